Context: an optimization exercise on an open-source flow, tuned for small area. The choices shown serve that exercise and are no tape-out recipe. At most, simulation tests tie the RTL to the original design; equivalence was not proved. Runs are listed by start time; runs that overlapped did not see each other's results, and the first one shown may already differ from the original design. Some runs may be left out. An edit can pass the tests and still lose a function that they never use. Function not checked in run 1: the RTL went through the layout flow alone. No activity file was given, so power comes from the tool's default toggle rates.

### run.sh
#!/bin/bash
# synth_recipe.tcl (not shown) runs the flow's synth.tcl, then flattens the netlist and writes it again
# the make line also repeats each setting of config.mk as NAME=value (left out here)
make -C /OpenROAD-flow-scripts/flow DESIGN_CONFIG=/design/flow/config.mk WORK_HOME=/design/flow/orfs CLKGATE_MAP_FILE= SYNTH_SCRIPT=/design/flow/synth_recipe.tcl finish
### config.mk
export PLATFORM = sky130hd
export DESIGN_NAME = alu_rs_cluster
export DESIGN_NICKNAME = alu_rs_cluster
export VERILOG_FILES = /design/flow/design.v
export SDC_FILE = /design/flow/constraint.sdc
export NUM_CORES = 4
export LEC_CHECK = 0
export CAP_MARGIN = 20
export CORE_MARGIN = 2
export CORE_UTILIZATION = 40
export SLEW_MARGIN = 20
### constraint.sdc
create_clock -name core_clock -period 6.0 [get_ports {clk_in}]
set_input_delay 1.2000 -clock core_clock [delete_from_list [all_inputs] [get_ports {clk_in}]]
set_output_delay 1.2000 -clock core_clock [all_outputs]
set_load 0.01 [all_outputs]
### design.v
`default_nettype none
package alu_rs_pkg;
    localparam int XLEN  = 32;
    localparam int TAG_W = 5;    
    localparam int OPND_W = 1 + TAG_W + XLEN;
    localparam logic [3:0] OP_ADD  = 4'd0;
    localparam logic [3:0] OP_SUB  = 4'd1;
    localparam logic [3:0] OP_AND  = 4'd2;
    localparam logic [3:0] OP_OR   = 4'd3;
    localparam logic [3:0] OP_XOR  = 4'd4;
    localparam logic [3:0] OP_SLL  = 4'd5;
    localparam logic [3:0] OP_SRL  = 4'd6;
    localparam logic [3:0] OP_SRA  = 4'd7;
    localparam logic [3:0] OP_SLT  = 4'd8;     
    localparam logic [3:0] OP_SLTU = 4'd9;     
endpackage
`default_nettype wire
`default_nettype none
module rs_snoop (
    input  wire [alu_rs_pkg::OPND_W-1:0]  opnd,
    input  wire               bus_valid,
    input  wire [alu_rs_pkg::TAG_W-1:0]   bus_tag,
    input  wire [alu_rs_pkg::XLEN-1:0]    bus_value,
    output logic [alu_rs_pkg::OPND_W-1:0] res
);
    always_comb
    begin
        res = opnd;
        if (!opnd[alu_rs_pkg::OPND_W-1] && bus_valid && opnd[alu_rs_pkg::XLEN +: alu_rs_pkg::TAG_W] == bus_tag)
            res = {1'b1, opnd[alu_rs_pkg::XLEN +: alu_rs_pkg::TAG_W], bus_value};
    end
endmodule
`default_nettype wire
`default_nettype none
module rs_dispatch #(
    parameter int NUM_ENTRIES = 8
) (
    input  wire                      dispatch_valid,
    input  wire [alu_rs_pkg::OPND_W-1:0]         src1,
    input  wire [alu_rs_pkg::OPND_W-1:0]         src2,
    input  wire                      result_valid,
    input  wire [alu_rs_pkg::TAG_W-1:0]          result_tag,
    input  wire [alu_rs_pkg::XLEN-1:0]           result_value,
    input  wire                      flush,
    input  wire [NUM_ENTRIES-1:0]    busy_vec,
    output logic                     full,
    output logic [NUM_ENTRIES-1:0]   alloc_oh,
    output logic [alu_rs_pkg::OPND_W-1:0]        src1_fwd,
    output logic [alu_rs_pkg::OPND_W-1:0]        src2_fwd
);
    logic [NUM_ENTRIES-1:0] free_vec;
    logic [NUM_ENTRIES-1:0] free_oh;
    logic                   accept;
    assign free_vec = ~busy_vec;
    assign free_oh  = free_vec & (~free_vec + 1'b1);     
    assign full = &busy_vec;
    assign accept   = dispatch_valid && !full && !flush;
    assign alloc_oh = accept ? free_oh : '0;
    rs_snoop snoop1_inst (
        .opnd      (src1),
        .bus_valid (result_valid),
        .bus_tag   (result_tag),
        .bus_value (result_value),
        .res       (src1_fwd)
    );
    rs_snoop snoop2_inst (
        .opnd      (src2),
        .bus_valid (result_valid),
        .bus_tag   (result_tag),
        .bus_value (result_value),
        .res       (src2_fwd)
    );
endmodule
`default_nettype wire
`default_nettype none
module rs_entry (
    input  wire               clk_in,
    input  wire               rst_in,
    input  wire               rdy_in,
    input  wire               flush,
    input  wire               result_valid,
    input  wire [alu_rs_pkg::TAG_W-1:0]   result_tag,
    input  wire [alu_rs_pkg::XLEN-1:0]    result_value,
    input  wire               alloc,
    input  wire [3:0]         alloc_op,
    input  wire [alu_rs_pkg::TAG_W-1:0]   alloc_tag,
    input  wire [alu_rs_pkg::OPND_W-1:0]  alloc_src1,
    input  wire [alu_rs_pkg::OPND_W-1:0]  alloc_src2,
    output logic              busy,
    output logic              iss_ready,
    output logic [3:0]        iss_op,
    output logic [alu_rs_pkg::TAG_W-1:0]  iss_tag,
    output logic [alu_rs_pkg::XLEN-1:0]   iss_v1,
    output logic [alu_rs_pkg::XLEN-1:0]   iss_v2,
    input  wire               iss_grant
);
    logic              busy_q;
    logic [3:0]        op_q;
    logic [alu_rs_pkg::TAG_W-1:0]  tag_q;
    logic [alu_rs_pkg::OPND_W-1:0] src1_q;
    logic [alu_rs_pkg::OPND_W-1:0] src2_q;
    logic [alu_rs_pkg::OPND_W-1:0] src1_snoop;
    logic [alu_rs_pkg::OPND_W-1:0] src2_snoop;
    rs_snoop snoop1_inst (
        .opnd      (src1_q),
        .bus_valid (result_valid),
        .bus_tag   (result_tag),
        .bus_value (result_value),
        .res       (src1_snoop)
    );
    rs_snoop snoop2_inst (
        .opnd      (src2_q),
        .bus_valid (result_valid),
        .bus_tag   (result_tag),
        .bus_value (result_value),
        .res       (src2_snoop)
    );
    always_ff @(posedge clk_in)
    begin
        if (rst_in)
        begin
            busy_q <= 1'b0;
        end
        else if (rdy_in)
        begin
            if (flush)
            begin
                busy_q <= 1'b0;
            end
            else if (alloc)
            begin
                busy_q <= 1'b1;
            end
            else if (iss_grant)
            begin
                busy_q <= 1'b0;      
            end
        end
    end
    always_ff @(posedge clk_in)
    begin
        if (rdy_in)
        begin
            if (alloc)
            begin
                op_q   <= alloc_op;
                tag_q  <= alloc_tag;
                src1_q <= alloc_src1;     
                src2_q <= alloc_src2;
            end
            else if (busy_q)
            begin
                src1_q <= src1_snoop;
                src2_q <= src2_snoop;
            end
        end
    end
    assign busy = busy_q;
    assign iss_ready = busy_q && src1_q[alu_rs_pkg::OPND_W-1] && src2_q[alu_rs_pkg::OPND_W-1];
    assign iss_op    = op_q;
    assign iss_tag   = tag_q;
    assign iss_v1    = src1_q[alu_rs_pkg::XLEN-1:0];
    assign iss_v2    = src2_q[alu_rs_pkg::XLEN-1:0];
endmodule
`default_nettype wire
`default_nettype none
module alu_issue #(
    parameter int NUM_ENTRIES = 8
) (
    input  wire                          clk_in,
    input  wire                          rst_in,
    input  wire                          rdy_in,
    input  wire                          flush,
    input  wire [NUM_ENTRIES-1:0]        ready_vec,
    input  wire [NUM_ENTRIES*4-1:0]      op_arr,
    input  wire [NUM_ENTRIES*alu_rs_pkg::TAG_W-1:0]  tag_arr,
    input  wire [NUM_ENTRIES*alu_rs_pkg::XLEN-1:0]   v1_arr,
    input  wire [NUM_ENTRIES*alu_rs_pkg::XLEN-1:0]   v2_arr,
    output logic [NUM_ENTRIES-1:0]       grant_oh,
    output logic                         result_valid,
    output logic [alu_rs_pkg::TAG_W-1:0]             result_tag,
    output logic [alu_rs_pkg::XLEN-1:0]              result_value
);
    logic              any_grant;
    logic [3:0]        sel_op;
    logic [alu_rs_pkg::TAG_W-1:0]  sel_tag;
    logic [alu_rs_pkg::XLEN-1:0]   sel_v1;
    logic [alu_rs_pkg::XLEN-1:0]   sel_v2;
    logic [4:0]        shamt;
    logic [alu_rs_pkg::XLEN-1:0]   alu_out;
    assign grant_oh  = ready_vec & (~ready_vec + 1'b1);     
    assign any_grant = |ready_vec;
    always_comb
    begin
        sel_op  = alu_rs_pkg::OP_ADD;
        sel_tag = '0;
        sel_v1  = '0;
        sel_v2  = '0;
        for (int i = 0; i < NUM_ENTRIES; i++)
        begin
            if (grant_oh[i])
            begin
                sel_op  = op_arr[i*4 +: 4];
                sel_tag = tag_arr[i*alu_rs_pkg::TAG_W +: alu_rs_pkg::TAG_W];
                sel_v1  = v1_arr[i*alu_rs_pkg::XLEN +: alu_rs_pkg::XLEN];
                sel_v2  = v2_arr[i*alu_rs_pkg::XLEN +: alu_rs_pkg::XLEN];
            end
        end
    end
    assign shamt = sel_v2[4:0];
    always_comb
    begin
        case (sel_op)
            alu_rs_pkg::OP_ADD:  alu_out = sel_v1 + sel_v2;
            alu_rs_pkg::OP_SUB:  alu_out = sel_v1 - sel_v2;
            alu_rs_pkg::OP_AND:  alu_out = sel_v1 & sel_v2;
            alu_rs_pkg::OP_OR:   alu_out = sel_v1 | sel_v2;
            alu_rs_pkg::OP_XOR:  alu_out = sel_v1 ^ sel_v2;
            alu_rs_pkg::OP_SLL:  alu_out = sel_v1 << shamt;
            alu_rs_pkg::OP_SRL:  alu_out = sel_v1 >> shamt;
            alu_rs_pkg::OP_SRA:  alu_out = $unsigned($signed(sel_v1) >>> shamt);
            alu_rs_pkg::OP_SLT:  alu_out = ($signed(sel_v1) < $signed(sel_v2)) ? 32'd1 : 32'd0;
            alu_rs_pkg::OP_SLTU: alu_out = (sel_v1 < sel_v2) ? 32'd1 : 32'd0;
            default: alu_out = '0;
        endcase
    end
    always_ff @(posedge clk_in)
    begin
        if (rst_in)
        begin
            result_valid <= 1'b0;
        end
        else if (rdy_in)
        begin
            result_valid <= any_grant && !flush;
        end
    end
    always_ff @(posedge clk_in)
    begin
        if (rdy_in && any_grant)
        begin
            result_tag   <= sel_tag;
            result_value <= alu_out;
        end
    end
endmodule
`default_nettype wire
`default_nettype none
module alu_rs_cluster #(
    parameter int NUM_ENTRIES = 8    
) (
    input  wire               clk_in,
    input  wire               rst_in,
    input  wire               rdy_in,       
    input  wire               flush,
    input  wire               dispatch_valid,
    input  wire [3:0]         dispatch_op,
    input  wire [alu_rs_pkg::TAG_W-1:0]   dispatch_tag,
    input  wire               src1_ready,
    input  wire [alu_rs_pkg::TAG_W-1:0]   src1_tag,
    input  wire [alu_rs_pkg::XLEN-1:0]    src1_value,
    input  wire               src2_ready,
    input  wire [alu_rs_pkg::TAG_W-1:0]   src2_tag,
    input  wire [alu_rs_pkg::XLEN-1:0]    src2_value,
    output logic              full,
    output logic              result_valid,
    output logic [alu_rs_pkg::TAG_W-1:0]  result_tag,
    output logic [alu_rs_pkg::XLEN-1:0]   result_value
);
    logic [alu_rs_pkg::OPND_W-1:0]            src1_fwd;
    logic [alu_rs_pkg::OPND_W-1:0]            src2_fwd;
    logic [NUM_ENTRIES-1:0]       busy_vec;
    logic [NUM_ENTRIES-1:0]       alloc_oh;
    logic [NUM_ENTRIES-1:0]       ready_vec;
    logic [NUM_ENTRIES-1:0]       grant_oh;
    logic [NUM_ENTRIES*4-1:0]     op_arr;
    logic [NUM_ENTRIES*alu_rs_pkg::TAG_W-1:0] tag_arr;
    logic [NUM_ENTRIES*alu_rs_pkg::XLEN-1:0]  v1_arr;
    logic [NUM_ENTRIES*alu_rs_pkg::XLEN-1:0]  v2_arr;
    rs_dispatch #(
        .NUM_ENTRIES (NUM_ENTRIES)
    ) rs_dispatch_inst (
        .dispatch_valid (dispatch_valid),
        .src1           ({src1_ready, src1_tag, src1_value}),
        .src2           ({src2_ready, src2_tag, src2_value}),
        .result_valid   (result_valid),
        .result_tag     (result_tag),
        .result_value   (result_value),
        .flush          (flush),
        .busy_vec       (busy_vec),
        .full           (full),
        .alloc_oh       (alloc_oh),
        .src1_fwd       (src1_fwd),
        .src2_fwd       (src2_fwd)
    );
    for (genvar i = 0; i < NUM_ENTRIES; i++)
    begin : g_entry
        rs_entry rs_entry_inst (
            .clk_in       (clk_in),
            .rst_in       (rst_in),
            .rdy_in       (rdy_in),
            .flush        (flush),
            .result_valid (result_valid),    
            .result_tag   (result_tag),
            .result_value (result_value),
            .alloc        (alloc_oh[i]),
            .alloc_op     (dispatch_op),
            .alloc_tag    (dispatch_tag),
            .alloc_src1   (src1_fwd),
            .alloc_src2   (src2_fwd),
            .busy         (busy_vec[i]),
            .iss_ready    (ready_vec[i]),
            .iss_op       (op_arr[i*4 +: 4]),
            .iss_tag      (tag_arr[i*alu_rs_pkg::TAG_W +: alu_rs_pkg::TAG_W]),
            .iss_v1       (v1_arr[i*alu_rs_pkg::XLEN +: alu_rs_pkg::XLEN]),
            .iss_v2       (v2_arr[i*alu_rs_pkg::XLEN +: alu_rs_pkg::XLEN]),
            .iss_grant    (grant_oh[i])
        );
    end
    alu_issue #(
        .NUM_ENTRIES (NUM_ENTRIES)
    ) alu_issue_inst (
        .clk_in       (clk_in),
        .rst_in       (rst_in),
        .rdy_in       (rdy_in),
        .flush        (flush),
        .ready_vec    (ready_vec),
        .op_arr       (op_arr),
        .tag_arr      (tag_arr),
        .v1_arr       (v1_arr),
        .v2_arr       (v2_arr),
        .grant_oh     (grant_oh),
        .result_valid (result_valid),
        .result_tag   (result_tag),
        .result_value (result_value)
    );
endmodule
`default_nettype wire
==> results of run 1 <==
[per-layer routing]
| metal | wire length, um | global-route usage, % |
|---|---|---|
| met3 | 15220 | 5.166 |
| met4 | 6636 | 11.37 |
| met5 | 51 | 0 |
| met1 | 72680 | 42.29 |
| met2 | 75490 | 46.12 |
[state kept, by name, indices dropped and copies added, names as in the netlist]
signal                        count
g_entry.rs_entry_inst.tag_q      40
alu_issue_inst.result_tag         5
g_entry.rs_entry_inst.src1_q    304
alu_issue_inst.result_value      32
alu_issue_inst.result_valid       1
g_entry.rs_entry_inst.busy_q      8
g_entry.rs_entry_inst.src2_q    304
g_entry.rs_entry_inst.op_q       32
[area by class of cell]
| class | count | area, um2 |
|---|---|---|
| Antenna cell | 1 | 2.502 |
| Clock buffer | 97 | 2087 |
| Clock inverter | 42 | 371.6 |
| Fill cell | 9944 | 57600 |
| Inverter | 99 | 376.6 |
| Multi-Input combinational cell | 2605 | 20070 |
| Sequential cell | 726 | 21710 |
| Tap cell | 1403 | 1755 |
| Timing Repair Buffer | 365 | 3231 |
[power groups by stage]
stage | logic (uW) | registers (uW) | clock network (uW)
5_1_grt | 560 | 5550 | 4990
4_1_cts | 518 | 5550 | 4810
3_3_place_gp | 515 | 5660 | 0
6_report | 532 | 5550 | 4770
3_5_place_dp | 515 | 5660 | 0
2_1_floorplan | 250 | 5650 | 0
[cells by family (layout without fill, tap and decap cells)]
logic type	after synthesis	in the layout	synth area share, %
and+or+nand+nor	934	934	10.44
AOI/OAI and AO/OA	791	791	13.18
DFF	726	726	50.22
muxes	663	663	17.02
buffers and inverters	387	603	3.829
xor gates and xnor gates	117	117	2.370
adders and majority gates	100	100	2.929
other	0	1	0
[stage by stage]
stage                     cell area (um2)  power, uW
final                               49600      10850
after global routing                49600      11100
after CTS                           49530      10880
after detailed placement            47070       6173
after global placement              47050       6173
after floorplan                     43230       5902
[critical path, delay by kind of cell (launching register included)]
family,cells,cell delay [ns]
compound gates,12,2.80
fa+ha+maj,1,0.47
buf+inv,3,0.71
flops,1,0.36
mux,1,0.15
simple gates,4,1.00
[cell usage in the layout, fill, tap and decap left out, drive strengths merged, types with 39 or more instances in the layout]
master         netlist  final
a21oi              162    162
a221oi              85     85
a22oi               47     47
and2               100    100
buf                150    237
clkbuf             138     97
clkdlybuf4s50        0    128
edfxtp             717    717
ha                  98     98
inv                 99    103
mux2               532    532
mux2i              127    127
nand2              268    268
nand3               56     56
nand4               51     51
nor2               267    267
nor3                55     55
o21ai              113    113
o22ai               39     39
xnor2               82     82
[how the worst max path moves through the flow]
| stage | start | to | slack, ns | depth (start not counted) |
|---|---|---|---|---|
| 2_1_floorplan | g_entry[1].rs_entry_inst.src1_q[37]$_SDFFCE_PN1P_ | alu_issue_inst.result_value[31]$_DFFE_PP_ | 0.56 | 22 |
| 3_3_place_gp | g_entry[1].rs_entry_inst.busy_q$_SDFFE_PP0P_ | alu_issue_inst.result_value[25]$_DFFE_PP_ | 0.11 | 19 |
| 3_5_place_dp | g_entry[4].rs_entry_inst.busy_q$_SDFFE_PP0P_ | alu_issue_inst.result_value[25]$_DFFE_PP_ | 0.07 | 17 |
| 4_1_cts | g_entry[4].rs_entry_inst.busy_q$_SDFFE_PP0P_ | alu_issue_inst.result_value[25]$_DFFE_PP_ | 0.02 | 17 |
| 5_1_grt | g_entry[1].rs_entry_inst.busy_q$_SDFFE_PP0P_ | alu_issue_inst.result_value[30]$_DFFE_PP_ | 0.03 | 21 |
| 6_report | g_entry[1].rs_entry_inst.busy_q$_SDFFE_PP0P_ | alu_issue_inst.result_value[31]$_DFFE_PP_ | 0.21 | 21 |
==> metrics.yaml, run 1 <==
relSlewSlack_pct: 28.48
hold_depth: 2
cap_violations: 0
min_to: "alu_issue_inst.result_tag[2]$_DFFE_PP_"
ys_ff_latch: 726
num_vias: 34310
cts_sinks: 726
die_area_um2: 110700
cts_tree: "done"
grt_pass1_wl_um: 243100
hold_ws_ns: 0.5586
p_leak_uw: 0.01719
grtUsageTotal_pct: 30.00
internal_power_uw: 8360
dp_worst_setup_slack_ns: 0.07089
synth.yosys.seq_area_share_pct: 50.22
dp.cells: 5195
cp_data_required_time_ns: 6.41
dpl.hpwl_um: 118800
power_frac_comb_pct: 4.9
worstHoldStart: "g_entry[0].rs_entry_inst.tag_q[2]$_DFFE_PP_"
cp_cell_sequence: "buf_4, and3_4, nor2_4, buf_4, a221oi_1, nor2_1, a221oi_1, nand4_1, ha_1, buf_4, a21o_1, a21o_1, a21oi_1, o31ai_1, a31o_2, o21ai_0, a21oi_1, a31o_2, o21ai_0, mux2i_1, a211o_1"
cts_max_path_buffers: 3
syn_area_um2: 43230
synth.most_common_cell: "edfxtp_1"
synthCells: 3718
clk_latency_ns: 0.67
core_um2: 107200
avgRoutedWirePerCell_um: 31.86
rows: 120
synth_cell_types: 93
status: "no timing/DRC/antenna violations"
avgViaCountPerCell: 6.427
syn_to_final_growth_pct: 14.74
cp_slowest_cell: "ha_1"
drc: 0
hold_violations: 0
worstMarginPinSlew_ns: 1.073
hold_buffers: 0
synth.top_cell.area_share_pct: 49.81
regToRegSetupSlack_ns: 0.21
synth.avg_cell_area_um2: 11.63
synth_edf_count: 717
setup_slack_ns: 0.2102
die_h_um: 332.7
rsz0062_at_grt: "no"
tns_ns: 0
antenna_found_initial: 6
final_cells: 5338
reg2reg_depth: 21
swShare_pct: 22.98
min_period_ns: 5.790
power.density_nw_per_um2: 218.8
drt_iter0_drc: 4434
maxSlewViolCount: 0
endpoint_kind: "register"
synth_fp_nets: 3908
synth.area.top_cells: "edfxtp_1 (50%), mux2_2 (14%), mux2i_1 (2.9%)"
synthArstFlopShare_pct: 0
p_seq_share_pct: 51.1
worstReg2RegStart: "g_entry[1].rs_entry_inst.busy_q$_SDFFE_PP0P_"
fmax_mhz: 172.7
final_util_pct: 46.27
numCtsBuffers: 81
cpPeakStageDelay_ns: 0.47
cp-start-kind: "register"
drive_above_1_share_pct: 25.37
crit_top_cell: "buf_4"
cts.clk_slew.worst_paths_ns: 0.06
finalSetupViolations: 0
synth_commonest_cells: "edfxtp_1 (717), mux2_2 (531), nand2_1 (266), nor2_1 (266), a21oi_1 (162)"
fp.dieW_um: 332.7
htreeDepth: 3
reg2reg_to: "alu_issue_inst.result_value[31]$_DFFE_PP_"
cts.repair.resized: 0
clock-root-buffer: "clkbuf_16"
crit_fanout: 16
start_util_pct: 40.32
drt_wl_total_um: 170100
ys.flop_type: "edfxtp_1"
clock_skew_ns: 0.03589
switchingPower_uw: 2495
grt_pass1_vias: 32990
drtPass1Iterations: 7
gp_congestion: 1.016
synth_top_area_cell: "edfxtp_1"
overflow: 0
ir_drop_v: 0.0002604
fin_crit_sh_pct: 96.50
fin_nets: 4068
grt_start_max_net_pins: 59
p_clk_share_pct: 44.0
io_buffers: 128
boundaryPins: 129
holdCritPathClass: "reg -> reg"
post-cts-setup-buffers: 0
path_class: "reg -> reg"
yosysWarnings: 3
ant_nets: 0
critPathArrivalTime_ns: 6.20
==> run 2: changes to the inputs <==
==> design.v (replaced) <==
`default_nettype none
package alu_rs_pkg;
    localparam int XLEN  = 32;
    localparam int TAG_W = 5;    
    localparam int OPND_W = 1 + TAG_W + XLEN;
    localparam logic [3:0] OP_ADD  = 4'd0;
    localparam logic [3:0] OP_SUB  = 4'd1;
    localparam logic [3:0] OP_AND  = 4'd2;
    localparam logic [3:0] OP_OR   = 4'd3;
    localparam logic [3:0] OP_XOR  = 4'd4;
    localparam logic [3:0] OP_SLL  = 4'd5;
    localparam logic [3:0] OP_SRL  = 4'd6;
    localparam logic [3:0] OP_SRA  = 4'd7;
    localparam logic [3:0] OP_SLT  = 4'd8;     
    localparam logic [3:0] OP_SLTU = 4'd9;     
endpackage
`default_nettype wire
`default_nettype none
module rs_snoop (
    input  wire                           waiting,
    input  wire [alu_rs_pkg::TAG_W-1:0]   tag,
    input  wire                           bus_valid,
    input  wire [alu_rs_pkg::TAG_W-1:0]   bus_tag,
    output logic                          hit
);
    assign hit = waiting && bus_valid && (tag == bus_tag);
endmodule
`default_nettype wire
`default_nettype none
module rs_dispatch #(
    parameter int NUM_ENTRIES = 8
) (
    input  wire                          dispatch_valid,
    input  wire                          flush,
    input  wire [NUM_ENTRIES-1:0]        busy_vec,
    input  wire                          result_valid,
    input  wire [alu_rs_pkg::TAG_W-1:0]  result_tag,
    input  wire                          src_ready,
    input  wire [alu_rs_pkg::TAG_W-1:0]  src_tag,
    input  wire [alu_rs_pkg::TAG_W-1:0]  src_value_lo,
    output logic                         full,
    output logic [NUM_ENTRIES-1:0]       alloc_oh,
    output logic                         fwd_ready,    
    output logic                         fwd_bus,      
    output logic [alu_rs_pkg::TAG_W-1:0] fwd_lo        
);
    logic [NUM_ENTRIES-1:0] free_vec;
    logic                   accept;
    logic                   hit;
    assign free_vec = ~busy_vec;
    assign full     = &busy_vec;
    assign accept   = dispatch_valid && !full && !flush;
    assign alloc_oh = accept ? (free_vec & (~free_vec + 1'b1)) : '0;
    rs_snoop snoop_inst (
        .waiting   (!src_ready),
        .tag       (src_tag),
        .bus_valid (result_valid),
        .bus_tag   (result_tag),
        .hit       (hit)
    );
    assign fwd_ready = src_ready || hit;
    assign fwd_bus   = hit;
    assign fwd_lo    = src_ready ? src_value_lo : src_tag;
endmodule
`default_nettype wire
`default_nettype none
module rs_entry (
    input  wire                          clk_in,
    input  wire                          rst_in,
    input  wire                          rdy_in,
    input  wire                          flush,
    input  wire                          result_valid,
    input  wire [alu_rs_pkg::TAG_W-1:0]  result_tag,
    input  wire [alu_rs_pkg::XLEN-1:0]   result_value,
    input  wire                          alloc,
    input  wire [3:0]                    alloc_op,
    input  wire [alu_rs_pkg::TAG_W-1:0]  alloc_tag,
    input  wire                          src1_rdy,
    input  wire                          src1_bus,
    input  wire [alu_rs_pkg::XLEN-1:0]   src1_val,    
    input  wire                          src2_rdy,
    input  wire                          src2_bus,
    input  wire [alu_rs_pkg::XLEN-1:0]   src2_val,
    output logic                         busy,
    output logic                         iss_ready,
    output logic [3:0]                   iss_op,
    output logic [alu_rs_pkg::TAG_W-1:0] iss_tag,
    output logic [alu_rs_pkg::XLEN-1:0]  iss_v1,
    output logic [alu_rs_pkg::XLEN-1:0]  iss_v2,
    input  wire                          iss_grant
);
    localparam int XLEN = alu_rs_pkg::XLEN;
    logic            busy_q;
    logic [3:0]      op_q;
    logic [alu_rs_pkg::TAG_W-1:0] tag_q;
    logic            r1_q, r2_q;
    logic [XLEN-1:0] f1_q, f2_q;
    logic            wake1, wake2;
    logic            s1, b1, h1, s2, b2, h2;
    rs_snoop snoop1_inst (
        .waiting   (!r1_q),
        .tag       (f1_q[alu_rs_pkg::TAG_W-1:0]),
        .bus_valid (result_valid),
        .bus_tag   (result_tag),
        .hit       (wake1)
    );
    rs_snoop snoop2_inst (
        .waiting   (!r2_q),
        .tag       (f2_q[alu_rs_pkg::TAG_W-1:0]),
        .bus_valid (result_valid),
        .bus_tag   (result_tag),
        .hit       (wake2)
    );
    always_ff @(posedge clk_in)
    begin
        if (rst_in)
            busy_q <= 1'b0;
        else if (rdy_in)
        begin
            if (flush)
                busy_q <= 1'b0;
            else if (alloc)
                busy_q <= 1'b1;
            else if (iss_grant)
                busy_q <= 1'b0;
        end
    end
    always_ff @(posedge clk_in)
    begin
        if (!busy_q)
        begin
            op_q  <= alloc_op;
            tag_q <= alloc_tag;
        end
    end
    assign s1 = !busy_q && !src1_bus;
    assign b1 = busy_q ? (rdy_in && wake1) : src1_bus;
    assign h1 = busy_q && !(rdy_in && wake1);
    assign s2 = !busy_q && !src2_bus;
    assign b2 = busy_q ? (rdy_in && wake2) : src2_bus;
    assign h2 = busy_q && !(rdy_in && wake2);
    always_ff @(posedge clk_in)
    begin
        r1_q <= busy_q ? (r1_q || (rdy_in && wake1)) : src1_rdy;
        r2_q <= busy_q ? (r2_q || (rdy_in && wake2)) : src2_rdy;
        f1_q <= ({XLEN{s1}} & src1_val) | ({XLEN{b1}} & result_value) | ({XLEN{h1}} & f1_q);
        f2_q <= ({XLEN{s2}} & src2_val) | ({XLEN{b2}} & result_value) | ({XLEN{h2}} & f2_q);
    end
    assign busy      = busy_q;
    assign iss_ready = busy_q && r1_q && r2_q;
    assign iss_op    = op_q;
    assign iss_tag   = tag_q;
    assign iss_v1    = f1_q;
    assign iss_v2    = f2_q;
endmodule
`default_nettype wire
`default_nettype none
module alu_issue #(
    parameter int NUM_ENTRIES = 8
) (
    input  wire                          clk_in,
    input  wire                          rst_in,
    input  wire                          rdy_in,
    input  wire                          flush,
    input  wire [NUM_ENTRIES-1:0]        ready_vec,
    input  wire [NUM_ENTRIES*4-1:0]      op_arr,
    input  wire [NUM_ENTRIES*alu_rs_pkg::TAG_W-1:0]  tag_arr,
    input  wire [NUM_ENTRIES*alu_rs_pkg::XLEN-1:0]   v1_arr,
    input  wire [NUM_ENTRIES*alu_rs_pkg::XLEN-1:0]   v2_arr,
    output logic [NUM_ENTRIES-1:0]       grant_oh,
    output logic                         result_valid,
    output logic [alu_rs_pkg::TAG_W-1:0]             result_tag,
    output logic [alu_rs_pkg::XLEN-1:0]              result_value
);
    localparam int XLEN  = alu_rs_pkg::XLEN;
    localparam int TAG_W = alu_rs_pkg::TAG_W;
    logic              any_grant;
    logic [3:0]        op;
    logic [TAG_W-1:0]  sel_tag;
    logic [XLEN-1:0]   a, b;
    logic [XLEN-1:0]   alu_out;
    assign grant_oh  = ready_vec & (~ready_vec + 1'b1);     
    assign any_grant = |ready_vec;
    always_comb
    begin
        op      = '0;
        sel_tag = '0;
        a       = '0;
        b       = '0;
        for (int i = 0; i < NUM_ENTRIES; i++)
        begin
            op      = op      | ({4{grant_oh[i]}}     & op_arr[i*4 +: 4]);
            sel_tag = sel_tag | ({TAG_W{grant_oh[i]}} & tag_arr[i*TAG_W +: TAG_W]);
            a       = a       | ({XLEN{grant_oh[i]}}  & v1_arr[i*XLEN +: XLEN]);
            b       = b       | ({XLEN{grant_oh[i]}}  & v2_arr[i*XLEN +: XLEN]);
        end
    end
    logic            sub;
    logic [XLEN-1:0] bx;
    logic [XLEN:0]   sum;
    logic            slt, sltu;
    assign sub  = (op == alu_rs_pkg::OP_SUB) || (op == alu_rs_pkg::OP_SLT) || (op == alu_rs_pkg::OP_SLTU);
    assign bx   = b ^ {XLEN{sub}};
    assign sum  = {1'b0, a} + {1'b0, bx} + {{XLEN{1'b0}}, sub};
    assign sltu = !sum[XLEN];
    assign slt  = (a[XLEN-1] ^ b[XLEN-1]) ? a[XLEN-1] : sum[XLEN-1];
    logic            is_sll;
    logic            fill;
    logic [XLEN-1:0] sh_in, sh_out, sh_rev;
    assign is_sll = (op == alu_rs_pkg::OP_SLL);
    assign fill   = (op == alu_rs_pkg::OP_SRA) && a[XLEN-1];
    always_comb
        for (int i = 0; i < XLEN; i++)
            sh_in[i] = is_sll ? a[XLEN-1-i] : a[i];
    assign sh_out = XLEN'({{XLEN{fill}}, sh_in} >> b[4:0]);
    always_comb
        for (int i = 0; i < XLEN; i++)
            sh_rev[i] = sh_out[XLEN-1-i];
    always_comb
    begin
        case (op)
            alu_rs_pkg::OP_ADD,
            alu_rs_pkg::OP_SUB:  alu_out = sum[XLEN-1:0];
            alu_rs_pkg::OP_AND:  alu_out = a & b;
            alu_rs_pkg::OP_OR:   alu_out = a | b;
            alu_rs_pkg::OP_XOR:  alu_out = a ^ b;
            alu_rs_pkg::OP_SLL:  alu_out = sh_rev;
            alu_rs_pkg::OP_SRL,
            alu_rs_pkg::OP_SRA:  alu_out = sh_out;
            alu_rs_pkg::OP_SLT:  alu_out = {{(XLEN-1){1'b0}}, slt};
            alu_rs_pkg::OP_SLTU: alu_out = {{(XLEN-1){1'b0}}, sltu};
            default:             alu_out = '0;
        endcase
    end
    always_ff @(posedge clk_in)
    begin
        if (rst_in)
            result_valid <= 1'b0;
        else if (rdy_in)
            result_valid <= any_grant && !flush;
    end
    always_ff @(posedge clk_in)
    begin
        if (rdy_in)
        begin
            result_tag   <= sel_tag;
            result_value <= alu_out;
        end
    end
endmodule
`default_nettype wire
`default_nettype none
module alu_rs_cluster #(
    parameter int NUM_ENTRIES = 8    
) (
    input  wire               clk_in,
    input  wire               rst_in,
    input  wire               rdy_in,       
    input  wire               flush,
    input  wire               dispatch_valid,
    input  wire [3:0]         dispatch_op,
    input  wire [alu_rs_pkg::TAG_W-1:0]   dispatch_tag,
    input  wire               src1_ready,
    input  wire [alu_rs_pkg::TAG_W-1:0]   src1_tag,
    input  wire [alu_rs_pkg::XLEN-1:0]    src1_value,
    input  wire               src2_ready,
    input  wire [alu_rs_pkg::TAG_W-1:0]   src2_tag,
    input  wire [alu_rs_pkg::XLEN-1:0]    src2_value,
    output logic              full,
    output logic              result_valid,
    output logic [alu_rs_pkg::TAG_W-1:0]  result_tag,
    output logic [alu_rs_pkg::XLEN-1:0]   result_value
);
    localparam int XLEN  = alu_rs_pkg::XLEN;
    localparam int TAG_W = alu_rs_pkg::TAG_W;
    logic [NUM_ENTRIES-1:0]       busy_vec;
    logic [NUM_ENTRIES-1:0]       alloc_oh;
    logic [NUM_ENTRIES-1:0]       alloc_oh2;
    logic                         full2;
    logic [NUM_ENTRIES-1:0]       ready_vec;
    logic [NUM_ENTRIES-1:0]       grant_oh;
    logic [NUM_ENTRIES*4-1:0]     op_arr;
    logic [NUM_ENTRIES*TAG_W-1:0] tag_arr;
    logic [NUM_ENTRIES*XLEN-1:0]  v1_arr;
    logic [NUM_ENTRIES*XLEN-1:0]  v2_arr;
    logic                         s1_rdy, s1_bus, s2_rdy, s2_bus;
    logic [TAG_W-1:0]             s1_lo, s2_lo;
    rs_dispatch #(
        .NUM_ENTRIES (NUM_ENTRIES)
    ) rs_dispatch1_inst (
        .dispatch_valid (dispatch_valid),
        .flush          (flush),
        .busy_vec       (busy_vec),
        .result_valid   (result_valid),
        .result_tag     (result_tag),
        .src_ready      (src1_ready),
        .src_tag        (src1_tag),
        .src_value_lo   (src1_value[TAG_W-1:0]),
        .full           (full),
        .alloc_oh       (alloc_oh),
        .fwd_ready      (s1_rdy),
        .fwd_bus        (s1_bus),
        .fwd_lo         (s1_lo)
    );
    rs_dispatch #(
        .NUM_ENTRIES (NUM_ENTRIES)
    ) rs_dispatch2_inst (
        .dispatch_valid (dispatch_valid),
        .flush          (flush),
        .busy_vec       (busy_vec),
        .result_valid   (result_valid),
        .result_tag     (result_tag),
        .src_ready      (src2_ready),
        .src_tag        (src2_tag),
        .src_value_lo   (src2_value[TAG_W-1:0]),
        .full           (full2),
        .alloc_oh       (alloc_oh2),
        .fwd_ready      (s2_rdy),
        .fwd_bus        (s2_bus),
        .fwd_lo         (s2_lo)
    );
    for (genvar i = 0; i < NUM_ENTRIES; i++)
    begin : g_entry
        rs_entry rs_entry_inst (
            .clk_in       (clk_in),
            .rst_in       (rst_in),
            .rdy_in       (rdy_in),
            .flush        (flush),
            .result_valid (result_valid),
            .result_tag   (result_tag),
            .result_value (result_value),
            .alloc        (alloc_oh[i]),
            .alloc_op     (dispatch_op),
            .alloc_tag    (dispatch_tag),
            .src1_rdy     (s1_rdy),
            .src1_bus     (s1_bus),
            .src1_val     ({src1_value[XLEN-1:TAG_W], s1_lo}),
            .src2_rdy     (s2_rdy),
            .src2_bus     (s2_bus),
            .src2_val     ({src2_value[XLEN-1:TAG_W], s2_lo}),
            .busy         (busy_vec[i]),
            .iss_ready    (ready_vec[i]),
            .iss_op       (op_arr[i*4 +: 4]),
            .iss_tag      (tag_arr[i*TAG_W +: TAG_W]),
            .iss_v1       (v1_arr[i*XLEN +: XLEN]),
            .iss_v2       (v2_arr[i*XLEN +: XLEN]),
            .iss_grant    (grant_oh[i])
        );
    end
    alu_issue #(
        .NUM_ENTRIES (NUM_ENTRIES)
    ) alu_issue_inst (
        .clk_in       (clk_in),
        .rst_in       (rst_in),
        .rdy_in       (rdy_in),
        .flush        (flush),
        .ready_vec    (ready_vec),
        .op_arr       (op_arr),
        .tag_arr      (tag_arr),
        .v1_arr       (v1_arr),
        .v2_arr       (v2_arr),
        .grant_oh     (grant_oh),
        .result_valid (result_valid),
        .result_tag   (result_tag),
        .result_value (result_value)
    );
endmodule
`default_nettype wire
==> run 2 against run 1 <==
Effect of this change:
- still clean on timing, DRC and antenna
- register-to-register slack better by 0.08 ns
- synthesized cell count is 18% higher
- sequential power is about 10% lower
- power is 1.4% lower
- final area is 17% lower
- clock skew is 0.0063 ns higher
- via count is 3.0% higher
- utilization is 0.39 points higher
- worst hold slack worse by 0.082 ns
- clock-buffer cell count is 13 higher
- die area is 18% lower
- global-route usage is 2.9 points higher
- critical endpoint is now alu_issue_inst.result_value[28]$_DFFE_PP_
- highest routed layer unchanged
==> metrics.yaml, run 2 <==
grtUsageTotal_pct: 32.87
ir_drop_v: 0.0002554
avgRoutedWirePerCell_um: 27.54
top_regs: "g_entry.rs_entry_inst.f1_q (256), g_entry.rs_entry_inst.f2_q (256), g_entry.rs_entry_inst.tag_q (40)"
finalSetupViolations: 0
p_clk_share_pct: 43.4
worstReg2RegStart: "g_entry[5].rs_entry_inst.busy_q$_SDFFE_PP0P_"
rows: 109
synth_comb_area_leader: "compound AO/OA/AOI/OAI gates"
synth_commonest_cells: "nand2_1 (1000), dfxtp_1 (537), a22oi_1 (507), clkbuf_1 (305), nor2_1 (257)"
endpoint_kind: "register"
hold_ws_ns: 0.4761
cp-start-kind: "register"
cts_max_path_buffers: 3
reg2reg_to: "alu_issue_inst.result_value[28]$_DFFE_PP_"
clock_skew_ns: 0.04215
fp.dieW_um: 301.7
drt_wl_total_um: 153600
hold_depth: 2
multi_input_area_um2: 19730
grt_pass1_vias: 33360
ys.flop_type: "dfxtp_1"
dpl.hpwl_um: 104800
antenna_found_initial: 7
switchingPower_uw: 2894
fmax_mhz: 175.2
dpl_cell_area_um2: 38360
synth_edf_count: 109
die_h_um: 301.7
fin_crit_sh_pct: 95.13
synth.yosys.seq_area_share_pct: 39.56
numCtsBuffers: 73
clk_latency_ns: 0.65
fillers: 8647
drc: 0
status: "no timing/DRC/antenna violations"
ff_latch_area_um2: 14020
synth.area.top_cells: "dfxtp_1 (30%), a22oi_1 (11%), nand2_1 (11%)"
synth_fa_ha_area_share_pct: 3.410
power_frac_comb_pct: 10.2
maxSlewViolCount: 0
fin_nets: 4538
ant_nets: 0
relSlewSlack_pct: 18.42
die_area_um2: 91010
synthCells: 4376
worstMarginPinSlew_ns: 1.224
ys_ff_latch: 646
hold_violations: 0
synth_fp_nets: 4562
critPathArrivalTime_ns: 6.10
core_um2: 88100
synth-compound-area-share_pct: 27.20
overflow: 0
synth_xor_xnor_area_share_pct: 3.484
muxShareOfSynthArea_pct: 0.9142
clock-root-buffer: "clkbuf_16"
holdCritPathClass: "reg -> reg"
final_common_cell: "nand2_1"
start_util_pct: 40.23
stdcell_area_um2: 41100
drive_above_1_share_pct: 10.25
cts_tree: "done"
drtPass1Iterations: 6
layout_common_cells: "nand2_1 (999), dfxtp_1 (537), a22oi_1 (507)"
synth.most_common_cell: "nand2_1"
hold_buffers: 0
syn_area_um2: 35450
io_buffers: 128
synth_cell_types: 96
worstHoldStart: "g_entry[0].rs_entry_inst.f1_q[30]$_DFF_P_"
synth.avg_cell_area_um2: 8.100
yosysWarnings: 2
internal_power_uw: 7814
crit_start: "g_entry[5].rs_entry_inst.busy_q$_SDFFE_PP0P_"
drt_iter0_drc: 4614
cap_violations: 0
reg2reg_depth: 24
avgViaCountPerCell: 6.334
path_class: "reg -> reg"
p_seq_share_pct: 46.4
boundaryPins: 129
yosys.area_share.simple_pct: 19.14
min_period_ns: 5.708
synthArstFlopShare_pct: 0
num_vias: 35330
crit_fanout: 15
synth_top_area_cell: "dfxtp_1"
p_leak_uw: 0.01776
cp_data_required_time_ns: 6.39
cts.clk_slew.worst_paths_ns: 0.06
htreeDepth: 3
regToRegSetupSlack_ns: 0.29
gp_congestion: 1.043
swShare_pct: 27.02
syn_to_final_growth_pct: 15.96
tns_ns: 0
cts_sinks: 646
synth.top_cell.area_share_pct: 30.33
min_to: "g_entry[0].rs_entry_inst.f1_q[30]$_DFF_P_"
grt_pass1_wl_um: 225300
grt_start_max_net_pins: 66
power.density_nw_per_um2: 260.5
run 2: layout make-up:
type                    count  area share, %
diodes                      3        0.01826
well taps                1165          3.546
inverters                 118          1.078
multi-input cells        3176          47.99
flip-flops and latches    646          34.12
clock buffers             110          5.248
repair buffers            337          7.272
clock inverters            23         0.7336
run 2: per-layer routing:
metal  vias up  routed length [um]  GRT usage (%)
met2      2005               67800          51.82
met5         -                  35              0
met3       417               15780          6.685
met4         6                7288          14.53
met1     17000               62740          43.43
li1      15900                   -              -
run 2: logic make-up after synthesis:
logic type      after synthesis
mux                          32
flops                       646
xor+xnor                    141
compound gates             1308
fa+ha+maj                    96
buf+inv                     554
simple gates               1599
run 2: worst max-delay path by stage:
stage                                           endpoint  slack [ns]  cells past startpoint
6_report       alu_issue_inst.result_value[28]$_DFFE_PP_        0.29                     24
5_1_grt        alu_issue_inst.result_value[28]$_DFFE_PP_      -0.006                     24
4_1_cts        alu_issue_inst.result_value[28]$_DFFE_PP_        0.09                     22
3_5_place_dp   alu_issue_inst.result_value[28]$_DFFE_PP_        0.14                     22
3_3_place_gp   alu_issue_inst.result_value[28]$_DFFE_PP_        0.23                     22
2_1_floorplan  alu_issue_inst.result_value[28]$_DFFE_PP_      0.0001                     26
run 2: what timing repair did:
action | in CTS | in global routing
setup endpoints to repair | 0 | 5
setup buffers | 0 | 18
gates resized for setup | 0 | 9
run 2: critical path, stage by stage, from the launching register on:
cell and delay (ns):
dfxtp_1 0.36, buf_4 0.16, nand3_1 0.24, and3_2 0.35, and3_1 0.22, a2111oi_4 0.33, buf_4 0.22, nand2_1 0.13
nor2_4 0.14, buf_12 0.14, buf_4 0.28, xnor2_1 0.12, ha_1 0.36, nor2_1 0.16, nor2_1 0.08, o21ai_0 0.16
a31oi_1 0.10, o41ai_2 0.30, a31oi_1 0.20, a221oi_2 0.32, nor2_1 0.13, or3_1 0.32, a21oi_1 0.19, xnor2_1 0.09
a221o_1 0.35
run 2: per-stage QoR:
stage | std cells | worst slack [ns] | utilization [%] | power [uW]
after floorplan | 4376 | 0.0001146 | - | 5590
after global placement | 5422 | 0.2293 | 43.54 | 6088
after detailed placement | 5422 | 0.1403 | 43.54 | 6097
after CTS | 5555 | 0.09302 | 46.33 | 10700
after global routing | 5575 | -0.006126 | 46.65 | 11010
final | 5578 | 0.2923 | 46.66 | 10710
run 2: power groups by stage:
stage	logic (uW)	clock network, uW	registers [uW]
4_1_cts	1050	4690	4960
6_report	1090	4650	4970
5_1_grt	1170	4850	4990
3_5_place_dp	1050	0	5050
3_3_place_gp	1040	0	5050
2_1_floorplan	673	0	4920
==> run 3: changes to the inputs <==
--- a/design.v
+++ b/design.v
@@ -82,7 +82,7 @@
     input  wire                          src2_bus,
     input  wire [alu_rs_pkg::XLEN-1:0]   src2_val,
     output logic                         busy,
-    output logic                         iss_ready,
+    output logic                         iss_ready_nxt,    
     output logic [3:0]                   iss_op,
     output logic [alu_rs_pkg::TAG_W-1:0] iss_tag,
     output logic [alu_rs_pkg::XLEN-1:0]  iss_v1,
@@ -90,7 +90,8 @@
     input  wire                          iss_grant
 );
     localparam int XLEN = alu_rs_pkg::XLEN;
-    logic            busy_q;
+    logic            busy_q, busy_d;
+    logic            r1_d, r2_d;
     logic [3:0]      op_q;
     logic [alu_rs_pkg::TAG_W-1:0] tag_q;
     logic            r1_q, r2_q;
@@ -111,21 +112,24 @@
         .bus_tag   (result_tag),
         .hit       (wake2)
     );
-    always_ff @(posedge clk_in)
+    always_comb
     begin
+        busy_d = busy_q;
         if (rst_in)
-            busy_q <= 1'b0;
+            busy_d = 1'b0;
         else if (rdy_in)
         begin
             if (flush)
-                busy_q <= 1'b0;
+                busy_d = 1'b0;
             else if (alloc)
-                busy_q <= 1'b1;
+                busy_d = 1'b1;
             else if (iss_grant)
-                busy_q <= 1'b0;
+                busy_d = 1'b0;
         end
     end
     always_ff @(posedge clk_in)
+        busy_q <= busy_d;
+    always_ff @(posedge clk_in)
     begin
         if (!busy_q)
         begin
@@ -139,15 +143,17 @@
     assign s2 = !busy_q && !src2_bus;
     assign b2 = busy_q ? (rdy_in && wake2) : src2_bus;
     assign h2 = busy_q && !(rdy_in && wake2);
+    assign r1_d = busy_q ? (r1_q || (rdy_in && wake1)) : src1_rdy;
+    assign r2_d = busy_q ? (r2_q || (rdy_in && wake2)) : src2_rdy;
     always_ff @(posedge clk_in)
     begin
-        r1_q <= busy_q ? (r1_q || (rdy_in && wake1)) : src1_rdy;
-        r2_q <= busy_q ? (r2_q || (rdy_in && wake2)) : src2_rdy;
+        r1_q <= r1_d;
+        r2_q <= r2_d;
         f1_q <= ({XLEN{s1}} & src1_val) | ({XLEN{b1}} & result_value) | ({XLEN{h1}} & f1_q);
         f2_q <= ({XLEN{s2}} & src2_val) | ({XLEN{b2}} & result_value) | ({XLEN{h2}} & f2_q);
     end
     assign busy      = busy_q;
-    assign iss_ready = busy_q && r1_q && r2_q;
+    assign iss_ready_nxt = busy_d && r1_d && r2_d;
     assign iss_op    = op_q;
     assign iss_tag   = tag_q;
     assign iss_v1    = f1_q;
@@ -162,7 +168,7 @@
     input  wire                          rst_in,
     input  wire                          rdy_in,
     input  wire                          flush,
-    input  wire [NUM_ENTRIES-1:0]        ready_vec,
+    input  wire [NUM_ENTRIES-1:0]        ready_nxt,    
     input  wire [NUM_ENTRIES*4-1:0]      op_arr,
     input  wire [NUM_ENTRIES*alu_rs_pkg::TAG_W-1:0]  tag_arr,
     input  wire [NUM_ENTRIES*alu_rs_pkg::XLEN-1:0]   v1_arr,
@@ -179,8 +185,9 @@
     logic [TAG_W-1:0]  sel_tag;
     logic [XLEN-1:0]   a, b;
     logic [XLEN-1:0]   alu_out;
-    assign grant_oh  = ready_vec & (~ready_vec + 1'b1);     
-    assign any_grant = |ready_vec;
+    always_ff @(posedge clk_in)
+        grant_oh <= ready_nxt & (~ready_nxt + 1'b1);     
+    assign any_grant = |grant_oh;
     always_comb
     begin
         op      = '0;
@@ -196,42 +203,40 @@
         end
     end
     logic            sub;
-    logic [XLEN-1:0] bx;
+    logic [XLEN-1:0] bx, p, g;
     logic [XLEN:0]   sum;
     logic            slt, sltu;
     assign sub  = (op == alu_rs_pkg::OP_SUB) || (op == alu_rs_pkg::OP_SLT) || (op == alu_rs_pkg::OP_SLTU);
     assign bx   = b ^ {XLEN{sub}};
+    assign p    = a ^ bx;
+    assign g    = a & bx;
     assign sum  = {1'b0, a} + {1'b0, bx} + {{XLEN{1'b0}}, sub};
     assign sltu = !sum[XLEN];
     assign slt  = (a[XLEN-1] ^ b[XLEN-1]) ? a[XLEN-1] : sum[XLEN-1];
-    logic            is_sll;
     logic            fill;
     logic [XLEN-1:0] sh_in, sh_out, sh_rev;
-    assign is_sll = (op == alu_rs_pkg::OP_SLL);
-    assign fill   = (op == alu_rs_pkg::OP_SRA) && a[XLEN-1];
+    assign fill = (op == alu_rs_pkg::OP_SRA) && a[XLEN-1];
     always_comb
         for (int i = 0; i < XLEN; i++)
-            sh_in[i] = is_sll ? a[XLEN-1-i] : a[i];
+            sh_in[i] = (op == alu_rs_pkg::OP_SLL) ? a[XLEN-1-i] : a[i];
     assign sh_out = XLEN'({{XLEN{fill}}, sh_in} >> b[4:0]);
     always_comb
         for (int i = 0; i < XLEN; i++)
             sh_rev[i] = sh_out[XLEN-1-i];
-    always_comb
-    begin
-        case (op)
-            alu_rs_pkg::OP_ADD,
-            alu_rs_pkg::OP_SUB:  alu_out = sum[XLEN-1:0];
-            alu_rs_pkg::OP_AND:  alu_out = a & b;
-            alu_rs_pkg::OP_OR:   alu_out = a | b;
-            alu_rs_pkg::OP_XOR:  alu_out = a ^ b;
-            alu_rs_pkg::OP_SLL:  alu_out = sh_rev;
-            alu_rs_pkg::OP_SRL,
-            alu_rs_pkg::OP_SRA:  alu_out = sh_out;
-            alu_rs_pkg::OP_SLT:  alu_out = {{(XLEN-1){1'b0}}, slt};
-            alu_rs_pkg::OP_SLTU: alu_out = {{(XLEN-1){1'b0}}, sltu};
-            default:             alu_out = '0;
-        endcase
-    end
+    logic k_sum, k_g, k_p, k_sl, k_sr, k_slt, k_sltu;
+    assign k_sum  = (op == alu_rs_pkg::OP_ADD) || (op == alu_rs_pkg::OP_SUB);
+    assign k_g    = (op == alu_rs_pkg::OP_AND) || (op == alu_rs_pkg::OP_OR);
+    assign k_p    = (op == alu_rs_pkg::OP_OR)  || (op == alu_rs_pkg::OP_XOR);
+    assign k_sl   = (op == alu_rs_pkg::OP_SLL);
+    assign k_sr   = (op == alu_rs_pkg::OP_SRL) || (op == alu_rs_pkg::OP_SRA);
+    assign k_slt  = (op == alu_rs_pkg::OP_SLT);
+    assign k_sltu = (op == alu_rs_pkg::OP_SLTU);
+    assign alu_out = ({XLEN{k_sum}} & sum[XLEN-1:0])
+                   | ({XLEN{k_g}}   & g)
+                   | ({XLEN{k_p}}   & p)
+                   | ({XLEN{k_sl}}  & sh_rev)
+                   | ({XLEN{k_sr}}  & sh_out)
+                   | {{(XLEN-1){1'b0}}, (k_slt && slt) || (k_sltu && sltu)};
     always_ff @(posedge clk_in)
     begin
         if (rst_in)
@@ -277,7 +282,7 @@
     logic [NUM_ENTRIES-1:0]       alloc_oh;
     logic [NUM_ENTRIES-1:0]       alloc_oh2;
     logic                         full2;
-    logic [NUM_ENTRIES-1:0]       ready_vec;
+    logic [NUM_ENTRIES-1:0]       ready_nxt;
     logic [NUM_ENTRIES-1:0]       grant_oh;
     logic [NUM_ENTRIES*4-1:0]     op_arr;
     logic [NUM_ENTRIES*TAG_W-1:0] tag_arr;
@@ -339,7 +344,7 @@
             .src2_bus     (s2_bus),
             .src2_val     ({src2_value[XLEN-1:TAG_W], s2_lo}),
             .busy         (busy_vec[i]),
-            .iss_ready    (ready_vec[i]),
+            .iss_ready_nxt (ready_nxt[i]),
             .iss_op       (op_arr[i*4 +: 4]),
             .iss_tag      (tag_arr[i*TAG_W +: TAG_W]),
             .iss_v1       (v1_arr[i*XLEN +: XLEN]),
@@ -354,7 +359,7 @@
         .rst_in       (rst_in),
         .rdy_in       (rdy_in),
         .flush        (flush),
-        .ready_vec    (ready_vec),
+        .ready_nxt    (ready_nxt),
         .op_arr       (op_arr),
         .tag_arr      (tag_arr),
         .v1_arr       (v1_arr),
==> run 3 against run 2 <==
Effect of this change:
- register-to-register slack better by 0.27 ns
- worst setup slack better by 0.27 ns
- combinational power is 21% lower
- utilization is 0.28 points lower
- clock power is 2% lower
- clock-buffer cell count is 1 lower
- global-route usage is 1.2 points lower
- worst hold slack better by 0.0026 ns
- critical path type unchanged
- clock skew is 0.0023 ns lower
- power is 3.1% lower
- non-clock buffer count is 93 lower
==> metrics.yaml, run 3 <==
ir_drop_v: 0.0002167
clock-root-buffer: "clkbuf_16"
cap_violations: 0
ys.flop_type: "dfxtp_1"
power.density_nw_per_um2: 272.5
finalSetupViolations: 0
clock_skew_ns: 0.03983
grt_pass1_vias: 30240
hold_ws_ns: 0.4788
numCtsBuffers: 73
overflow: 0
status: "no timing/DRC/antenna violations"
die_h_um: 292.1
htreeDepth: 3
die_area_um2: 85310
rsz0062_at_grt: "no"
synth_top_area_cell: "dfxtp_1"
boundaryPins: 129
fmax_mhz: 183.9
min_period_ns: 5.438
fp.dieW_um: 292.1
synth.area.top_cells: "dfxtp_1 (33%), a22oi_1 (17%), nand2_1 (11%)"
clk_latency_ns: 0.65
top_regs: "g_entry.rs_entry_inst.f1_q (256), g_entry.rs_entry_inst.f2_q (256), g_entry.rs_entry_inst.tag_q (40)"
avgRoutedWirePerCell_um: 27.92
num_vias: 32310
rows: 105
path_class: "reg -> reg"
fin_nets: 3995
core_um2: 82110
drive_above_1_share_pct: 8.297
fin_crit_sh_pct: 90.64
drtPass1Iterations: 7
synth.avg_cell_area_um2: 8.385
synth_fp_nets: 4082
cts.repair.resized: 0
grt_pass1_wl_um: 205000
synth.yosys.seq_area_share_pct: 42.73
tns_ns: 0
cp-start-kind: "register"
synth.most_common_cell: "nand2_1"
synth_edf_count: 109
layout_common_cells: "nand2_1 (952), a22oi_1 (731), dfxtp_1 (537)"
drc: 0
critPathArrivalTime_ns: 5.79
start_util_pct: 40.43
endpoint_kind: "register"
gp_congestion: 1.026
cp_data_required_time_ns: 6.36
ant_nets: 0
synth.top_cell.area_share_pct: 32.87
avgViaCountPerCell: 6.458
antenna_found_initial: 7
worstMarginPinSlew_ns: 1.179
io_buffers: 128
syn_to_final_growth_pct: 14.70
post-cts-setup-buffers: 0
cts_tree: "done"
fillers: 7871
dpl.hpwl_um: 90700
p_leak_uw: 0.01561
hold_violations: 0
relSlewSlack_pct: 19.16
hold_buffers: 0
drt_wl_total_um: 139700
syn_area_um2: 33200
maxSlewViolCount: 0
grt_start_max_net_pins: 48
synthCells: 3959
cts_sinks: 654
synthArstFlopShare_pct: 0
crit_fanout: 23
cts_max_path_buffers: 3
holdCritPathClass: "reg -> reg"
synth_commonest_cells: "nand2_1 (952), a22oi_1 (731), dfxtp_1 (545), clkbuf_1 (310), nor2_1 (220)"
final_common_cell: "nand2_1"
synth_cell_types: 74
drt_iter0_drc: 4441
ys_ff_latch: 654
yosysWarnings: 2
grtUsageTotal_pct: 31.72
cts.clk_slew.worst_paths_ns: 0.06
run 3: power by group:
part	leakage [uW]	switching [uW]	internal, uW
clock	0.00119	1900	2660
sequential	0.00574	222	4740
combinational	0.00868	508	349
total	0.0156	2630	7750
run 3: routing by layer:
layer / vias to the layer above / track usage (%) / part of all wire [%]
met5: - / 0 / 0.019
met4: 4 / 11.84 / 3.6
met3: 371 / 6.295 / 11
met2: 1963 / 49.17 / 44
met1: 15610 / 43.58 / 41
li1: 14360 / - / -
run 3: final cells by class:
class / count / area, um2 / share of cell area, %
multi-input cells: 2869 / 17780 / 46.68
flip-flops and latches: 654 / 14210 / 37.33
repair buffers: 244 / 2205 / 5.790
clock buffers: 109 / 2187 / 5.744
well taps: 1070 / 1339 / 3.516
clock inverters: 23 / 234.0 / 0.6145
inverters: 30 / 112.6 / 0.2957
diodes: 4 / 10.01 / 0.02629
run 3: worst paths after layout:
check | to | cells past startpoint | startpoint | slack [ns]
worst max-delay path | alu_issue_inst.result_value[28]$_DFFE_PP_ | 15 | alu_issue_inst.grant_oh[0]$_DFF_P_ | 0.56
worst min-delay path | g_entry[2].rs_entry_inst.f2_q[29]$_DFF_P_ | 2 | g_entry[2].rs_entry_inst.f2_q[29]$_DFF_P_ | 0.48
worst max register to register | alu_issue_inst.result_value[28]$_DFFE_PP_ | 15 | alu_issue_inst.grant_oh[0]$_DFF_P_ | 0.56
worst min register to register | g_entry[2].rs_entry_inst.f2_q[29]$_DFF_P_ | 2 | g_entry[2].rs_entry_inst.f2_q[29]$_DFF_P_ | 0.48
run 3: per-stage QoR:
step	utilization (%)	power [uW]	cell area (um2)	setup slack [ns]	instances
2_1_floorplan	-	5499	33200	1.121	3959
5_1_grt	46.36	10680	38070	0.2508	4999
4_1_cts	46.30	10390	38020	0.6601	4997
3_3_place_gp	43.30	5871	35550	0.7262	4863
3_5_place_dp	43.35	5881	35590	0.7023	4865
6_report	46.37	10380	38080	0.5618	5003
run 3: cell families after synthesis:
family	synth area share, %
xor+xnor	3.298
flops	42.73
buf+inv	5.073
mux	3.313
fa+ha+maj	1.266
compound gates	26.90
simple gates	17.42
run 3: critical path: stages (launching register included):
cell and delay, ns:
dfxtp_4 0.46, a22oi_1 0.29, nand4_2 0.33, o211ai_4 0.62, a21oi_1 0.23, fa_1 0.50, a21oi_1 0.23, o21ai_0 0.23
a221oi_1 0.36, buf_4 0.20, nor4b_1 0.06, o31ai_1 0.60, o21ai_0 0.27, a31oi_1 0.43, xor2_1 0.19, o221ai_1 0.12
==> run 4: changes to the inputs <==
==> flow/run.sh (new file) <==
#!/bin/bash
# Own layout flow: the standard ORFS flow (standard.sh, unchanged
# synthesis, floorplan, power grid and tap cells), with two changes:
#  - the port buffers are the smallest buffer cell;
#  - CTS builds larger sink clusters and inserts no dummy loads.
# Each call's full output goes to a log file in the work folder.
set -euo pipefail

CTS="-sink_clustering_enable -repair_clock_nets -dont_use_dummy_load"
CTS="$CTS -sink_clustering_size ${RS_CTS_SIZE:-24} -sink_clustering_max_diameter ${RS_CTS_DIAM:-80}"
CTS="$CTS -buf_list sky130_fd_sc_hd__clkbuf_16"

bash standard.sh \
    "BUFFER_PORTS_ARGS=-buffer_cell sky130_fd_sc_hd__buf_1" \
    "CTS_ARGS=$CTS" \
    finish > flow_make.log 2>&1
==> standard.sh (new file) <==
#!/bin/bash
# synth_recipe.tcl (not shown) runs the flow's synth.tcl, then flattens the netlist and writes it again
# the make line also repeats each setting of config.mk as NAME=value (left out here)
make -C /OpenROAD-flow-scripts/flow DESIGN_CONFIG=/design/flow/config.mk WORK_HOME=/design/flow/orfs CLKGATE_MAP_FILE= SYNTH_SCRIPT=/design/flow/synth_recipe.tcl "${@:-finish}"
removed: run.sh
==> run 4 against run 3 <==
Effect of this change:
- clock skew increased by 0.021 ns
- still clean on timing, DRC and antenna
- worst setup slack got worse by 0.079 ns
- largest cell class unchanged
- global-route usage decreased by 0.093 points
- register-to-register slack got worse by 0.08 ns
- non-clock buffer count decreased by 6
- synthesized cell count unchanged
- die area unchanged
- clock power decreased by 41%
==> metrics.yaml, run 4 <==
fp.dieW_um: 292.1
syn_area_um2: 33200
clk_latency_ns: 0.62
cts_tree: "done"
crit_fanout: 29
final_cells: 4909
synth.avg_cell_area_um2: 8.385
reg2reg_depth: 15
dpl.hpwl_um: 90850
worstReg2RegStart: "alu_issue_inst.grant_oh[1]$_DFF_P_"
antenna_found_initial: 14
core_um2: 82110
holdCritPathClass: "reg -> reg"
rsz0062_at_grt: "no"
hold_depth: 2
finalSetupViolations: 0
status: "no timing/DRC/antenna violations"
cts.clk_slew.worst_paths_ns: 0.08
fillers: 8024
ir_drop_v: 0.0002377
synth_cell_types: 74
fin_crit_sh_pct: 91.95
fin_nets: 3955
io_buffers: 128
grtUsageTotal_pct: 31.63
synthCells: 3959
synth_fp_nets: 4082
top_regs: "g_entry.rs_entry_inst.f1_q (256), g_entry.rs_entry_inst.f2_q (256), g_entry.rs_entry_inst.tag_q (40)"
hold_ws_ns: 0.4823
synth.area.top_cells: "dfxtp_1 (33%), a22oi_1 (17%), nand2_1 (11%)"
drt_iter0_drc: 4197
cts_sinks: 654
avgRoutedWirePerCell_um: 28.50
min_to: "g_entry[6].rs_entry_inst.f1_q[29]$_DFF_P_"
endpoint_kind: "register"
power.density_nw_per_um2: 235.9
drt_wl_total_um: 139900
worstHoldStart: "g_entry[6].rs_entry_inst.f1_q[29]$_DFF_P_"
hold_buffers: 0
min_period_ns: 5.517
cp_slowest_cell: "a221oi_1"
relSlewSlack_pct: 20.09
start_util_pct: 40.43
dp.cells: 4861
critPathArrivalTime_ns: 5.82
numCtsBuffers: 39
grt_pass1_vias: 30480
grt_start_max_net_pins: 48
htreeDepth: 2
synth.most_common_cell: "nand2_1"
clock-root-buffer: "clkbuf_16"
clock_skew_ns: 0.06050
synth.top_cell.area_share_pct: 32.87
p_leak_uw: 0.01451
tns_ns: 0
drtPass1Iterations: 6
drc: 0
overflow: 0
final_common_cell: "nand2_1"
ys_ff_latch: 654
power_uw: 8435
ys.flop_type: "dfxtp_1"
ant_nets: 0
die_h_um: 292.1
cp-start-kind: "register"
synth.yosys.seq_area_share_pct: 42.73
yosysWarnings: 2
post-cts-setup-buffers: 0
stdcell_area_um2: 35760
rows: 105
cts.repair.resized: 0
synth_top_area_cell: "dfxtp_1"
cpPeakStageDelay_ns: 0.73
cp_data_required_time_ns: 6.30
synth_commonest_cells: "nand2_1 (952), a22oi_1 (731), dfxtp_1 (545), clkbuf_1 (310), nor2_1 (220)"
grt_pass1_wl_um: 206000
fmax_mhz: 181.2
boundaryPins: 129
num_vias: 32100
synth_edf_count: 109
die_area_um2: 85310
worstMarginPinSlew_ns: 1.199
synthArstFlopShare_pct: 0
cts_max_path_buffers: 3
reg2reg_to: "alu_issue_inst.result_value[28]$_DFFE_PP_"
dpl_cell_area_um2: 34750
regToRegSetupSlack_ns: 0.48
avgViaCountPerCell: 6.539
syn_to_final_growth_pct: 7.712
cp_cell_sequence: "a22oi_1, nand4_2, o211ai_4, a21oi_1, fa_1, a21oi_1, o21ai_0, a221oi_1, nor4b_1, o31ai_1, buf_4, o21ai_0, a31oi_1, xor2_1, o221ai_1"
maxSlewViolCount: 0
layout_common_cells: "nand2_1 (952), a22oi_1 (731), dfxtp_1 (537)"
drive_above_1_share_pct: 6.501
cap_violations: 0
path_class: "reg -> reg"
hold_violations: 0
gp_congestion: 1.001
run 4: cell counts after synthesis:
No cell type changed its count.
run 4: metal layers:
metal  vias up  GRT usage, %  wire length, um
li1      14200             -                -
met5         -             0               31
met1     15670         43.73            58650
met3       392         5.952            14700
met2      1831         48.66            61190
met4         6         12.37             5343
run 4: stage by stage:
step           setup slack [ns]  util (%)
6_report                 0.4827     43.55
3_5_place_dp             0.6107     42.33
3_3_place_gp             0.7144     42.30
5_1_grt                 0.07242     43.54
2_1_floorplan             1.121         -
4_1_cts                  0.5880     43.51
run 4: logic make-up after synthesis:
family	Yosys count	synth area share (%)
fa+ha+maj	33	1.266
xor+xnor	125	3.298
simple gates	1394	17.42
buf+inv	436	5.073
compound gates	1211	26.90
flops	654	42.73
mux	106	3.313
run 4: cell type report:
class	count	area (um2)	area share, %
repair buffers	238	1320	3.692
clock buffers	39	975.9	2.729
well taps	1070	1339	3.744
inverters	30	112.6	0.3149
diodes	9	22.52	0.06299
multi-input cells	2869	17770	49.70
flip-flops and latches	654	14210	39.75
run 4: worst max-delay path by stage:
| stage | depth (start not counted) | endpoint | from | slack [ns] |
|---|---|---|---|---|
| floorplan | 19 | alu_issue_inst.result_value[28]$_DFFE_PP_ | alu_issue_inst.grant_oh[2]$_DFF_P_ | 1.12 |
| global placement | 15 | alu_issue_inst.result_value[28]$_DFFE_PP_ | alu_issue_inst.grant_oh[1]$_DFF_P_ | 0.71 |
| detailed placement | 16 | alu_issue_inst.result_value[28]$_DFFE_PP_ | alu_issue_inst.grant_oh[1]$_DFF_P_ | 0.61 |
| CTS | 15 | alu_issue_inst.result_value[28]$_DFFE_PP_ | alu_issue_inst.grant_oh[1]$_DFF_P_ | 0.59 |
| global route | 15 | alu_issue_inst.result_value[28]$_DFFE_PP_ | alu_issue_inst.grant_oh[1]$_DFF_P_ | 0.07 |
| finish | 15 | alu_issue_inst.result_value[28]$_DFFE_PP_ | alu_issue_inst.grant_oh[1]$_DFF_P_ | 0.48 |
run 4: report_power, final:
group / internal [uW] / total [uW] / leakage [uW] / switching [uW]
Clock: 1160 / 2690 / 0.000481 / 1530
Combinational: 291 / 799 / 0.00829 / 508
Sequential: 4730 / 4950 / 0.00574 / 218
Total: 6180 / 8430 / 0.0145 / 2250
run 4: worst max-delay path: cells and delay by family, from the launching register on:
family / cells / cell delay (ns)
compound gates: 10 / 3.34
xor+xnor: 1 / 0.18
fa+ha+maj: 1 / 0.50
buf+inv: 1 / 0.19
flops: 1 / 0.52
simple gates: 2 / 0.50
==> run 5: changes to the inputs <==
--- a/flow/run.sh
+++ b/flow/run.sh
@@ -7,7 +7,7 @@
 set -euo pipefail
 
 CTS="-sink_clustering_enable -repair_clock_nets -dont_use_dummy_load"
-CTS="$CTS -sink_clustering_size ${RS_CTS_SIZE:-24} -sink_clustering_max_diameter ${RS_CTS_DIAM:-80}"
+CTS="$CTS -sink_clustering_size ${RS_CTS_SIZE:-32} -sink_clustering_max_diameter ${RS_CTS_DIAM:-80}"
 CTS="$CTS -buf_list sky130_fd_sc_hd__clkbuf_16"
 
 bash standard.sh \
--- a/config.mk
+++ b/config.mk
@@ -5,7 +5,7 @@
 export SDC_FILE = /design/flow/constraint.sdc
 export NUM_CORES = 4
 export LEC_CHECK = 0
-export CAP_MARGIN = 20
+export CAP_MARGIN = 10
 export CORE_MARGIN = 2
-export CORE_UTILIZATION = 40
-export SLEW_MARGIN = 20
+export CORE_UTILIZATION = 60
+export SLEW_MARGIN = 10
==> run 5 against run 4 <==
Effect of this change:
- combinational power fell by 9.1%
- first-iteration DRC count increased by 21%
- largest cell class unchanged
- clock power decreased by 6%
- power fell by 1.7%
- largest power group unchanged
==> metrics.yaml, run 5 <==
status: "no timing/DRC/antenna violations"
overflow: 0
regToRegSetupSlack_ns: 0.49
relSlewSlack_pct: 5.667
synth.yosys.seq_area_share_pct: 42.73
reg2reg_to: "alu_issue_inst.result_value[28]$_DFFE_PP_"
synthArstFlopShare_pct: 0
endpoint_kind: "register"
drt_wl_total_um: 140500
rows: 86
setup_slack_ns: 0.4873
power_uw: 8289
cp-start-kind: "register"
holdCritPathClass: "reg -> reg"
start_util_pct: 60.49
core_um2: 54880
min_period_ns: 5.513
cts.repair.resized: 0
synthCells: 3959
grt_pass1_wl_um: 206000
dpl.hpwl_um: 90570
rsz0062_at_grt: "no"
syn_area_um2: 33200
grt_start_max_net_pins: 48
ir_drop_v: 0.0002700
io_buffers: 128
drt_iter0_drc: 5095
synth.most_common_cell: "nand2_1"
fin_crit_sh_pct: 91.88
p_leak_uw: 0.01435
power.density_nw_per_um2: 236.7
cts.clk_slew.worst_paths_ns: 0.11
num_vias: 33760
drive_above_1_share_pct: 5.885
drc: 0
avgRoutedWirePerCell_um: 31.11
top_regs: "g_entry.rs_entry_inst.f1_q (256), g_entry.rs_entry_inst.f2_q (256), g_entry.rs_entry_inst.tag_q (40)"
reg2reg_depth: 15
synth_top_area_cell: "dfxtp_1"
fmax_mhz: 181.4
fp.dieW_um: 239.2
synth.area.top_cells: "dfxtp_1 (33%), a22oi_1 (17%), nand2_1 (11%)"
worstHoldStart: "g_entry[3].rs_entry_inst.f1_q[30]$_DFF_P_"
grtUsageTotal_pct: 48.22
maxSlewViolCount: 0
worstMarginPinSlew_ns: 1.412
finalSetupViolations: 0
synth-compound-area-share_pct: 26.90
hold_ws_ns: 0.4785
clk_latency_ns: 0.63
synth.top_cell.area_share_pct: 32.87
syn_to_final_growth_pct: 5.477
fillers: 4588
muxShareOfSynthArea_pct: 3.313
hold_buffers: 0
tns_ns: 0
crit_fanout: 26
final_common_cell: "nand2_1"
layout_common_cells: "nand2_1 (952), a22oi_1 (731), dfxtp_1 (537)"
post-cts-setup-buffers: 0
cap_violations: 0
die_h_um: 239.2
critPathArrivalTime_ns: 5.83
clock_skew_ns: 0.08404
synth_fp_nets: 4082
gp_congestion: 1.047
synth_cell_types: 74
fin_nets: 3931
hold_violations: 0
synth_edf_count: 109
cts_sinks: 654
antenna_found_initial: 13
clock-root-buffer: "clkbuf_16"
cts_max_path_buffers: 3
cp_data_required_time_ns: 6.32
ant_nets: 0
htreeDepth: 2
crit_start: "alu_issue_inst.grant_oh[0]$_DFF_P_"
dp_worst_setup_slack_ns: 0.6982
synth_commonest_cells: "nand2_1 (952), a22oi_1 (731), dfxtp_1 (545), clkbuf_1 (310), nor2_1 (220)"
synth_comb_area_leader: "compound AO/OA/AOI/OAI gates"
yosys.area_share.simple_pct: 17.42
ys_ff_latch: 654
yosysWarnings: 2
synth_xor_xnor_area_share_pct: 3.298
avgViaCountPerCell: 7.476
path_class: "reg -> reg"
grt_pass1_vias: 32150
drtPass1Iterations: 10
crit_end: "alu_issue_inst.result_value[28]$_DFFE_PP_"
die_area_um2: 57220
synth_fa_ha_area_share_pct: 1.266
boundaryPins: 129
numCtsBuffers: 36
worstReg2RegStart: "alu_issue_inst.grant_oh[0]$_DFF_P_"
cts_tree: "done"
synth.avg_cell_area_um2: 8.385
ys.flop_type: "dfxtp_1"
## run 5: cell types whose count changed in the layout (fill, tap and decap cells not counted), sizes merged
cell / previous run / this run
buf: 237 / 216
clkbuf: 40 / 37
diode: 9 / 6
## run 5: layer usage
layer	GRT usage, %	vias up	share of wire (%)
met2	69.72	2966	41
met5	0	-	0.060
met1	62.33	15900	36
met4	29.49	14	6.6
li1	-	14150	-
met3	15.95	735	16
## run 5: worst max-delay path: stages (launching register included)
cell,delay (ns)
dfxtp_4,0.49
a22oi_1,0.29
nand4_2,0.32
o211ai_4,0.49
buf_4,0.48
xnor2_1,0.16
ha_1,0.37
a21oi_1,0.28
o21ai_0,0.16
a221oi_1,0.49
nor4b_1,0.18
o31ai_1,0.48
o21ai_0,0.25
a31oi_1,0.41
xor2_1,0.20
o221ai_1,0.15
## run 5: worst min path at each step
stage / depth (start not counted) / end / slack (ns)
after floorplan: 2 / g_entry[7].rs_entry_inst.r1_q$_DFF_P_ / 0.44
after global placement: 2 / g_entry[2].rs_entry_inst.f1_q[15]$_DFF_P_ / 0.46
after detailed placement: 2 / g_entry[0].rs_entry_inst.f2_q[25]$_DFF_P_ / 0.47
after CTS: 2 / g_entry[6].rs_entry_inst.r1_q$_DFF_P_ / 0.48
after global routing: 2 / g_entry[3].rs_entry_inst.f1_q[30]$_DFF_P_ / 0.50
final: 2 / g_entry[3].rs_entry_inst.f1_q[30]$_DFF_P_ / 0.48
## run 5: cells by family (layout without fill, tap and decap cells)
logic type / after synthesis / after routing
multiplexers: 106 / 106
adder cells (fa/ha/maj): 33 / 33
AO/OA/AOI/OAI: 1211 / 1211
AND/OR/NAND/NOR: 1394 / 1394
buffers and inverters: 436 / 283
other: 0 / 6
XOR/XNOR: 125 / 125
flip-flops: 654 / 654
## run 5: final cells by class
| type | count | area [um2] | share of cell area (%) |
|---|---|---|---|
| multi-input cells | 2869 | 17730 | 50.63 |
| clock buffers | 36 | 900.9 | 2.573 |
| well taps | 704 | 880.8 | 2.516 |
| repair buffers | 217 | 1162 | 3.320 |
| flip-flops and latches | 654 | 14210 | 40.59 |
| inverters | 30 | 112.6 | 0.3216 |
| diodes | 6 | 15.01 | 0.04288 |
## run 5: per-stage QoR
step | utilization, % | cell area [um2] | instances
after detailed placement | 62.10 | 34080 | 4473
final | 63.80 | 35010 | 4516
after global routing | 63.79 | 35010 | 4514
after CTS | 63.74 | 34980 | 4509
after floorplan | - | 33200 | 3959
after global placement | 62.10 | 34080 | 4473
## run 5: power by group
part           leakage, uW  switching (uW)  internal, uW  total (uW)
combinational      0.00816             447           279         726
sequential         0.00574             294          4730        5030
clock             0.000444            1460          1080        2540
total               0.0143            2200          6090        8290
==> run 6: changes to the inputs <==
--- a/design.v
+++ b/design.v
@@ -210,7 +210,23 @@
     assign bx   = b ^ {XLEN{sub}};
     assign p    = a ^ bx;
     assign g    = a & bx;
-    assign sum  = {1'b0, a} + {1'b0, bx} + {{XLEN{1'b0}}, sub};
+    logic [XLEN:0]   c;
+    logic [XLEN/4:0] gc;
+    assign gc[0] = sub;
+    for (genvar k = 0; k < XLEN/4; k++)
+    begin : g_cla
+        logic [3:0] pp, gg;
+        assign pp = p[4*k +: 4];
+        assign gg = g[4*k +: 4];
+        assign c[4*k]   = gc[k];
+        assign c[4*k+1] = gg[0] | (pp[0] & gc[k]);
+        assign c[4*k+2] = gg[1] | (pp[1] & gg[0]) | (pp[1] & pp[0] & gc[k]);
+        assign c[4*k+3] = gg[2] | (pp[2] & gg[1]) | (pp[2] & pp[1] & gg[0]) | (pp[2] & pp[1] & pp[0] & gc[k]);
+        assign gc[k+1]  = gg[3] | (pp[3] & gg[2]) | (pp[3] & pp[2] & gg[1]) | (pp[3] & pp[2] & pp[1] & gg[0])
+                        | (&pp & gc[k]);
+    end
+    assign c[XLEN] = gc[XLEN/4];
+    assign sum     = {c[XLEN], p ^ c[XLEN-1:0]};
     assign sltu = !sum[XLEN];
     assign slt  = (a[XLEN-1] ^ b[XLEN-1]) ? a[XLEN-1] : sum[XLEN-1];
     logic            fill;
--- a/flow/run.sh
+++ b/flow/run.sh
@@ -7,7 +7,7 @@
 set -euo pipefail
 
 CTS="-sink_clustering_enable -repair_clock_nets -dont_use_dummy_load"
-CTS="$CTS -sink_clustering_size ${RS_CTS_SIZE:-32} -sink_clustering_max_diameter ${RS_CTS_DIAM:-80}"
+CTS="$CTS -sink_clustering_size ${RS_CTS_SIZE:-24} -sink_clustering_max_diameter ${RS_CTS_DIAM:-80}"
 CTS="$CTS -buf_list sky130_fd_sc_hd__clkbuf_16"
 
 bash standard.sh \
--- a/config.mk
+++ b/config.mk
@@ -5,7 +5,7 @@
 export SDC_FILE = /design/flow/constraint.sdc
 export NUM_CORES = 4
 export LEC_CHECK = 0
-export CAP_MARGIN = 10
+export CAP_MARGIN = 20
 export CORE_MARGIN = 2
-export CORE_UTILIZATION = 60
-export SLEW_MARGIN = 10
+export CORE_UTILIZATION = 40
+export SLEW_MARGIN = 20
==> run 6 against run 5 <==
Effect of this change:
- still clean
- utilization is 20 points lower
- global-route usage is 17 points lower
- worst setup slack got worse by 0.061 ns
- final area is 1.5% higher
- maximum frequency decreased by 1.1%
- power is 1.7% higher
- synthesized cell count down 3.3%
- largest cell class unchanged
- highest routed layer unchanged
==> metrics.yaml, run 6 <==
status: "no timing/DRC/antenna violations"
final_util_pct: 43.98
cp_data_required_time_ns: 6.30
ir_drop_v: 0.0001765
htreeDepth: 2
met3WireLength_um: 14660
cts_max_path_buffers: 3
drc: 0
cp_cell_sequence: "a22oi_1, and4_1, a211oi_4, xnor2_1, ha_1, a21o_1, a31oi_1, o22ai_1, a311oi_2, inv_1, and2_1, a311oi_1, inv_1, fa_1, xor2_1, a222oi_1, o211ai_1"
grt_pass1_wl_um: 200500
ant_nets: 0
dpl.hpwl_um: 88500
drt_iter0_drc: 4163
io_buffers: 128
crit_fanout: 19
rows: 104
synthArstFlopShare_pct: 0
synth_top_area_cell: "dfxtp_1"
syn_area_um2: 32780
fmax_mhz: 179.4
ys.flop_type: "dfxtp_1"
fin_nets: 3848
synthCells: 3828
synth_edf_count: 109
path_class: "reg -> reg"
fp.dieW_um: 290.3
hold_buffers: 0
layout_common_cells: "nand2_1 (933), a22oi_1 (726), dfxtp_1 (537)"
maxSlewViolCount: 0
tns_ns: 0
top_layer_used: "met5"
synth.area.top_cells: "dfxtp_1 (33%), a22oi_1 (17%), nand2_1 (11%)"
drt_wl_total_um: 137400
p_leak_uw: 0.01436
wl_met2_um: 60620
numCtsBuffers: 40
cpPeakStageDelay_ns: 0.58
crit_top_cell: "inv_1"
die_area_um2: 84260
antenna_found_initial: 8
cp-start-kind: "register"
relSlewSlack_pct: 19.11
drive_above_1_share_pct: 7.156
clock_skew_ns: 0.07032
grtUsageTotal_pct: 31.29
top_regs: "g_entry.rs_entry_inst.f1_q (256), g_entry.rs_entry_inst.f2_q (256), g_entry.rs_entry_inst.tag_q (40)"
synth_commonest_cells: "nand2_1 (933), a22oi_1 (726), dfxtp_1 (545), clkbuf_1 (285), nor2_1 (212)"
rsz0062_at_grt: "no"
cp_top_family: "compound AO/OA/AOI/OAI gates"
cap_violations: 0
die_h_um: 290.3
critPathBufInv: 2
syn_to_final_growth_pct: 8.408
overflow: 0
clock-root-buffer: "clkbuf_16"
fin_crit_sh_pct: 92.89
grt_pass1_vias: 28800
synth.top_cell.area_share_pct: 33.28
finalSetupViolations: 0
min_period_ns: 5.573
clk_latency_ns: 0.62
synth.avg_cell_area_um2: 8.564
cp_slowest_cell: "dfxtp_4"
cts.repair.resized: 0
drtPass1Iterations: 7
cts.clk_slew.worst_paths_ns: 0.08
cts_sinks: 654
boundaryPins: 129
cts_tree: "done"
gp_congestion: 1.016
core_um2: 80810
power.density_nw_per_um2: 237.2
hold_violations: 0
start_util_pct: 40.57
avgRoutedWirePerCell_um: 28.73
dp_worst_setup_slack_ns: 0.5636
yosysWarnings: 2
avgViaCountPerCell: 6.464
worstMarginPinSlew_ns: 1.213
synth_cell_types: 76
synth.most_common_cell: "nand2_1"
grt_start_max_net_pins: 48
num_vias: 30900
synth_fp_nets: 3957
synth.yosys.seq_area_share_pct: 43.27
ys_ff_latch: 654
endpoint_kind: "register"
critPathArrivalTime_ns: 5.88
post-cts-setup-buffers: 0
holdCritPathClass: "reg -> reg"
met1Wirelength_um: 57550
final_common_cell: "nand2_1"
setup_slack_ns: 0.4267
## run 6: cell count changes in the layout (fill, tap and decap cells not counted), moves of 11 or more
| cell | change |
|---|---|
| a21oi_1 | -35 |
| a41oi_4 | +11 |
| a21oi_4 | -14 |
| nand2_1 | -19 |
| o21ai_0 | -17 |
| nor2_4 | +11 |
| xnor2_1 | +13 |
| buf_4 | +18 |
| o21ai_1 | -12 |
## run 6: metrics by stage
stage                     hold slack (ns)  power (uW)  cell area (um2)  instances
after global routing               0.4991        8661            35530       4779
final                              0.4811        8429            35540       4781
after CTS                          0.4838        8421            35460       4774
after global placement             0.4625        5769            34380       4730
after floorplan                    0.4442        5468            32780       3828
after detailed placement           0.4687        5786            34460       4734
## run 6: routing by layer
metal  GRT usage, %  vias up
met3          5.430      296
met1          43.82    14980
met4          10.95        6
met2          48.45     1852
met5              0        -
li1               -    13770
## run 6: layout make-up
type,instances,area [um2]
clock buffers,40,1001
fillers,7896,45270
diodes,4,10.01
well taps,1060,1326
flip-flops and latches,654,14210
inverters,34,127.6
repair buffers,240,1413
multi-input cells,2749,17450
## run 6: final timing paths
path / start / to / slack, ns / depth (start not counted)
worst min-delay path: g_entry[2].rs_entry_inst.f1_q[5]$_DFF_P_ / g_entry[2].rs_entry_inst.f1_q[5]$_DFF_P_ / 0.48 / 2
worst max-delay path: alu_issue_inst.grant_oh[2]$_DFF_P_ / alu_issue_inst.result_value[29]$_DFFE_PP_ / 0.43 / 17
worst max register to register: alu_issue_inst.grant_oh[2]$_DFF_P_ / alu_issue_inst.result_value[29]$_DFFE_PP_ / 0.43 / 17
worst min register to register: g_entry[2].rs_entry_inst.f1_q[5]$_DFF_P_ / g_entry[2].rs_entry_inst.f1_q[5]$_DFF_P_ / 0.48 / 2
## run 6: worst min-delay path, delay by kind of cell (launching register included)
kind	cells	cell delay, ns
flip-flops	1	0.32
AO/OA/AOI/OAI	1	0.08
AND/OR/NAND/NOR	1	0.05
## run 6: cell families (layout without fill, tap and decap cells)
group,after synthesis,count (layout),share of synthesized area (%)
simple gates,1343,1343,17.00
compound gates,1131,1131,26.23
flops,654,654,43.27
buf+inv,425,314,5.057
xor+xnor,134,134,3.580
mux,102,102,3.225
fa+ha+maj,39,39,1.649
other cells,0,4,0
## run 6: power by group
part	internal, uW	total (uW)	switching (uW)
Clock	1190	2720	1530
Combinational	281	757	476
Sequential	4730	4950	226
Total	6200	8430	2230
==> run 7: changes to the inputs <==
--- a/design.v
+++ b/design.v
@@ -35,129 +35,83 @@
     input  wire [NUM_ENTRIES-1:0]        busy_vec,
     input  wire                          result_valid,
     input  wire [alu_rs_pkg::TAG_W-1:0]  result_tag,
-    input  wire                          src_ready,
-    input  wire [alu_rs_pkg::TAG_W-1:0]  src_tag,
-    input  wire [alu_rs_pkg::TAG_W-1:0]  src_value_lo,
+    input  wire                          src1_ready,
+    input  wire [alu_rs_pkg::TAG_W-1:0]  src1_tag,
+    input  wire [alu_rs_pkg::TAG_W-1:0]  src1_value_lo,
+    input  wire                          src2_ready,
+    input  wire [alu_rs_pkg::TAG_W-1:0]  src2_tag,
+    input  wire [alu_rs_pkg::TAG_W-1:0]  src2_value_lo,
     output logic                         full,
     output logic [NUM_ENTRIES-1:0]       alloc_oh,
-    output logic                         fwd_ready,    
-    output logic                         fwd_bus,      
-    output logic [alu_rs_pkg::TAG_W-1:0] fwd_lo        
+    output logic                         fwd1_ready,   
+    output logic                         fwd1_bus,     
+    output logic [alu_rs_pkg::TAG_W-1:0] fwd1_lo,      
+    output logic                         fwd2_ready,
+    output logic                         fwd2_bus,
+    output logic [alu_rs_pkg::TAG_W-1:0] fwd2_lo
 );
-    logic [NUM_ENTRIES-1:0] free_vec;
     logic                   accept;
-    logic                   hit;
-    assign free_vec = ~busy_vec;
-    assign full     = &busy_vec;
-    assign accept   = dispatch_valid && !full && !flush;
-    assign alloc_oh = accept ? (free_vec & (~free_vec + 1'b1)) : '0;
-    rs_snoop snoop_inst (
-        .waiting   (!src_ready),
-        .tag       (src_tag),
-        .bus_valid (result_valid),
-        .bus_tag   (result_tag),
-        .hit       (hit)
-    );
-    assign fwd_ready = src_ready || hit;
-    assign fwd_bus   = hit;
-    assign fwd_lo    = src_ready ? src_value_lo : src_tag;
-endmodule
-`default_nettype wire
-`default_nettype none
-module rs_entry (
-    input  wire                          clk_in,
-    input  wire                          rst_in,
-    input  wire                          rdy_in,
-    input  wire                          flush,
-    input  wire                          result_valid,
-    input  wire [alu_rs_pkg::TAG_W-1:0]  result_tag,
-    input  wire [alu_rs_pkg::XLEN-1:0]   result_value,
-    input  wire                          alloc,
-    input  wire [3:0]                    alloc_op,
-    input  wire [alu_rs_pkg::TAG_W-1:0]  alloc_tag,
-    input  wire                          src1_rdy,
-    input  wire                          src1_bus,
-    input  wire [alu_rs_pkg::XLEN-1:0]   src1_val,    
-    input  wire                          src2_rdy,
-    input  wire                          src2_bus,
-    input  wire [alu_rs_pkg::XLEN-1:0]   src2_val,
-    output logic                         busy,
-    output logic                         iss_ready_nxt,    
-    output logic [3:0]                   iss_op,
-    output logic [alu_rs_pkg::TAG_W-1:0] iss_tag,
-    output logic [alu_rs_pkg::XLEN-1:0]  iss_v1,
-    output logic [alu_rs_pkg::XLEN-1:0]  iss_v2,
-    input  wire                          iss_grant
-);
-    localparam int XLEN = alu_rs_pkg::XLEN;
-    logic            busy_q, busy_d;
-    logic            r1_d, r2_d;
-    logic [3:0]      op_q;
-    logic [alu_rs_pkg::TAG_W-1:0] tag_q;
-    logic            r1_q, r2_q;
-    logic [XLEN-1:0] f1_q, f2_q;
-    logic            wake1, wake2;
-    logic            s1, b1, h1, s2, b2, h2;
+    logic                   hit1, hit2;
+    logic [NUM_ENTRIES-1:0] busy_below;    
+    assign full   = &busy_vec;
+    assign accept = dispatch_valid && !full && !flush;
+    always_comb
+    begin
+        busy_below[0] = 1'b1;
+        for (int i = 1; i < NUM_ENTRIES; i++)
+            busy_below[i] = busy_below[i-1] && busy_vec[i-1];
+    end
+    assign alloc_oh = {NUM_ENTRIES{accept}} & ~busy_vec & busy_below;
     rs_snoop snoop1_inst (
-        .waiting   (!r1_q),
-        .tag       (f1_q[alu_rs_pkg::TAG_W-1:0]),
+        .waiting   (!src1_ready),
+        .tag       (src1_tag),
         .bus_valid (result_valid),
         .bus_tag   (result_tag),
-        .hit       (wake1)
+        .hit       (hit1)
     );
     rs_snoop snoop2_inst (
-        .waiting   (!r2_q),
-        .tag       (f2_q[alu_rs_pkg::TAG_W-1:0]),
+        .waiting   (!src2_ready),
+        .tag       (src2_tag),
         .bus_valid (result_valid),
         .bus_tag   (result_tag),
-        .hit       (wake2)
+        .hit       (hit2)
     );
-    always_comb
-    begin
-        busy_d = busy_q;
-        if (rst_in)
-            busy_d = 1'b0;
-        else if (rdy_in)
-        begin
-            if (flush)
-                busy_d = 1'b0;
-            else if (alloc)
-                busy_d = 1'b1;
-            else if (iss_grant)
-                busy_d = 1'b0;
-        end
-    end
-    always_ff @(posedge clk_in)
-        busy_q <= busy_d;
-    always_ff @(posedge clk_in)
-    begin
-        if (!busy_q)
+    assign fwd1_ready = src1_ready || hit1;
+    assign fwd1_bus   = hit1;
+    assign fwd1_lo    = src1_ready ? src1_value_lo : src1_tag;
+    assign fwd2_ready = src2_ready || hit2;
+    assign fwd2_bus   = hit2;
+    assign fwd2_lo    = src2_ready ? src2_value_lo : src2_tag;
+endmodule
+`default_nettype wire
+`default_nettype none
+module rs_entry #(
+    parameter int NUM_ENTRIES = 8
+) (
+    input  wire                                  clk_in,
+    input  wire [NUM_ENTRIES-1:0]                s1,
+    input  wire [NUM_ENTRIES-1:0]                b1,
+    input  wire [NUM_ENTRIES-1:0]                hn1,
+    input  wire [NUM_ENTRIES-1:0]                s2,
+    input  wire [NUM_ENTRIES-1:0]                b2,
+    input  wire [NUM_ENTRIES-1:0]                hn2,
+    input  wire [alu_rs_pkg::XLEN-1:0]           src1_val,
+    input  wire [alu_rs_pkg::XLEN-1:0]           src2_val,
+    input  wire [alu_rs_pkg::XLEN-1:0]           bus_value,
+    output logic [NUM_ENTRIES*alu_rs_pkg::XLEN-1:0] nf1,
+    output logic [NUM_ENTRIES*alu_rs_pkg::XLEN-1:0] nf2
+);
+    localparam int XLEN = alu_rs_pkg::XLEN;
+    for (genvar i = 0; i < NUM_ENTRIES; i++)
+    begin : g_field
+        always_ff @(posedge clk_in)
         begin
-            op_q  <= alloc_op;
-            tag_q <= alloc_tag;
+            nf1[i*XLEN +: XLEN] <= ~(({XLEN{s1[i]}} & src1_val) | ({XLEN{b1[i]}} & bus_value)
+                                   | ~({XLEN{hn1[i]}} | nf1[i*XLEN +: XLEN]));
+            nf2[i*XLEN +: XLEN] <= ~(({XLEN{s2[i]}} & src2_val) | ({XLEN{b2[i]}} & bus_value)
+                                   | ~({XLEN{hn2[i]}} | nf2[i*XLEN +: XLEN]));
         end
     end
-    assign s1 = !busy_q && !src1_bus;
-    assign b1 = busy_q ? (rdy_in && wake1) : src1_bus;
-    assign h1 = busy_q && !(rdy_in && wake1);
-    assign s2 = !busy_q && !src2_bus;
-    assign b2 = busy_q ? (rdy_in && wake2) : src2_bus;
-    assign h2 = busy_q && !(rdy_in && wake2);
-    assign r1_d = busy_q ? (r1_q || (rdy_in && wake1)) : src1_rdy;
-    assign r2_d = busy_q ? (r2_q || (rdy_in && wake2)) : src2_rdy;
-    always_ff @(posedge clk_in)
-    begin
-        r1_q <= r1_d;
-        r2_q <= r2_d;
-        f1_q <= ({XLEN{s1}} & src1_val) | ({XLEN{b1}} & result_value) | ({XLEN{h1}} & f1_q);
-        f2_q <= ({XLEN{s2}} & src2_val) | ({XLEN{b2}} & result_value) | ({XLEN{h2}} & f2_q);
-    end
-    assign busy      = busy_q;
-    assign iss_ready_nxt = busy_d && r1_d && r2_d;
-    assign iss_op    = op_q;
-    assign iss_tag   = tag_q;
-    assign iss_v1    = f1_q;
-    assign iss_v2    = f2_q;
 endmodule
 `default_nettype wire
 `default_nettype none
@@ -185,8 +139,15 @@
     logic [TAG_W-1:0]  sel_tag;
     logic [XLEN-1:0]   a, b;
     logic [XLEN-1:0]   alu_out;
+    logic [NUM_ENTRIES-1:0] none_below;    
+    always_comb
+    begin
+        none_below[0] = 1'b1;
+        for (int i = 1; i < NUM_ENTRIES; i++)
+            none_below[i] = none_below[i-1] && !ready_nxt[i-1];
+    end
     always_ff @(posedge clk_in)
-        grant_oh <= ready_nxt & (~ready_nxt + 1'b1);     
+        grant_oh <= ready_nxt & none_below;     
     assign any_grant = |grant_oh;
     always_comb
     begin
@@ -296,8 +257,6 @@
     localparam int TAG_W = alu_rs_pkg::TAG_W;
     logic [NUM_ENTRIES-1:0]       busy_vec;
     logic [NUM_ENTRIES-1:0]       alloc_oh;
-    logic [NUM_ENTRIES-1:0]       alloc_oh2;
-    logic                         full2;
     logic [NUM_ENTRIES-1:0]       ready_nxt;
     logic [NUM_ENTRIES-1:0]       grant_oh;
     logic [NUM_ENTRIES*4-1:0]     op_arr;
@@ -306,68 +265,123 @@
     logic [NUM_ENTRIES*XLEN-1:0]  v2_arr;
     logic                         s1_rdy, s1_bus, s2_rdy, s2_bus;
     logic [TAG_W-1:0]             s1_lo, s2_lo;
+    logic [NUM_ENTRIES-1:0]       s1_vec, b1_vec, hn1_vec, s2_vec, b2_vec, hn2_vec;
+    logic [NUM_ENTRIES*XLEN-1:0]  nf1_arr, nf2_arr;
     rs_dispatch #(
         .NUM_ENTRIES (NUM_ENTRIES)
-    ) rs_dispatch1_inst (
+    ) rs_dispatch_inst (
         .dispatch_valid (dispatch_valid),
         .flush          (flush),
         .busy_vec       (busy_vec),
         .result_valid   (result_valid),
         .result_tag     (result_tag),
-        .src_ready      (src1_ready),
-        .src_tag        (src1_tag),
-        .src_value_lo   (src1_value[TAG_W-1:0]),
+        .src1_ready     (src1_ready),
+        .src1_tag       (src1_tag),
+        .src1_value_lo  (src1_value[TAG_W-1:0]),
+        .src2_ready     (src2_ready),
+        .src2_tag       (src2_tag),
+        .src2_value_lo  (src2_value[TAG_W-1:0]),
         .full           (full),
         .alloc_oh       (alloc_oh),
-        .fwd_ready      (s1_rdy),
-        .fwd_bus        (s1_bus),
-        .fwd_lo         (s1_lo)
-    );
-    rs_dispatch #(
-        .NUM_ENTRIES (NUM_ENTRIES)
-    ) rs_dispatch2_inst (
-        .dispatch_valid (dispatch_valid),
-        .flush          (flush),
-        .busy_vec       (busy_vec),
-        .result_valid   (result_valid),
-        .result_tag     (result_tag),
-        .src_ready      (src2_ready),
-        .src_tag        (src2_tag),
-        .src_value_lo   (src2_value[TAG_W-1:0]),
-        .full           (full2),
-        .alloc_oh       (alloc_oh2),
-        .fwd_ready      (s2_rdy),
-        .fwd_bus        (s2_bus),
-        .fwd_lo         (s2_lo)
+        .fwd1_ready     (s1_rdy),
+        .fwd1_bus       (s1_bus),
+        .fwd1_lo        (s1_lo),
+        .fwd2_ready     (s2_rdy),
+        .fwd2_bus       (s2_bus),
+        .fwd2_lo        (s2_lo)
     );
     for (genvar i = 0; i < NUM_ENTRIES; i++)
     begin : g_entry
-        rs_entry rs_entry_inst (
-            .clk_in       (clk_in),
-            .rst_in       (rst_in),
-            .rdy_in       (rdy_in),
-            .flush        (flush),
-            .result_valid (result_valid),
-            .result_tag   (result_tag),
-            .result_value (result_value),
-            .alloc        (alloc_oh[i]),
-            .alloc_op     (dispatch_op),
-            .alloc_tag    (dispatch_tag),
-            .src1_rdy     (s1_rdy),
-            .src1_bus     (s1_bus),
-            .src1_val     ({src1_value[XLEN-1:TAG_W], s1_lo}),
-            .src2_rdy     (s2_rdy),
-            .src2_bus     (s2_bus),
-            .src2_val     ({src2_value[XLEN-1:TAG_W], s2_lo}),
-            .busy         (busy_vec[i]),
-            .iss_ready_nxt (ready_nxt[i]),
-            .iss_op       (op_arr[i*4 +: 4]),
-            .iss_tag      (tag_arr[i*TAG_W +: TAG_W]),
-            .iss_v1       (v1_arr[i*XLEN +: XLEN]),
-            .iss_v2       (v2_arr[i*XLEN +: XLEN]),
-            .iss_grant    (grant_oh[i])
+        logic             busy_q, busy_d;
+        logic [3:0]       op_q;
+        logic [TAG_W-1:0] tag_q;
+        logic             r1_q, r2_q, r1_d, r2_d;
+        logic             wake1, wake2;
+        logic             s1, b1, hn1, s2, b2, hn2;
+        logic [XLEN-1:0]  nf1, nf2;
+        assign nf1 = nf1_arr[i*XLEN +: XLEN];
+        assign nf2 = nf2_arr[i*XLEN +: XLEN];
+        assign s1_vec[i]  = s1;
+        assign b1_vec[i]  = b1;
+        assign hn1_vec[i] = hn1;
+        assign s2_vec[i]  = s2;
+        assign b2_vec[i]  = b2;
+        assign hn2_vec[i] = hn2;
+        always_comb
+        begin
+            busy_d = busy_q;
+            if (rst_in)
+                busy_d = 1'b0;
+            else if (rdy_in)
+            begin
+                if (flush)
+                    busy_d = 1'b0;
+                else if (alloc_oh[i])
+                    busy_d = 1'b1;
+                else if (grant_oh[i])
+                    busy_d = 1'b0;       
+            end
+        end
+        always_ff @(posedge clk_in)
+            busy_q <= busy_d;
+        always_ff @(posedge clk_in)
+        begin
+            if (!busy_q)
+            begin
+                op_q  <= dispatch_op;
+                tag_q <= dispatch_tag;
+            end
+        end
+        rs_snoop snoop1_inst (
+            .waiting   (!r1_q),
+            .tag       (~nf1[TAG_W-1:0]),
+            .bus_valid (result_valid),
+            .bus_tag   (result_tag),
+            .hit       (wake1)
         );
+        rs_snoop snoop2_inst (
+            .waiting   (!r2_q),
+            .tag       (~nf2[TAG_W-1:0]),
+            .bus_valid (result_valid),
+            .bus_tag   (result_tag),
+            .hit       (wake2)
+        );
+        assign r1_d = busy_q ? (r1_q || (rdy_in && wake1)) : s1_rdy;
+        assign r2_d = busy_q ? (r2_q || (rdy_in && wake2)) : s2_rdy;
+        always_ff @(posedge clk_in)
+        begin
+            r1_q <= r1_d;
+            r2_q <= r2_d;
+        end
+        assign s1 = !busy_q && !s1_bus;
+        assign b1 = busy_q ? (rdy_in && wake1) : s1_bus;
+        assign hn1 = !busy_q || (rdy_in && wake1);
+        assign s2 = !busy_q && !s2_bus;
+        assign b2 = busy_q ? (rdy_in && wake2) : s2_bus;
+        assign hn2 = !busy_q || (rdy_in && wake2);
+        assign busy_vec[i]              = busy_q;
+        assign ready_nxt[i]             = busy_d && r1_d && r2_d;
+        assign op_arr[i*4 +: 4]         = op_q;
+        assign tag_arr[i*TAG_W +: TAG_W] = tag_q;
+        assign v1_arr[i*XLEN +: XLEN]   = ~nf1;
+        assign v2_arr[i*XLEN +: XLEN]   = ~nf2;
     end
+    rs_entry #(
+        .NUM_ENTRIES (NUM_ENTRIES)
+    ) rs_entry_inst (
+        .clk_in    (clk_in),
+        .s1        (s1_vec),
+        .b1        (b1_vec),
+        .hn1       (hn1_vec),
+        .s2        (s2_vec),
+        .b2        (b2_vec),
+        .hn2       (hn2_vec),
+        .src1_val  ({src1_value[XLEN-1:TAG_W], s1_lo}),
+        .src2_val  ({src2_value[XLEN-1:TAG_W], s2_lo}),
+        .bus_value (result_value),
+        .nf1       (nf1_arr),
+        .nf2       (nf2_arr)
+    );
     alu_issue #(
         .NUM_ENTRIES (NUM_ENTRIES)
     ) alu_issue_inst (
--- a/flow/run.sh
+++ b/flow/run.sh
@@ -7,7 +7,7 @@
 set -euo pipefail
 
 CTS="-sink_clustering_enable -repair_clock_nets -dont_use_dummy_load"
-CTS="$CTS -sink_clustering_size ${RS_CTS_SIZE:-24} -sink_clustering_max_diameter ${RS_CTS_DIAM:-80}"
+CTS="$CTS -sink_clustering_size ${RS_CTS_SIZE:-28} -sink_clustering_max_diameter ${RS_CTS_DIAM:-80}"
 CTS="$CTS -buf_list sky130_fd_sc_hd__clkbuf_16"
 
 bash standard.sh \
--- a/config.mk
+++ b/config.mk
@@ -5,7 +5,7 @@
 export SDC_FILE = /design/flow/constraint.sdc
 export NUM_CORES = 4
 export LEC_CHECK = 0
-export CAP_MARGIN = 20
+export CAP_MARGIN = 10
 export CORE_MARGIN = 2
-export CORE_UTILIZATION = 40
-export SLEW_MARGIN = 20
+export CORE_UTILIZATION = 50
+export SLEW_MARGIN = 10
==> run 7 against run 6 <==
Effect of this change:
- non-clock buffer count up 21
- sequential power is 2% higher
- power decreased by 2.9%
- clock power down 7.4%
- register-to-register slack worse by 0.10 ns
- clock skew rose by 0.039 ns
- critical path depth increased by 3
- maximum frequency is 1.8% lower
- synthesized cell count fell by 11%
- final cell count is 13% lower
- sequential share of layout area up 2.4 points
- largest cell class unchanged
==> metrics.yaml, run 7 <==
worstReg2RegStart: "alu_issue_inst.grant_oh[3]$_DFF_P_"
grt_pass1_wl_um: 202100
fmax_mhz: 176.3
clk_latency_ns: 0.62
synth_cell_types: 76
cp-start-kind: "register"
drive_above_1_share_pct: 7.937
cts.repair.resized: 0
antenna_found_initial: 10
fp.dieW_um: 254.3
cp_data_required_time_ns: 6.24
synth_edf_count: 109
synth_commonest_cells: "dfxtp_1 (545), nor2_1 (541), a221oi_1 (451), o22ai_1 (354), clkbuf_1 (223)"
cts_tree: "done"
reg2reg_to: "alu_issue_inst.result_value[28]$_DFFE_PP_"
critPathArrivalTime_ns: 5.91
cts.clk_slew.worst_paths_ns: 0.10
htreeDepth: 2
drtPass1Iterations: 8
gp_congestion: 1.019
muxShareOfSynthArea_pct: 3.299
synth.most_common_cell: "dfxtp_1"
synth.yosys.seq_area_share_pct: 45.28
synth.top_cell.area_share_pct: 34.83
reg2reg_depth: 20
p_leak_uw: 0.01270
avgRoutedWirePerCell_um: 34.04
synth_fp_nets: 3532
synth_fa_ha_area_share_pct: 1.725
min_to: "rs_entry_inst.nf2[101]$_DFF_P_"
worstMarginPinSlew_ns: 1.375
status: "no timing/DRC/antenna violations"
overflow: 0
cap_violations: 0
hold_violations: 0
dpl.hpwl_um: 92580
cts_max_path_buffers: 3
hold_buffers: 0
ant_nets: 0
avgViaCountPerCell: 7.587
min_period_ns: 5.673
maxSlewViolCount: 0
cts_sinks: 654
post-cts-setup-buffers: 0
crit_fanout: 34
synth_comb_area_leader: "compound AO/OA/AOI/OAI gates"
crit_start: "alu_issue_inst.grant_oh[3]$_DFF_P_"
grt_pass1_vias: 29320
fin_crit_sh_pct: 94.55
synthCells: 3403
synth-compound-area-share_pct: 28.63
num_vias: 31440
layout_common_cells: "dfxtp_1 (545), nor2_1 (524), a221oi_1 (451)"
yosys.area_share.simple_pct: 12.02
synth_top_area_cell: "dfxtp_1"
tns_ns: 0
clock_skew_ns: 0.1090
final_common_cell: "dfxtp_1"
power_uw: 8188
clock-root-buffer: "clkbuf_16"
finalSetupViolations: 0
rsz0062_at_grt: "no"
die_area_um2: 64670
core_um2: 61830
worstHoldStart: "rs_entry_inst.nf2[101]$_DFF_P_"
path_class: "reg -> reg"
synth.area.top_cells: "dfxtp_1 (35%), a221oi_1 (13%), edfxtp_1 (10%)"
drt_iter0_drc: 5002
hold_depth: 2
drc: 0
synthArstFlopShare_pct: 0
regToRegSetupSlack_ns: 0.33
endpoint_kind: "register"
boundaryPins: 129
grtUsageTotal_pct: 42.34
grt_start_max_net_pins: 47
start_util_pct: 50.67
synth.avg_cell_area_um2: 9.206
syn_to_final_growth_pct: 6.842
power.density_nw_per_um2: 244.6
syn_area_um2: 31330
synth_xor_xnor_area_share_pct: 3.523
relSlewSlack_pct: 5.742
hold_ws_ns: 0.5065
numCtsBuffers: 35
ys.flop_type: "dfxtp_1"
ir_drop_v: 0.0002418
drt_wl_total_um: 141100
top_regs: "rs_entry_inst.nf1 (256), rs_entry_inst.nf2 (256), g_entry.tag_q (40)"
io_buffers: 128
die_h_um: 254.3
rows: 91
ys_ff_latch: 654
fin_nets: 3432
final_util_pct: 54.14
yosysWarnings: 4
holdCritPathClass: "reg -> reg"
[run 7: logic make-up (layout without fill, tap and decap cells)]
logic type,count (synthesis),in the layout
buffers and inverters,427,325
muxes,97,97
AOI/OAI and AO/OA,1221,1221
other,0,6
xor gates and xnor gates,126,126
adders and majority gates,39,39
DFF,654,654
and+or+nand+nor,839,839
[run 7: how the worst max path moves through the flow]
stage | endpoint
after floorplan | alu_issue_inst.result_value[28]$_DFFE_PP_
after global placement | alu_issue_inst.result_value[28]$_DFFE_PP_
after detailed placement | alu_issue_inst.result_value[28]$_DFFE_PP_
after CTS | alu_issue_inst.result_value[28]$_DFFE_PP_
after global routing | alu_issue_inst.result_value[28]$_DFFE_PP_
final | alu_issue_inst.result_value[28]$_DFFE_PP_
[run 7: metrics by stage]
| stage | instance area [um2] | worst slack (ns) | cells |
|---|---|---|---|
| 3_5_place_dp | 32570 | 0.5494 | 4102 |
| 4_1_cts | 33450 | 0.4289 | 4137 |
| 5_1_grt | 33470 | 0.01812 | 4142 |
| 6_report | 33470 | 0.3270 | 4144 |
| 3_3_place_gp | 32570 | 0.5787 | 4102 |
| 2_1_floorplan | 31330 | 0.9458 | 3403 |
[run 7: cell type report]
type,instances,area [um2]
fill,5640,28350
tap,837,1047
inverter,29,108.9
sequential,654,14180
antenna,6,15.01
timing repair buffer,261,1630
multi-input combinational,2322,15610
clock buffer,35,875.8
[run 7: worst max-delay path: stages, from the launching register on]
cell and delay [ns]:
dfxtp_1 0.56, inv_2 0.37, buf_12 0.29, o22ai_1 0.17, or4_1 0.50, xnor2_1 0.17
ha_1 0.37, nand4_1 0.15, nor2_1 0.13, o2111ai_1 0.31, a21oi_1 0.41, o2111a_1 0.23
nor2_1 0.06, o32ai_1 0.23, buf_4 0.20, nand2_1 0.06, nand2_1 0.08, a21o_1 0.14
fa_1 0.38, a222oi_1 0.32, o221ai_1 0.17
[run 7: metal layers]
layer  vias up  GRT usage (%)  part of all wire [%]
li1      12950              -                     -
met1     15340          56.74                    38
met2      2617          63.69                    43
met3       519          10.42                    13
met4         8          21.11                   5.6
met5         -              0                 0.036
[run 7: power by group]
group / internal [uW] / switching (uW) / leakage (uW) / total, uW
Clock: 1050 / 1470 / 0.000431 / 2520
Combinational: 262 / 377 / 0.00653 / 638
Sequential: 4730 / 298 / 0.00574 / 5030
Total: 6040 / 2150 / 0.0127 / 8190
==> run 8: changes to the inputs <==
--- a/config.mk
+++ b/config.mk
@@ -5,7 +5,7 @@
 export SDC_FILE = /design/flow/constraint.sdc
 export NUM_CORES = 4
 export LEC_CHECK = 0
-export CAP_MARGIN = 10
+export CAP_MARGIN = 0
 export CORE_MARGIN = 2
-export CORE_UTILIZATION = 50
-export SLEW_MARGIN = 10
+export CORE_UTILIZATION = 60
+export SLEW_MARGIN = 0
==> run 8 against run 7 <==
Effect of this change:
- synthesized cell count stayed put
- clock-buffer cell count stayed put
- combinational power fell by 2%
- clock skew is 0.0023 ns lower
- critical path depth is 2 lower
- die area fell by 16%
- first-iteration DRC count rose by 3.7%
- final area down 0.56%
- clock power down 2%
- critical endpoint unchanged
==> metrics.yaml, run 8 <==
status: "no timing/DRC/antenna violations"
num_vias: 31990
synth-compound-area-share_pct: 28.63
cp-start-kind: "register"
grt_pass1_vias: 30120
clock-root-buffer: "clkbuf_16"
die_h_um: 232.5
ant_nets: 0
fmax_mhz: 173.2
drt_wl_total_um: 131200
fin_crit_sh_pct: 96.26
cap_violations: 0
syn_to_final_growth_pct: 6.238
synth_edf_count: 109
critPathBufInv: 2
maxSlewViolCount: 0
synth.area.top_cells: "dfxtp_1 (35%), a221oi_1 (13%), edfxtp_1 (10%)"
fp.dieW_um: 232.5
synth.most_common_cell: "dfxtp_1"
grt_pass1_wl_um: 191400
drtPass1Iterations: 7
final_common_cell: "dfxtp_1"
cp_slowest_cell: "dfxtp_1"
clock_skew_ns: 0.1066
antenna_found_initial: 8
endpoint_kind: "register"
p_leak_uw: 0.01269
synth_cell_types: 76
dpl_cell_area_um2: 32380
drc: 0
gp_congestion: 1.033
power.density_nw_per_um2: 244.2
top_regs: "rs_entry_inst.nf1 (256), rs_entry_inst.nf2 (256), g_entry.tag_q (40)"
tns_ns: 0
layout_common_cells: "dfxtp_1 (541), nor2_1 (524), a221oi_1 (451)"
overflow: 0
min_period_ns: 5.775
yosysWarnings: 4
stdcell_area_um2: 33280
boundaryPins: 129
relSlewSlack_pct: 16.38
finalSetupViolations: 0
ys_ff_latch: 654
cts.clk_slew.worst_paths_ns: 0.08
fillers: 4253
hold_violations: 0
numCtsBuffers: 35
grtUsageTotal_pct: 47.06
rows: 83
synthCells: 3403
synth.avg_cell_area_um2: 9.206
rsz0062_at_grt: "no"
cts_sinks: 654
muxShareOfSynthArea_pct: 3.299
holdCritPathClass: "reg -> reg"
clk_latency_ns: 0.60
synthArstFlopShare_pct: 0
ys.flop_type: "dfxtp_1"
synth_commonest_cells: "dfxtp_1 (545), nor2_1 (541), a221oi_1 (451), o22ai_1 (354), clkbuf_1 (223)"
cts_max_path_buffers: 3
core_um2: 51510
io_buffers: 128
cts_tree: "done"
synth_fa_ha_area_share_pct: 1.725
cp_cell_sequence: "a22oi_1, and4_1, o211ai_1, buf_12, xor2_1, ha_1, and4_1, a221oi_1, inv_1, o2111a_1, nor2_1, o32ai_1, nand2_1, nand2_1, a21o_1, fa_1, a222oi_1, o221ai_1"
worstMarginPinSlew_ns: 1.245
avgViaCountPerCell: 7.999
cp_top_family: "compound AO/OA/AOI/OAI gates"
cp_data_required_time_ns: 6.22
yosys.area_share.simple_pct: 12.02
hold_buffers: 0
drt_iter0_drc: 5186
synth_fp_nets: 3532
critPathArrivalTime_ns: 6.00
avgRoutedWirePerCell_um: 32.81
fin_nets: 3441
grt_start_max_net_pins: 53
cpPeakStageDelay_ns: 0.82
synth_top_area_cell: "dfxtp_1"
syn_area_um2: 31330
start_util_pct: 60.82
htreeDepth: 2
synth.top_cell.area_share_pct: 34.83
path_class: "reg -> reg"
dpl.hpwl_um: 86350
synth_xor_xnor_area_share_pct: 3.523
synth_comb_area_leader: "compound AO/OA/AOI/OAI gates"
synth.yosys.seq_area_share_pct: 45.28
drive_above_1_share_pct: 8.308
die_area_um2: 54060
ir_drop_v: 0.0003067
crit_fanout: 34
==> run 8: cell counts after synthesis <==
Identical to the previous run, type by type.
==> run 8: final cells by class <==
class                      instances  area, um2  area share [%]
multi-input combinational       2322      15610           46.90
sequential                       654      14190           42.63
timing repair buffer             270       1623           4.876
clock buffer                      35      875.8           2.632
tap                              680      850.8           2.556
inverter                          29      111.4          0.3346
antenna                            9      22.52         0.06767
==> run 8: cells by family (layout without fill, tap and decap cells) <==
kind of cell    after synthesis  count (layout)
fa+ha+maj                    39              39
buf+inv                     427             334
simple gates                839             839
xor+xnor                    126             126
mux                          97              97
compound gates             1221            1221
other cells                   0               9
flops                       654             654
==> run 8: per-layer routing <==
metal	up-vias	GRT usage (%)	routed length [um]
met4	6	29.68	9812
met3	745	14.53	20160
met2	3047	69.40	55130
met1	15200	59.81	46060
li1	12990	-	-
met5	-	1.471	39
==> run 8: report_power, final <==
part           internal (uW)  switching (uW)
registers               4730             303
clock network           1050            1420
logic                    261             365
==> run 8: worst paths after layout <==
path / from / end / slack [ns] / depth (start not counted)
max: alu_issue_inst.grant_oh[7]$_DFF_P_ / alu_issue_inst.result_value[28]$_DFFE_PP_ / 0.22 / 18
min: rs_entry_inst.nf2[124]$_DFF_P_ / rs_entry_inst.nf2[124]$_DFF_P_ / 0.50 / 2
max reg2reg: alu_issue_inst.grant_oh[7]$_DFF_P_ / alu_issue_inst.result_value[28]$_DFFE_PP_ / 0.22 / 18
min reg2reg: rs_entry_inst.nf2[124]$_DFF_P_ / rs_entry_inst.nf2[124]$_DFF_P_ / 0.50 / 2
==> run 8: metrics by stage <==
step / power [uW] / utilization, % / worst slack (ns) / instances / hold slack (ns)
2_1_floorplan: 5427 / - / 0.9458 / 3403 / 0.4738
3_3_place_gp: 5682 / 62.85 / 0.4395 / 3955 / 0.4850
3_5_place_dp: 5715 / 62.85 / 0.3334 / 3955 / 0.4868
4_1_cts: 8054 / 64.55 / 0.2247 / 3990 / 0.5023
5_1_grt: 8296 / 64.59 / 0.003203 / 3995 / 0.5153
6_report: 8128 / 64.61 / 0.2247 / 3999 / 0.5042
==> run 8: repair_timing <==
action	in CTS	in global routing
gates resized for setup	0	6
hold endpoints to repair	0	0
setup endpoints to repair	0	2
setup buffers	0	0
==> run 8: worst register-to-register path, stage by stage (launching register included) <==
cell and delay [ns]:
dfxtp_1 0.82, a22oi_1 0.20, and4_1 0.37, o211ai_1 0.21, buf_12 0.28, xor2_1 0.35
ha_1 0.33, and4_1 0.21, a221oi_1 0.53, inv_1 0.10, o2111a_1 0.30, nor2_1 0.23
o32ai_1 0.16, nand2_1 0.09, nand2_1 0.06, a21o_1 0.21, fa_1 0.48, a222oi_1 0.32
o221ai_1 0.17
==> run 9: changes to the inputs <==
--- a/flow/run.sh
+++ b/flow/run.sh
@@ -7,7 +7,7 @@
 set -euo pipefail
 
 CTS="-sink_clustering_enable -repair_clock_nets -dont_use_dummy_load"
-CTS="$CTS -sink_clustering_size ${RS_CTS_SIZE:-28} -sink_clustering_max_diameter ${RS_CTS_DIAM:-80}"
+CTS="$CTS -sink_clustering_size ${RS_CTS_SIZE:-32} -sink_clustering_max_diameter ${RS_CTS_DIAM:-100}"
 CTS="$CTS -buf_list sky130_fd_sc_hd__clkbuf_16"
 
 bash standard.sh \
--- a/config.mk
+++ b/config.mk
@@ -5,7 +5,7 @@
 export SDC_FILE = /design/flow/constraint.sdc
 export NUM_CORES = 4
 export LEC_CHECK = 0
-export CAP_MARGIN = 0
+export CAP_MARGIN = 10
 export CORE_MARGIN = 2
-export CORE_UTILIZATION = 60
-export SLEW_MARGIN = 0
+export CORE_UTILIZATION = 50
+export SLEW_MARGIN = 10
==> run 9 against run 8 <==
Effect of this change:
- still clean
- maximum frequency is 2.1% higher
- register-to-register slack better by 0.12 ns
- clock power down 6%
- clock-buffer cell count down 5
- final cell count is 3.6% higher
- non-clock buffer count fell by 9
- combinational power rose by 2%
- final area grew 0.23%
- global-route usage decreased by 5.0 points
- wire length rose by 7.0%
- sequential share of layout area down 0.11 points
- synthesized area stayed put
- critical endpoint unchanged
- largest cell class unchanged
==> metrics.yaml, run 9 <==
cap_violations: 0
holdCritPathClass: "reg -> reg"
hold_buffers: 0
worstReg2RegStart: "alu_issue_inst.grant_oh[3]$_DFF_P_"
layout_common_cells: "dfxtp_1 (545), nor2_1 (524), a221oi_1 (451)"
cp-start-kind: "register"
synthCells: 3403
reg2reg_depth: 19
synth.most_common_cell: "dfxtp_1"
start_util_pct: 50.67
synth_fp_nets: 3532
busiest_layer: "met2"
grt_pass1_wl_um: 201400
dpl.hpwl_um: 92580
cp_data_required_time_ns: 6.31
reg2reg_to: "alu_issue_inst.result_value[28]$_DFFE_PP_"
boundaryPins: 129
dp.cells: 4102
fmax_mhz: 176.8
grt_start_max_net_pins: 47
ys_ff_latch: 654
final_common_cell: "dfxtp_1"
crit_end: "alu_issue_inst.result_value[28]$_DFFE_PP_"
relSlewSlack_pct: 7.207
grtUsageMet2_pct: 63.37
yosysWarnings: 4
final_cells: 4143
cts_tree: "done"
power.density_nw_per_um2: 239.4
crit_fanout: 34
clk_latency_ns: 0.69
ir_drop_v: 0.0002872
drt_wl_total_um: 140400
synth_edf_count: 109
hold_violations: 0
fin_nets: 3427
regToRegSetupSlack_ns: 0.34
fin_crit_sh_pct: 94.27
drive_above_1_share_pct: 7.828
grtUsageTotal_pct: 42.05
ant_nets: 0
syn_area_um2: 31330
worstHoldStart: "rs_entry_inst.nf2[5]$_DFF_P_"
overflow: 0
p_leak_uw: 0.01264
tns_ns: 0
path_class: "reg -> reg"
clock_skew_ns: 0.1292
worstMarginPinSlew_ns: 1.353
cts.repair.resized: 0
synth_comb_area_leader: "compound AO/OA/AOI/OAI gates"
avgRoutedWirePerCell_um: 33.89
post-cts-setup-buffers: 0
drt_iter0_drc: 4999
critPathArrivalTime_ns: 5.96
synth_fa_ha_area_share_pct: 1.725
grt_use_met1_pct: 56.90
rows: 91
avgViaCountPerCell: 7.559
die_h_um: 254.3
ys.flop_type: "dfxtp_1"
top_regs: "rs_entry_inst.nf1 (256), rs_entry_inst.nf2 (256), g_entry.tag_q (40)"
multi_input_area_um2: 15610
fillers: 5662
synth_cell_types: 76
synth.top_cell.area_share_pct: 34.83
grt_pass1_vias: 29270
numCtsBuffers: 30
synth_xor_xnor_area_share_pct: 3.523
fp.dieW_um: 254.3
die_area_um2: 64670
synth_commonest_cells: "dfxtp_1 (545), nor2_1 (541), a221oi_1 (451), o22ai_1 (354), clkbuf_1 (223)"
yosys.area_share.simple_pct: 12.02
drc: 0
maxSlewViolCount: 0
cts_sinks: 654
io_buffers: 128
syn_to_final_growth_pct: 6.478
min_period_ns: 5.656
status: "no timing/DRC/antenna violations"
endpoint_kind: "register"
core_um2: 61830
synth.area.top_cells: "dfxtp_1 (35%), a221oi_1 (13%), edfxtp_1 (10%)"
crit_start: "alu_issue_inst.grant_oh[3]$_DFF_P_"
htreeDepth: 1
clock-root-buffer: "clkbuf_16"
drtPass1Iterations: 9
grt_use_met3_pct: 9.594
rsz0062_at_grt: "no"
muxShareOfSynthArea_pct: 3.299
cts.clk_slew.worst_paths_ns: 0.09
gp_congestion: 1.019
cts_max_path_buffers: 3
ff_latch_area_um2: 14180
antenna_found_initial: 12
finalSetupViolations: 0
num_vias: 31320
synth_top_area_cell: "dfxtp_1"
synth.avg_cell_area_um2: 9.206
synth.yosys.seq_area_share_pct: 45.28
synthArstFlopShare_pct: 0
synth-compound-area-share_pct: 28.63
run 9: changes by cell type in the layout (fill, tap and decap cells not counted), moves of 4 or more:
cell / delta
dfxtp_2: -4
buf_4: -16
buf_12: +6
clkbuf_16: -5
dfxtp_1: +4
run 9: how the worst min path moves through the flow:
stage / to / slack [ns] / depth (start not counted)
after floorplan: g_entry[1].r2_q$_DFF_P_ / 0.47 / 1
after global placement: rs_entry_inst.nf1[38]$_DFF_P_ / 0.49 / 2
after detailed placement: rs_entry_inst.nf1[217]$_DFF_P_ / 0.49 / 2
after CTS: rs_entry_inst.nf2[95]$_DFF_P_ / 0.50 / 2
after global routing: rs_entry_inst.nf2[154]$_DFF_P_ / 0.52 / 2
final: rs_entry_inst.nf2[5]$_DFF_P_ / 0.51 / 2
run 9: where the power goes:
part / switching, uW / leakage, uW / internal [uW]
combinational: 376 / 0.00653 / 262
clock: 1430 / 0.000370 / 891
sequential: 297 / 0.00574 / 4730
run 9: cell families (layout without fill, tap and decap cells):
kind of cell	after synthesis	in the layout
flip-flops	654	654
AND/OR/NAND/NOR	839	839
other	0	10
AO/OA/AOI/OAI	1221	1221
adder cells (fa/ha/maj)	39	39
multiplexers	97	97
XOR/XNOR	126	126
buffers and inverters	427	320
run 9: critical path: stages, from the launching register on:
cell and delay [ns]:
dfxtp_1 0.55, inv_2 0.37, buf_12 0.30, o22ai_1 0.10, or4_1 0.77, ha_1 0.43
a21oi_1 0.16, o21bai_1 0.08, a221oi_1 0.48, inv_1 0.10, o2111a_1 0.27, nor2_1 0.16
o32ai_1 0.10, buf_4 0.17, nand2_1 0.07, nand2_1 0.05, a21o_1 0.20, fa_1 0.46
a222oi_1 0.32, o221ai_1 0.17
run 9: per-layer routing:
metal  vias up  share of wire (%)
met1     15270                 38
met3       477                 13
met4         8                5.2
li1      12960                  -
met2      2601                 44
met5         -              0.036
run 9: stage by stage:
step | instance area [um2] | power, uW | setup WS, ns | hold WS [ns] | utilization (%)
6_report | 33360 | 7986 | 0.3437 | 0.5054 | 53.95
5_1_grt | 33350 | 8190 | 0.08774 | 0.5174 | 53.94
4_1_cts | 33320 | 7944 | 0.5001 | 0.5023 | 53.90
3_5_place_dp | 32570 | 5728 | 0.5494 | 0.4863 | 52.68
3_3_place_gp | 32570 | 5706 | 0.5787 | 0.4859 | 52.68
2_1_floorplan | 31330 | 5427 | 0.9458 | 0.4738 | -
run 9: area by class of cell:
type / count / share of cell area [%]
clock buffers: 30 / 2.251
multi-input cells: 2322 / 46.81
well taps: 837 / 3.140
inverters: 29 / 0.3263
flip-flops and latches: 654 / 42.52
repair buffers: 261 / 4.880
diodes: 10 / 0.07502
==> run 10: changes to the inputs <==
--- a/flow/run.sh
+++ b/flow/run.sh
@@ -7,7 +7,7 @@
 set -euo pipefail
 
 CTS="-sink_clustering_enable -repair_clock_nets -dont_use_dummy_load"
-CTS="$CTS -sink_clustering_size ${RS_CTS_SIZE:-32} -sink_clustering_max_diameter ${RS_CTS_DIAM:-100}"
+CTS="$CTS -sink_clustering_size ${RS_CTS_SIZE:-28} -sink_clustering_max_diameter ${RS_CTS_DIAM:-80}"
 CTS="$CTS -buf_list sky130_fd_sc_hd__clkbuf_16"
 
 bash standard.sh \
--- a/config.mk
+++ b/config.mk
@@ -8,4 +8,5 @@
 export CAP_MARGIN = 10
 export CORE_MARGIN = 2
 export CORE_UTILIZATION = 50
+export PLACE_DENSITY = 0.9
 export SLEW_MARGIN = 10
==> run 10 against run 9 <==
Effect of this change:
- largest power group unchanged
- via count up 0.70%
- highest routed layer unchanged
- die area unchanged
- synthesized area unchanged
- power down 0.94%
==> metrics.yaml, run 10 <==
ant_nets: 0
fmax_mhz: 175.2
syn_to_final_growth_pct: 5.863
synthArstFlopShare_pct: 0
dpl_cell_area_um2: 32400
overflow: 0
ys_ff_latch: 654
rows: 91
synth.most_common_cell: "dfxtp_1"
avgRoutedWirePerCell_um: 29.52
grt_pass1_vias: 30030
post-cts-setup-buffers: 0
avgViaCountPerCell: 7.647
fin_nets: 3413
synth.area.top_cells: "dfxtp_1 (35%), a221oi_1 (13%), edfxtp_1 (10%)"
clock-root-buffer: "clkbuf_16"
dpl.hpwl_um: 77770
synth_commonest_cells: "dfxtp_1 (545), nor2_1 (541), a221oi_1 (451), o22ai_1 (354), clkbuf_1 (223)"
top_layer_used: "met5"
endpoint_kind: "register"
cp_slowest_cell: "dfxtp_1"
io_buffers: 128
min_period_ns: 5.708
cp_data_required_time_ns: 6.36
cts_tree: "done"
boundaryPins: 129
final_common_cell: "dfxtp_1"
wl_met2_um: 50320
cts_sinks: 654
cap_violations: 0
grt_start_max_net_pins: 48
crit_fanout: 16
drive_above_1_share_pct: 7.404
synthCells: 3403
synth.top_cell.area_share_pct: 34.83
final_cells: 4124
start_util_pct: 50.67
die_h_um: 254.3
num_vias: 31540
finalSetupViolations: 0
fin_crit_sh_pct: 95.13
synth_cell_types: 76
final_util_pct: 53.64
synth_top_area_cell: "dfxtp_1"
cp_cell_sequence: "a22oi_1, nand4_1, o211ai_1, buf_4, xnor2_1, ha_1, a21oi_1, nor2_1, a211oi_1, buf_4, a21oi_1, o2111a_1, nor2_1, o32ai_1, nand2_1, nand2_1, a21o_1, fa_1, a222oi_1, o221ai_1"
numCtsBuffers: 30
drc: 0
syn_area_um2: 31330
cp-start-kind: "register"
tns_ns: 0
critPathArrivalTime_ns: 6.06
synth.yosys.seq_area_share_pct: 45.28
hold_buffers: 0
clk_latency_ns: 0.66
p_leak_uw: 0.01253
gp_congestion: 1.057
status: "no timing/DRC/antenna violations"
cts_max_path_buffers: 3
cts.repair.resized: 0
core_um2: 61830
ys.flop_type: "dfxtp_1"
grtUsageTotal_pct: 36.29
power.density_nw_per_um2: 238.5
cpPeakStageDelay_ns: 0.55
stdcell_area_um2: 33160
hold_violations: 0
cts.clk_slew.worst_paths_ns: 0.11
multi_input_area_um2: 15610
relSlewSlack_pct: 10.43
met1Wirelength_um: 42170
fp.dieW_um: 254.3
rsz0062_at_grt: "no"
maxSlewViolCount: 0
drt_iter0_drc: 6268
dp.cells: 4089
met3WireLength_um: 21330
fillers: 5391
critPathBufInv: 2
layout_common_cells: "dfxtp_1 (545), nor2_1 (525), a221oi_1 (451)"
clock_skew_ns: 0.08512
die_area_um2: 64670
htreeDepth: 1
synth_fp_nets: 3532
drt_wl_total_um: 121700
ir_drop_v: 0.0001828
yosysWarnings: 4
worstMarginPinSlew_ns: 1.306
drtPass1Iterations: 7
path_class: "reg -> reg"
holdCritPathClass: "reg -> reg"
synth.avg_cell_area_um2: 9.206
top_regs: "rs_entry_inst.nf1 (256), rs_entry_inst.nf2 (256), g_entry.tag_q (40)"
grt_pass1_wl_um: 181500
cp_top_family: "compound AO/OA/AOI/OAI gates"
ff_latch_area_um2: 14180
synth_edf_count: 109
antenna_found_initial: 10
## run 10: cell types whose count changed in the layout (fill, tap and decap cells not counted)
| cell | change |
|---|---|
| nor2_1 | +1 |
| clkbuf_2 | -1 |
| buf_12 | -6 |
| nor2_2 | -1 |
| buf_4 | -7 |
| diode_2 | -5 |
## run 10: logic make-up after synthesis
kind of cell | Yosys count | share of synthesized area, %
buf+inv | 427 | 5.532
simple gates | 839 | 12.02
compound gates | 1221 | 28.63
fa+ha+maj | 39 | 1.725
flops | 654 | 45.28
mux | 97 | 3.299
xor+xnor | 126 | 3.523
## run 10: per-layer routing
metal | global-route usage (%) | vias to the layer above
met1 | 46.39 | 14740
met5 | 0.3759 | -
met3 | 12.98 | 777
met4 | 19.98 | 12
met2 | 53.24 | 3106
li1 | - | 12900
## run 10: worst reg2reg max path, cell delays in order (launching register included)
cell	delay (ns)
dfxtp_1	0.55
a22oi_1	0.32
nand4_1	0.42
o211ai_1	0.33
buf_4	0.34
xnor2_1	0.15
ha_1	0.37
a21oi_1	0.23
nor2_1	0.07
a211oi_1	0.24
buf_4	0.16
a21oi_1	0.14
o2111a_1	0.30
nor2_1	0.29
o32ai_1	0.19
nand2_1	0.11
nand2_1	0.05
a21o_1	0.21
fa_1	0.48
a222oi_1	0.34
o221ai_1	0.18
## run 10: metrics by stage
stage | total power, uW | worst slack [ns] | hold WS [ns]
after floorplan | 5427 | 0.9458 | 0.4738
after global placement | 5670 | 0.6371 | 0.4846
after detailed placement | 5696 | 0.5066 | 0.4856
after CTS | 7836 | 0.4697 | 0.5039
after global routing | 8082 | 0.1048 | 0.5178
final | 7911 | 0.2925 | 0.5070
## run 10: final timing paths
path / startpoint / to / slack [ns] / cells past startpoint
max: alu_issue_inst.grant_oh[5]$_DFF_P_ / alu_issue_inst.result_value[28]$_DFFE_PP_ / 0.29 / 20
min: rs_entry_inst.nf1[60]$_DFF_P_ / rs_entry_inst.nf1[60]$_DFF_P_ / 0.51 / 2
max reg2reg: alu_issue_inst.grant_oh[5]$_DFF_P_ / alu_issue_inst.result_value[28]$_DFFE_PP_ / 0.29 / 20
min reg2reg: rs_entry_inst.nf1[60]$_DFF_P_ / rs_entry_inst.nf1[60]$_DFF_P_ / 0.51 / 2
## run 10: layout make-up
cell class | count | area share [%]
multi-input combinational | 2322 | 47.07
sequential | 654 | 42.77
timing repair buffer | 247 | 4.373
tap | 837 | 3.158
clock buffer | 30 | 2.264
inverter | 29 | 0.3282
antenna | 5 | 0.03773
## run 10: power by group
part	total, uW	internal [uW]	switching [uW]
combinational	638	261	377
sequential	5010	4730	277
clock	2260	891	1370
==> run 11: changes to the inputs <==
--- a/config.mk
+++ b/config.mk
@@ -8,5 +8,5 @@
 export CAP_MARGIN = 10
 export CORE_MARGIN = 2
 export CORE_UTILIZATION = 50
-export PLACE_DENSITY = 0.9
+export PLACE_DENSITY = 0.95
 export SLEW_MARGIN = 10
==> run 11 against run 10 <==
Effect of this change:
- still clean on timing, DRC and antenna
- final cell count about the same
- maximum frequency up 0.61%
- final area up 0.10%
- combinational power down 3.6%
- critical path depth down 3
- power down 0.15%
- sequential cell count unchanged
- clock-buffer cell count down 1
- register-to-register slack better by 0.03 ns
- largest power group unchanged
- highest routed layer unchanged
==> metrics.yaml, run 11 <==
status: "no timing/DRC/antenna violations"
tns_ns: 0
gp_congestion: 1.081
internal_power_uw: 5853
final_common_cell: "dfxtp_1"
switchingPower_uw: 2046
num_vias: 32280
yosysWarnings: 4
layout_common_cells: "dfxtp_1 (545), nor2_1 (525), a221oi_1 (451)"
power_frac_comb_pct: 7.8
drtPass1Iterations: 13
path_class: "reg -> reg"
fin_nets: 3418
worstMarginPinSlew_ns: 1.217
start_util_pct: 50.67
dpl.hpwl_um: 83210
endpoint_kind: "register"
clk_latency_ns: 0.65
min_period_ns: 5.673
met1Wirelength_um: 42810
p_clk_share_pct: 28.4
avgRoutedWirePerCell_um: 30.77
fp.dieW_um: 254.3
synth_commonest_cells: "dfxtp_1 (545), nor2_1 (541), a221oi_1 (451), o22ai_1 (354), clkbuf_1 (223)"
avgViaCountPerCell: 7.821
cp-start-kind: "register"
top_regs: "rs_entry_inst.nf1 (256), rs_entry_inst.nf2 (256), g_entry.tag_q (40)"
cap_violations: 0
power.density_nw_per_um2: 237.9
maxSlewViolCount: 0
syn_to_final_growth_pct: 5.971
cts_max_path_buffers: 3
die_h_um: 254.3
ir_drop_v: 0.0002367
numCtsBuffers: 29
synth_edf_count: 109
fmax_mhz: 176.3
hold_buffers: 0
p_seq_share_pct: 63.8
hold_violations: 0
io_buffers: 128
antenna_found_initial: 11
htreeDepth: 1
finalSetupViolations: 0
synth.avg_cell_area_um2: 9.206
post-cts-setup-buffers: 0
drc: 0
synthArstFlopShare_pct: 0
fin_crit_sh_pct: 94.55
synth_fp_nets: 3532
boundaryPins: 129
met3WireLength_um: 21850
crit_fanout: 19
top_layer_used: "met5"
holdCritPathClass: "reg -> reg"
core_um2: 61830
cts_tree: "done"
swShare_pct: 25.90
cts.clk_slew.worst_paths_ns: 0.11
critPathArrivalTime_ns: 6.04
relSlewSlack_pct: 16.53
grt_start_max_net_pins: 48
ys.flop_type: "dfxtp_1"
final_util_pct: 53.70
clock_skew_ns: 0.05613
rsz0062_at_grt: "no"
cts.repair.resized: 0
p_leak_uw: 0.01256
grtUsageTotal_pct: 37.78
synth.most_common_cell: "dfxtp_1"
ant_nets: 0
synthCells: 3403
drive_above_1_share_pct: 7.575
cp_data_required_time_ns: 6.37
synth.top_cell.area_share_pct: 34.83
cts_sinks: 654
overflow: 0
hold_ws_ns: 0.5061
clock-root-buffer: "clkbuf_16"
wl_met2_um: 52070
synth_top_area_cell: "dfxtp_1"
ys_ff_latch: 654
die_area_um2: 64670
grt_pass1_wl_um: 187700
synth.yosys.seq_area_share_pct: 45.28
synth.area.top_cells: "dfxtp_1 (35%), a221oi_1 (13%), edfxtp_1 (10%)"
grt_pass1_vias: 30830
drt_wl_total_um: 127000
rows: 91
drt_iter0_drc: 6099
synth_cell_types: 76
syn_area_um2: 31330
[run 11: cell count changes in the layout (fill, tap and decap cells not counted), sizes merged]
| cell | before | now |
|---|---|---|
| clkbuf | 31 | 30 |
| buf | 246 | 252 |
| diode | 5 | 3 |
[run 11: per-stage QoR]
step	setup slack (ns)	area [um2]	total power (uW)	std cells
final	0.3270	33200	7899	4127
after floorplan	0.9458	31330	5427	3403
after detailed placement	0.4358	32460	5697	4095
after global placement	0.4945	32460	5667	4095
after CTS	0.3744	33180	7808	4124
after global routing	0.1124	33200	8066	4127
[run 11: final cells by class]
cell class | instances | area (um2)
Antenna cell | 3 | 7.507
Tap cell | 837 | 1047
Timing Repair Buffer | 253 | 1508
Multi-Input combinational cell | 2322 | 15620
Fill cell | 5300 | 28630
Clock buffer | 29 | 725.7
Sequential cell | 654 | 14180
Inverter | 29 | 111.4
[run 11: critical path, stage by stage, from the launching register on]
cell and delay [ns]:
dfxtp_1 0.56, inv_2 0.36, buf_4 0.41, o22ai_1 0.14, or4_1 0.68, ha_1 0.41
and4_1 0.23, nand3_1 0.16, a21oi_1 0.36, o2111a_1 0.24, nor2_1 0.09, o32ai_1 0.55
nand2_1 0.11, nand2_1 0.08, a21o_1 0.14, fa_1 0.39, a222oi_1 0.31, o221ai_1 0.18
[run 11: worst paths after layout]
| check | from | end | slack (ns) | cells past startpoint |
|---|---|---|---|---|
| setup / recovery | alu_issue_inst.grant_oh[5]$_DFF_P_ | alu_issue_inst.result_value[28]$_DFFE_PP_ | 0.33 | 17 |
| hold / removal | rs_entry_inst.nf1[29]$_DFF_P_ | rs_entry_inst.nf1[29]$_DFF_P_ | 0.51 | 2 |
| hold reg to reg | rs_entry_inst.nf1[29]$_DFF_P_ | rs_entry_inst.nf1[29]$_DFF_P_ | 0.51 | 2 |
| setup reg to reg | alu_issue_inst.grant_oh[5]$_DFF_P_ | alu_issue_inst.result_value[28]$_DFFE_PP_ | 0.33 | 17 |
[run 11: kinds of logic after synthesis]
| kind of cell | count (synthesis) | synth area share [%] |
|---|---|---|
| AOI/OAI and AO/OA | 1221 | 28.63 |
| and+or+nand+nor | 839 | 12.02 |
| adders and majority gates | 39 | 1.725 |
| DFF | 654 | 45.28 |
| xor gates and xnor gates | 126 | 3.523 |
| muxes | 97 | 3.299 |
| buffers and inverters | 427 | 5.532 |
[run 11: layer usage]
metal / global-route usage, % / up-vias
met5: 0 / -
met4: 23.78 / 14
met3: 14.41 / 981
met2: 55.46 / 3418
met1: 46.59 / 14950
li1: - / 12920
[run 11: power groups by stage]
stage	combinational [uW]	clock (uW)	sequential (uW)
global placement	564	0	5100
detailed placement	588	0	5110
floorplan	474	0	4950
finish	615	2240	5040
global route	654	2360	5050
CTS	591	2200	5010
==> run 12: changes to the inputs <==
--- a/config.mk
+++ b/config.mk
@@ -8,5 +8,5 @@
 export CAP_MARGIN = 10
 export CORE_MARGIN = 2
 export CORE_UTILIZATION = 50
-export PLACE_DENSITY = 0.95
+export PLACE_DENSITY = 0.75
 export SLEW_MARGIN = 10
==> run 12 against run 11 <==
Effect of this change:
- worst setup slack got worse by 0.034 ns
- synthesized cell count is the same
- clock power is 4% higher
- combinational power about the same
- largest power group unchanged
- via count is 4.0% lower
- clock-buffer cell count increased by 2
- sequential power hardly changed
- sequential share of layout area about the same
- still clean on timing, DRC and antenna
- sequential cell count unchanged
- clock skew is 0.019 ns higher
- final area about the same
==> metrics.yaml, run 12 <==
die_h_um: 254.3
yosysWarnings: 4
setup_slack_ns: 0.2929
clk_latency_ns: 0.67
crit_fanout: 18
post-cts-setup-buffers: 0
fp.dieW_um: 254.3
drtPass1Iterations: 9
fmax_mhz: 175.2
synth.yosys.seq_area_share_pct: 45.28
fin_crit_sh_pct: 95.12
reg2reg_depth: 19
core_um2: 61830
avgViaCountPerCell: 7.520
num_vias: 30990
cts_tree: "done"
ys.flop_type: "dfxtp_1"
cts_sinks: 654
gp_congestion: 1.014
cts.clk_slew.worst_paths_ns: 0.11
stdcell_area_um2: 33170
hold_buffers: 0
cp_cell_sequence: "inv_2, buf_4, o22ai_1, or4_1, ha_1, a21oi_1, o21bai_1, a221oi_1, inv_1, o2111a_1, nor2_1, o32ai_1, buf_4, nand2_1, nand2_1, a21o_1, fa_1, a222oi_1, o221ai_1"
top_regs: "rs_entry_inst.nf1 (256), rs_entry_inst.nf2 (256), g_entry.tag_q (40)"
fillers: 5609
start_util_pct: 50.67
regToRegSetupSlack_ns: 0.29
synth.area.top_cells: "dfxtp_1 (35%), a221oi_1 (13%), edfxtp_1 (10%)"
drt_wl_total_um: 126200
synth_edf_count: 109
final_common_cell: "dfxtp_1"
dpl.hpwl_um: 80590
relSlewSlack_pct: 23.94
critPathArrivalTime_ns: 6.03
synth.top_cell.area_share_pct: 34.83
die_area_um2: 64670
io_buffers: 128
min_period_ns: 5.707
cts.repair.resized: 0
synth.avg_cell_area_um2: 9.206
drive_above_1_share_pct: 7.448
synthArstFlopShare_pct: 0
ant_nets: 0
cp_data_required_time_ns: 6.32
cts_max_path_buffers: 3
synth_fp_nets: 3532
synth_cell_types: 76
ir_drop_v: 0.0002429
layout_common_cells: "dfxtp_1 (545), nor2_1 (523), a221oi_1 (451)"
ys_ff_latch: 654
dp_worst_setup_slack_ns: 0.5723
grt_pass1_wl_um: 185700
worstMarginPinSlew_ns: 1.109
cap_violations: 0
synth.most_common_cell: "dfxtp_1"
clock-root-buffer: "clkbuf_16"
cpPeakStageDelay_ns: 0.73
grt_start_max_net_pins: 61
holdCritPathClass: "reg -> reg"
final_cells: 4121
syn_area_um2: 31330
grt_pass1_vias: 29020
htreeDepth: 1
hold_depth: 2
boundaryPins: 129
overflow: 0
rsz0062_at_grt: "no"
synth_commonest_cells: "dfxtp_1 (545), nor2_1 (541), a221oi_1 (451), o22ai_1 (354), clkbuf_1 (223)"
dpl_cell_area_um2: 32370
drc: 0
synthCells: 3403
clock_skew_ns: 0.07557
avgRoutedWirePerCell_um: 30.61
synth_top_area_cell: "dfxtp_1"
antenna_found_initial: 11
cp_slowest_cell: "or4_1"
finalSetupViolations: 0
endpoint_kind: "register"
cp-start-kind: "register"
p_leak_uw: 0.01252
power.density_nw_per_um2: 240.7
grtUsageTotal_pct: 37.70
fin_nets: 3407
maxSlewViolCount: 0
syn_to_final_growth_pct: 5.867
drt_iter0_drc: 5214
status: "no timing/DRC/antenna violations"
dp.cells: 4082
hold_violations: 0
power_uw: 7983
path_class: "reg -> reg"
rows: 91
tns_ns: 0
numCtsBuffers: 31
-- run 12: cell counts after synthesis --
Identical to the previous run, type by type.
-- run 12: area by class of cell --
type,count,area (um2),share of cell area [%]
Sequential cell,654,14180,42.77
Timing Repair Buffer,240,1410,4.252
Clock buffer,31,775.7,2.339
Antenna cell,8,20.02,0.06036
Inverter,29,108.9,0.3282
Multi-Input combinational cell,2322,15620,47.10
Tap cell,837,1047,3.158
-- run 12: layer usage --
metal | share of wire [%] | up-vias | global-route usage [%] | wire (um)
met5 | 0.096 | - | 0.9774 | 121
met4 | 5.1 | 8 | 17.98 | 6481
met3 | 16 | 513 | 12.44 | 19680
met2 | 42 | 2669 | 55.27 | 52770
met1 | 37 | 14900 | 49.93 | 47120
li1 | - | 12900 | - | -
-- run 12: final timing paths --
path | from | end
setup / recovery | alu_issue_inst.grant_oh[3]$_DFF_P_ | alu_issue_inst.result_value[28]$_DFFE_PP_
hold / removal | rs_entry_inst.nf1[14]$_DFF_P_ | rs_entry_inst.nf1[14]$_DFF_P_
setup reg to reg | alu_issue_inst.grant_oh[3]$_DFF_P_ | alu_issue_inst.result_value[28]$_DFFE_PP_
hold reg to reg | rs_entry_inst.nf1[14]$_DFF_P_ | rs_entry_inst.nf1[14]$_DFF_P_
-- run 12: metrics by stage --
step / utilization (%) / hold WS (ns)
after global routing: 53.63 / 0.5215
after detailed placement: 52.36 / 0.4856
final: 53.64 / 0.5043
after floorplan: - / 0.4738
after CTS: 53.61 / 0.5035
after global placement: 52.36 / 0.4852
-- run 12: cell families after synthesis --
family / count (synthesis) / synth area share, %
and+or+nand+nor: 839 / 12.02
AOI/OAI and AO/OA: 1221 / 28.63
adders and majority gates: 39 / 1.725
buffers and inverters: 427 / 5.532
DFF: 654 / 45.28
xor gates and xnor gates: 126 / 3.523
muxes: 97 / 3.299
-- run 12: report_power, final --
part | switching (uW) | leakage (uW) | internal, uW
combinational | 354 | 0.00640 | 258
sequential | 299 | 0.00574 | 4730
clock | 1420 | 0.000382 | 918
-- run 12: critical path: cells and delay by family, from the launching register on --
family | cells | cell delay, ns
AO/OA/AOI/OAI | 9 | 1.91
AND/OR/NAND/NOR | 4 | 1.00
buffers and inverters | 4 | 0.96
adder cells (fa/ha/maj) | 2 | 0.88
flip-flops | 1 | 0.60
==> run 13: changes to the inputs <==
--- a/config.mk
+++ b/config.mk
@@ -7,6 +7,6 @@
 export LEC_CHECK = 0
 export CAP_MARGIN = 10
 export CORE_MARGIN = 2
-export CORE_UTILIZATION = 50
-export PLACE_DENSITY = 0.75
+export CORE_UTILIZATION = 60
+export PLACE_DENSITY = 0.8
 export SLEW_MARGIN = 10
==> run 13 against run 12 <==
Effect of this change:
- first-iteration DRC count is 6.1% higher
- final area is 0.47% higher
- highest routed layer unchanged
- largest cell class unchanged
- still clean
- clock power is 5% higher
- global-route usage is 10 points higher
==> metrics.yaml, run 13 <==
finalSetupViolations: 0
avgRoutedWirePerCell_um: 33.34
clock_skew_ns: 0.1057
synthCells: 3403
p_leak_uw: 0.01273
p_seq_share_pct: 61.9
ys.flop_type: "dfxtp_1"
cts.clk_slew.worst_paths_ns: 0.10
multi_input_area_um2: 15610
ant_nets: 0
gp_congestion: 1.024
synth.avg_cell_area_um2: 9.206
synth_xor_xnor_area_share_pct: 3.523
worstReg2RegStart: "alu_issue_inst.grant_oh[5]$_DFF_P_"
io_buffers: 128
fmax_mhz: 174.3
grt_pass1_vias: 30040
yosys.area_share.simple_pct: 12.02
switchingPower_uw: 2110
setup_slack_ns: 0.2628
layout_common_cells: "dfxtp_1 (545), nor2_1 (524), a221oi_1 (451)"
overflow: 0
syn_area_um2: 31330
drive_above_1_share_pct: 8.248
holdCritPathClass: "reg -> reg"
p_clk_share_pct: 30.3
reg2reg_to: "alu_issue_inst.result_value[28]$_DFFE_PP_"
muxShareOfSynthArea_pct: 3.299
synth.most_common_cell: "dfxtp_1"
crit_end: "alu_issue_inst.result_value[28]$_DFFE_PP_"
synth-compound-area-share_pct: 28.63
endpoint_kind: "register"
crit_start: "alu_issue_inst.grant_oh[5]$_DFF_P_"
synth_fa_ha_area_share_pct: 1.725
clk_latency_ns: 0.63
synth_top_area_cell: "dfxtp_1"
cts.repair.resized: 0
cts_max_path_buffers: 3
maxSlewViolCount: 0
avgViaCountPerCell: 8.002
drtPass1Iterations: 11
die_h_um: 232.5
fin_crit_sh_pct: 95.62
worstMarginPinSlew_ns: 1.269
min_period_ns: 5.737
path_class: "reg -> reg"
htreeDepth: 2
ir_drop_v: 0.0003531
grtUsageTotal_pct: 47.86
swShare_pct: 25.97
synth.top_cell.area_share_pct: 34.83
numCtsBuffers: 34
synth_cell_types: 76
dp_worst_setup_slack_ns: 0.6191
antenna_found_initial: 11
dpl.hpwl_um: 88000
synth_comb_area_leader: "compound AO/OA/AOI/OAI gates"
internal_power_uw: 6013
fin_nets: 3441
synth_fp_nets: 3532
syn_to_final_growth_pct: 6.362
synthArstFlopShare_pct: 0
boundaryPins: 129
cts_sinks: 654
cp_data_required_time_ns: 6.29
post-cts-setup-buffers: 0
ys_ff_latch: 654
start_util_pct: 60.82
grt_pass1_wl_um: 193800
cts_tree: "done"
relSlewSlack_pct: 15.42
power_frac_comb_pct: 7.8
yosysWarnings: 4
hold_buffers: 0
num_vias: 31990
synth_edf_count: 109
regToRegSetupSlack_ns: 0.26
synth.area.top_cells: "dfxtp_1 (35%), a221oi_1 (13%), edfxtp_1 (10%)"
drt_wl_total_um: 133300
power.density_nw_per_um2: 243.8
core_um2: 51510
top_regs: "rs_entry_inst.nf1 (256), rs_entry_inst.nf2 (256), g_entry.tag_q (40)"
synth.yosys.seq_area_share_pct: 45.28
fillers: 4162
grt_start_max_net_pins: 48
drt_iter0_drc: 5534
critPathArrivalTime_ns: 6.03
drc: 0
tns_ns: 0
ff_latch_area_um2: 14180
crit_fanout: 16
synth_commonest_cells: "dfxtp_1 (545), nor2_1 (541), a221oi_1 (451), o22ai_1 (354), clkbuf_1 (223)"
fp.dieW_um: 232.5
status: "no timing/DRC/antenna violations"
cap_violations: 0
hold_violations: 0
cp-start-kind: "register"
die_area_um2: 54060
rows: 83
reg2reg_depth: 18
rsz0062_at_grt: "no"
clock-root-buffer: "clkbuf_16"
final_common_cell: "dfxtp_1"
-- run 13: logic make-up after synthesis --
group / Yosys count
AOI/OAI and AO/OA: 1221
DFF: 654
and+or+nand+nor: 839
adders and majority gates: 39
xor gates and xnor gates: 126
buffers and inverters: 427
muxes: 97
-- run 13: through the flow --
| step | utilization [%] | total power [uW] | instance area [um2] | hold slack [ns] | cells |
|---|---|---|---|---|---|
| 3_5_place_dp | 62.99 | 5717 | 32440 | 0.4856 | 3956 |
| 2_1_floorplan | - | 5427 | 31330 | 0.4738 | 3403 |
| 4_1_cts | 64.64 | 8053 | 33300 | 0.5040 | 3990 |
| 6_report | 64.69 | 8123 | 33320 | 0.5068 | 3998 |
| 5_1_grt | 64.67 | 8293 | 33310 | 0.5203 | 3994 |
| 3_3_place_gp | 62.98 | 5686 | 32440 | 0.4847 | 3956 |
-- run 13: area by class of cell --
cell class,instances,area share (%)
sequential,654,42.57
inverter,29,0.3267
antenna,8,0.06008
tap,680,2.553
multi-input combinational,2322,46.86
timing repair buffer,271,5.081
clock buffer,34,2.553
-- run 13: worst max-delay path: stages, from the launching register on --
cell and delay, ns:
dfxtp_1 0.47, inv_2 0.49, buf_4 0.34, o22ai_1 0.11
or4_1 0.73, ha_1 0.43, and4_1 0.23, nand3_1 0.20
a21oi_1 0.43, o2111a_1 0.25, nor2_1 0.06, o32ai_1 0.26
buf_4 0.21, nand2_1 0.06, nand2_1 0.08, a21o_1 0.15
fa_1 0.39, a222oi_1 0.32, o221ai_1 0.16
-- run 13: routing by layer --
layer  vias to the layer above  GRT usage, %  wire, um
met5                         -        0.5515        37
met4                         6         26.51      8505
met3                       702         18.54     22120
met2                      3063         68.45     55160
met1                     15260         61.73     47460
li1                      12960             -         -
-- run 13: how the worst min path moves through the flow --
stage / from / end / slack, ns / depth (start not counted)
floorplan: g_entry[1].r2_q$_DFF_P_ / g_entry[1].r2_q$_DFF_P_ / 0.47 / 1
global placement: rs_entry_inst.nf2[44]$_DFF_P_ / rs_entry_inst.nf2[44]$_DFF_P_ / 0.48 / 2
finish: rs_entry_inst.nf2[37]$_DFF_P_ / rs_entry_inst.nf2[37]$_DFF_P_ / 0.51 / 2
global route: rs_entry_inst.nf2[45]$_DFF_P_ / rs_entry_inst.nf2[45]$_DFF_P_ / 0.52 / 2
detailed placement: rs_entry_inst.nf1[102]$_DFF_P_ / rs_entry_inst.nf1[102]$_DFF_P_ / 0.49 / 2
CTS: rs_entry_inst.nf2[5]$_DFF_P_ / rs_entry_inst.nf2[5]$_DFF_P_ / 0.50 / 2
-- run 13: power by group through the flow --
| stage | clock [uW] | combinational [uW] | sequential, uW |
|---|---|---|---|
| finish | 2460 | 637 | 5030 |
| global route | 2570 | 678 | 5050 |
| CTS | 2430 | 614 | 5010 |
| detailed placement | 0 | 613 | 5100 |
| global placement | 0 | 590 | 5100 |
| floorplan | 0 | 474 | 4950 |

afterwards: timing with drivers on the ports:
The results above use ideal ports. As a check the final layouts listed here were re-extracted and re-timed, cells and wires unchanged. Step 1, drivers: a clkbuf_16 drives clk_in and a buf_2 each remaining input, both assumed. Step 2 times the ports against the registers' clock, not the clock port: input delays grow and output delays shrink by t, the midpoint of the rising clock arrivals with the driver on. Slacks: no drivers / after step 1 / after step 2; pairs: no drivers / after step 1.
run	t (ns)	slack for setup (ns)	slew at the worst register clock pin (ns)
run 1	0.727	0.210 / 0.210 / 0.210	0.07 / 0.07
run 2	0.703	0.292 / 0.292 / 0.292	0.06 / 0.06
run 3	0.699	0.562 / 0.562 / 0.562	0.07 / 0.07
run 4	0.651	0.483 / 0.483 / 0.483	0.10 / 0.10
run 5	0.651	0.487 / 0.487 / 0.487	0.12 / 0.12
run 6	0.645	0.427 / 0.427 / 0.427	0.11 / 0.11
run 7	0.636	0.327 / 0.327 / 0.327	0.11 / 0.11
run 8	0.619	0.225 / 0.225 / 0.225	0.11 / 0.11
run 9	0.699	0.344 / 0.344 / 0.344	0.12 / 0.12
run 10	0.681	0.292 / 0.292 / 0.292	0.11 / 0.11
run 11	0.690	0.327 / 0.327 / 0.327	0.11 / 0.11
run 12	0.691	0.293 / 0.293 / 0.293	0.11 / 0.11
run 13	0.644	0.263 / 0.263 / 0.263	0.11 / 0.11
After both steps every run listed still meets setup and hold.
